What follows belongs to an exercise in optimizing a design on an open flow for small area; a production flow would make more cautious choices.
At most, simulation tests tie the RTL to the original design; equivalence was not proved.
Runs are listed by start time; runs that overlapped did not see each other's results, and the first one shown may already differ from the original design.
The series may have gaps, and a smaller design here may also do less where the tests do not look.
For run 8, only the layout was checked, not whether the RTL still works.
The clock cells of runs 14 to 18 come from the design's own scripts or RTL, not from TritonCTS.
The clock port is modelled as an ideal driver, which makes a skipped or thinned clock tree look cheaper than it is; a real chip needs a root buffer or a tree.
Power and IR drop assume default switching activity.

==> design.v <==
package spi_sram_responder_pkg;
  localparam logic [7:0] CMD_READ  = 8'h03;
  localparam logic [7:0] CMD_WRITE = 8'h02;
  localparam logic [7:0] CMD_RDSR  = 8'h05;
  localparam logic [7:0] STATUS_VALUE_DEF = 8'h40;
  typedef enum logic [2:0] {
    ST_IDLE,
    ST_CMD,
    ST_ADDR,
    ST_RDATA,
    ST_WDATA,
    ST_STATUS,
    ST_DISCARD
  } state_t;
endpackage
module spi_sync_edge #(
  parameter logic RESET_VAL = 1'b0
) (
  input  logic clk,
  input  logic reset,
  input  logic async_in,
  output logic level,
  output logic rise,
  output logic fall
);
  logic meta;
  logic sync;
  logic prev;
  always_ff @(posedge clk) begin
    if (reset) begin
      meta <= RESET_VAL;
      sync <= RESET_VAL;
      prev <= RESET_VAL;
    end else begin
      meta <= async_in;
      sync <= meta;
      prev <= sync;
    end
  end
  assign level = sync;
  assign rise  = sync & ~prev;
  assign fall  = ~sync & prev;
endmodule
module spi_sram_responder #(
  parameter int         DEPTH_LOG2   = 9,
  parameter logic [7:0] STATUS_VALUE = spi_sram_responder_pkg::STATUS_VALUE_DEF
) (
  input  logic                  clk,
  input  logic                  reset,
  input  logic                  sck,
  input  logic                  cs,
  input  logic                  mosi,
  output logic                  miso,
  output logic                  wr_strobe,
  output logic [DEPTH_LOG2-1:0] wr_addr,
  output logic [7:0]            wr_data
);
  logic sck_lvl, sck_rise, sck_fall;
  logic cs_lvl, cs_rise, cs_fall;
  logic mosi_meta, mosi_s;
  spi_sync_edge #(.RESET_VAL(1'b0)) u_sck_sync (
    .clk      (clk),
    .reset    (reset),
    .async_in (sck),
    .level    (sck_lvl),
    .rise     (sck_rise),
    .fall     (sck_fall)
  );
  spi_sync_edge #(.RESET_VAL(1'b1)) u_cs_sync (
    .clk      (clk),
    .reset    (reset),
    .async_in (cs),
    .level    (cs_lvl),
    .rise     (cs_rise),
    .fall     (cs_fall)
  );
  logic unused_sync;
  assign unused_sync = sck_lvl ^ cs_rise;
  always_ff @(posedge clk) begin
    if (reset) begin
      mosi_meta <= 1'b0;
      mosi_s    <= 1'b0;
    end else begin
      mosi_meta <= mosi;
      mosi_s    <= mosi_meta;
    end
  end
  logic [7:0] mem [2**DEPTH_LOG2];
  spi_sram_responder_pkg::state_t                state;
  logic [2:0]            bit_cnt;
  logic [2:0]            tx_cnt;
  logic [7:0]            rx_sr;
  logic [7:0]            tx_sr;
  logic [DEPTH_LOG2-1:0] addr;
  logic                  addr_hi_done;
  logic                  is_write;
  logic [7:0]            rx_next;
  logic [DEPTH_LOG2-1:0] addr_shift;
  logic                  byte_done;
  assign rx_next    = {rx_sr[6:0], mosi_s};
  assign addr_shift = {addr[DEPTH_LOG2-2:0], mosi_s};
  assign byte_done  = sck_rise && (bit_cnt == 3'd7);
  always_ff @(posedge clk) begin
    if (reset) begin
      state        <= spi_sram_responder_pkg::ST_IDLE;
      bit_cnt      <= 3'd0;
      tx_cnt       <= 3'd0;
      rx_sr        <= 8'h00;
      tx_sr        <= 8'h00;
      addr         <= '0;
      addr_hi_done <= 1'b0;
      is_write     <= 1'b0;
      miso         <= 1'b0;
      wr_strobe    <= 1'b0;
      wr_addr      <= '0;
      wr_data      <= 8'h00;
    end else begin
      wr_strobe <= 1'b0;
      if (state != spi_sram_responder_pkg::ST_IDLE && cs_lvl) begin
        state   <= spi_sram_responder_pkg::ST_IDLE;
        miso    <= 1'b0;
        bit_cnt <= 3'd0;
      end else begin
        if (sck_rise && state != spi_sram_responder_pkg::ST_IDLE) begin
          rx_sr   <= rx_next;
          bit_cnt <= bit_cnt + 3'd1;
        end
        case (state)
          spi_sram_responder_pkg::ST_IDLE: begin
            if (cs_fall) begin
              state   <= spi_sram_responder_pkg::ST_CMD;
              bit_cnt <= 3'd0;
            end
          end
          spi_sram_responder_pkg::ST_CMD: begin
            if (byte_done) begin
              addr_hi_done <= 1'b0;
              case (rx_next)
                spi_sram_responder_pkg::CMD_READ: begin
                  state    <= spi_sram_responder_pkg::ST_ADDR;
                  is_write <= 1'b0;
                end
                spi_sram_responder_pkg::CMD_WRITE: begin
                  state    <= spi_sram_responder_pkg::ST_ADDR;
                  is_write <= 1'b1;
                end
                spi_sram_responder_pkg::CMD_RDSR: begin
                  state  <= spi_sram_responder_pkg::ST_STATUS;
                  tx_sr  <= STATUS_VALUE;
                  tx_cnt <= 3'd0;
                end
                default: state <= spi_sram_responder_pkg::ST_DISCARD;
              endcase
            end
          end
          spi_sram_responder_pkg::ST_ADDR: begin
            if (sck_rise) begin
              addr <= addr_shift;
              if (bit_cnt == 3'd7) begin
                if (!addr_hi_done) begin
                  addr_hi_done <= 1'b1;
                end else if (is_write) begin
                  state <= spi_sram_responder_pkg::ST_WDATA;
                end else begin
                  state  <= spi_sram_responder_pkg::ST_RDATA;
                  tx_sr  <= mem[addr_shift];
                  addr   <= addr_shift + 1'b1;
                  tx_cnt <= 3'd0;
                end
              end
            end
          end
          spi_sram_responder_pkg::ST_RDATA, spi_sram_responder_pkg::ST_STATUS: begin
            if (sck_fall) begin
              miso   <= tx_sr[7];
              tx_cnt <= tx_cnt + 3'd1;
              if (tx_cnt == 3'd7) begin
                if (state == spi_sram_responder_pkg::ST_RDATA) begin
                  tx_sr <= mem[addr];
                  addr  <= addr + 1'b1;
                end else begin
                  tx_sr <= STATUS_VALUE;
                end
              end else begin
                tx_sr <= {tx_sr[6:0], 1'b0};
              end
            end
          end
          spi_sram_responder_pkg::ST_WDATA: begin
            if (byte_done) begin
              wr_strobe <= 1'b1;
              wr_addr   <= addr;
              wr_data   <= rx_next;
              addr      <= addr + 1'b1;
            end
          end
          spi_sram_responder_pkg::ST_DISCARD: ;
          default: state <= spi_sram_responder_pkg::ST_IDLE;
        endcase
      end
    end
  end
  always_ff @(posedge clk) begin
    if (wr_strobe) mem[wr_addr] <= wr_data;
  end
endmodule
==> run.sh <==
#!/bin/bash
# synth_recipe.tcl (not shown) runs the flow's synth.tcl, then flattens the netlist and writes it again
# the make line also repeats each setting of config.mk as NAME=value (left out here)
make -C /OpenROAD-flow-scripts/flow DESIGN_CONFIG=/design/flow/config.mk WORK_HOME=/design/flow/orfs CLKGATE_MAP_FILE= SYNTH_SCRIPT=/design/flow/synth_recipe.tcl finish
==> config.mk <==
export PLATFORM = sky130hd
export DESIGN_NAME = spi_sram_responder
export DESIGN_NICKNAME = spi_sram_responder
export VERILOG_FILES = /design/flow/design.v
export SDC_FILE = /design/flow/constraint.sdc
export NUM_CORES = 4
export LEC_CHECK = 0
export CAP_MARGIN = 20
export CORE_MARGIN = 2
export CORE_UTILIZATION = 25
export PLACE_DENSITY = 0.32
export SLEW_MARGIN = 20
export SYNTH_MEMORY_MAX_BITS = 8192
==> constraint.sdc <==
create_clock -name core_clock -period 10.0 [get_ports {clk}]
set_input_delay 2.0000 -clock core_clock [delete_from_list [all_inputs] [get_ports {clk}]]
set_output_delay 2.0000 -clock core_clock [all_outputs]
set_load 0.01 [all_outputs]
==> reports/metrics.yaml, run 1 <==
routed_wl_mm: 983
first_pass_iters: 5
drive_gt1_share_pct: 34.8
synth_fp_nets: 10300
worstSkewPairLatency_ns: 1.19
drv_cap: 0
period_needed_ns: 6.02
outcome: "finished clean"
synth_comb_area_leader: "multiplexers"
die_y_um: 888
numCtsBuffers: 535
worst_pin_slew_ns: 1.29
cts_root_buffer: "clkbuf_16"
synthTopCellsByArea: "edfxtp_1 (63%), mux4_2 (23%), mux2i_1 (3.1%), nor2_1 (1.4%), dfxtp_1 (0.73%)"
hold_path.class: "register to register"
synth.area.mux_share_pct: 26.4
fillers: 76100
grt-ovfl-total: 0
hold_violations: 0
crit_path_end_kind: "register"
start_util_pct: 25.1
clk_pin_slew_ns: 0.06
fmax_mhz: 166
fin_setup_tns_ns: 0
syn2layout_area_growth_pct: 16.8
rows: 324
synthAdderAreaFrac_pct: 0.0384
synth_edf_count: 4096
post_cts_resize_count: 0
post_synth.cell_area_avg_um2: 19.1
yosysMostFrequentCell: "edfxtp_1"
required_ns: 11.02
synth_simple_gate_area_share_pct: 2.93
antenna_found_initial: 115
seq_area_um2: 125000
crit_fanout: 23
nets: 10700
setup_viol: 0
cts.sink_count: 4167
drv_slew: 0
die-area_um2: 788000
synth_warnings: 3
synth_xor_area_share_pct: 0.0314
synth_cell_types: 89
synth_compound_area_share_pct: 4.40
dpl.hpwl_mm: 651
slew_headroom_pct: 13.1
crit_type: "register to register"
grt_max_degree: 178
htree_levels: 6
first_iter_violations: 15100
synthArstFlopShare_pct: 0
grtUsageTotal_pct: 24.3
vias: 119000
postCtsHoldBufs: 0
synthCells: 10200
port_buffers: 23
yosys.area.top_type_share_pct: 63.0
rsz0062_at_grt: "no"
grt_pass1_vias: 120000
routed_via_density: 5.55
ff2ff_setup_slack_ns: 3.98
skew_ns: 0.0605
die_w_um: 888
synth_flop_cell: "edfxtp_1"
grt_pass1_wl_mm: 1270
synth_common_cells: "edfxtp_1 (4,096), mux4_2 (1,982), nor2_1 (705)"
postRouteAntennaNets: 0
yosysSeqAreaShare_pct: 63.7
drc: 0
gp_congestion: 0.844
core_area_um2: 778000
io_pins: 24
yosys.area.top_type: "edfxtp_1"
synth_seq_cells: 4167
cts_tree: "done"
multi_input_area_um2: 67100
timing.final.crit_share_pct: 60.2
postCtsSetupBuffers: 0
cp-start-kind: "register"
wl_per_cell_um: 45.9
syn-cell-area_um2: 195000
cp.arrival_ns: 7.04
clock_path_buffers: 4
-- sequential cells by signal, indices dropped and copies added, names as in the netlist, 3 cells and up, named ones only --
name,flops
tx_sr,8
bit_cnt,3
addr,9
wr_addr,9
rx_sr,7
tx_cnt,3
state,3
wr_data,8
mem,4096
-- cell families (layout without fill, tap and decap cells) --
logic type,after synthesis,in the layout
buffers and inverters,880,1730
flip-flops,4167,4167
other,0,44
AND/OR/NAND/NOR,1328,1328
multiplexers,2653,2653
AO/OA/AOI/OAI,1204,1204
XOR/XNOR,7,7
adder cells (fa/ha/maj),6,6
-- metal layers --
metal,track usage [%],vias up,routed length [um]
li1,-,45000,-
met1,33.4,67100,422000
met2,38.8,5324,456000
met3,4.17,1259,64600
met4,8.47,32,39900
met5,0,-,231
-- final cells by class --
cell class / instances / area share, %
Clock inverter: 302 / 1.27
Inverter: 20 / 0.0461
Sequential cell: 4167 / 54.6
Timing Repair Buffer: 761 / 2.85
Antenna cell: 44 / 0.0483
Tap cell: 10300 / 5.63
Multi-Input combinational cell: 5198 / 29.4
Clock buffer: 647 / 6.17
-- worst paths after layout --
path                        start              end  cells past startpoint
hold reg to reg   u_sck_sync.meta  u_sck_sync.sync                      1
setup reg to reg         register         tx_sr[2]                     11
hold / removal    u_sck_sync.meta  u_sck_sync.sync                      1
setup / recovery         register         tx_sr[2]                     11
-- per-stage QoR --
stage                     instances  instance area (um2)  worst slack, ns  util, %  hold slack (ns)
after global routing          21400               228000             4.02     29.3            0.469
after global placement        20400               210000             3.70     27.0            0.422
after floorplan               10200               195000             1.42        -            0.389
final                         21400               228000             3.98     29.3            0.471
after detailed placement      20400               211000             4.00     27.1            0.429
after CTS                     21400               228000             3.99     29.3            0.462
-- cell usage in the layout (no fill, tap or decap), drive strengths merged, types with 30 or more instances in the layout --
master,n
edfxtp,4096
mux4,1990
buf,739
nor2,705
clkbuf,647
mux2i,604
nand2,301
clkinv,224
a21oi,199
o21ai,160
a22oi,149
o221ai,120
o22ai,113
a221oi,105
nand3,73
dfxtp,71
mux2,59
a211oi,57
nor3,48
diode,44
bufinv,43
nor2b,42
a22o,41
inv,40
a31oi,34
o211ai,30
-- critical path: stages, from the launching register on --
cell and delay (ns):
dfxtp_4 0.68, buf_4 0.55, buf_4 0.74, nand2b_2 0.77, o221ai_1 0.61, o21ai_1 0.48, a31oi_1 0.59, and3b_1 0.26
nor4b_1 0.70, buf_4 0.22, nand4b_1 0.11, o211ai_1 0.10
Power of run 1 is not shown: the default activity estimate is doubtful for this run.
==> run 2, diff against run 1 <==
==> design.v (replaced) <==
package spi_sram_responder_pkg;
  localparam logic [7:0] CMD_READ  = 8'h03;
  localparam logic [7:0] CMD_WRITE = 8'h02;
  localparam logic [7:0] CMD_RDSR  = 8'h05;
  localparam logic [7:0] STATUS_VALUE_DEF = 8'h40;
  localparam logic [1:0] PH_CMD   = 2'd0;
  localparam logic [1:0] PH_ADDRH = 2'd1;
  localparam logic [1:0] PH_ADDRL = 2'd2;
  localparam logic [1:0] PH_DATA  = 2'd3;
endpackage
module spi_sync_edge #(
  parameter logic RESET_VAL = 1'b0,
  parameter bit   USE_RESET = 1'b0
) (
  input  logic clk,
  input  logic reset,
  input  logic async_in,
  output logic level
);
  logic meta;
  logic sync;
  always_ff @(posedge clk) begin
    if (USE_RESET && reset) begin
      meta <= RESET_VAL;
      sync <= RESET_VAL;
    end else begin
      meta <= async_in;
      sync <= meta;
    end
  end
  assign level = sync;
endmodule
module spi_sram_responder #(
  parameter int         DEPTH_LOG2   = 9,
  parameter logic [7:0] STATUS_VALUE = spi_sram_responder_pkg::STATUS_VALUE_DEF
) (
  input  logic                  clk,
  input  logic                  reset,
  input  logic                  sck,
  input  logic                  cs,
  input  logic                  mosi,
  output logic                  miso,
  output logic                  wr_strobe,
  output logic [DEPTH_LOG2-1:0] wr_addr,
  output logic [7:0]            wr_data
);
  localparam int WORDS = 2**DEPTH_LOG2;
  localparam int WP_LOG2 = 6;
  localparam int NWP     = WORDS >> WP_LOG2;
  localparam logic [2:0] RD_SWITCH = 3'd5;
  logic sck_s, sck_prev, cs_s, mosi_s;
  spi_sync_edge u_sck_sync (
    .clk      (clk),
    .reset    (reset),
    .async_in (sck),
    .level    (sck_s)
  );
  spi_sync_edge #(.RESET_VAL(1'b1), .USE_RESET(1'b1)) u_cs_sync (
    .clk      (clk),
    .reset    (reset),
    .async_in (cs),
    .level    (cs_s)
  );
  spi_sync_edge u_mosi_sync (
    .clk      (clk),
    .reset    (reset),
    .async_in (mosi),
    .level    (mosi_s)
  );
  always_ff @(posedge clk) sck_prev <= sck_s;
  logic                  rise;
  logic [1:0]            ph;
  logic [2:0]            cnt;
  logic                  md_rd, md_wr, md_sr;
  logic [6:0]            rx;
  logic [7:0]            rx_next;
  logic [DEPTH_LOG2-1:0] addr;
  logic [7:0]            wdat;
  logic                  wpend;
  logic [DEPTH_LOG2-1:0] t;
  logic [DEPTH_LOG2-1:0] d;
  logic                  wr_hit;
  logic                  commit;
  logic [7:0]            h;
  logic [7:0]            tap_bit;
  logic [7:0]            tap_hit;
  assign rise    = sck_s & ~sck_prev & ~cs_s;
  assign rx_next = {rx, mosi_s};
  assign d       = addr + t;
  assign wr_hit  = wpend && (d[WP_LOG2-1:0] == '0);
  assign commit  = rise && ph == spi_sram_responder_pkg::PH_DATA && md_wr && cnt == 3'd7;
  always_ff @(posedge clk) t <= t + 1'b1;
  always_ff @(posedge clk) begin
    if (rise) rx <= rx_next[6:0];
    if (cs_s) begin
      ph  <= spi_sram_responder_pkg::PH_CMD;
      cnt <= 3'd0;
    end else if (rise) begin
      cnt <= cnt + 3'd1;
      if (cnt == 3'd7 && ph != spi_sram_responder_pkg::PH_DATA) ph <= ph + 2'd1;
      if (ph == spi_sram_responder_pkg::PH_CMD && cnt == 3'd7) begin
        md_rd <= (rx_next == spi_sram_responder_pkg::CMD_READ);
        md_wr <= (rx_next == spi_sram_responder_pkg::CMD_WRITE);
        md_sr <= (rx_next == spi_sram_responder_pkg::CMD_RDSR);
        if (rx_next == spi_sram_responder_pkg::CMD_RDSR) ph <= spi_sram_responder_pkg::PH_DATA;
      end
    end
  end
  always_ff @(posedge clk) begin
    if (rise && (ph == spi_sram_responder_pkg::PH_ADDRH || ph == spi_sram_responder_pkg::PH_ADDRL))
      addr <= {addr[DEPTH_LOG2-2:0], mosi_s};
    else if (wr_hit || (rise && ph == spi_sram_responder_pkg::PH_DATA && md_rd && cnt == RD_SWITCH - 3'd1))
      addr <= addr + 1'b1;
  end
  always_ff @(posedge clk) begin
    if (commit) wpend <= 1'b1;
    else if (wr_hit) wpend <= 1'b0;
    if (commit) wdat <= rx_next;
  end
  always_ff @(posedge clk) begin
    if (reset) wr_strobe <= 1'b0;
    else       wr_strobe <= commit;
  end
  assign wr_addr = addr;
  assign wr_data = wdat;
  for (genvar k = 0; k < 8; k++) begin : g_plane
    localparam int SL = (k == 7) ? 2 : (k == 6) ? 3 : (k >= 4) ? 4 : 5;
    localparam int NT = WORDS >> SL;
    logic [WORDS-1:0] r;
    logic [WORDS-1:0] r_nxt;
    logic [NT-1:0]    taps;
    logic [2:0]       c;
    logic             want;
    always_comb begin
      r_nxt = {r[WORDS-2:0], r[WORDS-1]};
      for (int j = 0; j < NWP; j++)
        if (wr_hit && d[DEPTH_LOG2-1:WP_LOG2] == j) r_nxt[j*(1<<WP_LOG2)+1] = wdat[k];
    end
    always_ff @(posedge clk) r <= r_nxt;
    for (genvar i = 0; i < NT; i++) begin : g_tap
      assign taps[i] = r[i << SL];
    end
    assign tap_bit[k] = taps[d[DEPTH_LOG2-1:SL]];
    assign tap_hit[k] = (d[SL-1:0] == '0);
    assign c    = 3'(7 - k);
    assign want = (cnt < RD_SWITCH) ? (c >= cnt) : (c < cnt);
    always_ff @(posedge clk) if (want && tap_hit[k]) h[k] <= tap_bit[k];
  end
  assign miso = md_sr ? STATUS_VALUE[~cnt] : h[~cnt];
endmodule
==> run 2 against run 1 <==
  * Routed wire length decreased by 86%
  * Non-clock buffer count decreased by 727
  * Synthesized area fell by 55%
  * Design area fell by 53%
  * Sequential share of layout area rose by 23 points
  * Count of clock-buffer cells in the layout fell by 30
  * Synthesized cell count shrank 54%
  * Utilization is 1.4 points higher
  * Sequential cell count decreased by 13
  * Critical endpoint is now miso
  * Largest cell class unchanged
  * Highest routed layer is now met4
==> reports/metrics.yaml, run 2 <==
outcome: "finished clean"
holdPathStages: 0
fin_setup_tns_ns: 0
worstSkewPairLatency_ns: 0.93
drive_gt1_share_pct: 15.1
wl_per_cell_um: 13.4
crit_fanout: 10
slew_headroom_pct: 40.2
antenna_found_initial: 29
crit_type: "register to primary output"
crit-reg2reg-capture: "h[7]"
syn-cell-area_um2: 88500
r2r_start: "addr[0]"
worst_hold_path.endpoint: "g_plane[0].r[254]"
gp_congestion: 0.734
yosysMostFrequentCell: "dfxtp_1"
synth.area.mux_share_pct: 2.93
htree_levels: 5
synth_flop_cell: "dfxtp_1"
cp-start-kind: "register"
nets: 5122
grt_pass1_wl_mm: 206
post_synth.cell_area_avg_um2: 18.9
synth_cell_types: 71
required_ns: 8.00
synthCells: 4691
drv_cap: 0
worst_pin_slew_ns: 0.897
start_util_pct: 25.1
rsz0062_at_grt: "no"
drv_slew: 0
core_area_um2: 352000
hold_violations: 0
yosys.area.top_type: "dfxtp_1"
postRouteAntennaNets: 0
ff2ff_setup_slack_ns: 5.50
syn2layout_area_growth_pct: 22.5
dpl.hpwl_mm: 78.8
post_cts_resize_count: 0
die_y_um: 599
clock_path_buffers: 4
largest_reg_flops: 4096
synth_common_cells: "dfxtp_1 (4,119), mux2_2 (68), mux4_2 (66)"
synth_fp_nets: 4713
synth_seq_cells: 4154
synthTopCellsByArea: "dfxtp_1 (93%), mux4_2 (1.7%), edfxtp_1 (1.2%), mux2_2 (0.87%), mux2i_1 (0.36%)"
largest-register: "g_plane.r"
grt_max_degree: 49
yosys.area.top_type_share_pct: 93.2
timing.final.crit_share_pct: 49.8
layout.cells.most_common_list: "dfxtp_1 (4,119), clkbuf_16 (419), clkbuf_1 (101)"
synth_compound_area_share_pct: 0.904
first_iter_violations: 1489
routed_via_density: 3.22
synth_edf_count: 35
cp.arrival_ns: 2.98
die_w_um: 599
first_pass_iters: 5
synthArstFlopShare_pct: 0
grt-ovfl-total: 0
grtUsageTotal_pct: 7.60
io_pins: 24
postCtsSetupBuffers: 0
fmax_mhz: 201
period_needed_ns: 4.98
skew_ns: 0.0500
grt_pass1_vias: 33100
postCtsHoldBufs: 0
drc: 0
cts_root_buffer: "clkbuf_16"
r2r_cells: 11
yosysSeqAreaShare_pct: 94.4
layout_commonest_cell: "dfxtp_1"
rows: 218
synth_xor_area_share_pct: 0.167
synth_warnings: 3
cts.sink_count: 4154
synth_comb_area_leader: "multiplexers"
synthAdderAreaFrac_pct: 0.249
cts_tree: "done"
routed_wl_mm: 136
synth_simple_gate_area_share_pct: 1.08
top_regs: "g_plane.r: 4096 flops, addr: 9 flops, t: 9 flops"
crit_path_end_kind: "primary output"
port_buffers: 23
hold_path.class: "register to register"
vias: 32800
hp-start: "g_plane[0].r[253]"
numCtsBuffers: 408
die-area_um2: 359000
clk_pin_slew_ns: 0.06
setup_viol: 0
## run 2: through the flow
stage | utilization [%] | hold slack (ns) | area [um2] | cells | setup WS [ns]
after floorplan | - | 0.310 | 88500 | 4691 | 6.64
after global placement | 26.8 | 0.310 | 94600 | 9420 | 5.26
after detailed placement | 26.8 | 0.312 | 94600 | 9420 | 5.46
after CTS | 30.7 | 0.269 | 108000 | 10200 | 4.69
after global routing | 30.7 | 0.283 | 108000 | 10200 | 4.69
final | 30.7 | 0.279 | 108000 | 10200 | 5.02
## run 2: worst max path at each step
stage	depth (start not counted)	slack, ns	endpoint	start
global route	6	4.69	miso	cnt[0]
global placement	6	5.26	miso	cnt[0]
detailed placement	10	5.46	g_plane[0].r[321]	addr[0]
finish	6	5.02	miso	cnt[0]
floorplan	10	6.64	h[4]	addr[0]
CTS	6	4.69	miso	cnt[0]
## run 2: cell families after synthesis
kind of cell / after synthesis
DFF: 4154
and+or+nand+nor: 173
muxes: 168
AOI/OAI and AO/OA: 111
buffers and inverters: 52
adders and majority gates: 17
xor gates and xnor gates: 16
## run 2: critical path, stage by stage (launching register included)
cell and delay [ns]:
dfxtp_1 0.56, o21ai_0 0.18, a21oi_1 0.17, a31oi_1 0.06, a21oi_2 0.41, buf_4 0.19
clkdlybuf4s50_1 0.52
## run 2: final cells by class
cell class	instances	area (um2)
multi-input combinational	485	4760
clock inverter	128	1570
timing repair buffer	34	313
fill	34400	244000
antenna	10	25.0
sequential	4154	83500
clock buffer	617	12200
inverter	17	63.8
tap	4730	5920
## run 2: routing by layer
metal | vias to the layer above | part of all wire, % | global-route usage [%] | wire length (um)
met5 | - | 0 | 0 | 0
met4 | 0 | 4.3 | 3.83 | 5810
met3 | 403 | 4.9 | 1.87 | 6720
met2 | 594 | 41 | 10.9 | 55800
met1 | 15900 | 50 | 10.5 | 68000
li1 | 16000 | - | - | -
Power of run 2 is not shown: the default activity estimate is doubtful for this run.
==> run 3, diff against run 2 <==
--- a/config.mk
+++ b/config.mk
@@ -7,7 +7,10 @@
 export LEC_CHECK = 0
 export CAP_MARGIN = 20
 export CORE_MARGIN = 2
-export CORE_UTILIZATION = 25
-export PLACE_DENSITY = 0.32
+export CORE_UTILIZATION = 60
+export CTS_BUF_LIST = sky130_fd_sc_hd__clkbuf_8
+export CTS_CLUSTER_DIAMETER = 40
+export CTS_CLUSTER_SIZE = 20
+export PLACE_DENSITY = 0.7
 export SLEW_MARGIN = 20
 export SYNTH_MEMORY_MAX_BITS = 8192
==> run 3 against run 2 <==
  * Sequential cell count stayed put
  * First-iteration DRC count decreased by 17%
  * Sequential share of layout area up 8.0 points
  * Largest cell class unchanged
  * Critical path type unchanged
  * Worst hold slack gained 0.017 ns
  * Maximum frequency is 5.5% lower
  * Count of clock-buffer cells in the layout shrank 266
  * Still clean on timing, DRC and antenna
  * Setup slack got worse by 0.29 ns
  * Synthesized area unchanged
  * Die area decreased by 58%
  * Global-route usage increased by 8.0 points
==> reports/metrics.yaml, run 3 <==
yosys.area.top_type: "dfxtp_1"
synthArstFlopShare_pct: 0
routed_wl_mm: 116
yosys.area.top_type_share_pct: 93.2
setup_viol: 0
hold_path.class: "register to register"
hold_slack_ns: 0.296
post_cts_resize_count: 0
postRouteAntennaNets: 0
synth_edf_count: 35
crit_path_end_kind: "primary output"
postCtsSetupBuffers: 0
required_ns: 8.00
htree_levels: 5
cts_root_buffer: "clkbuf_8"
grt_pass1_vias: 31100
start_util_pct: 60.6
nets: 5044
syn-cell-area_um2: 88500
layout.cells.most_common_list: "dfxtp_1 (4,119), clkbuf_8 (351), mux2_2 (68)"
worst_pin_slew_ns: 0.890
first_pass_iters: 5
yosysMostFrequentCell: "dfxtp_1"
drive_gt1_share_pct: 13.6
grtUsageTotal_pct: 15.6
cts.sink_count: 4154
first_iter_violations: 1242
drc: 0
postCtsHoldBufs: 0
seq_area_um2: 83500
fillers: 9324
numCtsBuffers: 331
drv_cap: 0
grt_max_degree: 50
synth_cell_types: 71
cp-start-kind: "register"
die-area_um2: 151000
fmax_mhz: 190
gp_congestion: 0.820
layout_commonest_cell: "dfxtp_1"
r2r_start: "addr[0]"
vias: 31500
routed_via_density: 4.39
core_area_um2: 146000
rows: 140
hold_violations: 0
period_needed_ns: 5.27
outcome: "finished clean"
largest_reg_flops: 4096
synth_common_cells: "dfxtp_1 (4,119), mux2_2 (68), mux4_2 (66)"
startpoint: "cnt[0]"
yosysSeqAreaShare_pct: 94.4
crit_fanout: 10
fin_setup_tns_ns: 0
hp-start: "g_plane[4].r[442]"
synth_fp_nets: 4713
cts_tree: "done"
synth_flop_cell: "dfxtp_1"
worstSkewPairLatency_ns: 1.01
wl_per_cell_um: 16.2
largest-register: "g_plane.r"
synth_seq_cells: 4154
top_regs: "g_plane.r: 4096 flops, addr: 9 flops, t: 9 flops"
synthTopCellsByArea: "dfxtp_1 (93%), mux4_2 (1.7%), edfxtp_1 (1.2%), mux2_2 (0.87%), mux2i_1 (0.36%)"
multi_input_area_um2: 4760
grt-ovfl-total: 0
synth_warnings: 3
port_buffers: 23
antenna_found_initial: 21
grt_pass1_wl_mm: 177
clk_pin_slew_ns: 0.10
cp.arrival_ns: 3.27
rsz0062_at_grt: "no"
clock_path_buffers: 4
syn2layout_area_growth_pct: 10.9
dpl.hpwl_mm: 70.1
post_synth.cell_area_avg_um2: 18.9
drv_slew: 0
die_w_um: 388
crit_type: "register to primary output"
io_pins: 24
slew_headroom_pct: 40.3
timing.final.crit_share_pct: 52.7
synthCells: 4691
die_y_um: 388
skew_ns: 0.0715
## run 3: cell counts after synthesis
Identical to the previous run, type by type.
## run 3: cell families (layout without fill, tap and decap cells)
group | count (synthesis) | in the layout | synth area share (%)
flip-flops | 4154 | 4154 | 94.4
AND/OR/NAND/NOR | 173 | 173 | 1.08
multiplexers | 168 | 168 | 2.93
AO/OA/AOI/OAI | 111 | 111 | 0.904
buffers and inverters | 52 | 608 | 0.284
adder cells (fa/ha/maj) | 17 | 17 | 0.249
XOR/XNOR | 16 | 16 | 0.167
other | 0 | 10 | 0
## run 3: final cells by class
cell class | count | area share (%)
multi-input cells | 485 | 4.85
flip-flops and latches | 4154 | 85.1
clock buffers | 351 | 4.92
diodes | 10 | 0.0255
repair buffers | 33 | 0.311
clock inverters | 207 | 2.26
inverters | 17 | 0.0650
well taps | 1917 | 2.44
## run 3: path summary, 6_finish.rpt
check	endpoint	slack [ns]	cells past startpoint
max reg2reg	h[7]	5.82	10
max	miso	4.73	5
min	g_plane[4].r[443]	0.30	0
min reg2reg	g_plane[4].r[443]	0.30	0
## run 3: metrics by stage
stage	cells	area [um2]	worst slack (ns)	util, %
after floorplan	4691	88500	6.64	-
after global placement	6606	91000	5.86	62.3
after detailed placement	6606	91000	5.84	62.3
after CTS	7164	98100	4.70	67.1
after global routing	7166	98100	4.59	67.1
final	7174	98100	4.73	67.2
## run 3: worst max-delay path, stage by stage (launching register included)
cell and delay (ns):
dfxtp_1 0.58, o21ai_0 0.18, a21oi_1 0.22, a31oi_1 0.07, a21oi_1 0.56, clkdlybuf4s50_1 0.66
## run 3: layer usage
layer  GRT usage, %  vias to the layer above  share of wire (%)
met5              0                        -                  0
met4           6.62                        0                3.1
met3           3.57                      272                4.7
met2           21.4                      610                 40
met1           23.8                    15000                 52
li1               -                    15700                  -
Power of run 3 is not shown: the default activity estimate is doubtful for this run.
==> run 4, diff against run 3 <==
--- a/config.mk
+++ b/config.mk
@@ -8,9 +8,9 @@
 export CAP_MARGIN = 20
 export CORE_MARGIN = 2
 export CORE_UTILIZATION = 60
-export CTS_BUF_LIST = sky130_fd_sc_hd__clkbuf_8
-export CTS_CLUSTER_DIAMETER = 40
-export CTS_CLUSTER_SIZE = 20
+export CTS_BUF_LIST = sky130_fd_sc_hd__clkbuf_4
+export CTS_CLUSTER_DIAMETER = 30
+export CTS_CLUSTER_SIZE = 12
 export PLACE_DENSITY = 0.7
 export SLEW_MARGIN = 20
 export SYNTH_MEMORY_MAX_BITS = 8192
==> run 4 against run 3 <==
  * Still clean on timing, DRC and antenna
  * Register-to-register slack better by 0.03 ns
  * Critical path depth unchanged
  * Clock skew up 0.034 ns
  * Count of clock-buffer cells in the layout up 199
  * Synthesized cell count unchanged
  * Non-clock buffer count unchanged
  * Design area down 0.47%
  * First-iteration DRC count down 5.0%
  * Sequential cell count unchanged
  * Synthesized area unchanged
  * Sequential share of layout area up 0.40 points
  * Critical endpoint unchanged
==> reports/metrics.yaml, run 4 <==
outcome: "finished clean"
port_buffers: 23
crit_fanout: 10
cp-start-kind: "register"
synth_cell_types: 71
dpl_cell_area_um2: 91000
synth_warnings: 3
cp.arrival_ns: 3.57
drive_gt1_share_pct: 16.3
dpl.hpwl_mm: 70.1
largest_reg_flops: 4096
first_pass_iters: 5
fin_ws_ns: 4.43
fmax_mhz: 180
worst_pin_slew_ns: 0.909
synth_edf_count: 35
hold_violations: 0
r2r_start: "addr[0]"
fin_setup_tns_ns: 0
core_area_um2: 146000
numCtsBuffers: 473
r2r_cells: 10
crit-reg2reg-capture: "g_plane[0].r[321]"
syn-cell-area_um2: 88500
synthArstFlopShare_pct: 0
first_iter_violations: 1180
crit_path_end_kind: "primary output"
setup_viol: 0
wl_per_cell_um: 15.6
syn2layout_area_growth_pct: 10.4
drv_slew: 0
post_cts_resize_count: 0
ff2ff_setup_slack_ns: 5.85
top_regs: "g_plane.r: 4096 flops, addr: 9 flops, t: 9 flops"
grt_pass1_vias: 32200
synth_fp_nets: 4713
fillers: 9588
htree_levels: 5
rows: 140
postRouteAntennaNets: 0
hp-start: "g_plane[0].r[465]"
yosys.area.top_type_share_pct: 93.2
yosys.area.top_type: "dfxtp_1"
clock_path_buffers: 4
io_pins: 24
holdPathStages: 0
postCtsHoldBufs: 0
nets: 5186
cts_root_buffer: "clkbuf_4"
slew_headroom_pct: 39.0
grt-ovfl-total: 0
synthCells: 4691
timing.final.crit_share_pct: 55.7
synth_flop_cell: "dfxtp_1"
skew_ns: 0.105
synth_seq_cells: 4154
grtUsageTotal_pct: 15.6
drv_cap: 0
layout_commonest_cell: "dfxtp_1"
post_synth.cell_area_avg_um2: 18.9
gp_congestion: 0.820
layout.cells.most_common_list: "dfxtp_1 (4,119), clkbuf_4 (550), mux2_2 (68)"
crit_type: "register to primary output"
synthTopCellsByArea: "dfxtp_1 (93%), mux4_2 (1.7%), edfxtp_1 (1.2%), mux2_2 (0.87%), mux2i_1 (0.36%)"
clk_pin_slew_ns: 0.11
cts.sink_count: 4154
yosysSeqAreaShare_pct: 94.4
dp_slack_ns: 5.84
vias: 32400
worstSkewPairLatency_ns: 1.33
antenna_found_initial: 19
die-area_um2: 151000
grt_pass1_wl_mm: 177
synth_common_cells: "dfxtp_1 (4,119), mux2_2 (68), mux4_2 (66)"
die_y_um: 388
rsz0062_at_grt: "no"
postCtsSetupBuffers: 0
required_ns: 8.00
start_util_pct: 60.6
hold_path.class: "register to register"
worst_hold_path.endpoint: "g_plane[0].r[466]"
cts_tree: "done"
grt_max_degree: 50
die_w_um: 388
drc: 0
yosysMostFrequentCell: "dfxtp_1"
period_needed_ns: 5.57
routed_wl_mm: 115
routed_via_density: 4.37
stdcell_area_um2: 97700
largest-register: "g_plane.r"
[run 4: logic make-up after synthesis]
group	after synthesis	synth area share [%]
flops	4154	94.4
buf+inv	52	0.284
compound gates	111	0.904
simple gates	173	1.08
mux	168	2.93
xor+xnor	16	0.167
fa+ha+maj	17	0.249
[run 4: metal layers]
layer | global-route usage [%] | up-vias | part of all wire, %
met1 | 23.1 | 15200 | 52
met4 | 6.76 | 2 | 2.8
met5 | 0 | - | 0.016
met3 | 4.44 | 258 | 5.3
met2 | 21.3 | 645 | 40
li1 | - | 16200 | -
[run 4: worst max-delay path by stage]
stage               startpoint    to
floorplan              addr[0]  h[4]
CTS                     cnt[0]  miso
global route            cnt[0]  miso
detailed placement      cnt[0]  miso
global placement        cnt[0]  miso
finish                  cnt[0]  miso
[run 4: worst max-delay path, cell delays in order (launching register included)]
cell and delay [ns]:
dfxtp_1 0.60, o21ai_0 0.18, a21oi_1 0.23, a31oi_1 0.06, a21oi_1 0.53, clkdlybuf4s50_1 0.65
[run 4: cell type report]
type                            count  area (um2)  area share, %
Sequential cell                  4154       83500           85.5
Multi-Input combinational cell    485        4760           4.87
Clock buffer                      550        4130           4.23
Clock inverter                    233        2460           2.52
Tap cell                         1917        2400           2.46
Timing Repair Buffer               33         305          0.313
Inverter                           17        63.8         0.0653
Antenna cell                       13        32.5         0.0333
[run 4: stage by stage]
step | util, % | hold slack [ns] | cells
final | 66.8 | 0.240 | 7402
after global routing | 66.8 | 0.215 | 7395
after CTS | 66.8 | 0.236 | 7389
after detailed placement | 62.3 | 0.312 | 6606
after global placement | 62.3 | 0.310 | 6606
after floorplan | - | 0.310 | 4691
Power of run 4 is not shown: the default activity estimate is doubtful for this run.
==> run 5, diff against run 4 <==
--- a/config.mk
+++ b/config.mk
@@ -8,9 +8,9 @@
 export CAP_MARGIN = 20
 export CORE_MARGIN = 2
 export CORE_UTILIZATION = 60
-export CTS_BUF_LIST = sky130_fd_sc_hd__clkbuf_4
-export CTS_CLUSTER_DIAMETER = 30
-export CTS_CLUSTER_SIZE = 12
+export CTS_BUF_LIST = sky130_fd_sc_hd__clkbuf_16
+export CTS_CLUSTER_DIAMETER = 60
+export CTS_CLUSTER_SIZE = 32
 export PLACE_DENSITY = 0.7
 export SLEW_MARGIN = 20
 export SYNTH_MEMORY_MAX_BITS = 8192
==> run 5 against run 4 <==
  * Still clean on timing, DRC and antenna
  * Clock skew decreased by 0.060 ns
  * Synthesized cell count unchanged
  * Count of clock-buffer cells in the layout decreased by 385
  * Final cell count down 7.3%
  * Setup slack gained 0.49 ns
  * Sequential share of layout area up 1.2 points
  * Critical path type unchanged
  * Critical endpoint unchanged
==> reports/metrics.yaml, run 5 <==
cts_root_buffer: "clkbuf_16"
synth_compound_area_share_pct: 0.904
first_pass_iters: 5
post_synth.cell_area_avg_um2: 18.9
postCtsHoldBufs: 0
dpl.hpwl_mm: 70.1
synthTopCellsByArea: "dfxtp_1 (93%), mux4_2 (1.7%), edfxtp_1 (1.2%), mux2_2 (0.87%), mux2i_1 (0.36%)"
die_w_um: 388
synth_xor_area_share_pct: 0.167
grt-ovfl-total: 0
top_regs: "g_plane.r: 4096 flops, addr: 9 flops, t: 9 flops"
synthCells: 4691
layout_commonest_cell: "dfxtp_1"
synth_edf_count: 35
grtUsageTotal_pct: 15.2
routed_via_density: 4.43
drv_slew: 0
clk_pin_slew_ns: 0.11
skew_ns: 0.0456
synth.area.mux_share_pct: 2.93
synth_cell_types: 71
synth_fp_nets: 4713
fin_setup_tns_ns: 0
cpMaxStageDelayCell: "clkdlybuf4s50_1"
die-area_um2: 151000
nets: 4877
cts.sink_count: 4154
synth_simple_gate_area_share_pct: 1.08
rows: 140
worst_pin_slew_ns: 0.888
required_ns: 8.00
numCtsBuffers: 164
io_pins: 24
yosys.area.top_type_share_pct: 93.2
synthAdderAreaFrac_pct: 0.249
yosysMostFrequentCell: "dfxtp_1"
vias: 30400
synth_seq_cells: 4154
antenna_found_initial: 17
yosys.area.top_type: "dfxtp_1"
hold_violations: 0
timing.final.crit_share_pct: 50.8
crit_type: "register to primary output"
period_needed_ns: 5.08
cts_tree: "done"
outcome: "finished clean"
htree_levels: 4
fin_ws_ns: 4.92
grt_pass1_vias: 29500
die_y_um: 388
fmax_mhz: 197
cp-start-kind: "register"
synth_flop_cell: "dfxtp_1"
port_buffers: 23
layout.cells.most_common_list: "dfxtp_1 (4,119), clkbuf_16 (165), mux2_2 (68)"
gp_congestion: 0.820
crit_path_cell_trace: "o21ai_0, a21oi_1, a31oi_1, a21oi_1, clkdlybuf4s50_1"
drc: 0
routed_wl_mm: 115
max_stage_delay_ns: 0.66
drv_cap: 0
syn-cell-area_um2: 88500
crit_path_end_kind: "primary output"
largest-register: "g_plane.r"
start_util_pct: 60.6
dp_slack_ns: 5.84
wl_per_cell_um: 16.7
syn2layout_area_growth_pct: 8.79
core_area_um2: 146000
grt_pass1_wl_mm: 172
synth_common_cells: "dfxtp_1 (4,119), mux2_2 (68), mux4_2 (66)"
hold_path.class: "register to register"
setup_viol: 0
crit_fanout: 10
drive_gt1_share_pct: 8.38
rsz0062_at_grt: "no"
post_cts_resize_count: 0
synthArstFlopShare_pct: 0
yosysSeqAreaShare_pct: 94.4
clock_path_buffers: 3
synth_comb_area_leader: "multiplexers"
grt_max_degree: 50
synth_warnings: 3
largest_reg_flops: 4096
first_iter_violations: 1418
postCtsSetupBuffers: 0
postRouteAntennaNets: 0
slew_headroom_pct: 40.4
worstSkewPairLatency_ns: 0.82
path_common_cell: "a21oi_1"
cp.arrival_ns: 3.08
==> run 5: cells by family after synthesis <==
family | Yosys count
flops | 4154
simple gates | 173
mux | 168
compound gates | 111
buf+inv | 52
fa+ha+maj | 17
xor+xnor | 16
==> run 5: worst max-delay path, delay by kind of cell (launching register included) <==
| family | cells | cell delay (ns) |
|---|---|---|
| compound gates | 4 | 1.02 |
| flops | 1 | 0.58 |
| buf+inv | 1 | 0.66 |
==> run 5: cell type report <==
type,count,area [um2]
Multi-Input combinational cell,485,4760
Sequential cell,4154,83500
Tap cell,1917,2400
Clock inverter,87,1080
Fill cell,9569,49800
Clock buffer,165,4130
Antenna cell,6,15.0
Inverter,17,63.8
Timing Repair Buffer,33,305
==> run 5: worst paths after layout <==
kind,startpoint,end,slack (ns),cells after the start
setup / recovery,cnt[0],miso,4.92,5
hold / removal,g_plane[2].r[366],g_plane[2].r[367],0.30,0
setup reg to reg,addr[0],g_plane[4].r[321],5.83,10
hold reg to reg,g_plane[2].r[366],g_plane[2].r[367],0.30,0
==> run 5: per-layer routing <==
metal | part of all wire [%] | up-vias | GRT usage (%)
li1 | - | 15200 | -
met5 | 0 | - | 0
met3 | 4.3 | 173 | 3.38
met4 | 2.2 | 0 | 4.49
met1 | 53 | 14600 | 23.7
met2 | 41 | 405 | 21.5
==> run 5: through the flow <==
stage	hold WS (ns)	util, %	cell area [um2]	instances
floorplan	0.310	-	88500	4691
global placement	0.310	62.3	91000	6606
detailed placement	0.312	62.3	91000	6606
CTS	0.305	65.9	96200	6858
global route	0.304	65.9	96200	6858
finish	0.303	65.9	96300	6864
Power of run 5 is not shown: the default activity estimate is doubtful for this run.
==> run 6, diff against run 5 <==
--- a/config.mk
+++ b/config.mk
@@ -9,8 +9,8 @@
 export CORE_MARGIN = 2
 export CORE_UTILIZATION = 60
 export CTS_BUF_LIST = sky130_fd_sc_hd__clkbuf_16
-export CTS_CLUSTER_DIAMETER = 60
-export CTS_CLUSTER_SIZE = 32
+export CTS_CLUSTER_DIAMETER = 45
+export CTS_CLUSTER_SIZE = 36
 export PLACE_DENSITY = 0.7
 export SLEW_MARGIN = 20
 export SYNTH_MEMORY_MAX_BITS = 8192
==> run 6 against run 5 <==
  * Utilization grew 2.0 points
  * Via count grew 2.1%
  * Worst hold slack lost 0.016 ns
  * Count of clock-buffer cells in the layout grew 43
  * Synthesized area is the same
==> reports/metrics.yaml, run 6 <==
dpl.hpwl_mm: 70.1
io_pins: 24
port_buffers: 23
grt_pass1_wl_mm: 184
synthArstFlopShare_pct: 0
holdPathStages: 0
timing.final.crit_share_pct: 50.2
layout.cells.most_common_list: "dfxtp_1 (4,119), clkbuf_16 (208), mux2_2 (68)"
fin_setup_tns_ns: 0
core_area_um2: 146000
outcome: "finished clean"
crit-reg2reg-capture: "g_plane[4].r[321]"
syn2layout_area_growth_pct: 12.0
htree_levels: 4
setup_viol: 0
clock_path_buffers: 3
synth_common_cells: "dfxtp_1 (4,119), mux2_2 (68), mux4_2 (66)"
startpoint: "cnt[0]"
drv_slew: 0
wl_per_cell_um: 17.4
synth_cell_types: 71
syn-cell-area_um2: 88500
synth_edf_count: 35
grt-ovfl-total: 0
grt_max_degree: 50
yosys.area.top_type_share_pct: 93.2
vias: 31000
routed_wl_mm: 122
cts_tree: "done"
cp-start-kind: "register"
clk_pin_slew_ns: 0.12
required_ns: 8.00
synth_seq_cells: 4154
crit_fanout: 10
yosysMostFrequentCell: "dfxtp_1"
rsz0062_at_grt: "no"
crit_type: "register to primary output"
antenna_found_initial: 17
start_util_pct: 60.6
r2r_start: "addr[0]"
die_y_um: 388
drv_cap: 0
first_iter_violations: 1445
synth_fp_nets: 4713
yosys.area.top_type: "dfxtp_1"
slew_headroom_pct: 40.5
gp_congestion: 0.820
worst_pin_slew_ns: 0.887
worstSkewPairLatency_ns: 0.86
synth_flop_cell: "dfxtp_1"
first_pass_iters: 5
grtUsageTotal_pct: 16.3
grt_pass1_vias: 31100
numCtsBuffers: 206
ff2ff_setup_slack_ns: 5.82
fillers: 9107
fmax_mhz: 199
postCtsSetupBuffers: 0
postRouteAntennaNets: 0
synth_warnings: 3
post_synth.cell_area_avg_um2: 18.9
yosysSeqAreaShare_pct: 94.4
r2r_cells: 10
top_regs: "g_plane.r: 4096 flops, addr: 9 flops, t: 9 flops"
post_cts_resize_count: 0
skew_ns: 0.0444
nets: 4919
synthTopCellsByArea: "dfxtp_1 (93%), mux4_2 (1.7%), edfxtp_1 (1.2%), mux2_2 (0.87%), mux2i_1 (0.36%)"
rows: 140
die_w_um: 388
die-area_um2: 151000
cts_root_buffer: "clkbuf_16"
period_needed_ns: 5.02
drc: 0
cts.sink_count: 4154
postCtsHoldBufs: 0
hold_path.class: "register to register"
hp-start: "g_plane[3].r[143]"
drive_gt1_share_pct: 11.0
routed_via_density: 4.43
worst_hold_path.endpoint: "g_plane[3].r[144]"
cp.arrival_ns: 3.02
largest_reg_flops: 4096
largest-register: "g_plane.r"
hold_violations: 0
layout_commonest_cell: "dfxtp_1"
synthCells: 4691
crit_path_end_kind: "primary output"
[run 6: cell counts after synthesis]
No cell type changed its count.
[run 6: per-stage QoR]
step / hold WS [ns] / utilization (%) / setup slack (ns) / cells / instance area [um2]
floorplan: 0.310 / - / 6.64 / 4691 / 88500
global placement: 0.310 / 62.3 / 5.86 / 6606 / 91000
detailed placement: 0.312 / 62.3 / 5.84 / 6606 / 91000
CTS: 0.285 / 67.8 / 4.92 / 6997 / 99100
global route: 0.290 / 67.8 / 4.80 / 6997 / 99100
finish: 0.287 / 67.9 / 4.98 / 7011 / 99100
[run 6: logic make-up after synthesis]
kind of cell / share of synthesized area [%]
compound gates: 0.904
xor+xnor: 0.167
fa+ha+maj: 0.249
buf+inv: 0.284
flops: 94.4
mux: 2.93
simple gates: 1.08
[run 6: routing by layer]
layer	vias to the layer above	track usage [%]	wire [um]
li1	15400	-	-
met2	482	23.9	51500
met3	206	3.46	5940
met5	-	0	0
met1	14900	24.4	61600
met4	0	5.26	2930
[run 6: worst max path at each step]
stage               depth (start not counted)    to  slack [ns]
floorplan                                  10  h[4]        6.64
global placement                            5  miso        5.86
detailed placement                          5  miso        5.84
CTS                                         5  miso        4.92
global route                                5  miso        4.80
finish                                      5  miso        4.98
[run 6: critical path, cell delays in order, from the launching register on]
cell and delay [ns]:
dfxtp_1 0.57, o21ai_0 0.18, a21oi_1 0.23, a31oi_1 0.06
a21oi_1 0.51, clkdlybuf4s50_1 0.65
[run 6: area by class of cell]
| cell class | count | area, um2 | area share, % |
|---|---|---|---|
| Clock inverter | 183 | 2860 | 2.88 |
| Clock buffer | 208 | 5200 | 5.25 |
| Multi-Input combinational cell | 485 | 4760 | 4.80 |
| Timing Repair Buffer | 33 | 305 | 0.308 |
| Sequential cell | 4154 | 83500 | 84.2 |
| Tap cell | 1917 | 2400 | 2.42 |
| Antenna cell | 14 | 35.0 | 0.0353 |
| Inverter | 17 | 63.8 | 0.0644 |
Power of run 6 is not shown: the default activity estimate is doubtful for this run.
==> run 7, diff against run 6 <==
--- a/config.mk
+++ b/config.mk
@@ -9,7 +9,7 @@
 export CORE_MARGIN = 2
 export CORE_UTILIZATION = 60
 export CTS_BUF_LIST = sky130_fd_sc_hd__clkbuf_16
-export CTS_CLUSTER_DIAMETER = 45
+export CTS_CLUSTER_DIAMETER = 70
 export CTS_CLUSTER_SIZE = 36
 export PLACE_DENSITY = 0.7
 export SLEW_MARGIN = 20
==> run 7 against run 6 <==
  * Count of clock-buffer cells in the layout fell by 65
  * Still clean
  * Final cell count fell by 2.9%
  * Clock skew fell by 0.0037 ns
  * Sequential cell count did not move
  * Synthesized cell count did not move
  * Largest cell class unchanged
  * Critical path depth did not move
==> reports/metrics.yaml, run 7 <==
outcome: "finished clean"
period_needed_ns: 5.05
synth_cell_types: 71
ff2ff_setup_slack_ns: 5.83
antenna_found_initial: 20
skew_ns: 0.0407
die_w_um: 388
syn2layout_area_growth_pct: 7.64
synth_edf_count: 35
crit_end: "miso"
layout_commonest_cell: "dfxtp_1"
yosys.area.top_type: "dfxtp_1"
synthArstFlopShare_pct: 0
fin_setup_tns_ns: 0
cpMaxStageDelayCell: "clkdlybuf4s50_1"
htree_levels: 4
drive_gt1_share_pct: 7.27
crit_fanout: 10
r2r_start: "addr[0]"
yosys.area.top_type_share_pct: 93.2
numCtsBuffers: 141
gp_congestion: 0.820
yosysSeqAreaShare_pct: 94.4
crit_type: "register to primary output"
grt_pass1_wl_mm: 171
largest_reg_flops: 4096
grt_pass1_vias: 29100
max_stage_delay_ns: 0.65
synth_common_cells: "dfxtp_1 (4,119), mux2_2 (68), mux4_2 (66)"
cp-start-kind: "register"
post_synth.cell_area_avg_um2: 18.9
clk_pin_slew_ns: 0.12
setup_viol: 0
synth_flop_cell: "dfxtp_1"
routed_wl_mm: 114
synth_fp_nets: 4713
timing.final.crit_share_pct: 50.5
grtUsageTotal_pct: 15.2
crit_path_end_kind: "primary output"
r2r_cells: 10
hold_path.class: "register to register"
worst_pin_slew_ns: 0.861
routed_via_density: 4.43
yosysMostFrequentCell: "dfxtp_1"
layout.cells.most_common_list: "dfxtp_1 (4,119), clkbuf_16 (143), mux2_2 (68)"
io_pins: 24
hold_violations: 0
grt_max_degree: 50
largest-register: "g_plane.r"
syn-cell-area_um2: 88500
cts_tree: "done"
worstSkewPairLatency_ns: 0.80
rows: 140
fmax_mhz: 198
synthCells: 4691
postCtsHoldBufs: 0
drv_slew: 0
synth_seq_cells: 4154
top_regs: "g_plane.r: 4096 flops, addr: 9 flops, t: 9 flops"
port_buffers: 23
post_cts_resize_count: 0
drv_cap: 0
synthTopCellsByArea: "dfxtp_1 (93%), mux4_2 (1.7%), edfxtp_1 (1.2%), mux2_2 (0.87%), mux2i_1 (0.36%)"
postCtsSetupBuffers: 0
synth_warnings: 3
crit_path_cell_trace: "o21ai_0, a21oi_1, a31oi_1, a21oi_1, clkdlybuf4s50_1"
rsz0062_at_grt: "no"
drc: 0
core_area_um2: 146000
die-area_um2: 151000
cts.sink_count: 4154
first_pass_iters: 6
wl_per_cell_um: 16.8
vias: 30100
seq_area_um2: 83500
crit-reg2reg-capture: "g_plane[4].r[321]"
slew_headroom_pct: 42.2
cp.arrival_ns: 3.05
cts_root_buffer: "clkbuf_16"
first_iter_violations: 1530
multi_input_area_um2: 4760
required_ns: 8.00
nets: 4854
start_util_pct: 60.6
fillers: 9723
dpl.hpwl_mm: 70.1
clock_path_buffers: 3
postRouteAntennaNets: 0
startpoint: "cnt[0]"
grt-ovfl-total: 0
path_common_cell: "a21oi_1"
hp-start: "g_plane[2].r[45]"
die_y_um: 388
run 7: logic make-up after synthesis:
kind of cell | after synthesis | share of synthesized area [%]
and+or+nand+nor | 173 | 1.08
adders and majority gates | 17 | 0.249
muxes | 168 | 2.93
xor gates and xnor gates | 16 | 0.167
DFF | 4154 | 94.4
AOI/OAI and AO/OA | 111 | 0.904
buffers and inverters | 52 | 0.284
run 7: metrics by stage:
| stage | hold WS (ns) | utilization (%) | cell area [um2] | cells | setup slack, ns |
|---|---|---|---|---|---|
| global placement | 0.310 | 62.3 | 91000 | 6606 | 5.86 |
| floorplan | 0.310 | - | 88500 | 4691 | 6.64 |
| finish | 0.295 | 65.2 | 95200 | 6805 | 4.95 |
| CTS | 0.297 | 65.2 | 95200 | 6797 | 4.94 |
| detailed placement | 0.312 | 62.3 | 91000 | 6606 | 5.84 |
| global route | 0.292 | 65.2 | 95200 | 6797 | 4.80 |
run 7: critical path: cells and delay by family, from the launching register on:
kind	cells	cell delay (ns)
DFF	1	0.59
AOI/OAI and AO/OA	4	1.01
buffers and inverters	1	0.65
run 7: area by class of cell:
type / instances / area share (%)
Clock buffer: 143 / 3.76
Timing Repair Buffer: 33 / 0.321
Sequential cell: 4154 / 87.7
Tap cell: 1917 / 2.52
Inverter: 17 / 0.0670
Multi-Input combinational cell: 485 / 5.00
Antenna cell: 8 / 0.0210
Clock inverter: 48 / 0.632
run 7: worst min path at each step:
stage | slack, ns | end | cells after the start
floorplan | 0.31 | g_plane[0].r[0] | 0
global placement | 0.31 | g_plane[4].r[502] | 0
detailed placement | 0.31 | g_plane[0].r[462] | 0
CTS | 0.30 | g_plane[5].r[149] | 0
global route | 0.29 | g_plane[5].r[149] | 0
finish | 0.30 | g_plane[2].r[46] | 0
run 7: metal layers:
layer  vias up  share of wire [%]  global-route usage, %
met1     14400                 53                   23.7
met4         0                2.1                   4.29
met5         -                  0                      0
met2       421                 40                   21.4
met3       163                4.4                   3.26
li1      15100                  -                      -
Power of run 7 is not shown: the default activity estimate is doubtful for this run.
==> run 8, diff against run 7 <==
--- a/design.v
+++ b/design.v
@@ -29,6 +29,29 @@
     end
   end
   assign level = sync;
+endmodule
+module spi_mux_tree #(
+  parameter int SEL_W = 2
+) (
+  input  logic [2**SEL_W-1:0] in,
+  input  logic [SEL_W-1:0]    sel,
+  output logic                out
+);
+  if (SEL_W == 1) begin : g_m2
+    assign out = sel[0] ? in[1] : in[0];
+  end else if (SEL_W == 2) begin : g_m4
+    assign out = in[sel];
+  end else begin : g_tree
+    logic [2**(SEL_W-2)-1:0] lvl;
+    for (genvar i = 0; i < 2**(SEL_W-2); i++) begin : g_leaf
+      assign lvl[i] = in[4*i + sel[1:0]];
+    end
+    spi_mux_tree #(.SEL_W(SEL_W-2)) u_up (
+      .in  (lvl),
+      .sel (sel[SEL_W-1:2]),
+      .out (out)
+    );
+  end
 endmodule
 module spi_sram_responder #(
   parameter int         DEPTH_LOG2   = 9,
@@ -140,7 +163,11 @@
     for (genvar i = 0; i < NT; i++) begin : g_tap
       assign taps[i] = r[i << SL];
     end
-    assign tap_bit[k] = taps[d[DEPTH_LOG2-1:SL]];
+    spi_mux_tree #(.SEL_W(DEPTH_LOG2 - SL)) u_tap_mux (
+      .in  (taps),
+      .sel (d[DEPTH_LOG2-1:SL]),
+      .out (tap_bit[k])
+    );
     assign tap_hit[k] = (d[SL-1:0] == '0);
     assign c    = 3'(7 - k);
     assign want = (cnt < RD_SWITCH) ? (c >= cnt) : (c < cnt);
==> flow/run.sh (new file) <==
#!/bin/bash
# Standard layout with custom clock tree synthesis arguments: no dummy
# loads, large sink clusters driven by clkbuf_16.
set -euo pipefail
export CTS_ARGS="-sink_clustering_enable -repair_clock_nets -dont_use_dummy_load -buf_list sky130_fd_sc_hd__clkbuf_16 -sink_clustering_size 32 -sink_clustering_max_diameter 60"
bash standard.sh > standard.log 2>&1
==> standard.sh (new file) <==
#!/bin/bash
# synth_recipe.tcl (not shown) runs the flow's synth.tcl, then flattens the netlist and writes it again
# the make line also repeats each setting of config.mk as NAME=value (left out here)
make -C /OpenROAD-flow-scripts/flow DESIGN_CONFIG=/design/flow/config.mk WORK_HOME=/design/flow/orfs CLKGATE_MAP_FILE= SYNTH_SCRIPT=/design/flow/synth_recipe.tcl "${@:-finish}"
--- a/config.mk
+++ b/config.mk
@@ -8,9 +8,6 @@
 export CAP_MARGIN = 20
 export CORE_MARGIN = 2
 export CORE_UTILIZATION = 60
-export CTS_BUF_LIST = sky130_fd_sc_hd__clkbuf_16
-export CTS_CLUSTER_DIAMETER = 70
-export CTS_CLUSTER_SIZE = 36
 export PLACE_DENSITY = 0.7
 export SLEW_MARGIN = 20
 export SYNTH_MEMORY_MAX_BITS = 8192
removed: run.sh
==> run 8 against run 7 <==
  * Synthesized cell count increased by 4.1%
  * Non-clock buffer count increased by 4
  * Critical path depth increased by 1
  * Routed wire length increased by 1.2%
  * Critical path type unchanged
  * Sequential share of layout area decreased by 0.41 points
  * Synthesized area increased by 0.74%
  * Via count increased by 4.3%
  * Final cell count increased by 2.2%
==> reports/metrics.yaml, run 8 <==
r2r_start: "addr[3]"
cp-start-kind: "register"
postCtsHoldBufs: 0
cts_root_buffer: "clkbuf_16"
first_iter_violations: 1841
yosysSeqAreaShare_pct: 93.7
core_area_um2: 148000
seq_area_um2: 83500
htree_levels: 4
required_ns: 8.00
gp_congestion: 0.825
cp.arrival_ns: 3.05
timing.final.crit_share_pct: 50.5
top_regs: "g_plane.r: 4096 flops, addr: 9 flops, t: 9 flops"
synth_common_cells: "dfxtp_1 (4,119), nand2_1 (144), mux2i_1 (76)"
dpl.hpwl_mm: 70.7
hold_path.class: "register to register"
grt_pass1_wl_mm: 175
syn2layout_area_growth_pct: 7.35
cpMaxStageDelayCell: "clkdlybuf4s50_1"
setup_viol: 0
grt-ovfl-total: 0
drive_gt1_share_pct: 5.84
postCtsSetupBuffers: 0
layout.cells.most_common_list: "dfxtp_1 (4,119), clkbuf_16 (162), nand2_1 (144)"
grtUsageTotal_pct: 15.3
path_common_cell: "a21oi_1"
multi_input_area_um2: 5300
largest_reg_flops: 4096
grt_pass1_vias: 30500
fmax_mhz: 198
crit_fanout: 10
synthArstFlopShare_pct: 0
routed_wl_mm: 116
synth_warnings: 3
synth_edf_count: 35
clk_pin_slew_ns: 0.10
wl_per_cell_um: 16.6
synthTopCellsByArea: "dfxtp_1 (93%), edfxtp_1 (1.2%), mux2i_1 (0.85%), mux4_2 (0.78%), mux2_2 (0.73%)"
synth_flop_cell: "dfxtp_1"
max_stage_delay_ns: 0.68
fillers: 9762
drc: 0
die-area_um2: 152000
first_pass_iters: 5
crit-reg2reg-capture: "g_plane[0].r[257]"
largest-register: "g_plane.r"
synth_cell_types: 71
critical-path-top-delay-family: "compound AO/OA/AOI/OAI gates"
yosysMostFrequentCell: "dfxtp_1"
rows: 141
crit_buf_inv: 2
hp-start: "g_plane[1].r[301]"
period_needed_ns: 5.05
crit_type: "register to primary output"
worstSkewPairLatency_ns: 0.81
crit_path_end_kind: "primary output"
numCtsBuffers: 162
die_w_um: 389
slew_headroom_pct: 26.5
syn-cell-area_um2: 89100
cts.sink_count: 4154
hold_violations: 0
r2r_cells: 11
routed_via_density: 4.52
clock_path_buffers: 3
start_util_pct: 60.4
worst_pin_slew_ns: 1.10
nets: 5045
holdPathStages: 0
synthCells: 4882
worst_hold_path.endpoint: "g_plane[1].r[302]"
skew_ns: 0.0815
cts_tree: "done"
crit_path_cell_trace: "inv_1, a21oi_1, a21oi_1, o22ai_1, a31oi_1, clkdlybuf4s50_1"
drv_slew: 0
grt_max_degree: 60
rsz0062_at_grt: "no"
yosys.area.top_type: "dfxtp_1"
post_cts_resize_count: 0
post_synth.cell_area_avg_um2: 18.3
postRouteAntennaNets: 0
die_y_um: 389
io_pins: 24
synth_seq_cells: 4154
yosys.area.top_type_share_pct: 92.5
drv_cap: 0
synth_fp_nets: 4905
layout_commonest_cell: "dfxtp_1"
antenna_found_initial: 15
port_buffers: 23
fin_setup_tns_ns: 0
outcome: "finished clean"
vias: 31400
ff2ff_setup_slack_ns: 5.50
[run 8: cell count changes in the layout (fill, tap and decap cells not counted), moves of 13 or more]
cell       change
nand2_1       +94
mux2i_1       +44
and3_1        +35
mux4_2        -35
clkbuf_16     +19
a311o_1       +15
inv_1         -14
nand3_1       -14
a2111oi_0     +13
[run 8: area by class of cell]
type | count | area share, %
flip-flops and latches | 4154 | 87.3
multi-input cells | 655 | 5.54
clock buffers | 162 | 4.24
well taps | 1930 | 2.52
repair buffers | 37 | 0.350
inverters | 12 | 0.0471
diodes | 8 | 0.0209
[run 8: through the flow]
| step | worst slack [ns] | area (um2) | hold slack [ns] | std cells | utilization, % |
|---|---|---|---|---|---|
| after floorplan | 6.43 | 89100 | 0.310 | 4882 | - |
| after global placement | 5.62 | 91600 | 0.310 | 6788 | 62.0 |
| after detailed placement | 5.53 | 91600 | 0.312 | 6788 | 62.0 |
| after CTS | 4.89 | 95700 | 0.255 | 6950 | 64.8 |
| after global routing | 4.76 | 95700 | 0.254 | 6950 | 64.8 |
| final | 4.95 | 95700 | 0.247 | 6958 | 64.8 |
[run 8: per-layer routing]
layer / wire [um] / up-vias / track usage (%)
li1: - / 15700 / -
met1: 60900 / 15000 / 24.0
met2: 45800 / 574 / 21.3
met3: 6220 / 178 / 3.32
met4: 2790 / 2 / 4.93
met5: 10 / - / 0
[run 8: worst max path at each step]
stage,start,slack [ns],endpoint,depth (start not counted)
finish,cnt[0],4.95,miso,6
global route,cnt[0],4.76,miso,6
CTS,cnt[0],4.89,miso,6
detailed placement,addr[2],5.53,g_plane[3].r[65],9
global placement,addr[3],5.62,g_plane[3].r[257],11
floorplan,addr[0],6.43,h[4],12
[run 8: cell families after synthesis]
| group | synth area share [%] |
|---|---|
| AOI/OAI and AO/OA | 1.41 |
| xor gates and xnor gates | 0.166 |
| adders and majority gates | 0.261 |
| buffers and inverters | 0.403 |
| DFF | 93.7 |
| muxes | 2.47 |
| and+or+nand+nor | 1.59 |
Power of run 8 is not shown: the default activity estimate is doubtful for this run.
==> run 9, diff against run 8 <==
--- a/design.v
+++ b/design.v
@@ -29,29 +29,6 @@
     end
   end
   assign level = sync;
-endmodule
-module spi_mux_tree #(
-  parameter int SEL_W = 2
-) (
-  input  logic [2**SEL_W-1:0] in,
-  input  logic [SEL_W-1:0]    sel,
-  output logic                out
-);
-  if (SEL_W == 1) begin : g_m2
-    assign out = sel[0] ? in[1] : in[0];
-  end else if (SEL_W == 2) begin : g_m4
-    assign out = in[sel];
-  end else begin : g_tree
-    logic [2**(SEL_W-2)-1:0] lvl;
-    for (genvar i = 0; i < 2**(SEL_W-2); i++) begin : g_leaf
-      assign lvl[i] = in[4*i + sel[1:0]];
-    end
-    spi_mux_tree #(.SEL_W(SEL_W-2)) u_up (
-      .in  (lvl),
-      .sel (sel[SEL_W-1:2]),
-      .out (out)
-    );
-  end
 endmodule
 module spi_sram_responder #(
   parameter int         DEPTH_LOG2   = 9,
@@ -163,11 +140,7 @@
     for (genvar i = 0; i < NT; i++) begin : g_tap
       assign taps[i] = r[i << SL];
     end
-    spi_mux_tree #(.SEL_W(DEPTH_LOG2 - SL)) u_tap_mux (
-      .in  (taps),
-      .sel (d[DEPTH_LOG2-1:SL]),
-      .out (tap_bit[k])
-    );
+    assign tap_bit[k] = taps[d[DEPTH_LOG2-1:SL]];
     assign tap_hit[k] = (d[SL-1:0] == '0);
     assign c    = 3'(7 - k);
     assign want = (cnt < RD_SWITCH) ? (c >= cnt) : (c < cnt);
==> run.sh (new file) <==
#!/bin/bash
# synth_recipe.tcl (not shown) runs the flow's synth.tcl, then flattens the netlist and writes it again
# the make line also repeats each setting of config.mk as NAME=value (left out here)
make -C /OpenROAD-flow-scripts/flow DESIGN_CONFIG=/design/flow/config.mk WORK_HOME=/design/flow/orfs CLKGATE_MAP_FILE= SYNTH_SCRIPT=/design/flow/synth_recipe.tcl finish
--- a/config.mk
+++ b/config.mk
@@ -7,7 +7,10 @@
 export LEC_CHECK = 0
 export CAP_MARGIN = 20
 export CORE_MARGIN = 2
-export CORE_UTILIZATION = 60
-export PLACE_DENSITY = 0.7
+export CORE_UTILIZATION = 80
+export CTS_BUF_LIST = sky130_fd_sc_hd__clkbuf_16
+export CTS_CLUSTER_DIAMETER = 50
+export CTS_CLUSTER_SIZE = 40
+export PLACE_DENSITY = 0.88
 export SLEW_MARGIN = 20
 export SYNTH_MEMORY_MAX_BITS = 8192
removed: flow/run.sh
removed: standard.sh
==> run 9 against run 8 <==
  * Synthesized area shrank 0.73%
  * The run now fails in 3_5_place_dp
  * Synthesized cell count shrank 3.9%
==> reports/metrics.yaml, run 9 <==
outcome: "stopped before the end"
haltStage: "3_5_place_dp"
error_line: "[ERROR DPL-0033] detailed placement checks failed during check placement."
synth_fp_nets: 4713
synthCells: 4691
synth_seq_cells: 4154
post_synth.cell_area_avg_um2: 18.9
start_util_pct: 80.3
synthArstFlopShare_pct: 0
synth_common_cells: "dfxtp_1 (4,119), mux2_2 (68), mux4_2 (66)"
synth_edf_count: 35
yosysMostFrequentCell: "dfxtp_1"
synth_cell_types: 71
die_y_um: 337
yosysSeqAreaShare_pct: 94.4
io_pins: 24
gp_congestion: 0.841
yosys.area.top_type: "dfxtp_1"
port_buffers: 23
synthTopCellsByArea: "dfxtp_1 (93%), mux4_2 (1.7%), edfxtp_1 (1.2%), mux2_2 (0.87%), mux2i_1 (0.36%)"
synth_flop_cell: "dfxtp_1"
synth_warnings: 3
dpl.hpwl_mm: 111
rows: 122
die_w_um: 337
yosys.area.top_type_share_pct: 93.2
syn-cell-area_um2: 88500
==> run 9: worst max-delay path by stage <==
stage	end	depth (start not counted)
2_1_floorplan	h[4]	10
3_3_place_gp	miso	5
==> run 9: stage by stage <==
stage / area [um2] / instances / setup slack [ns] / total power [mW] / hold slack [ns]
after global placement: 90500 / 6177 / 5.80 / 16.9 / 0.309
after floorplan: 88500 / 4691 / 6.64 / 16.9 / 0.310
==> run 9: cell families after synthesis <==
kind of cell	share of synthesized area, %
AND/OR/NAND/NOR	1.08
AO/OA/AOI/OAI	0.904
XOR/XNOR	0.167
adder cells (fa/ha/maj)	0.249
multiplexers	2.93
flip-flops	94.4
buffers and inverters	0.284
==> run 9: power by group through the flow <==
| stage | Sequential (mW) | Combinational [mW] | Clock (mW) |
|---|---|---|---|
| 3_3_place_gp | 16.9 | 0.00462 | 0 |
| 2_1_floorplan | 16.9 | 0.00211 | 0 |
==> run 10, diff against run 9 <==
--- a/design.v
+++ b/design.v
@@ -29,6 +29,29 @@
     end
   end
   assign level = sync;
+endmodule
+module spi_mux_tree #(
+  parameter int SEL_W = 2
+) (
+  input  logic [2**SEL_W-1:0] in,
+  input  logic [SEL_W-1:0]    sel,
+  output logic                out
+);
+  if (SEL_W == 1) begin : g_m2
+    assign out = sel[0] ? in[1] : in[0];
+  end else if (SEL_W == 2) begin : g_m4
+    assign out = in[sel];
+  end else begin : g_tree
+    logic [2**(SEL_W-2)-1:0] lvl;
+    for (genvar i = 0; i < 2**(SEL_W-2); i++) begin : g_leaf
+      assign lvl[i] = in[4*i + sel[1:0]];
+    end
+    spi_mux_tree #(.SEL_W(SEL_W-2)) u_up (
+      .in  (lvl),
+      .sel (sel[SEL_W-1:2]),
+      .out (out)
+    );
+  end
 endmodule
 module spi_sram_responder #(
   parameter int         DEPTH_LOG2   = 9,
@@ -75,18 +98,21 @@
   logic [6:0]            rx;
   logic [7:0]            rx_next;
   logic [DEPTH_LOG2-1:0] addr;
+  logic [DEPTH_LOG2-1:0] addr_p1;
+  logic [DEPTH_LOG2-1:0] addr_rev;
   logic [7:0]            wdat;
   logic                  wpend;
   logic [DEPTH_LOG2-1:0] t;
   logic [DEPTH_LOG2-1:0] d;
   logic                  wr_hit;
   logic                  commit;
-  logic [7:0]            h;
-  logic [7:0]            tap_bit;
-  logic [7:0]            tap_hit;
   assign rise    = sck_s & ~sck_prev & ~cs_s;
   assign rx_next = {rx, mosi_s};
-  assign d       = addr + t;
+  assign addr_p1 = addr + 1'b1;
+  for (genvar i = 0; i < DEPTH_LOG2; i++) begin : g_rev
+    assign addr_rev[i] = addr[DEPTH_LOG2-1-i];
+  end
+  assign d       = addr_rev + t;
   assign wr_hit  = wpend && (d[WP_LOG2-1:0] == '0);
   assign commit  = rise && ph == spi_sram_responder_pkg::PH_DATA && md_wr && cnt == 3'd7;
   always_ff @(posedge clk) t <= t + 1'b1;
@@ -106,11 +132,17 @@
       end
     end
   end
-  always_ff @(posedge clk) begin
-    if (rise && (ph == spi_sram_responder_pkg::PH_ADDRH || ph == spi_sram_responder_pkg::PH_ADDRL))
-      addr <= {addr[DEPTH_LOG2-2:0], mosi_s};
-    else if (wr_hit || (rise && ph == spi_sram_responder_pkg::PH_DATA && md_rd && cnt == RD_SWITCH - 3'd1))
-      addr <= addr + 1'b1;
+  logic addr_inc;
+  assign addr_inc = wr_hit ||
+                    (rise && ph == spi_sram_responder_pkg::PH_DATA && md_rd && cnt == RD_SWITCH - 3'd1);
+  always_ff @(posedge clk) begin
+    for (int i = 0; i < DEPTH_LOG2; i++) begin
+      if (rise && ((i == DEPTH_LOG2 - 1) ? (ph == spi_sram_responder_pkg::PH_ADDRH && cnt == 3'd7)
+                                        : (ph == spi_sram_responder_pkg::PH_ADDRL && cnt == 3'(7 - i))))
+        addr[i] <= mosi_s;
+      else if (addr_inc)
+        addr[i] <= addr_p1[i];
+    end
   end
   always_ff @(posedge clk) begin
     if (commit) wpend <= 1'b1;
@@ -123,28 +155,66 @@
   end
   assign wr_addr = addr;
   assign wr_data = wdat;
+  logic [3:0] cand7;
+  logic [1:0] rot7;
+  logic [1:0] cand6;
+  logic       rot6;
+  logic [5:0] h;
+  logic [7:0] want;
   for (genvar k = 0; k < 8; k++) begin : g_plane
-    localparam int SL = (k == 7) ? 2 : (k == 6) ? 3 : (k >= 4) ? 4 : 5;
-    localparam int NT = WORDS >> SL;
     logic [WORDS-1:0] r;
     logic [WORDS-1:0] r_nxt;
-    logic [NT-1:0]    taps;
-    logic [2:0]       c;
-    logic             want;
     always_comb begin
       r_nxt = {r[WORDS-2:0], r[WORDS-1]};
       for (int j = 0; j < NWP; j++)
         if (wr_hit && d[DEPTH_LOG2-1:WP_LOG2] == j) r_nxt[j*(1<<WP_LOG2)+1] = wdat[k];
     end
     always_ff @(posedge clk) r <= r_nxt;
-    for (genvar i = 0; i < NT; i++) begin : g_tap
-      assign taps[i] = r[i << SL];
-    end
-    assign tap_bit[k] = taps[d[DEPTH_LOG2-1:SL]];
-    assign tap_hit[k] = (d[SL-1:0] == '0);
-    assign c    = 3'(7 - k);
-    assign want = (cnt < RD_SWITCH) ? (c >= cnt) : (c < cnt);
-    always_ff @(posedge clk) if (want && tap_hit[k]) h[k] <= tap_bit[k];
-  end
-  assign miso = md_sr ? STATUS_VALUE[~cnt] : h[~cnt];
+    localparam logic [2:0] C = 3'(7 - k);
+    assign want[k] = (cnt < RD_SWITCH) ? (C >= cnt) : (C < cnt);
+    if (k == 7) begin : g_quarters
+      for (genvar q = 0; q < 4; q++) begin : g_q
+        logic [7:0] taps;
+        logic       tap;
+        for (genvar i = 0; i < 8; i++) begin : g_tap
+          assign taps[i] = r[q*128 + i*16];
+        end
+        spi_mux_tree #(.SEL_W(3)) u_tap_mux (.in(taps), .sel(d[6:4]), .out(tap));
+        always_ff @(posedge clk) if (want[k] && d[3:0] == '0) cand7[q] <= tap;
+      end
+      always_ff @(posedge clk)
+        if (want[k] && d[3:0] == '0) rot7 <= d[8:7] - {addr[0], addr[1]};
+    end else if (k == 6) begin : g_halves
+      for (genvar q = 0; q < 2; q++) begin : g_q
+        logic [15:0] taps;
+        logic        tap;
+        for (genvar i = 0; i < 16; i++) begin : g_tap
+          assign taps[i] = r[q*256 + i*16];
+        end
+        spi_mux_tree #(.SEL_W(4)) u_tap_mux (.in(taps), .sel(d[7:4]), .out(tap));
+        always_ff @(posedge clk) if (want[k] && d[3:0] == '0) cand6[q] <= tap;
+      end
+      always_ff @(posedge clk)
+        if (want[k] && d[3:0] == '0) rot6 <= d[8] ^ addr[0];
+    end else begin : g_single
+      localparam int SL = (k >= 4) ? 4 : 5;
+      localparam int NT = WORDS >> SL;
+      logic [NT-1:0] taps;
+      logic          tap;
+      for (genvar i = 0; i < NT; i++) begin : g_tap
+        assign taps[i] = r[i << SL];
+      end
+      spi_mux_tree #(.SEL_W(DEPTH_LOG2 - SL)) u_tap_mux (
+        .in  (taps),
+        .sel (d[DEPTH_LOG2-1:SL]),
+        .out (tap)
+      );
+      always_ff @(posedge clk) if (want[k] && d[SL-1:0] == '0) h[k] <= tap;
+    end
+  end
+  logic [1:0] sel7;
+  logic [7:0] byte_out;
+  assign sel7     = rot7 + {addr[0], addr[1]};
+  assign byte_out = {cand7[sel7], cand6[rot6 ^ addr[0]], h};
+  assign miso = md_sr ? STATUS_VALUE[~cnt] : byte_out[~cnt];
 endmodule
--- a/config.mk
+++ b/config.mk
@@ -7,10 +7,10 @@
 export LEC_CHECK = 0
 export CAP_MARGIN = 20
 export CORE_MARGIN = 2
-export CORE_UTILIZATION = 80
+export CORE_UTILIZATION = 60
 export CTS_BUF_LIST = sky130_fd_sc_hd__clkbuf_16
-export CTS_CLUSTER_DIAMETER = 50
-export CTS_CLUSTER_SIZE = 40
-export PLACE_DENSITY = 0.88
+export CTS_CLUSTER_DIAMETER = 70
+export CTS_CLUSTER_SIZE = 36
+export PLACE_DENSITY = 0.7
 export SLEW_MARGIN = 20
 export SYNTH_MEMORY_MAX_BITS = 8192
==> run 10 against run 9 <==
  * The run now finishes clean
  * Synthesized area down 1.1%
  * Synthesized cell count shrank 2.3%
==> reports/metrics.yaml, run 10 <==
crit_path_end_kind: "primary output"
final_util_pct: 64.9
postCtsHoldBufs: 0
clock_path_buffers: 3
io_pins: 24
antenna_found_initial: 19
cpMaxStageDelayCell: "clkdlybuf4s50_1"
crit_type: "register to primary output"
layout_commonest_cell: "dfxtp_1"
largest-register: "g_plane.r"
r2r_start: "t[0]"
rows: 140
hp-start: "g_plane[7].r[471]"
die-area_um2: 149000
path_common_cell: "xnor2_1"
skew_ns: 0.0367
first_iter_violations: 1214
cts_root_buffer: "clkbuf_16"
fin_setup_tns_ns: 0
yosysSeqAreaShare_pct: 95.7
synth_edf_count: 42
hold_path.class: "register to register"
grt-ovfl-total: 0
synthTopCellsByArea: "dfxtp_1 (94%), edfxtp_1 (1.4%), mux4_2 (1.1%), mux2_2 (0.88%), mux2i_1 (0.31%)"
r2r_cells: 13
timing.final.crit_share_pct: 55.8
first_pass_iters: 4
drc: 0
numCtsBuffers: 140
drv_slew: 0
syn-cell-area_um2: 87500
synth_fp_nets: 4610
routed_via_density: 4.26
die_y_um: 386
ff2ff_setup_slack_ns: 5.79
drv_cap: 0
fillers: 9667
synthCells: 4583
post_synth.cell_area_avg_um2: 19.1
required_ns: 8.00
layout.cells.most_common_list: "dfxtp_1 (4,119), clkbuf_16 (144), mux2_2 (68)"
worst_hold_path.endpoint: "g_plane[7].r[472]"
clk_pin_slew_ns: 0.12
core_area_um2: 145000
synthArstFlopShare_pct: 0
grtUsageTotal_pct: 14.3
cts_tree: "done"
setup_viol: 0
routed_wl_mm: 105
gp_congestion: 0.758
crit-reg2reg-capture: "g_plane[0].r[193]"
nets: 4759
port_buffers: 23
top_regs: "g_plane.r: 4096 flops, addr: 9 flops, t: 9 flops"
largest_reg_flops: 4096
cp.arrival_ns: 3.58
period_needed_ns: 5.58
die_w_um: 386
fmax_mhz: 179
wl_per_cell_um: 15.7
synth_common_cells: "dfxtp_1 (4,119), mux2_2 (68), nand2_1 (48)"
rsz0062_at_grt: "no"
worst_pin_slew_ns: 0.985
htree_levels: 4
cp-start-kind: "register"
synth_warnings: 3
post_cts_resize_count: 0
grt_max_degree: 37
syn2layout_area_growth_pct: 7.75
dp_slack_ns: 5.23
stdcell_area_um2: 94300
grt_pass1_wl_mm: 159
max_stage_delay_ns: 0.66
yosys.area.top_type: "dfxtp_1"
dpl.hpwl_mm: 62.5
dpl_cell_area_um2: 90100
grt_pass1_vias: 28100
yosysMostFrequentCell: "dfxtp_1"
crit_path_cell_trace: "ha_1, xnor2_1, xnor2_1, mux4_2, a311o_1, a21oi_1, nor2_1, clkdlybuf4s50_1"
start_util_pct: 60.3
crit_fanout: 8
yosys.area.top_type_share_pct: 94.2
holdPathStages: 0
postCtsSetupBuffers: 0
fin_ws_ns: 4.42
postRouteAntennaNets: 0
cts.sink_count: 4161
drive_gt1_share_pct: 6.44
synth_cell_types: 54
synth_flop_cell: "dfxtp_1"
outcome: "finished clean"
slew_headroom_pct: 34.3
hold_violations: 0
vias: 28600
synth_seq_cells: 4161
worstSkewPairLatency_ns: 0.80
[run 10: cell count changes after synthesis, moves of 5 or more]
cell,previous run,this run
nand3_1,30,12
buf_4,5,0
ha_1,16,21
buf_2,18,8
xor2_1,4,12
mux2i_1,32,27
a2111oi_0,5,0
nor3_1,8,3
mux4_2,66,41
nor2_1,29,24
edfxtp_1,35,42
clkbuf_1,9,15
[run 10: cells by family (layout without fill, tap and decap cells)]
kind of cell               after synthesis  after routing  synth area share, %
AOI/OAI and AO/OA                       65             65                0.478
xor gates and xnor gates                28             28                0.297
adders and majority gates               22             22                0.323
buffers and inverters                   38            224                0.174
DFF                                   4161           4161                 95.7
muxes                                  138            138                 2.27
other                                    0              9                    0
and+or+nand+nor                        131            131                0.781
[run 10: area by class of cell]
type	instances	area, um2	share of cell area (%)
clock buffers	144	3600	3.82
flip-flops and latches	4161	83700	88.8
multi-input cells	384	3680	3.91
repair buffers	31	290	0.308
well taps	1917	2400	2.54
inverters	14	52.6	0.0557
diodes	9	22.5	0.0239
clock inverters	35	510	0.541
[run 10: metal layers]
metal / part of all wire [%] / global-route usage [%] / up-vias
li1: - / - / 14600
met1: 53 / 21.6 / 13500
met2: 41 / 20.7 / 267
met3: 3.5 / 2.79 / 168
met4: 2.5 / 4.57 / 2
met5: 0.017 / 0 / -
[run 10: critical path, delay by kind of cell (launching register included)]
family	cells	cell delay (ns)
compound gates	2	0.25
xor+xnor	2	0.30
fa+ha+maj	1	0.28
buf+inv	1	0.66
flops	1	0.56
mux	1	0.23
simple gates	1	0.54
[run 10: worst max-delay path by stage]
| stage | start | to | cells past startpoint |
|---|---|---|---|
| 2_1_floorplan | addr[1] | miso | 7 |
| 3_3_place_gp | addr[1] | miso | 8 |
| 3_5_place_dp | addr[1] | miso | 8 |
| 4_1_cts | addr[1] | miso | 8 |
| 5_1_grt | addr[1] | miso | 8 |
| 6_report | addr[1] | miso | 8 |
[run 10: per-stage QoR]
step	hold WS, ns	cells
after floorplan	0.310	4583
after global placement	0.310	6507
after detailed placement	0.312	6507
after CTS	0.317	6686
after global routing	0.319	6686
final	0.310	6695
Power of run 10 is not shown: the default activity estimate is doubtful for this run.
==> run 11, diff against run 10 <==
==> flow/run.sh (new file) <==
#!/bin/bash
# Standard layout with custom clock tree synthesis arguments: no dummy
# loads, large sink clusters driven by clkbuf_16.
set -euo pipefail
export CTS_ARGS="-sink_clustering_enable -repair_clock_nets -dont_use_dummy_load -buf_list sky130_fd_sc_hd__clkbuf_16 -sink_clustering_size 36 -sink_clustering_max_diameter 70"
bash standard.sh > standard.log 2>&1
==> standard.sh (new file) <==
#!/bin/bash
# synth_recipe.tcl (not shown) runs the flow's synth.tcl, then flattens the netlist and writes it again
# the make line also repeats each setting of config.mk as NAME=value (left out here)
make -C /OpenROAD-flow-scripts/flow DESIGN_CONFIG=/design/flow/config.mk WORK_HOME=/design/flow/orfs CLKGATE_MAP_FILE= SYNTH_SCRIPT=/design/flow/synth_recipe.tcl "${@:-finish}"
--- a/config.mk
+++ b/config.mk
@@ -8,9 +8,6 @@
 export CAP_MARGIN = 20
 export CORE_MARGIN = 2
 export CORE_UTILIZATION = 60
-export CTS_BUF_LIST = sky130_fd_sc_hd__clkbuf_16
-export CTS_CLUSTER_DIAMETER = 70
-export CTS_CLUSTER_SIZE = 36
 export PLACE_DENSITY = 0.7
 export SLEW_MARGIN = 20
 export SYNTH_MEMORY_MAX_BITS = 8192
removed: run.sh
==> run 11 against run 10 <==
  * Maximum frequency is 2.1% higher
  * Sequential cell count is the same
  * Register-to-register slack better by 0.03 ns
  * Non-clock buffer count did not move
  * Die area stayed put
  * Final cell count shrank 0.67%
  * Via count down 0.14%
  * Synthesized cell count is the same
  * Sequential share of layout area up 0.59 points
  * Synthesized area unchanged
  * Critical path type unchanged
  * Highest routed layer unchanged
  * Routed wire length fell by 0.20%
  * Largest cell class unchanged
==> reports/metrics.yaml, run 11 <==
path_common_cell: "xnor2_1"
crit_path_end_kind: "primary output"
worst_pin_slew_ns: 0.986
fin_setup_tns_ns: 0
die_w_um: 386
synth_warnings: 3
drive_gt1_share_pct: 5.81
cts.sink_count: 4161
r2r_cells: 13
cpMaxStageDelayCell: "clkdlybuf4s50_1"
grt_pass1_vias: 28000
grtUsageTotal_pct: 14.2
crit_end: "miso"
post_synth.cell_area_avg_um2: 19.1
synth_common_cells: "dfxtp_1 (4,119), mux2_2 (68), nand2_1 (48)"
hold_violations: 0
routed_via_density: 4.29
htree_levels: 4
multi_input_area_um2: 3680
gp_congestion: 0.758
cts_tree: "done"
synthArstFlopShare_pct: 0
postCtsSetupBuffers: 0
crit_buf_inv: 1
drv_slew: 0
die-area_um2: 149000
synthCells: 4583
synth_fp_nets: 4610
startpoint: "addr[1]"
postRouteAntennaNets: 0
routed_wl_mm: 105
wl_met3_mm: 3.74
syn-cell-area_um2: 87500
yosysSeqAreaShare_pct: 95.7
synthTopCellsByArea: "dfxtp_1 (94%), edfxtp_1 (1.4%), mux4_2 (1.1%), mux2_2 (0.88%), mux2i_1 (0.31%)"
nets: 4759
final_util_pct: 64.5
post_cts_resize_count: 0
drc: 0
max_stage_delay_ns: 0.66
grt_pass1_wl_mm: 158
wl_met1_mm: 56.1
numCtsBuffers: 140
vias: 28500
rsz0062_at_grt: "no"
top_layer: "met5"
hold_path.class: "register to register"
cp.arrival_ns: 3.47
postCtsHoldBufs: 0
synth_seq_cells: 4161
worstSkewPairLatency_ns: 0.80
core_area_um2: 145000
layout_commonest_cell: "dfxtp_1"
dpl.hpwl_mm: 62.5
port_buffers: 23
first_pass_iters: 5
critical-path-top-delay-family: "buffers and inverters"
yosys.area.top_type: "dfxtp_1"
r2r_start: "t[0]"
drv_cap: 0
die_y_um: 386
yosysMostFrequentCell: "dfxtp_1"
layout.cells.most_common_list: "dfxtp_1 (4,119), clkbuf_16 (140), mux2_2 (68)"
period_needed_ns: 5.47
crit-reg2reg-capture: "g_plane[5].r[193]"
cp-start-kind: "register"
clk_pin_slew_ns: 0.12
grt_max_degree: 37
ff2ff_setup_slack_ns: 5.82
rows: 140
slew_headroom_pct: 34.3
wl_met2_mm: 42.8
skew_ns: 0.0920
top_regs: "g_plane.r: 4096 flops, addr: 9 flops, t: 9 flops"
setup_viol: 0
grt-ovfl-total: 0
antenna_found_initial: 18
timing.final.crit_share_pct: 54.7
largest_reg_flops: 4096
fillers: 9731
start_util_pct: 60.3
first_iter_violations: 1254
clock_path_buffers: 3
outcome: "finished clean"
fin_ws_ns: 4.53
cts_root_buffer: "clkbuf_16"
required_ns: 8.00
crit_type: "register to primary output"
synth_flop_cell: "dfxtp_1"
synth_cell_types: 54
yosys.area.top_type_share_pct: 94.2
syn2layout_area_growth_pct: 7.04
dp_slack_ns: 5.23
crit_path_cell_trace: "ha_1, xnor2_1, xnor2_1, mux4_2, a311o_1, a21oi_1, nor2_1, clkdlybuf4s50_1"
io_pins: 24
worst-path-stages: 8
wl_per_cell_um: 15.8
seq_area_um2: 83700
crit_fanout: 8
largest-register: "g_plane.r"
fmax_mhz: 183
synth_edf_count: 42
==> run 11: cell count changes in the layout (fill, tap and decap cells not counted), sizes merged <==
cell | before | now
clkinv | 15 | 0
inv | 30 | 14
diode | 9 | 3
clkbuf | 144 | 140
bufinv | 4 | 0
==> run 11: how the worst min path moves through the flow <==
stage / startpoint / to / slack, ns / cells past startpoint
finish: g_plane[6].r[59] / g_plane[6].r[60] / 0.27 / 0
global route: g_plane[2].r[129] / g_plane[2].r[130] / 0.27 / 0
CTS: g_plane[6].r[59] / g_plane[6].r[60] / 0.26 / 0
detailed placement: g_plane[0].r[421] / g_plane[0].r[422] / 0.31 / 0
global placement: g_plane[3].r[422] / g_plane[3].r[423] / 0.31 / 0
floorplan: g_plane[0].r[511] / g_plane[0].r[0] / 0.31 / 0
==> run 11: stage by stage <==
step,hold slack [ns],area [um2],instances
2_1_floorplan,0.310,87500,4583
3_3_place_gp,0.310,90100,6507
3_5_place_dp,0.312,90100,6507
4_1_cts,0.264,93600,6647
5_1_grt,0.274,93600,6647
6_report,0.271,93700,6650
==> run 11: per-layer routing <==
metal / track usage (%) / up-vias
li1: - / 14500
met1: 21.6 / 13500
met2: 20.6 / 289
met3: 2.85 / 165
met4: 4.40 / 2
met5: 0 / -
==> run 11: cell type report <==
class	instances	area share (%)
Antenna cell	3	0.00802
Clock buffer	140	3.74
Tap cell	1917	2.56
Inverter	14	0.0561
Multi-Input combinational cell	384	3.93
Timing Repair Buffer	31	0.310
Sequential cell	4161	89.4
==> run 11: logic make-up (layout without fill, tap and decap cells) <==
group	after synthesis	in the layout	share of synthesized area, %
xor gates and xnor gates	28	28	0.297
AOI/OAI and AO/OA	65	65	0.478
other	0	3	0
DFF	4161	4161	95.7
adders and majority gates	22	22	0.323
and+or+nand+nor	131	131	0.781
muxes	138	138	2.27
buffers and inverters	38	185	0.174
Power of run 11 is not shown: the default activity estimate is doubtful for this run.
==> run 12, diff against run 11 <==
--- a/design.v
+++ b/design.v
@@ -94,7 +94,7 @@
   logic                  rise;
   logic [1:0]            ph;
   logic [2:0]            cnt;
-  logic                  md_rd, md_wr, md_sr;
+  logic                  md_wr, md_sr;
   logic [6:0]            rx;
   logic [7:0]            rx_next;
   logic [DEPTH_LOG2-1:0] addr;
@@ -125,7 +125,6 @@
       cnt <= cnt + 3'd1;
       if (cnt == 3'd7 && ph != spi_sram_responder_pkg::PH_DATA) ph <= ph + 2'd1;
       if (ph == spi_sram_responder_pkg::PH_CMD && cnt == 3'd7) begin
-        md_rd <= (rx_next == spi_sram_responder_pkg::CMD_READ);
         md_wr <= (rx_next == spi_sram_responder_pkg::CMD_WRITE);
         md_sr <= (rx_next == spi_sram_responder_pkg::CMD_RDSR);
         if (rx_next == spi_sram_responder_pkg::CMD_RDSR) ph <= spi_sram_responder_pkg::PH_DATA;
@@ -134,7 +133,7 @@
   end
   logic addr_inc;
   assign addr_inc = wr_hit ||
-                    (rise && ph == spi_sram_responder_pkg::PH_DATA && md_rd && cnt == RD_SWITCH - 3'd1);
+                    (rise && ph == spi_sram_responder_pkg::PH_DATA && !md_wr && cnt == RD_SWITCH - 3'd1);
   always_ff @(posedge clk) begin
     for (int i = 0; i < DEPTH_LOG2; i++) begin
       if (rise && ((i == DEPTH_LOG2 - 1) ? (ph == spi_sram_responder_pkg::PH_ADDRH && cnt == 3'd7)
==> run.sh (new file) <==
#!/bin/bash
# synth_recipe.tcl (not shown) runs the flow's synth.tcl, then flattens the netlist and writes it again
# the make line also repeats each setting of config.mk as NAME=value (left out here)
make -C /OpenROAD-flow-scripts/flow DESIGN_CONFIG=/design/flow/config.mk WORK_HOME=/design/flow/orfs CLKGATE_MAP_FILE= SYNTH_SCRIPT=/design/flow/synth_recipe.tcl finish
--- a/config.mk
+++ b/config.mk
@@ -8,6 +8,9 @@
 export CAP_MARGIN = 20
 export CORE_MARGIN = 2
 export CORE_UTILIZATION = 60
+export CTS_BUF_LIST = sky130_fd_sc_hd__clkbuf_16
+export CTS_CLUSTER_DIAMETER = 70
+export CTS_CLUSTER_SIZE = 36
 export PLACE_DENSITY = 0.7
 export SLEW_MARGIN = 20
 export SYNTH_MEMORY_MAX_BITS = 8192
removed: flow/run.sh
removed: standard.sh
==> run 12 against run 11 <==
  * Global-route usage decreased by 0.24 points
  * First-iteration DRC count increased by 16%
  * Critical path depth decreased by 1
  * Design area increased by 1.5%
  * Setup slack got worse by 0.57 ns
  * Sequential share of layout area decreased by 1.4 points
  * Register-to-register slack got worse by 0.31 ns
  * Utilization increased by 0.66 points
  * Critical path type unchanged
==> reports/metrics.yaml, run 12 <==
outcome: "finished clean"
grt-ovfl-total: 0
dpl.hpwl_mm: 63.1
cts_root_buffer: "clkbuf_16"
die_y_um: 388
dp_slack_ns: 4.77
crit_fanout: 70
yosysMostFrequentCell: "dfxtp_1"
syn-cell-area_um2: 88300
timing.final.crit_share_pct: 60.4
period_needed_ns: 6.04
routed_via_density: 4.33
synth_seq_cells: 4160
port_buffers: 23
gp_congestion: 0.765
core_area_um2: 146000
worst_pin_slew_ns: 1.05
synth_common_cells: "dfxtp_1 (4,119), mux2_2 (86), mux2i_1 (66)"
slew_headroom_pct: 30.2
hp-start: "g_plane[2].r[237]"
synth_fp_nets: 4691
crit_path_end_kind: "primary output"
top_regs: "g_plane.r: 4096 flops, addr: 9 flops, t: 9 flops"
hold_violations: 0
synth_cell_types: 62
drv_slew: 0
synth_edf_count: 41
drv_cap: 0
worstSkewPairLatency_ns: 0.80
synth_warnings: 3
grtUsageTotal_pct: 14.0
wl_per_cell_um: 15.5
htree_levels: 4
critical-path-top-delay-family: "buffers and inverters"
synthArstFlopShare_pct: 0
synth_flop_cell: "dfxtp_1"
cts_tree: "done"
post_synth.cell_area_avg_um2: 18.9
crit_buf_inv: 2
first_iter_violations: 1459
grt_pass1_wl_mm: 160
drc: 0
largest-register: "g_plane.r"
cts.sink_count: 4160
routed_wl_mm: 105
yosys.area.top_type_share_pct: 93.4
fin_setup_tns_ns: 0
grt_max_degree: 71
syn2layout_area_growth_pct: 7.67
synthCells: 4664
crit_type: "register to primary output"
io_pins: 24
hold_path.class: "register to register"
skew_ns: 0.0216
cp-start-kind: "register"
vias: 29300
drive_gt1_share_pct: 6.95
post_cts_resize_count: 0
postCtsSetupBuffers: 0
startpoint: "addr[0]"
path_common_cell: "a21oi_1"
postCtsHoldBufs: 0
max_stage_delay_ns: 0.86
layout.cells.most_common_list: "dfxtp_1 (4,119), clkbuf_16 (144), mux2_2 (86)"
largest_reg_flops: 4096
rsz0062_at_grt: "no"
antenna_found_initial: 14
r2r_start: "addr[8]"
cp.arrival_ns: 4.04
fin_ws_ns: 3.96
layout_commonest_cell: "dfxtp_1"
grt_pass1_vias: 28800
nets: 4832
numCtsBuffers: 140
start_util_pct: 60.5
die-area_um2: 150000
yosys.area.top_type: "dfxtp_1"
clock_path_buffers: 3
hold_slack_ns: 0.312
first_pass_iters: 5
crit_path_cell_trace: "buf_4, xnor2_1, mux4_2, a311o_1, a21oi_1, a21oi_1, clkdlybuf4s50_1"
required_ns: 8.00
synthTopCellsByArea: "dfxtp_1 (93%), edfxtp_1 (1.4%), mux2_2 (1.1%), mux4_2 (0.94%), mux2i_1 (0.75%)"
yosysSeqAreaShare_pct: 94.8
postRouteAntennaNets: 0
cpMaxStageDelayCell: "buf_4"
rows: 140
fmax_mhz: 166
setup_viol: 0
die_w_um: 388
clk_pin_slew_ns: 0.11
==> run 12: area by class of cell <==
cell class,count,area (um2)
inverter,13,48.8
sequential,4160,83700
fill,9692,50800
tap,1917,2400
clock inverter,44,553
multi-input combinational,458,4460
clock buffer,144,3600
timing repair buffer,32,305
antenna,6,15.0
==> run 12: routing by layer <==
layer / share of wire (%) / vias up / global-route usage (%)
met5: 0 / - / 0
met4: 2.2 / 0 / 4.33
met3: 3.3 / 169 / 2.58
met2: 41 / 333 / 20.5
met1: 53 / 13900 / 21.2
li1: - / 14900 / -
==> run 12: final timing paths <==
kind,to,slack [ns],cells past startpoint
worst max-delay path,miso,3.96,7
worst min-delay path,g_plane[2].r[238],0.31,0
worst max register to register,g_plane[5].r[449],5.51,10
worst min register to register,g_plane[2].r[238],0.31,0
==> run 12: logic make-up after synthesis <==
kind of cell,after synthesis,share of synthesized area [%]
fa+ha+maj,22,0.320
xor+xnor,30,0.366
mux,193,2.84
buf+inv,46,0.228
compound gates,91,0.670
flops,4160,94.8
simple gates,122,0.792
==> run 12: stage by stage <==
step / utilization [%] / cell area [um2] / instances
2_1_floorplan: - / 88300 / 4664
3_3_place_gp: 62.3 / 90900 / 6579
3_5_place_dp: 62.3 / 90900 / 6579
4_1_cts: 65.1 / 95000 / 6767
5_1_grt: 65.1 / 95100 / 6768
6_report: 65.2 / 95100 / 6774
Power of run 12 is not shown: the default activity estimate is doubtful for this run.
==> run 13, diff against run 12 <==
==> flow/run.sh (new file) <==
#!/bin/bash
# Standard layout with custom clock tree synthesis arguments: no dummy
# loads, large sink clusters driven by clkbuf_16.
set -euo pipefail
export CTS_ARGS="-sink_clustering_enable -repair_clock_nets -dont_use_dummy_load -buf_list sky130_fd_sc_hd__clkbuf_16 -sink_clustering_size 36 -sink_clustering_max_diameter 70"
bash standard.sh > standard.log 2>&1
==> standard.sh (new file) <==
#!/bin/bash
# synth_recipe.tcl (not shown) runs the flow's synth.tcl, then flattens the netlist and writes it again
# the make line also repeats each setting of config.mk as NAME=value (left out here)
make -C /OpenROAD-flow-scripts/flow DESIGN_CONFIG=/design/flow/config.mk WORK_HOME=/design/flow/orfs CLKGATE_MAP_FILE= SYNTH_SCRIPT=/design/flow/synth_recipe.tcl "${@:-finish}"
--- a/config.mk
+++ b/config.mk
@@ -8,9 +8,6 @@
 export CAP_MARGIN = 20
 export CORE_MARGIN = 2
 export CORE_UTILIZATION = 60
-export CTS_BUF_LIST = sky130_fd_sc_hd__clkbuf_16
-export CTS_CLUSTER_DIAMETER = 70
-export CTS_CLUSTER_SIZE = 36
 export PLACE_DENSITY = 0.7
 export SLEW_MARGIN = 20
 export SYNTH_MEMORY_MAX_BITS = 8192
removed: run.sh
==> run 13 against run 12 <==
  * Synthesized area stayed put
  * Utilization shrank 0.44 points
  * Non-clock buffer count did not move
  * Critical path depth did not move
  * Highest routed layer unchanged
==> reports/metrics.yaml, run 13 <==
skew_ns: 0.0878
antenna_found_initial: 15
hold_path.class: "register to register"
required_ns: 8.00
fin_cells: 6729
cp-start-kind: "register"
cp.arrival_ns: 3.97
postCtsHoldBufs: 0
cts_root_buffer: "clkbuf_16"
worst_pin_slew_ns: 1.05
holdPathStages: 0
largest-register: "g_plane.r"
postCtsSetupBuffers: 0
cts.sink_count: 4160
post_cts_resize_count: 0
crit_path_cell_trace: "buf_4, xnor2_1, mux4_2, a311o_1, a21oi_1, a21oi_1, clkdlybuf4s50_1"
syn2layout_area_growth_pct: 6.94
grt_pass1_wl_mm: 159
post_synth.cell_area_avg_um2: 18.9
core_area_um2: 146000
top_regs: "g_plane.r: 4096 flops, addr: 9 flops, t: 9 flops"
synth_common_cells: "dfxtp_1 (4,119), mux2_2 (86), mux2i_1 (66)"
slew_headroom_pct: 30.1
r2r_cells: 10
synth_flop_cell: "dfxtp_1"
hold_violations: 0
drv_slew: 0
fmax_mhz: 167
postRouteAntennaNets: 0
wl_per_cell_um: 15.5
first_iter_violations: 1297
critical-path-top-delay-family: "buffers and inverters"
outcome: "finished clean"
io_pins: 24
synthTopCellsByArea: "dfxtp_1 (93%), edfxtp_1 (1.4%), mux2_2 (1.1%), mux4_2 (0.94%), mux2i_1 (0.75%)"
clk_pin_slew_ns: 0.12
max_stage_delay_ns: 0.86
start_util_pct: 60.5
period_needed_ns: 5.97
grt-ovfl-total: 0
dp_cells: 6579
crit_type: "register to primary output"
dpl_cell_area_um2: 90900
htree_levels: 4
rsz0062_at_grt: "no"
layout.cells.most_common_list: "dfxtp_1 (4,119), clkbuf_16 (140), mux2_2 (86)"
fin_setup_tns_ns: 0
setup_viol: 0
worstSkewPairLatency_ns: 0.80
dpl.hpwl_mm: 63.1
nets: 4832
routed_via_density: 4.35
die-area_um2: 150000
largest_reg_flops: 4096
crit_fanout: 70
die_y_um: 388
synth_fp_nets: 4691
path_common_cell: "a21oi_1"
gp_congestion: 0.765
grt_max_degree: 71
stdcell_area_um2: 94400
cpMaxStageDelayCell: "buf_4"
crit_buf_inv: 2
port_buffers: 23
synth_warnings: 3
rows: 140
worst-path-stages: 7
vias: 29300
timing.final.crit_share_pct: 59.7
crit_path_end_kind: "primary output"
routed_wl_mm: 104
synth_seq_cells: 4160
drc: 0
layout_commonest_cell: "dfxtp_1"
grt_pass1_vias: 28700
clock_path_buffers: 3
die_w_um: 388
synthCells: 4664
grtUsageTotal_pct: 13.9
synth_cell_types: 62
yosysSeqAreaShare_pct: 94.8
drv_cap: 0
first_pass_iters: 5
drive_gt1_share_pct: 6.25
cts_tree: "done"
numCtsBuffers: 140
synth_edf_count: 41
yosys.area.top_type_share_pct: 93.4
yosys.area.top_type: "dfxtp_1"
synthArstFlopShare_pct: 0
syn-cell-area_um2: 88300
yosysMostFrequentCell: "dfxtp_1"
## run 13: cell counts after synthesis
Identical to the previous run, type by type.
## run 13: worst register-to-register path, cell delays in order, from the launching register on
cell and delay (ns):
edfxtp_1 0.45, ha_1 0.26, fa_1 0.40, a21o_1 0.21
a21oi_2 0.27, xor2_2 0.79, nand3_2 0.32, nor3b_2 0.47
nand2_2 0.23, nor3_4 0.59, mux2_2 0.41
## run 13: path summary, 6_finish.rpt
| kind | to | start | slack (ns) |
|---|---|---|---|
| worst min register to register | g_plane[0].r[173] | g_plane[0].r[172] | 0.24 |
| worst min-delay path | g_plane[0].r[173] | g_plane[0].r[172] | 0.24 |
| worst max register to register | g_plane[5].r[449] | addr[8] | 5.45 |
| worst max-delay path | miso | addr[0] | 4.03 |
## run 13: logic make-up after synthesis
group | after synthesis | synth area share (%)
buffers and inverters | 46 | 0.228
muxes | 193 | 2.84
AOI/OAI and AO/OA | 91 | 0.670
adders and majority gates | 22 | 0.320
xor gates and xnor gates | 30 | 0.366
and+or+nand+nor | 122 | 0.792
DFF | 4160 | 94.8
## run 13: metrics by stage
stage | utilization, % | hold WS, ns | setup WS, ns
after detailed placement | 62.3 | 0.312 | 4.77
after global placement | 62.3 | 0.309 | 4.80
after CTS | 64.7 | 0.240 | 3.91
after floorplan | - | 0.310 | 6.07
final | 64.7 | 0.239 | 4.03
after global routing | 64.7 | 0.232 | 3.77
## run 13: cell type report
class	count	area (um2)
clock buffers	140	3500
repair buffers	32	305
fillers	9754	51500
diodes	9	22.5
flip-flops and latches	4160	83700
inverters	13	48.8
well taps	1917	2400
multi-input cells	458	4460
## run 13: metal layers
layer | vias to the layer above | share of wire [%] | global-route usage, %
li1 | 14900 | - | -
met1 | 13900 | 53 | 21.0
met2 | 334 | 41 | 20.3
met3 | 172 | 3.6 | 2.73
met4 | 0 | 2.2 | 4.27
met5 | - | 0 | 0
Power of run 13 is not shown: the default activity estimate is doubtful for this run.
==> run 14, diff against run 13 <==
==> flow/run.sh (replaced) <==
#!/bin/bash
# Standard layout (standard.sh) with two changes to clock tree synthesis:
# TritonCTS without dummy loads and with large clkbuf_16 sink clusters, then
# flow/cts_hook.tcl turns the root and leaf buffers into inverters.
# ORFS's full output goes to standard.log, each step's log to orfs/logs/.
set -euo pipefail
export CTS_ARGS="-sink_clustering_enable -repair_clock_nets -dont_use_dummy_load -buf_list sky130_fd_sc_hd__clkbuf_16 -sink_clustering_size 34 -sink_clustering_max_diameter 70"
export PRE_CTS_TCL="$PWD/flow/cts_hook.tcl"
bash standard.sh > standard.log 2>&1
==> flow/cts_hook.tcl (new file) <==
# Sourced by ORFS before clock tree synthesis (PRE_CTS_TCL). Wraps
# clock_tree_synthesis: after TritonCTS has built its buffer tree, the root
# buffer and every leaf buffer (the buffers that drive flip-flops) become
# inverters. Every clock path passes exactly one root and one leaf, so each
# flip-flop still sees the clock with its own polarity; inverters drive the
# leaf loads with less area than clkbuf_16.

proc my_swap_inst {inst master outpin} {
  set block [ord::get_db_block]
  set in_net [[$inst findITerm A] getNet]
  set out_net [[$inst findITerm X] getNet]
  set loc [$inst getLocation]
  set orient [$inst getOrient]
  set name [$inst getName]
  odb::dbInst_destroy $inst
  set n [odb::dbInst_create $block $master $name]
  $n setOrient $orient
  $n setLocation [lindex $loc 0] [lindex $loc 1]
  $n setPlacementStatus PLACED
  [$n findITerm A] connect $in_net
  [$n findITerm $outpin] connect $out_net
  return $n
}

proc my_clock_swap {clk_port leaf_cell root_cell} {
  set db [ord::get_db]
  set block [ord::get_db_block]
  set leaf_m [$db findMaster $leaf_cell]
  set root_m [$db findMaster $root_cell]
  set clknet [[$block findBTerm $clk_port] getNet]
  set roots {}
  foreach it [$clknet getITerms] {
    if {[$it isOutputSignal]} continue
    lappend roots [$it getInst]
  }
  if {[llength $roots] != 1} { error "clock port drives [llength $roots] cells" }
  set root [lindex $roots 0]
  set leaves {}
  set depths [dict create]
  set stack [list [list $root 1]]
  while {[llength $stack]} {
    lassign [lindex $stack end] inst depth
    set stack [lrange $stack 0 end-1]
    set m [[$inst getMaster] getName]
    if {![string match "*clkbuf*" $m]} { error "unexpected clock tree cell $m" }
    set on [[$inst findITerm X] getNet]
    set has_sink 0
    set has_buf 0
    foreach it [$on getITerms] {
      if {[$it isOutputSignal]} continue
      set li [$it getInst]
      if {[string match "*clkbuf*" [[$li getMaster] getName]]} {
        set has_buf 1
        lappend stack [list $li [expr {$depth + 1}]]
      } else {
        set has_sink 1
        dict incr depths $depth
      }
    }
    if {$has_sink && $has_buf} { error "[$inst getName] drives both buffers and sinks" }
    if {$has_sink} { lappend leaves $inst }
  }
  puts "my_clock_swap: sink depths $depths, [llength $leaves] leaves"
  if {[dict size $depths] != 1} { error "clock paths of different depth" }
  if {[lsearch $leaves $root] >= 0} { error "the root buffer is a leaf" }
  foreach l $leaves { my_swap_inst $l $leaf_m Y }
  my_swap_inst $root $root_m Y
  global_connect
}

rename clock_tree_synthesis my_orig_clock_tree_synthesis
proc clock_tree_synthesis {args} {
  my_orig_clock_tree_synthesis {*}$args
  my_clock_swap clk sky130_fd_sc_hd__inv_12 sky130_fd_sc_hd__clkinv_16
}
==> run 14 against run 13 <==
  * Clock skew up 0.0047 ns
  * Final cell count barely moved
  * Sequential share of layout area increased by 0.94 points
  * Design area shrank 1.0%
  * Synthesized area stayed put
  * Setup slack improved by 0.10 ns
  * First-iteration DRC count down 5.3%
  * Worst hold slack improved by 0.011 ns
  * Critical path depth unchanged
  * Synthesized cell count is the same
  * Highest routed layer unchanged
  * Die area unchanged
==> reports/metrics.yaml, run 14 <==
outcome: "finished clean"
synth_fp_nets: 4691
nets: 4837
worstSkewPairLatency_ns: 0.66
first_iter_violations: 1228
worst_hold_path.endpoint: "g_plane[6].r[325]"
post_synth.cell_area_avg_um2: 18.9
yosys.area.top_type: "dfxtp_1"
drc: 0
syn2layout_area_growth_pct: 5.82
synth_seq_cells: 4160
grt_pass1_vias: 28200
drv_cap: 0
yosys.area.top_type_share_pct: 93.4
required_ns: 8.00
holdPathStages: 0
timing.final.crit_share_pct: 58.7
synth_cell_types: 62
slew_headroom_pct: 30.5
synth_warnings: 3
synth_common_cells: "dfxtp_1 (4,119), mux2_2 (86), mux2i_1 (66)"
hold_path.class: "register to register"
first_pass_iters: 5
yosysSeqAreaShare_pct: 94.8
grt_use_met2_pct: 19.8
skew_ns: 0.0925
grt_max_degree: 71
top_regs: "g_plane.r: 4096 flops, addr: 9 flops, t: 9 flops"
gp_congestion: 0.765
multi_input_area_um2: 4460
hp-start: "g_plane[6].r[324]"
fillers: 9840
crit-reg2reg-capture: "g_plane[3].r[193]"
drv_slew: 0
post_cts_resize_count: 0
synth_flop_cell: "dfxtp_1"
fmax_mhz: 170
synthArstFlopShare_pct: 0
syn-cell-area_um2: 88300
grtUsageTotal_pct: 13.7
core_area_um2: 146000
grt_util_met3_pct: 2.62
layout_commonest_cell: "dfxtp_1"
drive_gt1_share_pct: 6.34
crit_path_end_kind: "primary output"
grt_pass1_wl_mm: 157
cts.sink_count: 4160
period_needed_ns: 5.87
cp-start-kind: "register"
fin_setup_tns_ns: 0
crit_type: "register to primary output"
port_buffers: 23
start_util_pct: 60.5
worst_pin_slew_ns: 1.04
dpl.hpwl_mm: 63.1
yosysMostFrequentCell: "dfxtp_1"
wl_per_cell_um: 15.2
io_pins: 24
routed_wl_mm: 102
vias: 29300
crit_fanout: 70
rsz0062_at_grt: "no"
die_y_um: 388
ff2ff_setup_slack_ns: 5.44
grt_busiest_layer: "met1"
largest_reg_flops: 4096
grt-ovfl-total: 0
synth_edf_count: 41
hold_violations: 0
cp.arrival_ns: 3.87
postCtsHoldBufs: 0
die-area_um2: 150000
largest-register: "g_plane.r"
r2r_cells: 10
layout.cells.most_common_list: "dfxtp_1 (4,119), inv_12 (128), mux2_2 (86)"
routed_via_density: 4.35
synthCells: 4664
synthTopCellsByArea: "dfxtp_1 (93%), edfxtp_1 (1.4%), mux2_2 (1.1%), mux4_2 (0.94%), mux2i_1 (0.75%)"
postRouteAntennaNets: 0
grtUsageMet1_pct: 20.8
antenna_found_initial: 14
setup_viol: 0
clk_pin_slew_ns: 0.12
die_w_um: 388
r2r_start: "addr[8]"
rows: 140
seq_area_um2: 83700
postCtsSetupBuffers: 0
[run 14: cell count changes in the layout (fill, tap and decap cells not counted)]
cell,change
clkbuf_16,-124
clkinv_16,+1
inv_12,+128
[run 14: cell families after synthesis]
family                     Yosys count  synth area share [%]
DFF                               4160                  94.8
muxes                              193                  2.84
and+or+nand+nor                    122                 0.792
AOI/OAI and AO/OA                   91                 0.670
buffers and inverters               46                 0.228
xor gates and xnor gates            30                 0.366
adders and majority gates           22                 0.320
[run 14: area by class of cell, without the clock buffers]
class	instances	share of cell area [%]
inverter	142	2.31
sequential	4160	89.6
timing repair buffer	32	0.327
multi-input combinational	458	4.77
antenna	9	0.0241
tap	1917	2.57
[run 14: layer usage]
metal | wire [um] | vias to the layer above
met2 | 41900 | 342
met5 | 0 | -
met1 | 54200 | 13900
met4 | 2430 | 0
met3 | 3680 | 162
li1 | - | 14900
[run 14: worst max path at each step]
stage                 start  endpoint  cells past startpoint
detailed placement  addr[0]      miso                      7
floorplan           addr[0]      miso                      7
CTS                 addr[0]      miso                      7
finish              addr[0]      miso                      7
global placement    addr[0]      miso                      7
global route        addr[0]      miso                      7
[run 14: metrics by stage]
stage          hold slack (ns)  util (%)  area, um2  std cells  setup slack, ns
6_report                 0.250      64.0      93400       6734             4.13
5_1_grt                  0.264      64.0      93400       6725             3.93
4_1_cts                  0.256      64.0      93400       6724             4.07
3_5_place_dp             0.312      62.3      90900       6579             4.77
3_3_place_gp             0.309      62.3      90900       6579             4.80
2_1_floorplan            0.310         -      88300       4664             6.07
[run 14: worst max-delay path, stage by stage, from the launching register on]
cell             delay, ns
edfxtp_1              0.63
buf_4                 0.88
xnor2_1               0.18
mux4_2                0.29
a311o_1               0.17
a21oi_1               0.06
a21oi_1               0.42
clkdlybuf4s50_1       0.64
Power of run 14 is not shown: the default activity estimate is doubtful for this run.
==> run 15, diff against run 14 <==
--- a/design.v
+++ b/design.v
@@ -94,7 +94,7 @@
   logic                  rise;
   logic [1:0]            ph;
   logic [2:0]            cnt;
-  logic                  md_wr, md_sr;
+  logic                  md_rd, md_wr, md_sr;
   logic [6:0]            rx;
   logic [7:0]            rx_next;
   logic [DEPTH_LOG2-1:0] addr;
@@ -125,6 +125,7 @@
       cnt <= cnt + 3'd1;
       if (cnt == 3'd7 && ph != spi_sram_responder_pkg::PH_DATA) ph <= ph + 2'd1;
       if (ph == spi_sram_responder_pkg::PH_CMD && cnt == 3'd7) begin
+        md_rd <= (rx_next == spi_sram_responder_pkg::CMD_READ);
         md_wr <= (rx_next == spi_sram_responder_pkg::CMD_WRITE);
         md_sr <= (rx_next == spi_sram_responder_pkg::CMD_RDSR);
         if (rx_next == spi_sram_responder_pkg::CMD_RDSR) ph <= spi_sram_responder_pkg::PH_DATA;
@@ -133,7 +134,7 @@
   end
   logic addr_inc;
   assign addr_inc = wr_hit ||
-                    (rise && ph == spi_sram_responder_pkg::PH_DATA && !md_wr && cnt == RD_SWITCH - 3'd1);
+                    (rise && ph == spi_sram_responder_pkg::PH_DATA && md_rd && cnt == RD_SWITCH - 3'd1);
   always_ff @(posedge clk) begin
     for (int i = 0; i < DEPTH_LOG2; i++) begin
       if (rise && ((i == DEPTH_LOG2 - 1) ? (ph == spi_sram_responder_pkg::PH_ADDRH && cnt == 3'd7)
==> run 15 against run 14 <==
  * Global-route usage is 0.38 points higher
  * Highest routed layer is now met5
  * Register-to-register slack improved by 0.39 ns
  * Worst hold slack got worse by 0.038 ns
  * Via count shrank 2.7%
  * Critical path depth rose by 1
  * Maximum frequency up 11%
  * Design area shrank 0.79%
  * Critical path type unchanged
  * Synthesized area shrank 0.91%
  * Sequential cell count rose by 1
  * Largest cell class unchanged
  * Still clean
  * Utilization fell by 0.20 points
  * First-iteration DRC count fell by 8.1%
  * Synthesized cell count shrank 1.7%
==> reports/metrics.yaml, run 15 <==
ff2ff_setup_slack_ns: 5.83
routed_via_density: 4.29
synthTopCellsByArea: "dfxtp_1 (94%), edfxtp_1 (1.4%), mux4_2 (1.1%), mux2_2 (0.88%), mux2i_1 (0.31%)"
post_cts_resize_count: 0
slew_headroom_pct: 37.6
die-area_um2: 149000
synth_fp_nets: 4610
rsz0062_at_grt: "no"
grt_pass1_vias: 27700
crit_path_cell_trace: "ha_1, xnor2_1, xnor2_1, mux4_2, a311o_1, a21oi_1, nor2_1, clkdlybuf4s50_1"
hold_path.class: "register to register"
path_common_cell: "xnor2_1"
drv_slew: 0
port_buffers: 23
required_ns: 8.00
worstSkewPairLatency_ns: 0.66
synth_cell_types: 54
synth_edf_count: 42
clk_pin_slew_ns: 0.12
rows: 140
first_iter_violations: 1128
timing.final.crit_share_pct: 52.7
nets: 4766
cpMaxStageDelayCell: "clkdlybuf4s50_1"
postCtsHoldBufs: 0
yosysMostFrequentCell: "dfxtp_1"
fillers: 9822
cp.arrival_ns: 3.27
routed_wl_mm: 103
hold_violations: 0
vias: 28500
grt_max_degree: 35
die_y_um: 386
synth_seq_cells: 4161
yosys.area.top_type_share_pct: 94.2
dp_cells: 6507
synthArstFlopShare_pct: 0
cts.sink_count: 4161
drc: 0
drive_gt1_share_pct: 5.95
wl_per_cell_um: 15.5
holdPathStages: 0
grtUsageTotal_pct: 14.0
dpl.hpwl_mm: 62.5
synthCells: 4583
largest-register: "g_plane.r"
outcome: "finished clean"
seq_area_um2: 83700
fmax_mhz: 190
synth_warnings: 3
start_util_pct: 60.3
grt_pass1_wl_mm: 157
final_util_pct: 63.8
largest_reg_flops: 4096
postRouteAntennaNets: 0
post_synth.cell_area_avg_um2: 19.1
core_area_um2: 145000
period_needed_ns: 5.27
crit_type: "register to primary output"
syn2layout_area_growth_pct: 5.94
worst_pin_slew_ns: 0.936
dp_slack_ns: 5.23
fin_setup_tns_ns: 0
max_stage_delay_ns: 0.66
skew_ns: 0.146
grt-ovfl-total: 0
top_regs: "g_plane.r: 4096 flops, addr: 9 flops, t: 9 flops"
fin_ws_ns: 4.73
setup_viol: 0
synth_flop_cell: "dfxtp_1"
yosys.area.top_type: "dfxtp_1"
die_w_um: 386
crit_path_end_kind: "primary output"
yosysSeqAreaShare_pct: 95.7
syn-cell-area_um2: 87500
io_pins: 24
postCtsSetupBuffers: 0
multi_input_area_um2: 3680
antenna_found_initial: 15
worst-path-stages: 8
layout.cells.most_common_list: "dfxtp_1 (4,119), inv_12 (130), mux2_2 (68)"
gp_congestion: 0.758
r2r_cells: 13
drv_cap: 0
layout_commonest_cell: "dfxtp_1"
critical-path-top-delay-family: "buffers and inverters"
synth_common_cells: "dfxtp_1 (4,119), mux2_2 (68), nand2_1 (48)"
crit_buf_inv: 1
cp-start-kind: "register"
fin_cells: 6656
first_pass_iters: 4
crit_fanout: 8
==> run 15: cell type report, without the clock buffers <==
type                       instances  share of cell area, %
antenna                            2                0.00540
timing repair buffer              31                  0.313
inverter                         145                   2.37
tap                             1917                   2.59
multi-input combinational        384                   3.97
sequential                      4161                   90.3
==> run 15: kinds of logic after synthesis <==
logic type	Yosys count	share of synthesized area [%]
adders and majority gates	22	0.323
DFF	4161	95.7
muxes	138	2.27
buffers and inverters	38	0.174
and+or+nand+nor	131	0.781
xor gates and xnor gates	28	0.297
AOI/OAI and AO/OA	65	0.478
==> run 15: worst paths after layout <==
kind | start | end
worst max register to register | t[0] | g_plane[1].r[193]
worst min register to register | g_plane[2].r[129] | g_plane[2].r[130]
worst min-delay path | g_plane[2].r[129] | g_plane[2].r[130]
worst max-delay path | addr[1] | miso
==> run 15: metal layers <==
layer | track usage (%) | part of all wire (%)
met1 | 21.5 | 54
met2 | 20.0 | 40
met3 | 2.96 | 3.4
met4 | 4.47 | 2.6
met5 | 0 | 0.017
==> run 15: through the flow <==
stage | hold WS [ns] | area [um2]
floorplan | 0.310 | 87500
global placement | 0.310 | 90100
detailed placement | 0.312 | 90100
CTS | 0.218 | 92700
global route | 0.209 | 92700
finish | 0.212 | 92700
Power of run 15 is not shown: the default activity estimate is doubtful for this run.
==> run 16, diff against run 15 <==
==> flow/run.sh (replaced) <==
#!/bin/bash
# Standard layout (standard.sh) with these changes: the ports get buf_1
# buffers; TritonCTS runs without dummy loads and with large clkbuf_16 sink
# clusters, then flow/cts_hook.tcl turns the root and leaf buffers into
# inverters.
# ORFS's full output goes to standard.log, each step's log to orfs/logs/.
set -euo pipefail
export CTS_ARGS="-sink_clustering_enable -repair_clock_nets -dont_use_dummy_load -buf_list sky130_fd_sc_hd__clkbuf_16 -sink_clustering_size 34 -sink_clustering_max_diameter 70"
export BUFFER_PORTS_ARGS="-buffer_cell sky130_fd_sc_hd__buf_1"
export PRE_CTS_TCL="$PWD/flow/cts_hook.tcl"
bash standard.sh > standard.log 2>&1
==> run 16 against run 15 <==
  * Die area is the same
  * Utilization shrank 0.078 points
  * Sequential share of layout area grew 0.11 points
  * Setup slack gained 0.15 ns
  * Largest cell class unchanged
  * Highest routed layer is now met4
==> reports/metrics.yaml, run 16 <==
outcome: "finished clean"
first_pass_iters: 5
timing.final.crit_share_pct: 51.3
fmax_mhz: 195
ff2ff_setup_slack_ns: 5.66
drv_cap: 0
syn-cell-area_um2: 87500
synthCells: 4583
synth_fp_nets: 4610
wl_met2_mm: 42.8
gp_congestion: 0.746
clk_pin_slew_ns: 0.12
synth_edf_count: 42
period_needed_ns: 5.13
grtUsageTotal_pct: 14.2
routed_wl_mm: 104
layout_commonest_cell: "dfxtp_1"
largest_reg_flops: 4096
crit_path_end_kind: "primary output"
grt-ovfl-total: 0
required_ns: 8.00
cp-start-kind: "register"
rsz0062_at_grt: "no"
yosysMostFrequentCell: "dfxtp_1"
drc: 0
antenna_found_initial: 26
yosys.area.top_type: "dfxtp_1"
die_y_um: 386
core_area_um2: 145000
postRouteAntennaNets: 0
crit_type: "register to primary output"
postCtsHoldBufs: 0
synthArstFlopShare_pct: 0
layout.cells.most_common_list: "dfxtp_1 (4,119), inv_12 (130), mux2_2 (68)"
die-area_um2: 149000
setup_viol: 0
cp.arrival_ns: 3.13
stdcell_area_um2: 92600
slew_headroom_pct: 32.9
yosysSeqAreaShare_pct: 95.7
synth_cell_types: 54
routed_via_density: 4.32
postCtsSetupBuffers: 0
io_pins: 24
hold_path.class: "register to register"
grt_pass1_wl_mm: 158
synthTopCellsByArea: "dfxtp_1 (94%), edfxtp_1 (1.4%), mux4_2 (1.1%), mux2_2 (0.88%), mux2i_1 (0.31%)"
largest-register: "g_plane.r"
vias: 28800
dpl_cell_area_um2: 90000
drive_gt1_share_pct: 5.97
r2r_cells: 12
synth_flop_cell: "dfxtp_1"
fin_setup_tns_ns: 0
port_buffers: 23
hp-start: "g_plane[7].r[68]"
synth_warnings: 3
post_cts_resize_count: 0
hold_violations: 0
worst_pin_slew_ns: 1.00
top_layer: "met4"
rows: 140
first_iter_violations: 1296
top_regs: "g_plane.r: 4096 flops, addr: 9 flops, t: 9 flops"
skew_ns: 0.148
yosys.area.top_type_share_pct: 94.2
crit_fanout: 8
crit-reg2reg-capture: "g_plane[6].r[257]"
post_synth.cell_area_avg_um2: 19.1
wl_met1_mm: 54.7
dpl.hpwl_mm: 64.1
worstSkewPairLatency_ns: 0.67
wl_met3_mm: 3.91
worst_hold_path.endpoint: "g_plane[7].r[69]"
die_w_um: 386
syn2layout_area_growth_pct: 5.81
synth_common_cells: "dfxtp_1 (4,119), mux2_2 (68), nand2_1 (48)"
grt_max_degree: 35
wl_per_cell_um: 15.6
drv_slew: 0
nets: 4767
start_util_pct: 60.3
synth_seq_cells: 4161
holdPathStages: 0
cts.sink_count: 4161
grt_pass1_vias: 27700
r2r_start: "addr[8]"
-- run 16: how the worst max path moves through the flow --
stage / start / end / slack [ns] / depth (start not counted)
final: addr[1] / miso / 4.87 / 8
after global routing: addr[1] / miso / 4.77 / 8
after CTS: addr[1] / miso / 4.86 / 8
after detailed placement: addr[8] / g_plane[3].r[257] / 5.55 / 12
after global placement: addr[1] / miso / 5.55 / 8
after floorplan: addr[1] / miso / 6.11 / 7
-- run 16: logic make-up after synthesis --
group	after synthesis	share of synthesized area, %
xor+xnor	28	0.297
mux	138	2.27
flops	4161	95.7
compound gates	65	0.478
fa+ha+maj	22	0.323
simple gates	131	0.781
buf+inv	38	0.174
-- run 16: per-stage QoR --
step / instances / utilization (%) / hold slack [ns] / setup slack, ns
floorplan: 4583 / - / 0.310 / 6.11
global placement: 6508 / 62.0 / 0.310 / 5.55
detailed placement: 6508 / 62.0 / 0.312 / 5.55
CTS: 6655 / 63.7 / 0.211 / 4.86
global route: 6655 / 63.7 / 0.210 / 4.77
finish: 6666 / 63.8 / 0.214 / 4.87
-- run 16: critical path, cell delays in order (launching register included) --
cell and delay (ns):
edfxtp_1 0.60, ha_1 0.30, xnor2_1 0.20, xnor2_1 0.15
mux4_2 0.23, a311o_1 0.17, a21oi_1 0.06, nor2_1 0.56
buf_1 0.23
-- run 16: cell type report, without the clock buffers --
type | instances | area [um2]
Antenna cell | 11 | 27.5
Fill cell | 9806 | 52600
Inverter | 145 | 2200
Multi-Input combinational cell | 384 | 3680
Sequential cell | 4161 | 83700
Tap cell | 1917 | 2400
Timing Repair Buffer | 32 | 154
-- run 16: metal layers --
| metal | global-route usage [%] | vias to the layer above |
|---|---|---|
| li1 | - | 14600 |
| met1 | 21.5 | 13700 |
| met2 | 20.6 | 311 |
| met3 | 2.89 | 176 |
| met4 | 4.72 | 0 |
| met5 | 0 | - |
Power of run 16 is not shown: the default activity estimate is doubtful for this run.
==> run 17, diff against run 16 <==
--- a/design.v
+++ b/design.v
@@ -94,13 +94,14 @@
   logic                  rise;
   logic [1:0]            ph;
   logic [2:0]            cnt;
-  logic                  md_rd, md_wr, md_sr;
+  logic                  md_wr, md_sr;
   logic [6:0]            rx;
   logic [7:0]            rx_next;
   logic [DEPTH_LOG2-1:0] addr;
   logic [DEPTH_LOG2-1:0] addr_p1;
   logic [DEPTH_LOG2-1:0] addr_rev;
   logic [7:0]            wdat;
+  logic                  ld_ok;
   logic                  wpend;
   logic [DEPTH_LOG2-1:0] t;
   logic [DEPTH_LOG2-1:0] d;
@@ -125,7 +126,6 @@
       cnt <= cnt + 3'd1;
       if (cnt == 3'd7 && ph != spi_sram_responder_pkg::PH_DATA) ph <= ph + 2'd1;
       if (ph == spi_sram_responder_pkg::PH_CMD && cnt == 3'd7) begin
-        md_rd <= (rx_next == spi_sram_responder_pkg::CMD_READ);
         md_wr <= (rx_next == spi_sram_responder_pkg::CMD_WRITE);
         md_sr <= (rx_next == spi_sram_responder_pkg::CMD_RDSR);
         if (rx_next == spi_sram_responder_pkg::CMD_RDSR) ph <= spi_sram_responder_pkg::PH_DATA;
@@ -134,7 +134,7 @@
   end
   logic addr_inc;
   assign addr_inc = wr_hit ||
-                    (rise && ph == spi_sram_responder_pkg::PH_DATA && md_rd && cnt == RD_SWITCH - 3'd1);
+                    (rise && ph == spi_sram_responder_pkg::PH_DATA && !md_wr && cnt == RD_SWITCH - 3'd1);
   always_ff @(posedge clk) begin
     for (int i = 0; i < DEPTH_LOG2; i++) begin
       if (rise && ((i == DEPTH_LOG2 - 1) ? (ph == spi_sram_responder_pkg::PH_ADDRH && cnt == 3'd7)
@@ -147,7 +147,6 @@
   always_ff @(posedge clk) begin
     if (commit) wpend <= 1'b1;
     else if (wr_hit) wpend <= 1'b0;
-    if (commit) wdat <= rx_next;
   end
   always_ff @(posedge clk) begin
     if (reset) wr_strobe <= 1'b0;
@@ -180,10 +179,12 @@
           assign taps[i] = r[q*128 + i*16];
         end
         spi_mux_tree #(.SEL_W(3)) u_tap_mux (.in(taps), .sel(d[6:4]), .out(tap));
-        always_ff @(posedge clk) if (want[k] && d[3:0] == '0) cand7[q] <= tap;
+        always_ff @(posedge clk)
+          if (q == 0 && commit) cand7[q] <= rx_next[k];
+          else if (ld_ok && want[k] && d[3:0] == '0) cand7[q] <= tap;
       end
       always_ff @(posedge clk)
-        if (want[k] && d[3:0] == '0) rot7 <= d[8:7] - {addr[0], addr[1]};
+        if (ld_ok && want[k] && d[3:0] == '0) rot7 <= d[8:7] - {addr[0], addr[1]};
     end else if (k == 6) begin : g_halves
       for (genvar q = 0; q < 2; q++) begin : g_q
         logic [15:0] taps;
@@ -192,10 +193,12 @@
           assign taps[i] = r[q*256 + i*16];
         end
         spi_mux_tree #(.SEL_W(4)) u_tap_mux (.in(taps), .sel(d[7:4]), .out(tap));
-        always_ff @(posedge clk) if (want[k] && d[3:0] == '0) cand6[q] <= tap;
+        always_ff @(posedge clk)
+          if (q == 0 && commit) cand6[q] <= rx_next[k];
+          else if (ld_ok && want[k] && d[3:0] == '0) cand6[q] <= tap;
       end
       always_ff @(posedge clk)
-        if (want[k] && d[3:0] == '0) rot6 <= d[8] ^ addr[0];
+        if (ld_ok && want[k] && d[3:0] == '0) rot6 <= d[8] ^ addr[0];
     end else begin : g_single
       localparam int SL = (k >= 4) ? 4 : 5;
       localparam int NT = WORDS >> SL;
@@ -209,12 +212,16 @@
         .sel (d[DEPTH_LOG2-1:SL]),
         .out (tap)
       );
-      always_ff @(posedge clk) if (want[k] && d[SL-1:0] == '0) h[k] <= tap;
+      always_ff @(posedge clk)
+        if (commit) h[k] <= rx_next[k];
+        else if (ld_ok && want[k] && d[SL-1:0] == '0) h[k] <= tap;
     end
   end
   logic [1:0] sel7;
   logic [7:0] byte_out;
   assign sel7     = rot7 + {addr[0], addr[1]};
   assign byte_out = {cand7[sel7], cand6[rot6 ^ addr[0]], h};
+  assign wdat  = {cand7[0], cand6[0], h};
+  assign ld_ok = !wpend;
   assign miso = md_sr ? STATUS_VALUE[~cnt] : byte_out[~cnt];
 endmodule
==> run 17 against run 16 <==
  * Final cell count is essentially flat
  * Design area hardly changed
  * Sequential cell count is 9 lower
  * Global-route usage about the same
  * Clock skew fell by 0.0053 ns
  * Sequential share of layout area decreased by 0.20 points
==> reports/metrics.yaml, run 17 <==
fmax_mhz: 207
largest_reg_flops: 4096
vias: 28800
cpMaxStageDelayCell: "edfxtp_1"
period_needed_ns: 4.84
r2r_cells: 8
max_stage_delay_ns: 0.52
cp.arrival_ns: 2.84
gp_congestion: 0.767
post_synth.cell_area_avg_um2: 19.1
synth_seq_cells: 4152
synth_fp_nets: 4613
timing.final.crit_share_pct: 48.4
worst_hold_path.endpoint: "g_plane[7].r[18]"
crit_fanout: 6
die_w_um: 386
crit_type: "register to primary output"
holdPathStages: 0
postCtsHoldBufs: 0
r2r_start: "addr[4]"
worstSkewPairLatency_ns: 0.67
post_cts_resize_count: 0
top_regs: "g_plane.r: 4096 flops, addr: 9 flops, t: 9 flops"
rows: 140
synth_common_cells: "dfxtp_1 (4,119), mux2_2 (66), mux4_2 (49)"
yosys.area.top_type_share_pct: 94.3
wl_per_cell_um: 15.8
nets: 4766
hold_violations: 0
yosysSeqAreaShare_pct: 95.4
io_pins: 24
grt_pass1_vias: 27100
postRouteAntennaNets: 0
start_util_pct: 60.2
drc: 0
largest-register: "g_plane.r"
synth_warnings: 3
layout.cells.most_common_list: "dfxtp_1 (4,119), inv_12 (132), mux2_2 (66)"
drive_gt1_share_pct: 6.16
outcome: "finished clean"
drv_cap: 0
port_buffers: 23
hp-start: "g_plane[7].r[17]"
fin_setup_tns_ns: 0
synth_flop_cell: "dfxtp_1"
slew_headroom_pct: 37.9
crit_path_cell_trace: "ha_1, xnor2_1, xnor2_1, mux4_2, a311o_1, a21oi_1, a21oi_1, buf_1"
drv_slew: 0
grtUsageTotal_pct: 14.2
syn2layout_area_growth_pct: 5.77
grt-ovfl-total: 0
layout_commonest_cell: "dfxtp_1"
grt_max_degree: 47
syn-cell-area_um2: 87400
critical-path-top-delay-family: "compound AO/OA/AOI/OAI gates"
synth_edf_count: 33
core_area_um2: 145000
clk_pin_slew_ns: 0.12
grt_pass1_wl_mm: 156
die_y_um: 386
synthArstFlopShare_pct: 0
worst_pin_slew_ns: 0.931
first_iter_violations: 1181
rsz0062_at_grt: "no"
routed_via_density: 4.32
routed_wl_mm: 105
cp-start-kind: "register"
crit-reg2reg-capture: "g_plane[7].r[449]"
synthCells: 4586
antenna_found_initial: 22
hold_path.class: "register to register"
crit_path_end_kind: "primary output"
cts.sink_count: 4152
first_pass_iters: 5
skew_ns: 0.143
die-area_um2: 149000
postCtsSetupBuffers: 0
yosys.area.top_type: "dfxtp_1"
required_ns: 8.00
crit_buf_inv: 1
yosysMostFrequentCell: "dfxtp_1"
dpl.hpwl_mm: 66.8
synthTopCellsByArea: "dfxtp_1 (94%), mux4_2 (1.3%), edfxtp_1 (1.1%), mux2_2 (0.85%), ha_1 (0.30%)"
setup_viol: 0
ff2ff_setup_slack_ns: 5.74
synth_cell_types: 63
[run 17: layer usage]
| layer | GRT usage [%] | vias to the layer above | share of wire [%] |
|---|---|---|---|
| li1 | - | 14600 | - |
| met1 | 22.2 | 13600 | 54 |
| met2 | 19.7 | 360 | 39 |
| met3 | 2.87 | 176 | 4.1 |
| met4 | 4.65 | 0 | 2.5 |
| met5 | 0 | - | 0 |
[run 17: cells by family (layout without fill, tap and decap cells)]
kind of cell               after synthesis  count (layout)  synth area share (%)
buffers and inverters                   39             190                 0.206
AOI/OAI and AO/OA                       63              63                 0.454
muxes                                  134             134                  2.37
adders and majority gates               22              22                 0.323
xor gates and xnor gates                27              27                 0.288
DFF                                   4152            4152                  95.4
and+or+nand+nor                        149             149                 0.929
other                                    0               9                     0
[run 17: worst register-to-register path: stages, from the launching register on]
cell,delay (ns)
edfxtp_1,0.54
ha_1,0.50
a21o_1,0.24
a2111oi_0,0.42
mux2i_1,0.12
nand2_1,0.67
inv_2,0.49
nor3_4,0.74
mux2_2,0.41
[run 17: per-stage QoR]
| step | setup WS, ns | hold WS [ns] | instance area [um2] | std cells | util, % |
|---|---|---|---|---|---|
| finish | 5.16 | 0.187 | 92500 | 6663 | 63.7 |
| global route | 4.94 | 0.175 | 92500 | 6654 | 63.7 |
| CTS | 5.06 | 0.183 | 92500 | 6654 | 63.7 |
| detailed placement | 5.71 | 0.312 | 89900 | 6505 | 61.9 |
| global placement | 5.77 | 0.309 | 89900 | 6505 | 61.9 |
| floorplan | 6.15 | 0.310 | 87400 | 4586 | - |
[run 17: final cells by class, without the clock buffers]
| class | count | area, um2 |
|---|---|---|
| flip-flops and latches | 4152 | 83500 |
| fillers | 9850 | 52700 |
| multi-input cells | 395 | 3870 |
| well taps | 1917 | 2400 |
| inverters | 147 | 2230 |
| repair buffers | 27 | 116 |
| diodes | 9 | 22.5 |
[run 17: how the worst max path moves through the flow]
stage / from / end / cells after the start
after global routing: addr[1] / miso / 8
final: addr[1] / miso / 8
after floorplan: addr[1] / miso / 7
after CTS: addr[1] / miso / 8
after detailed placement: addr[4] / g_plane[6].r[193] / 8
after global placement: addr[1] / miso / 8
Power of run 17 is not shown: the default activity estimate is doubtful for this run.
==> run 18, diff against run 17 <==
--- a/config.mk
+++ b/config.mk
@@ -5,9 +5,9 @@
 export SDC_FILE = /design/flow/constraint.sdc
 export NUM_CORES = 4
 export LEC_CHECK = 0
-export CAP_MARGIN = 20
+export CAP_MARGIN = 0
 export CORE_MARGIN = 2
 export CORE_UTILIZATION = 60
 export PLACE_DENSITY = 0.7
-export SLEW_MARGIN = 20
+export SLEW_MARGIN = 0
 export SYNTH_MEMORY_MAX_BITS = 8192
==> run 18 against run 17 <==
  * Maximum frequency is 0.39% lower
  * Die area stayed put
  * Routed wire length hardly changed
  * Setup slack worse by 0.019 ns
  * Highest routed layer unchanged
==> reports/metrics.yaml, run 18 <==
outcome: "finished clean"
r2r_start: "addr[4]"
postRouteAntennaNets: 0
hold_path.class: "register to register"
synth_fp_nets: 4613
synthCells: 4586
die-area_um2: 149000
crit_fanout: 6
rsz0062_at_grt: "no"
synth_cell_types: 63
fmax_mhz: 206
cts.sink_count: 4152
largest-register: "g_plane.r"
largest_reg_flops: 4096
required_ns: 8.00
wl_per_cell_um: 15.8
post_synth.cell_area_avg_um2: 19.1
slew_headroom_pct: 19.6
synth_common_cells: "dfxtp_1 (4,119), mux2_2 (66), mux4_2 (49)"
routed_via_density: 4.32
drive_gt1_share_pct: 6.12
core_area_um2: 145000
synthTopCellsByArea: "dfxtp_1 (94%), mux4_2 (1.3%), edfxtp_1 (1.1%), mux2_2 (0.85%), ha_1 (0.30%)"
layout_commonest_cell: "dfxtp_1"
period_needed_ns: 4.85
synth_seq_cells: 4152
rows: 140
fin_setup_tns_ns: 0
drc: 0
dp_slack_ns: 5.71
grt-ovfl-total: 0
final_util_pct: 63.7
postCtsHoldBufs: 0
start_util_pct: 60.2
crit_type: "register to primary output"
setup_viol: 0
crit_path_end_kind: "primary output"
hp-start: "g_plane[7].r[17]"
fillers: 9850
syn-cell-area_um2: 87400
startpoint: "addr[1]"
synth_edf_count: 33
skew_ns: 0.143
hold_slack_ns: 0.186
yosysSeqAreaShare_pct: 95.4
syn2layout_area_growth_pct: 5.76
grt_pass1_vias: 27100
first_pass_iters: 5
post_cts_resize_count: 0
yosysMostFrequentCell: "dfxtp_1"
die_y_um: 386
clk_pin_slew_ns: 0.12
drv_slew: 0
io_pins: 24
layout.cells.most_common_list: "dfxtp_1 (4,119), inv_12 (132), mux2_2 (66)"
first_iter_violations: 1192
hold_violations: 0
worst_pin_slew_ns: 1.20
cp-start-kind: "register"
top_regs: "g_plane.r: 4096 flops, addr: 9 flops, t: 9 flops"
yosys.area.top_type_share_pct: 94.3
worstSkewPairLatency_ns: 0.67
port_buffers: 23
postCtsSetupBuffers: 0
grtUsageTotal_pct: 14.2
antenna_found_initial: 22
synthArstFlopShare_pct: 0
cp.arrival_ns: 2.85
die_w_um: 386
dpl.hpwl_mm: 66.8
routed_wl_mm: 105
timing.final.crit_share_pct: 48.5
gp_congestion: 0.767
vias: 28800
grt_pass1_wl_mm: 156
grt_max_degree: 47
synth_flop_cell: "dfxtp_1"
drv_cap: 0
yosys.area.top_type: "dfxtp_1"
fin_ws_ns: 5.15
synth_warnings: 3
nets: 4766
run 18: cell counts after synthesis:
Identical to the previous run, type by type.
run 18: worst max-delay path, stage by stage (launching register included):
cell      delay (ns)
edfxtp_1        0.52
ha_1            0.27
xnor2_1         0.17
xnor2_1         0.14
mux4_2          0.35
a311o_1         0.38
a21oi_1         0.17
a21oi_1         0.08
buf_1           0.22
run 18: cell type report, without the clock buffers:
cell class                      instances  area (um2)  area share (%)
Antenna cell                           12        30.0          0.0325
Inverter                              147        2230            2.41
Multi-Input combinational cell        395        3860            4.17
Sequential cell                      4152       83500            90.2
Tap cell                             1917        2400            2.59
Timing Repair Buffer                   27         116           0.126
run 18: path summary, 6_finish.rpt:
check / endpoint / slack [ns] / cells past startpoint
worst min register to register: g_plane[7].r[18] / 0.19 / 0
worst min-delay path: g_plane[7].r[18] / 0.19 / 0
worst max register to register: g_plane[7].r[449] / 5.75 / 8
worst max-delay path: miso / 5.15 / 8
run 18: per-stage QoR:
step	instances	instance area (um2)
final	6666	92500
after global placement	6505	89900
after floorplan	4586	87400
after detailed placement	6505	89900
after CTS	6654	92500
after global routing	6654	92500
run 18: cells by family (layout without fill, tap and decap cells):
kind of cell	after synthesis	in the layout	synth area share, %
DFF	4152	4152	95.4
other	0	12	0
xor gates and xnor gates	27	27	0.288
muxes	134	134	2.37
AOI/OAI and AO/OA	63	63	0.454
buffers and inverters	39	190	0.206
and+or+nand+nor	149	149	0.929
adders and majority gates	22	22	0.323
run 18: routing by layer:
layer  share of wire, %  global-route usage, %  up-vias
met5                  0                      0        -
met4                2.5                   4.65        0
li1                   -                      -    14600
met3                4.1                   2.87      176
met1                 54                   22.2    13600
met2                 39                   19.7      355
Power of run 18 is not shown: the default activity estimate is doubtful for this run.

## re-timing with driven ports
How much do the figures lean on ideal ports? The routed layouts below were timed once more, with nothing changed but the port constraints.
Step 1 (the two cells are an assumption about what drives the block):
set clk [get_ports {clk}]
set_driving_cell -lib_cell sky130_fd_sc_hd__clkbuf_16 $clk
set_driving_cell -lib_cell sky130_fd_sc_hd__buf_2 [delete_from_list [all_inputs] $clk]
Step 2 also shifts input and output timing later by t, the mid clock arrival at the registers, as if the neighbouring blocks saw the same clock.
Three values: ideal ports, drivers, drivers and shift; two values: the first two.
run | t (ns) | slack for setup (ns) | worst setup path at the end | clock arrival spread, ns
run 1 | 1.269 | 3.978 / 3.978 / 3.978 | register to register | 0.070 / 0.070
run 2 | 0.984 | 5.024 / 4.934 / 5.500 | register to register | 0.066 / 0.066
run 3 | 1.056 | 4.733 / 4.660 / 5.717 | register to output | 0.101 / 0.101
run 4 | 1.363 | 4.434 / 4.361 / 5.724 | register to output | 0.153 / 0.153
run 5 | 0.875 | 4.921 / 4.843 / 5.719 | register to output | 0.057 / 0.057
run 6 | 0.911 | 4.978 / 4.899 / 5.811 | register to output | 0.058 / 0.059
run 7 | 0.863 | 4.947 / 4.869 / 5.732 | register to output | 0.049 / 0.048
run 8 | 0.853 | 4.954 / 4.880 / 5.499 | register to register | 0.108 / 0.108
run 10 | 0.847 | 4.419 / 4.350 / 5.197 | register to output | 0.037 / 0.038
run 11 | 0.820 | 4.535 / 4.466 / 5.286 | register to output | 0.092 / 0.092
run 12 | 0.870 | 3.964 / 3.884 / 4.754 | register to output | 0.027 / 0.028
run 13 | 0.841 | 4.028 / 3.946 / 4.787 | register to output | 0.095 / 0.096
run 14 | 0.722 | 4.131 / 4.025 / 4.747 | register to output | 0.096 / 0.096
run 15 | 0.695 | 4.726 / 4.624 / 5.319 | register to output | 0.157 / 0.157
run 16 | 0.699 | 4.874 / 4.767 / 5.466 | register to output | 0.150 / 0.150
run 17 | 0.707 | 5.164 / 5.053 / 5.738 | register to register | 0.148 / 0.148
run 18 | 0.707 | 5.145 / 5.034 / 5.741 | register to output | 0.148 / 0.148
After both steps setup and hold are still met in every run listed.
